This design comes from an exercise in tuning for small area on the open sky130 flow, not from production work.
RTL that was checked went through simulation tests only; none was proved equivalent to the original.
Order is by start time. A run may have started before the one above it ended, and the first run may already hold edits.
The series may have gaps, and a smaller design here may also do less where the tests do not look.
Only the layout flow was run in runs 2 and 5 to 8; the RTL was not checked for function there.
Power and IR drop assume default switching activity. No driver is modelled on the clock port, so clocking that relies on it looks cheaper here than on a real chip.

**design.v**
```verilog
`default_nettype none
package dmem_pkg;
    localparam int DEPTH = 32;      
    localparam int IDX_W = 5;       
    localparam int RD_STEP = 3;     
    localparam int WR_STEP = 4;     
    localparam int N_RD = 11;       
    localparam int N_WR = 8;        
endpackage
`default_nettype wire
`default_nettype none
module dmem_array (
    input  logic                       clk,
    input  logic [dmem_pkg::N_WR-1:0]  i_wr_sel,    
    input  logic [dmem_pkg::N_WR-1:0]  i_wr_hold,   
    input  logic [63:0]                i_wr_data,
    output logic [dmem_pkg::N_RD*64-1:0] o_tap
);
    logic [dmem_pkg::DEPTH*64-1:0] r_slot;
    always_ff @(posedge clk) begin
        for (int s = 0; s < dmem_pkg::DEPTH; s++) begin
            if ((s % dmem_pkg::WR_STEP) == 0) begin
                r_slot[64*s +: 64] <=
                    (i_wr_data & {64{i_wr_sel[s / dmem_pkg::WR_STEP]}}) |
                    (r_slot[64*((s + dmem_pkg::DEPTH - 1) % dmem_pkg::DEPTH) +: 64] &
                     {64{i_wr_hold[s / dmem_pkg::WR_STEP]}});
            end else begin
                r_slot[64*s +: 64] <= r_slot[64*((s + dmem_pkg::DEPTH - 1) % dmem_pkg::DEPTH) +: 64];
            end
        end
    end
    always_comb begin
        for (int k = 0; k < dmem_pkg::N_RD; k++) begin
            o_tap[64*k +: 64] = r_slot[64*k*dmem_pkg::RD_STEP +: 64];
        end
    end
endmodule
`default_nettype wire
`default_nettype none
module dmem_responder (
    input  logic        CLK,
    input  logic        reset,
    input  logic        req_valid,
    output logic        req_ready,
    input  logic        req_write,
    input  logic [63:0] req_addr,
    input  logic [63:0] req_wdata,
    output logic        rsp_valid,
    input  logic        rsp_ready,
    output logic [63:0] rsp_rdata,
    output logic        rsp_err
);
    localparam int D  = dmem_pkg::DEPTH;
    localparam int IW = dmem_pkg::IDX_W;
    localparam logic [1:0] ST_IDLE = 2'd0;
    localparam logic [1:0] ST_W1   = 2'd1;
    localparam logic [1:0] ST_W2   = 2'd2;
    localparam logic [1:0] ST_RESP = 2'd3;
    logic [1:0]    r_state;
    logic [IW-1:0] r_phase;      
    logic [IW-1:0] r_idx;
    logic          r_write;
    logic          r_err;
    logic          r_ok;         
    logic          r_pend;       
    logic [D-1:0]  r_valid;      
    logic [63:0]   r_data;
    logic          w_idle;
    logic          w_accept;
    logic [IW-1:0] w_req_idx;
    logic          w_req_err;
    logic [IW-1:0] w_pos_req;    
    logic [IW-1:0] w_pos_cur;    
    logic          w_fwd;
    logic          w_cap_req;
    logic          w_cap_cur;
    logic [dmem_pkg::N_RD-1:0] w_rd_sel;
    logic [dmem_pkg::N_WR-1:0] r_wr_sel;     
    logic [dmem_pkg::N_WR-1:0] r_wr_hold;    
    logic [dmem_pkg::N_WR-1:0] w_wr_sel_nxt;
    logic          w_pend_nxt;
    logic [IW-1:0] w_idx_nxt;
    logic [IW-1:0] w_pos_nxt2;   
    logic          w_wr_now;
    logic [dmem_pkg::N_RD*64-1:0] w_tap;
    logic [63:0]   w_rd_data;
    assign w_idle    = (r_state == ST_IDLE);
    assign w_accept  = w_idle & req_valid;
    assign w_req_idx = req_addr[IW+2:3];
    assign w_req_err = (|req_addr[2:0]) | (|req_addr[63:IW+3]);
    assign w_pos_req = w_req_idx + r_phase;
    assign w_pos_cur = r_idx + r_phase;
    assign w_fwd     = r_pend & (r_idx == w_req_idx);
    assign w_cap_req = w_accept & ~req_write & ~w_req_err & ~w_fwd;
    assign w_cap_cur = ((r_state == ST_W1) | (r_state == ST_W2)) & ~r_write & ~r_err;
    always_comb begin
        for (int k = 0; k < dmem_pkg::N_RD; k++) begin
            w_rd_sel[k] = (w_cap_req & (w_pos_req == IW'(k * dmem_pkg::RD_STEP))) |
                          (w_cap_cur & (w_pos_cur == IW'(k * dmem_pkg::RD_STEP)));
        end
        for (int j = 0; j < dmem_pkg::N_WR; j++) begin
            w_wr_sel_nxt[j] = w_pend_nxt & (w_pos_nxt2 == IW'(j * dmem_pkg::WR_STEP));
        end
    end
    assign w_wr_now   = |r_wr_sel;
    assign w_idx_nxt  = w_accept ? w_req_idx : r_idx;
    assign w_pos_nxt2 = w_idx_nxt + r_phase + IW'(2);
    assign w_pend_nxt = ~reset & ((w_accept & req_write & ~w_req_err) | (r_pend & ~w_wr_now));
    always_ff @(posedge CLK) begin
        r_wr_sel  <= w_wr_sel_nxt;
        r_wr_hold <= ~w_wr_sel_nxt;
    end
    dmem_array u_array (
        .clk       (CLK),
        .i_wr_sel  (r_wr_sel),
        .i_wr_hold (r_wr_hold),
        .i_wr_data (r_data),
        .o_tap     (w_tap)
    );
    always_comb begin
        w_rd_data = '0;
        for (int k = 0; k < dmem_pkg::N_RD; k++) begin
            w_rd_data = w_rd_data | (w_tap[64*k +: 64] & {64{w_rd_sel[k]}});
        end
    end
    always_ff @(posedge CLK) begin
        if (w_accept & req_write) begin
            r_data <= req_wdata;
        end else if (|w_rd_sel) begin
            r_data <= w_rd_data;
        end
    end
    always_ff @(posedge CLK) begin
        if (reset) begin
            r_state <= ST_IDLE;
            r_phase <= '0;
            r_pend  <= 1'b0;
            r_valid <= '0;
        end else begin
            r_phase <= r_phase + 1'b1;
            case (r_state)
                ST_IDLE: if (req_valid) r_state <= ST_W1;
                ST_W1:   r_state <= ST_W2;
                ST_W2:   r_state <= ST_RESP;
                default: if (rsp_ready) r_state <= ST_IDLE;
            endcase
            r_pend <= w_pend_nxt;
            if (w_accept & req_write & ~w_req_err) begin
                r_valid[w_req_idx] <= 1'b1;
            end
        end
    end
    always_ff @(posedge CLK) begin
        if (w_accept) begin
            r_idx   <= w_req_idx;
            r_write <= req_write;
            r_err   <= w_req_err;
            r_ok    <= ~req_write & ~w_req_err & r_valid[w_req_idx];
        end
    end
    assign req_ready = w_idle;
    assign rsp_valid = (r_state == ST_RESP);
    assign rsp_rdata = r_data & {64{r_ok}};
    assign rsp_err   = r_err;
endmodule
`default_nettype wire
```
**run.sh**
```bash
#!/bin/bash
# synth_recipe.tcl (not shown) runs the flow's synth.tcl, then flattens the netlist and writes it again
# the make line also repeats each setting of config.mk as NAME=value (left out here)
make -C /OpenROAD-flow-scripts/flow DESIGN_CONFIG=/design/flow/config.mk WORK_HOME=/design/flow/orfs CLKGATE_MAP_FILE= SYNTH_SCRIPT=/design/flow/synth_recipe.tcl finish
```
**config.mk**
```make
export PLATFORM = sky130hd
export DESIGN_NAME = dmem_responder
export DESIGN_NICKNAME = dmem_responder
export VERILOG_FILES = /design/flow/design.v
export SDC_FILE = /design/flow/constraint.sdc
export NUM_CORES = 4
export LEC_CHECK = 0
export CAP_MARGIN = 20
export CORE_MARGIN = 2
export CORE_UTILIZATION = 40
export SLEW_MARGIN = 20
```
**constraint.sdc**
```tcl
create_clock -name core_clock -period 6.0 [get_ports {CLK}]
set_input_delay 1.2000 -clock core_clock [delete_from_list [all_inputs] [get_ports {CLK}]]
set_output_delay 1.2000 -clock core_clock [all_outputs]
set_load 0.01 [all_outputs]
```
==> results of run 1 <==
-- registers in the layout, indices dropped and copies added, names as in the netlist --
register,count
r_write,1
r_idx,5
r_wr_sel,8
r_data,64
r_valid,32
r_phase,5
u_array.r_slot,2048
r_ok,1
r_err,1
r_wr_hold,8
r_state,2
r_pend,1
-- worst max-delay path, cell delays in order, from the launching register on --
cell	delay, ps
dfxtp_1	400
ha_1	290
fa_1	470
nand3_1	170
nand3_1	190
a21oi_1	1020
and3_2	820
or2_2	540
buf_4	400
a221o_1	200
a21oi_1	50
a31oi_1	180
-- final cells by class --
class | count | area, sq um | share of cell area (%)
sequential | 2176 | 44300 | 62.9
multi-input combinational | 1853 | 13800 | 19.7
clock buffer | 310 | 6160 | 8.75
timing repair buffer | 303 | 2890 | 4.10
tap | 1930 | 2410 | 3.43
clock inverter | 62 | 709 | 1.01
inverter | 22 | 82.6 | 0.117
antenna | 3 | 7.51 | 0.0107
-- synth_stat cells (all sizes together) (14+ instances only) --
master and count:
nor4 25, a221o 25, a22o 579, dfxtp 2109, a22oi 152, a21oi 98, o21ai 21, and2 75
inv 21, a31oi 40, buf 171, a221oi 60, nand4 32, edfxtp 67, clkbuf 157, nand2 151
a222oi 84, nor3 34, a211oi 17, nor2 135, ha 23, xnor2 14, and3 61, nand3 54
-- metal layers --
metal	part of all wire, %	GRT usage, %	vias to the layer above	wire length, microns
met1	43	35.1	19200	83500
met5	0.012	0	-	23
met3	10	5.53	466	19700
met4	4.4	11.3	4	8720
li1	-	-	16400	-
met2	43	37.4	2349	84200
-- cells by family after synthesis --
kind of cell / after synthesis / synth area share, %
flops: 2176 / 74.5
simple gates: 609 / 5.31
buf+inv: 350 / 2.43
mux: 15 / 0.470
fa+ha+maj: 26 / 0.586
compound gates: 1178 / 16.4
xor+xnor: 25 / 0.369
-- power groups by stage --
stage | combinational (uW) | sequential (uW) | clock, uW
2_1_floorplan | 973 | 15100 | 0
6_report | 1720 | 14900 | 13000
3_3_place_gp | 1680 | 15300 | 0
5_1_grt | 1810 | 15000 | 13700
3_5_place_dp | 1700 | 15300 | 0
4_1_cts | 1700 | 14900 | 13100
-- per-stage QoR --
stage          power, uW  setup WS (ps)  cell area, sq um  cells  hold slack (ps)
4_1_cts            29700           1370             70400   6656              286
2_1_floorplan      16000            838             59400   4379              310
6_report           29700           1100             70400   6659              291
3_3_place_gp       16900            807             63500   6284              310
5_1_grt            30500           1190             70400   6656              292
3_5_place_dp       17000            794             63500   6284              312
-- worst paths after layout --
| path | slack (ps) | depth (start not counted) | end | start |
|---|---|---|---|---|
| worst max-delay path | 1100 | 11 | r_data[51] | r_phase[0] |
| worst min-delay path | 290 | 0 | u_array.r_slot[896] | u_array.r_slot[832] |
| worst min register to register | 290 | 0 | u_array.r_slot[896] | u_array.r_slot[832] |
| worst max register to register | 1100 | 11 | r_data[51] | r_phase[0] |
==> results.py, run 1 <==
metrics = {
    "global_route": {
        "antenna_found_initial": 7,
        "grt_max_degree": 51,
        "grt_first_pass_wirelength_microns": 274000,
        "grt_overflow_total": 0,
        "grt_usage_pct": 25.2,
        "grt_pass1_vias": 37700,
    },
    "floorplan": {
        "num_rows": 141,
        "dieArea_sq_mm": 0.152,
        "die_width_microns": 389,
        "fp.dieH_microns": 389,
        "coreArea_sq_mm": 0.147,
        "ios": 200,
        "start_util_pct": 40.3,
    },
    "sta": {
        "drv_slew": 0,
        "final_hold_viol_count": 0,
        "rsz0062_at_grt": "no",
        "tightest_slew_ps": 1230,
        "fmax_ghz": 0.204,
        "skew_ps": 38.6,
        "setup_viol": 0,
        "period_needed_ps": 4900,
        "period_share_pct": 81.6,
        "slew_headroom_pct": 17.9,
        "setup_tns_ps": 0,
    },
    "cts": {
        "cts_resized": 0,
        "cts_buffers": 199,
        "cts_tree": "done",
        "clk_latency_ps": 820,
        "clkTransAtPathRegs_ps": 70,
        "htree_levels": 4,
        "cts_hold_buf": 0,
        "clock_path_buffers": 3,
        "root_buffer": "clkbuf_16",
        "cts.sinks": 2176,
        "postCtsSetupRepairBufs": 0,
    },
    "setup_path": {
        "cp.required_ps": 6660,
        "worst_setup_path_end_kind": "register",
        "worstPathArrival_ps": 5560,
        "critPathMaxFanout": 13,
        "start_kind": "register",
        "path_class": "reg2reg",
    },
    "route": {
        "viasPerCell": 5.76,
        "drt_iter0_markers": 5196,
        "post_drt_wl_per_cell_microns": 29.5,
        "first_pass_iters": 8,
        "drc": 0,
        "via_count": 38400,
        "antenna_left": 0,
        "routed_wl_microns": 196000,
    },
    "place": {
        "dp_hpwl_microns": 110000,
        "routabilityCongestion": 0.879,
        "port-buffer-count": 199,
    },
    "finish": {
        "drive_gt1_share_pct": 10.8,
        "nets": 4714,
        "layout_commonest_cell": "dfxtp_1",
        "layout_common_cells": "2093 x dfxtp_1, 579 x a22o_1, 211 x clkbuf_16",
        "utilization_pct": 47.7,
        "fillCellCount": 13000,
        "syn_to_final_growth_pct": 18.5,
    },
    "synthesis": {
        "yosys.area.top_type_share_pct": 71.1,
        "synth_nets": 4538,
        "synth_edf_count": 67,
        "yosysSeqAreaShare_pct": 74.5,
        "synthArstFlopShare_pct": 0,
        "yosysWarnings": 2,
        "syn_inst": 4379,
        "synth_top_area_cell": "dfxtp_1",
        "synth_ff_type": "dfxtp_1",
        "synthTopCellsByArea": "dfxtp_1 71%, a22o_1 8.5%, edfxtp_1 3.4%, a22oi_1 1.9%, a222oi_1 1.4%",
        "syn-cell-area_sq_mm": 0.0594,
        "synth_cell_types": 82,
        "ys_ff_latch": 2176,
        "avgSynthCellArea_sq_um": 13.6,
    },
    "power": {
        "p_int_uw": 22800,
        "p_sw_uw": 6860,
        "ir_drop_mv": 0.241,
        "netSwitchingFraction_pct": 23.1,
        "combPwrFrac_pct": 5.8,
        "p_leak_uw": 0.0269,
        "clkPwrFrac_pct": 43.8,
        "pwr_density_cell_mw_per_mm2": 421,
        "seq_power_share_pct": 50.4,
    },
    "job": {
        "cap_violations": 0,
    },
    "status": {
        "status": "finished clean",
    },
    "worst_hold_path": {
        "min_path_type": "reg2reg",
    },
}
==> inputs of run 2 (changes only) <==
==> design.v (replaced) <==
`default_nettype none
package dmem_pkg;
    localparam int DEPTH  = 32;     
    localparam int IDX_W  = 5;      
    localparam int STEP   = 4;      
    localparam int N_TAP  = 8;      
    localparam int RD_OFF = 0;      
    localparam int WR_OFF = 0;      
endpackage
`default_nettype wire
`default_nettype none
module dmem_rdmux (
    input  logic [dmem_pkg::N_TAP*64-1:0]      i_tap,
    input  logic [dmem_pkg::N_TAP-1:0]         i_sel,
    output logic [63:0]                        o_data
);
    always_comb begin
        o_data = '0;
        for (int k = 0; k < dmem_pkg::N_TAP; k++) begin
            o_data = o_data | (i_tap[64*k +: 64] & {64{i_sel[k]}});
        end
    end
endmodule
`default_nettype wire
`default_nettype none
module dmem_responder (
    input  logic        CLK,
    input  logic        reset,
    input  logic        req_valid,
    output logic        req_ready,
    input  logic        req_write,
    input  logic [63:0] req_addr,
    input  logic [63:0] req_wdata,
    output logic        rsp_valid,
    input  logic        rsp_ready,
    output logic [63:0] rsp_rdata,
    output logic        rsp_err
);
    localparam int D  = dmem_pkg::DEPTH;
    localparam int IW = dmem_pkg::IDX_W;
    localparam int NT = dmem_pkg::N_TAP;
    localparam logic [1:0] ST_IDLE = 2'd0;
    localparam logic [1:0] ST_W1   = 2'd1;
    localparam logic [1:0] ST_W2   = 2'd2;
    localparam logic [1:0] ST_RESP = 2'd3;
    logic [1:0]    r_state;
    logic [IW-1:0] r_phase;      
    logic [IW-1:0] r_idx;
    logic          r_err;
    logic          r_ok;         
    logic          r_got;        
    logic          r_pend;       
    logic [D-1:0]  r_valid;      
    logic [63:0]   r_data;
    logic [NT-1:0] r_wr_sel;     
    logic [NT-1:0] r_wr_hold;    
    logic          w_idle;
    logic          w_accept;
    logic          w_store;
    logic [IW-1:0] w_req_idx;
    logic          w_req_err;
    logic          w_req_ok;
    logic [IW-1:0] w_pos_req;    
    logic [IW-1:0] w_pos_cur;    
    logic          w_fwd;
    logic          w_cap_req;
    logic          w_cap_cur;
    logic [NT-1:0] w_rd_sel;
    logic          w_rd_any;
    logic          w_pend_nxt;
    logic [IW-1:0] w_pos_wr;     
    logic [NT-1:0] w_wr_sel_nxt;
    logic [NT*64-1:0] w_tap;
    logic [63:0]   w_rd_data;
    assign w_idle    = (r_state == ST_IDLE);
    assign w_accept  = w_idle & req_valid;
    assign w_req_idx = req_addr[IW+2:3];
    assign w_req_err = (|req_addr[2:0]) | (|req_addr[63:IW+3]);
    assign w_store   = w_accept & req_write & ~w_req_err;
    assign w_req_ok  = ~req_write & ~w_req_err & r_valid[w_req_idx];
    assign w_pos_req = w_req_idx + r_phase;
    assign w_pos_cur = r_idx + r_phase;
    assign w_fwd     = r_pend & (r_idx == w_req_idx);
    assign w_cap_req = w_accept & w_req_ok & ~w_fwd;
    assign w_cap_cur = ~w_idle & r_ok;
    always_comb begin
        for (int k = 0; k < NT; k++) begin
            w_rd_sel[k] =
                (w_cap_req & (w_pos_req == IW'(dmem_pkg::STEP * k + dmem_pkg::RD_OFF))) |
                (w_cap_cur & (w_pos_cur == IW'(dmem_pkg::STEP * k + dmem_pkg::RD_OFF)));
        end
    end
    assign w_rd_any = |w_rd_sel;
    assign w_pend_nxt = ~reset & (w_store | (r_pend & ~(|r_wr_sel)));
    assign w_pos_wr   = (w_accept ? w_req_idx : r_idx) + r_phase + IW'(2);
    always_comb begin
        for (int j = 0; j < NT; j++) begin
            w_wr_sel_nxt[j] = w_pend_nxt &
                              (w_pos_wr == IW'(dmem_pkg::STEP * j + dmem_pkg::WR_OFF));
        end
    end
    always_ff @(posedge CLK) begin
        r_wr_sel  <= w_wr_sel_nxt;
        r_wr_hold <= ~w_wr_sel_nxt;
    end
    logic [D*64-1:0] r_slot;
    always_ff @(posedge CLK) begin
        for (int s = 0; s < D; s++) begin
            if ((s % dmem_pkg::STEP) == dmem_pkg::WR_OFF) begin
                r_slot[64*s +: 64] <=
                    (r_data & {64{r_wr_sel[s / dmem_pkg::STEP]}}) |
                    (r_slot[64*((s + D - 1) % D) +: 64] & {64{r_wr_hold[s / dmem_pkg::STEP]}});
            end else begin
                r_slot[64*s +: 64] <= r_slot[64*((s + D - 1) % D) +: 64];
            end
        end
    end
    always_comb begin
        for (int k = 0; k < NT; k++) begin
            w_tap[64*k +: 64] = r_slot[64*(dmem_pkg::STEP*k + dmem_pkg::RD_OFF) +: 64];
        end
    end
    dmem_rdmux u_rdmux (
        .i_tap  (w_tap),
        .i_sel  (w_rd_sel),
        .o_data (w_rd_data)
    );
    always_ff @(posedge CLK) begin
        if (w_accept & req_write) begin
            r_data <= req_wdata;
        end else if (w_rd_any) begin
            r_data <= w_rd_data;
        end
    end
    always_ff @(posedge CLK) begin
        if (reset) begin
            r_state <= ST_IDLE;
            r_phase <= '0;
            r_pend  <= 1'b0;
            r_valid <= '0;
        end else begin
            r_phase <= r_phase + 1'b1;
            r_pend  <= w_pend_nxt;
            case (r_state)
                ST_IDLE: if (req_valid) r_state <= ST_W1;
                ST_W1:   r_state <= ST_W2;
                ST_W2:   r_state <= ST_RESP;
                default: if (rsp_ready) r_state <= ST_IDLE;
            endcase
            if (w_store) begin
                r_valid[w_req_idx] <= 1'b1;
            end
        end
    end
    always_ff @(posedge CLK) begin
        if (w_accept) begin
            r_idx <= w_req_idx;
            r_err <= w_req_err;
            r_ok  <= w_req_ok;
            r_got <= w_rd_any | (w_fwd & w_req_ok);
        end else if (w_rd_any) begin
            r_got <= 1'b1;
        end
    end
    assign req_ready = w_idle;
    assign rsp_valid = (r_state == ST_RESP);
    assign rsp_rdata = (r_data & {64{r_got}}) | w_rd_data;
    assign rsp_err   = r_err;
endmodule
`default_nettype wire
--- a/config.mk
+++ b/config.mk
@@ -7,5 +7,8 @@
 export LEC_CHECK = 0
 export CAP_MARGIN = 20
 export CORE_MARGIN = 2
-export CORE_UTILIZATION = 40
+export CORE_UTILIZATION = 65
+export CTS_BUF_LIST = sky130_fd_sc_hd__clkbuf_8
+export CTS_CLUSTER_SIZE = 30
 export SLEW_MARGIN = 20
+export SYNTH_HIERARCHICAL = 1
==> results.py, run 2 <==
metrics = {
    "finish": {
        "drive_gt1_share_pct": 15.7,
        "fillCellCount": 5085,
        "layout_commonest_cell": "dfxtp_1",
        "utilization_pct": 78.0,
        "layout_common_cells": "2093 x dfxtp_1, 513 x a22o_1, 406 x clkbuf_8",
        "syn_to_final_growth_pct": 18.9,
        "reg_top3": "r_slot (2048), r_data (64), r_valid (32)",
        "regMostFlops": "r_slot",
        "nets": 4425,
        "stdcell_count": 5645,
        "design_area_sq_mm": 0.0665,
        "largest_reg_flops": 2048,
    },
    "global_route": {
        "antenna_found_initial": 3,
        "grt_overflow_total": 0,
        "grt_first_pass_wirelength_microns": 210000,
        "grt_usage_pct": 31.5,
        "grt_pass1_vias": 33900,
        "grt_max_degree": 56,
    },
    "synthesis": {
        "syn_inst": 3851,
        "synth_top_area_cell": "dfxtp_1",
        "synthTopCellsByArea": "dfxtp_1 75%, a22o_1 8.0%, edfxtp_1 3.6%, a22oi_1 3.4%, nand2_1 1.4%",
        "avgSynthCellArea_sq_um": 14.5,
        "yosysSeqAreaShare_pct": 79.1,
        "synthArstFlopShare_pct": 0,
        "synth.most_common_cell": "dfxtp_1",
        "yosys.area.top_type_share_pct": 75.5,
        "synth_cell_types": 54,
        "synth.top_cells.by_count": "2109 x dfxtp_1, 513 x a22o_1, 257 x a22oi_1",
        "syn-cell-area_sq_mm": 0.0559,
        "synth_edf_count": 67,
        "yosysWarnings": 8,
        "ys_ff_latch": 2176,
        "synth_ff_type": "dfxtp_1",
        "synth_nets": 4009,
    },
    "route": {
        "via_count": 32500,
        "drt_iter0_markers": 2698,
        "first_pass_iters": 5,
        "viasPerCell": 5.76,
        "post_drt_wl_per_cell_microns": 24.9,
        "antenna_left": 0,
        "routed_wl_microns": 140000,
        "drc": 0,
    },
    "sta": {
        "period_needed_ps": 6140,
        "period_share_pct": 102,
        "rsz0062_at_grt": "yes",
        "drv_slew": 0,
        "tightest_slew_ps": 1170,
        "fin_ws_ps": -140,
        "final_hold_viol_count": 0,
        "fmax_ghz": 0.163,
        "skew_ps": 62.6,
        "setup_tns_ps": -276,
        "slew_headroom_pct": 21.8,
        "setup_viol": 2,
    },
    "floorplan": {
        "start_util_pct": 65.6,
        "ios": 200,
        "fp.dieH_microns": 297,
        "die_width_microns": 297,
        "dieArea_sq_mm": 0.0884,
        "coreArea_sq_mm": 0.0853,
        "num_rows": 107,
    },
    "place": {
        "post-place-ws_ps": -391,
        "routabilityCongestion": 0.865,
        "place_area_sq_mm": 0.0596,
        "dp_hpwl_microns": 75300,
        "dpl.cell_count": 5042,
        "port-buffer-count": 199,
    },
    "cts": {
        "clkTransAtPathRegs_ps": 70,
        "clk_latency_ps": 940,
        "cts_buffers": 321,
        "cts_tree": "done",
        "root_buffer": "clkbuf_8",
        "htree_levels": 5,
        "cts.sinks": 2176,
        "clock_path_buffers": 4,
    },
    "setup_path": {
        "critPathMaxFanout": 13,
        "start_kind": "primary input",
        "cp_slowest_cell": "clkdlybuf4s50_1",
        "worstPathArrival_ps": 4940,
        "path_class": "in2out",
        "crit_chain": "clkdlybuf4s50_1 > nor4_4 > nand4_1 > nor4_4 > inv_2 > a2111o_1 > buf_12 > o41ai_4 > buf_6 > a22oi_1 > nand4_1 > a21o_1 > clkdlybuf4s50_1",
        "worst_setup_path_end_kind": "primary output",
        "cp.required_ps": 4800,
        "max_stage_delay_ps": 600,
    },
    "worst_hold_path": {
        "min_path_type": "reg2reg",
    },
    "power": {
        "ir_drop_mv": 0.297,
        "pwr_density_cell_mw_per_mm2": 426,
        "p_leak_uw": 0.0276,
    },
    "job": {
        "cap_violations": 0,
    },
    "status": {
        "so_faults": "negative setup slack",
        "status": "complete, but fails checks",
    },
}
[run 2: cell types whose count changed in the layout (fill, tap and decap cells not counted), moves of 58 or more]
cell,change
clkbuf_16,-210
a221oi_1,-58
a21o_1,+61
a22o_1,-66
a21oi_1,-95
nor2_1,-79
clkbuf_8,+355
a222oi_1,-84
and2_1,-68
clkdlybuf4s50_1,-69
inv_1,+102
a22oi_1,+103
and3_1,-58
[run 2: critical path: cells and delay by family]
kind                   cells  cell delay (ps)
AOI/OAI and AO/OA          4             1100
and+or+nand+nor            4             1040
buffers and inverters      5             1560
[run 2: final cells by class]
class / instances / area [sq um] / share of cell area (%)
inverter: 19 / 71.3 / 0.107
clock buffer: 406 / 5590 / 8.40
sequential: 2176 / 44300 / 66.6
multi-input combinational: 1379 / 10500 / 15.7
antenna: 3 / 7.51 / 0.0113
tap: 1144 / 1430 / 2.15
timing repair buffer: 370 / 3920 / 5.89
clock inverter: 148 / 747 / 1.12
[run 2: per-layer routing]
metal  part of all wire, %  track usage (%)
met5                 0.011                0
met4                   2.5             11.5
met3                   6.3             5.62
met2                    46             48.5
met1                    45             45.0
[run 2: kinds of logic (layout without fill, tap and decap cells)]
family / after synthesis / after routing / synth area share (%)
buf+inv: 296 / 943 / 2.70
other cells: 0 / 3 / 0
xor+xnor: 24 / 24 / 0.400
flops: 2176 / 2176 / 79.1
fa+ha+maj: 25 / 25 / 0.599
simple gates: 398 / 398 / 3.32
compound gates: 916 / 916 / 13.5
mux: 16 / 16 / 0.412
[run 2: final timing paths]
kind           startpoint       endpoint  slack [ps]  depth (start not counted)
max          req_addr[27]  rsp_rdata[11]        -140                         13
min           r_slot[693]    r_slot[757]         300                          0
max reg2reg    r_phase[0]      r_data[7]        2140                         17
min reg2reg   r_slot[693]    r_slot[757]         300                          0
[run 2: metrics by stage]
step | power (uW) | hold slack, ps
floorplan | 16100 | 310
CTS | 28400 | 288
global route | 29200 | 290
finish | 28300 | 301
global placement | 17100 | 310
detailed placement | 17100 | 312
[run 2: repair_timing]
item / 4_1_cts / 5_1_grt
pin swaps: 16 / 21
hold endpoints to repair: 0 / 0
hold buffers: 0 / 0
endpoints found under the setup margin: 64 / 64
setup buffers: 29 / 17
gates cloned: 0 / 1
gates resized for setup: 81 / 99
[run 2: Yosys stat by module (local to each module, per instance)]
module          flops+latches  cells
dmem_responder           2176   3475
dmem_rdmux                  0    376
[run 2: power breakdown]
part           internal (uW)  switching, uW
Combinational            664           1020
Clock                   6270           5230
Sequential             14700            382
==> inputs of run 3 (changes only) <==
==> design.v (replaced) <==
`default_nettype none
package dmem_pkg;
    localparam int DEPTH  = 32;     
    localparam int IDX_W  = 5;      
    localparam int STEP   = 4;      
    localparam int N_TAP  = 8;      
    localparam int RD_OFF = 0;      
    localparam int WR_OFF = 0;      
endpackage
`default_nettype wire
`default_nettype none
module dmem_array (
    input  logic [(dmem_pkg::N_TAP+1)*64-1:0] i_data,
    input  logic [dmem_pkg::N_TAP:0]          i_sel,
    output logic [63:0]                       o_data
);
    localparam int N = dmem_pkg::N_TAP + 1;
    always_comb begin
        o_data = '0;
        for (int k = 0; k < N; k++) begin
            o_data = o_data | (i_data[64*k +: 64] & {64{i_sel[k]}});
        end
    end
endmodule
`default_nettype wire
`default_nettype none
module dmem_responder (
    input  logic        CLK,
    input  logic        reset,
    input  logic        req_valid,
    output logic        req_ready,
    input  logic        req_write,
    input  logic [63:0] req_addr,
    input  logic [63:0] req_wdata,
    output logic        rsp_valid,
    input  logic        rsp_ready,
    output logic [63:0] rsp_rdata,
    output logic        rsp_err
);
    localparam int D    = dmem_pkg::DEPTH;
    localparam int IW   = dmem_pkg::IDX_W;
    localparam int NT   = dmem_pkg::N_TAP;
    localparam int STEP = dmem_pkg::STEP;
    localparam logic [1:0] ST_IDLE = 2'd0;
    localparam logic [1:0] ST_W1   = 2'd1;
    localparam logic [1:0] ST_W2   = 2'd2;
    localparam logic [1:0] ST_RESP = 2'd3;
    logic [1:0]    r_state;
    logic [IW-1:0] r_phase;      
    logic [IW-1:0] r_idx;
    logic          r_err;
    logic          r_ok;         
    logic          r_got;        
    logic          r_pend;       
    logic [63:0]   r_data;
    logic [NT-1:0] r_wr_sel;     
    logic [NT-1:0] r_wr_hold;    
    logic [D*64-1:0] r_slot;     
    logic [D-1:0]  r_slot_wr;    
    logic          w_idle;
    logic          w_accept;
    logic          w_store;
    logic          w_st_load;
    logic [IW-1:0] w_req_idx;
    logic          w_req_err;
    logic          w_req_ok;
    logic [IW-1:0] w_pos_req;    
    logic [IW-1:0] w_pos_cur;    
    logic          w_fwd;
    logic          w_cap_req;
    logic          w_cap_cur;
    logic [NT-1:0] w_rd_sel;
    logic          w_rd_any;
    logic          w_pend_nxt;
    logic [IW-1:0] w_pos_wr;     
    logic [NT-1:0] w_wr_sel_nxt;
    logic [(NT+1)*64-1:0] w_mux_in;
    logic [63:0]   w_rd_data;
    assign w_idle    = (r_state == ST_IDLE);
    assign w_accept  = w_idle & req_valid;
    assign w_req_idx = req_addr[IW+2:3];
    assign w_req_err = (|req_addr[2:0]) | (|req_addr[63:IW+3]);
    assign w_store   = w_accept & req_write & ~w_req_err;
    assign w_st_load = w_accept & req_write;
    assign w_req_ok  = ~req_write & ~w_req_err;
    assign w_pos_req = w_req_idx + r_phase;
    assign w_pos_cur = r_idx + r_phase;
    assign w_fwd     = r_pend & (r_idx == w_req_idx);
    assign w_cap_req = w_accept & ~req_write & ~w_fwd;
    assign w_cap_cur = ~w_idle & r_ok;
    always_comb begin
        for (int k = 0; k < NT; k++) begin
            w_rd_sel[k] = r_slot_wr[STEP * k + dmem_pkg::RD_OFF] &
                ((w_cap_req & (w_pos_req == IW'(STEP * k + dmem_pkg::RD_OFF))) |
                 (w_cap_cur & (w_pos_cur == IW'(STEP * k + dmem_pkg::RD_OFF))));
        end
    end
    assign w_rd_any = |w_rd_sel;
    assign w_pend_nxt = ~reset & (w_store | (r_pend & ~(|r_wr_sel)));
    assign w_pos_wr   = (w_accept ? w_req_idx : r_idx) + r_phase + IW'(2);
    always_comb begin
        for (int j = 0; j < NT; j++) begin
            w_wr_sel_nxt[j] = w_pend_nxt &
                              (w_pos_wr == IW'(STEP * j + dmem_pkg::WR_OFF));
        end
    end
    always_ff @(posedge CLK) begin
        r_wr_sel  <= w_wr_sel_nxt;
        r_wr_hold <= ~w_wr_sel_nxt;
    end
    always_ff @(posedge CLK) begin
        for (int s = 0; s < D; s++) begin
            if ((s % STEP) == dmem_pkg::WR_OFF) begin
                r_slot[64*s +: 64] <=
                    (r_data & {64{r_wr_sel[s / STEP]}}) |
                    (r_slot[64*((s + D - 1) % D) +: 64] & {64{r_wr_hold[s / STEP]}});
                r_slot_wr[s] <= ~reset & (r_wr_sel[s / STEP] |
                                          (r_slot_wr[(s + D - 1) % D] & r_wr_hold[s / STEP]));
            end else begin
                r_slot[64*s +: 64] <= r_slot[64*((s + D - 1) % D) +: 64];
                r_slot_wr[s] <= ~reset & r_slot_wr[(s + D - 1) % D];
            end
        end
    end
    always_comb begin
        for (int k = 0; k < NT; k++) begin
            w_mux_in[64*k +: 64] = r_slot[64*(STEP * k + dmem_pkg::RD_OFF) +: 64];
        end
        w_mux_in[64*NT +: 64] = req_wdata;
    end
    dmem_array u_rdmux (
        .i_data (w_mux_in),
        .i_sel  ({w_st_load, w_rd_sel}),
        .o_data (w_rd_data)
    );
    always_ff @(posedge CLK) begin
        if (w_st_load | w_rd_any) begin
            r_data <= w_rd_data;
        end
    end
    always_ff @(posedge CLK) begin
        if (reset) begin
            r_state <= ST_IDLE;
            r_phase <= '0;
            r_pend  <= 1'b0;
        end else begin
            r_phase <= r_phase + 1'b1;
            r_pend  <= w_pend_nxt;
            case (r_state)
                ST_IDLE: if (req_valid) r_state <= ST_W1;
                ST_W1:   r_state <= ST_W2;
                ST_W2:   r_state <= ST_RESP;
                default: if (rsp_ready) r_state <= ST_IDLE;
            endcase
        end
    end
    always_ff @(posedge CLK) begin
        if (w_accept) begin
            r_idx <= w_req_idx;
            r_err <= w_req_err;
            r_ok  <= w_req_ok;
            r_got <= w_req_ok & (w_rd_any | w_fwd);
        end else if (w_rd_any) begin
            r_got <= 1'b1;
        end
    end
    assign req_ready = w_idle;
    assign rsp_valid = (r_state == ST_RESP);
    assign rsp_rdata = (r_data & {64{r_got}}) | w_rd_data;
    assign rsp_err   = r_err;
endmodule
`default_nettype wire
--- a/config.mk
+++ b/config.mk
@@ -8,7 +8,8 @@
 export CAP_MARGIN = 20
 export CORE_MARGIN = 2
 export CORE_UTILIZATION = 65
-export CTS_BUF_LIST = sky130_fd_sc_hd__clkbuf_8
+export CTS_BUF_LIST = sky130_fd_sc_hd__clkbuf_16
+export CTS_CLUSTER_DIAMETER = 100
 export CTS_CLUSTER_SIZE = 30
 export SLEW_MARGIN = 20
 export SYNTH_HIERARCHICAL = 1
==> results.py, run 3 <==
metrics = {
    "status": {
        "status": "finished clean",
    },
    "route": {
        "routed_wl_microns": 130000,
        "drc": 0,
        "drt_iter0_markers": 2696,
        "via_count": 28900,
        "post_drt_wl_per_cell_microns": 26.5,
        "first_pass_iters": 6,
        "antenna_left": 0,
        "viasPerCell": 5.89,
    },
    "place": {
        "routabilityCongestion": 0.836,
        "dp_hpwl_microns": 70800,
        "place_area_sq_mm": 0.0585,
        "port-buffer-count": 199,
        "post-place-ws_ps": -171,
    },
    "sta": {
        "setup_tns_ps": 0,
        "final_hold_viol_count": 0,
        "drv_slew": 0,
        "slew_headroom_pct": 27.0,
        "fmax_ghz": 0.171,
        "skew_ps": 18.9,
        "worst_hold_slack_ps": 323,
        "tightest_slew_ps": 1100,
        "period_needed_ps": 5860,
        "period_share_pct": 97.6,
        "fin_ws_ps": 144,
        "setup_viol": 0,
    },
    "global_route": {
        "use_met1_pct": 45.6,
        "grt_usage_pct": 30.1,
        "antenna_found_initial": 2,
        "grt_max_degree": 51,
        "grtUsageMet2_pct": 46.1,
        "grt_first_pass_wirelength_microns": 194000,
        "grt_pass1_vias": 29500,
        "grt_overflow_total": 0,
        "top_usage_layer": "met2",
        "use_met3_pct": 3.79,
    },
    "finish": {
        "fillCellCount": 5346,
        "regMostFlops": "r_slot",
        "antenna_cells": 0,
        "reg_top3": "r_slot (2048), r_data (64), r_slot_wr (32)",
        "layout_commonest_cell": "dfxtp_1",
        "largest_reg_flops": 2048,
        "drive_gt1_share_pct": 8.41,
        "multiInputGateArea_sq_mm": 0.00962,
        "layout_common_cells": "2093 x dfxtp_1, 576 x a22o_1, 188 x clkdlybuf4s50_1",
        "syn_to_final_growth_pct": 11.4,
        "nets": 3870,
        "area.sequential_sq_mm": 0.0443,
        "design_area_sq_mm": 0.0611,
        "utilization_pct": 73.1,
    },
    "setup_path": {
        "start_kind": "primary input",
        "r2r-start": "r_phase[0]",
        "cp.required_ps": 4800,
        "path_class": "in2out",
        "regToRegSetupSlack_ps": 200,
        "worst_setup_path_end_kind": "primary output",
        "r2r-end": "r_data[24]",
        "rr_worst_depth": 32,
        "worstPathArrival_ps": 4660,
        "critPathMaxFanout": 33,
    },
    "cts": {
        "root_buffer": "clkbuf_16",
        "htree_levels": 3,
        "cts.sinks": 2176,
        "clock_path_buffers": 3,
        "clkTransAtPathRegs_ps": 110,
        "cts_buffers": 82,
        "clk_latency_ps": 680,
        "cts_tree": "done",
    },
    "power": {
        "pwr_density_cell_mw_per_mm2": 377,
        "p_leak_uw": 0.0243,
        "ir_drop_mv": 0.297,
    },
    "worst_hold_path": {
        "min_to": "r_slot[1932]",
        "hp-start": "r_slot[1868]",
        "hold_depth": 0,
        "min_path_type": "reg2reg",
    },
    "synthesis": {
        "avgSynthCellArea_sq_um": 15.4,
        "synth.most_common_cell": "dfxtp_1",
        "yosysWarnings": 8,
        "synthAdderAreaFrac_pct": 0.565,
        "syn_inst": 3563,
        "synth_compound_area_share_pct": 14.3,
        "synth_ff_type": "dfxtp_1",
        "synth.top_cells.by_count": "2109 x dfxtp_1, 576 x a22o_1, 119 x clkbuf_1",
        "synth_mux_area_share_pct": 0.0889,
        "yosysSeqAreaShare_pct": 80.6,
        "synth_top_area_cell": "dfxtp_1",
        "ys_ff_latch": 2176,
        "synth_cell_types": 53,
        "synth_comb_area_leader": "compound AO/OA/AOI/OAI gates",
        "synth-xor-area-share_pct": 0.376,
        "yosys.area.top_type_share_pct": 76.9,
        "yosys.area_share.simple_pct": 2.03,
        "synthTopCellsByArea": "dfxtp_1 77%, a22o_1 9.2%, edfxtp_1 3.7%, a221oi_2 1.6%, a222oi_1 1.2%",
        "synthArstFlopShare_pct": 0,
        "syn-cell-area_sq_mm": 0.0549,
        "synth_nets": 3719,
        "synth_edf_count": 67,
    },
    "floorplan": {
        "start_util_pct": 65.6,
        "fp.dieH_microns": 295,
        "num_rows": 106,
        "coreArea_sq_mm": 0.0837,
        "ios": 200,
        "die_width_microns": 295,
        "dieArea_sq_mm": 0.0868,
    },
    "job": {
        "cap_violations": 0,
    },
}
-- run 3: routing by layer --
layer / part of all wire [%] / vias up / wire length (microns)
met5: 0.010 / - / 13
met2: 45 / 984 / 57900
met1: 47 / 14700 / 61200
li1: - / 12900 / -
met4: 2.5 / 2 / 3210
met3: 6.0 / 219 / 7790
-- run 3: logic make-up (layout without fill, tap and decap cells) --
logic type	Yosys count	after routing
DFF	2176	2176
AOI/OAI and AO/OA	866	866
buffers and inverters	270	476
and+or+nand+nor	203	203
adders and majority gates	23	23
xor gates and xnor gates	21	21
muxes	4	4
-- run 3: worst max-delay path: stages --
cell	delay, ps
clkdlybuf4s50_1	520
ha_1	400
a21oi_1	240
xor2_1	380
nand3_1	190
o32ai_4	250
buf_12	330
buf_4	200
a22oi_1	80
nand3_1	100
a21o_1	130
clkdlybuf4s50_1	580
-- run 3: what timing repair did --
action / 4_1_cts / 5_1_grt
pin swaps: 8 / 4
hold endpoints to repair: 0 / 0
gates resized for setup: 15 / 2
setup buffers: 25 / 4
endpoints found under the setup margin: 62 / 58
hold buffers: 0 / 0
-- run 3: modules after synthesis, one instance, submodules excluded --
module / cell area [sq um] / flip-flops and latches
dmem_array: 3280 / 0
dmem_responder: 51600 / 2176
-- run 3: how the worst max path moves through the flow --
stage	start	to
2_1_floorplan	req_addr[3]	r_data[0]
3_3_place_gp	req_addr[3]	rsp_rdata[1]
3_5_place_dp	req_addr[3]	rsp_rdata[63]
4_1_cts	req_addr[3]	rsp_rdata[60]
5_1_grt	req_addr[5]	rsp_rdata[1]
6_report	req_addr[5]	rsp_rdata[25]
-- run 3: stage by stage --
step / power, uW / cells
after global routing: 23800 / 4903
after global placement: 16600 / 4735
after floorplan: 15900 / 3563
after CTS: 23100 / 4899
after detailed placement: 16600 / 4735
final: 23100 / 4903
-- run 3: power by group --
part / switching, uW / internal (uW)
Sequential: 197 / 14700
Clock: 4150 / 2610
Combinational: 792 / 671
Total: 5140 / 17900
-- run 3: cell type report --
class / instances / area share (%)
Sequential cell: 2176 / 72.4
Clock inverter: 55 / 0.430
Clock buffer: 84 / 3.44
Tap cell: 1134 / 2.32
Timing Repair Buffer: 320 / 5.54
Multi-Input combinational cell: 1117 / 15.7
Inverter: 17 / 0.104
==> inputs of run 4 (changes only) <==
==> flow/run.sh (new file) <==
#!/bin/bash
# Own layout flow: the standard ORFS flow (standard.sh), run whole, with two
# changes passed through ORFS's own environment hooks:
#  - port buffers are sky130_fd_sc_hd__buf_1 instead of the default pick
#    (every input and output port still gets its buffer);
#  - clock tree synthesis clusters about 30 flip-flops per leaf buffer within
#    100 um and inserts no dummy loads.
# The full output of the make run is kept in flow_make.log in this folder;
# ORFS's per-step logs stay under orfs/logs/.
set -euo pipefail
export BUFFER_PORTS_ARGS="-buffer_cell sky130_fd_sc_hd__buf_1"
export CTS_ARGS="-sink_clustering_enable -repair_clock_nets -dont_use_dummy_load -buf_list sky130_fd_sc_hd__clkbuf_16 -sink_clustering_size 30 -sink_clustering_max_diameter 100"
bash standard.sh finish > flow_make.log 2>&1
==> standard.sh (new file) <==
#!/bin/bash
# synth_recipe.tcl (not shown) runs the flow's synth.tcl, then flattens the netlist and writes it again
# the make line also repeats each setting of config.mk as NAME=value (left out here)
make -C /OpenROAD-flow-scripts/flow DESIGN_CONFIG=/design/flow/config.mk WORK_HOME=/design/flow/orfs CLKGATE_MAP_FILE= SYNTH_SCRIPT=/design/flow/synth_recipe.tcl "${@:-finish}"
removed: run.sh
==> results.py, run 4 <==
metrics = {
    "status": {
        "status": "finished clean",
    },
    "cts": {
        "postCtsSetupRepairBufs": 0,
        "cts_buffers": 82,
        "clock_path_buffers": 3,
        "root_buffer": "clkbuf_16",
        "cts_tree": "done",
        "htree_levels": 3,
        "cts_hold_buf": 0,
        "clkTransAtPathRegs_ps": 100,
        "clk_latency_ps": 670,
        "cts.sinks": 2176,
        "cts_resized": 0,
    },
    "synthesis": {
        "synthTopCellsByArea": "dfxtp_1 77%, a22o_1 9.2%, edfxtp_1 3.7%, a221oi_2 1.6%, a222oi_1 1.2%",
        "syn_inst": 3563,
        "yosysWarnings": 8,
        "synthArstFlopShare_pct": 0,
        "synth.top_cells.by_count": "2109 x dfxtp_1, 576 x a22o_1, 119 x clkbuf_1",
        "synth_ff_type": "dfxtp_1",
        "synth_nets": 3719,
        "synth_top_area_cell": "dfxtp_1",
        "yosysSeqAreaShare_pct": 80.6,
        "syn-cell-area_sq_mm": 0.0549,
        "yosys.area.top_type_share_pct": 76.9,
        "avgSynthCellArea_sq_um": 15.4,
        "synth.most_common_cell": "dfxtp_1",
        "synth_cell_types": 53,
        "synth_edf_count": 67,
        "ys_ff_latch": 2176,
    },
    "floorplan": {
        "dieArea_sq_mm": 0.0868,
        "die_width_microns": 295,
        "num_rows": 106,
        "coreArea_sq_mm": 0.0837,
        "fp.dieH_microns": 295,
        "start_util_pct": 65.6,
        "ios": 200,
    },
    "finish": {
        "reg_top3": "r_slot (2048), r_data (64), r_slot_wr (32)",
        "drive_gt1_share_pct": 6.22,
        "largest_reg_flops": 2048,
        "nets": 3792,
        "layout_common_cells": "2093 x dfxtp_1, 576 x a22o_1, 199 x buf_1",
        "regMostFlops": "r_slot",
        "syn_to_final_growth_pct": 6.91,
        "layout_commonest_cell": "dfxtp_1",
        "utilization_pct": 70.1,
    },
    "setup_path": {
        "cp_slowest_cell": "nor3b_1",
        "crit_chain": "buf_1 > ha_1 > inv_1 > fa_1 > xnor2_1 > nor3b_1 > nand3_1 > o32ai_4 > buf_12 > a22o_1 > a221oi_1 > nand3_1 > a21o_1 > buf_1",
        "regToRegSetupSlack_ps": 2040,
        "start_kind": "primary input",
        "cp.required_ps": 4800,
        "path_delay_family": "simple AND/OR/NAND/NOR gates",
        "r2r-start": "r_phase[0]",
        "path_buf_inv": 4,
        "path_class": "in2out",
        "max_stage_delay_ps": 480,
        "critPathMaxFanout": 47,
        "worst_setup_path_end_kind": "primary output",
        "worstPathArrival_ps": 4360,
        "r2r-end": "r_data[48]",
        "rr_worst_depth": 12,
    },
    "sta": {
        "rsz0062_at_grt": "no",
        "slew_headroom_pct": 21.9,
        "skew_ps": 45.6,
        "tightest_slew_ps": 1170,
        "setup_viol": 0,
        "worst_hold_slack_ps": 308,
        "final_hold_viol_count": 0,
        "period_needed_ps": 5560,
        "drv_slew": 0,
        "period_share_pct": 92.6,
        "setup_tns_ps": 0,
        "fin_ws_ps": 443,
        "fmax_ghz": 0.180,
    },
    "place": {
        "routabilityCongestion": 0.850,
        "post-place-ws_ps": 450,
        "port-buffer-count": 199,
        "dp_hpwl_microns": 65600,
    },
    "route": {
        "met3_length_microns": 8390,
        "post_drt_wl_per_cell_microns": 27.1,
        "met1Wirelength_microns": 58600,
        "via_count": 28500,
        "first_pass_iters": 6,
        "drt_iter0_markers": 2552,
        "viasPerCell": 5.97,
        "drc": 0,
        "routed-wl-met2_microns": 59600,
        "routed_wl_microns": 129000,
        "maxUsedRoutingLayer": "met4",
        "antenna_left": 0,
    },
    "global_route": {
        "grt_pass1_vias": 28900,
        "grt_usage_pct": 29.8,
        "grt_max_degree": 65,
        "grt_first_pass_wirelength_microns": 191000,
        "antenna_found_initial": 2,
        "grt_overflow_total": 0,
    },
    "worst_hold_path": {
        "min_path_type": "reg2reg",
        "hp-start": "r_slot[1859]",
        "min_to": "r_slot[1923]",
        "hold_depth": 0,
    },
    "power": {
        "ir_drop_mv": 0.293,
        "combPwrFrac_pct": 5.3,
        "p_sw_uw": 4950,
        "netSwitchingFraction_pct": 22.0,
        "p_total_uw": 22500,
        "seq_power_share_pct": 65.9,
        "p_int_uw": 17600,
        "p_leak_uw": 0.0229,
        "clkPwrFrac_pct": 28.7,
        "pwr_density_cell_mw_per_mm2": 384,
    },
    "job": {
        "cap_violations": 0,
    },
}
[run 4: cell count changes in the layout (fill, tap and decap cells not counted), sizes merged]
cell	previous run	this run
dlymetal6s2s	2	0
clkinv	1	0
dlygate4sd2	9	0
clkbuf	84	82
buf	121	242
clkdlybuf4s50	188	0
diode	0	1
inv	71	17
[run 4: area by class of cell]
type / instances / area, sq um
sequential: 2176 / 44300
fill: 5637 / 25000
tap: 1134 / 1420
multi-input combinational: 1117 / 9600
antenna: 1 / 2.50
clock buffer: 82 / 2050
inverter: 17 / 63.8
timing repair buffer: 242 / 1260
[run 4: worst reg2reg max path: cells and delay by family, from the launching register on]
family,cells,cell delay (ps)
simple gates,4,890
compound gates,2,550
xor+xnor,1,160
flops,1,440
buf+inv,3,880
fa+ha+maj,2,600
[run 4: per-module statistics from Yosys (local to each module, per instance)]
| module | flops+latches | times used | area, sq um |
|---|---|---|---|
| dmem_array | 0 | 1 | 3280 |
| dmem_responder | 2176 | 1 | 51600 |
[run 4: worst max path at each step]
stage	startpoint	to	slack, ps	cells after the start
6_report	req_addr[3]	rsp_rdata[0]	440	14
5_1_grt	req_addr[3]	rsp_rdata[4]	210	14
4_1_cts	req_addr[3]	rsp_rdata[4]	440	14
3_5_place_dp	req_addr[3]	rsp_rdata[4]	450	14
3_3_place_gp	req_addr[3]	rsp_rdata[0]	590	15
2_1_floorplan	req_addr[3]	r_data[0]	780	10
[run 4: kinds of logic (layout without fill, tap and decap cells)]
family | count (synthesis) | in the layout | synth area share (%)
flip-flops | 2176 | 2176 | 80.6
AO/OA/AOI/OAI | 866 | 866 | 14.3
buffers and inverters | 270 | 341 | 2.06
AND/OR/NAND/NOR | 203 | 203 | 2.03
adder cells (fa/ha/maj) | 23 | 23 | 0.565
XOR/XNOR | 21 | 21 | 0.376
multiplexers | 4 | 4 | 0.0889
other | 0 | 1 | 0
[run 4: per-layer routing]
layer  global-route usage (%)  up-vias
met5                        0        -
li1                         -    12700
met3                     3.63      178
met1                     44.4    14600
met4                     6.55        0
met2                     47.1     1020
[run 4: power groups by stage]
stage	sequential [uW]	combinational, uW	clock (uW)
after CTS	14800	1210	6550
after global routing	14900	1310	7030
after floorplan	15000	863	0
final	14800	1200	6470
after global placement	15200	1190	0
after detailed placement	15200	1200	0
[run 4: per-stage QoR]
| stage | cell area [sq um] | instances |
|---|---|---|
| floorplan | 54900 | 3563 |
| global placement | 56600 | 4686 |
| detailed placement | 56600 | 4686 |
| CTS | 58700 | 4768 |
| global route | 58700 | 4769 |
| finish | 58700 | 4769 |
==> inputs of run 5 (changes only) <==
--- a/design.v
+++ b/design.v
@@ -14,13 +14,34 @@
     input  logic [dmem_pkg::N_TAP:0]          i_sel,
     output logic [63:0]                       o_data
 );
-    localparam int N = dmem_pkg::N_TAP + 1;
-    always_comb begin
-        o_data = '0;
-        for (int k = 0; k < N; k++) begin
-            o_data = o_data | (i_data[64*k +: 64] & {64{i_sel[k]}});
+    localparam int N = dmem_pkg::N_TAP + 1;    
+    for (genvar b = 0; b < 64; b++) begin : g_bit
+        logic [2:0] w_grp_n;
+        for (genvar g = 0; g < 3; g++) begin : g_grp
+            dmem_aoi3 u_aoi (
+                .i_a   ({i_data[64*(3*g+2) + b], i_data[64*(3*g+1) + b], i_data[64*(3*g) + b]}),
+                .i_s   (i_sel[3*g +: 3]),
+                .o_y_n (w_grp_n[g])
+            );
         end
+        dmem_nand3 u_nand (
+            .i_a (w_grp_n),
+            .o_y (o_data[b])
+        );
     end
+endmodule
+module dmem_aoi3 (
+    input  logic [2:0] i_a,
+    input  logic [2:0] i_s,
+    output logic       o_y_n
+);
+    assign o_y_n = ~(|(i_a & i_s));
+endmodule
+module dmem_nand3 (
+    input  logic [2:0] i_a,
+    output logic       o_y
+);
+    assign o_y = ~(&i_a);
 endmodule
 `default_nettype wire
 `default_nettype none
==> flow/run.sh (replaced) <==
#!/bin/bash
# Own layout flow: the standard ORFS flow (standard.sh), run whole, with two
# changes passed through ORFS's own environment hooks:
#  - port buffers are sky130_fd_sc_hd__buf_1 instead of the default pick
#    (every input and output port still gets its buffer);
#  - clock tree synthesis clusters about 20 flip-flops per leaf buffer within
#    60 um, with clkbuf_8 buffers, and inserts no dummy loads.
# The full output of the make run is kept in flow_make.log in this folder;
# ORFS's per-step logs stay under orfs/logs/.
set -euo pipefail
export BUFFER_PORTS_ARGS="-buffer_cell sky130_fd_sc_hd__buf_1"
export CTS_ARGS="-sink_clustering_enable -repair_clock_nets -dont_use_dummy_load -buf_list sky130_fd_sc_hd__clkbuf_8 -sink_clustering_size 20 -sink_clustering_max_diameter 60"
bash standard.sh finish > flow_make.log 2>&1
==> results.py, run 5 <==
metrics = {
    "status": {
        "status": "finished clean",
    },
    "synthesis": {
        "synthTopCellsByArea": "dfxtp_1 78%, a22o_1 8.3%, edfxtp_1 3.7%, a222oi_1 3.6%, a21o_1 0.92%",
        "avgSynthCellArea_sq_um": 15.7,
        "yosys.area.top_type_share_pct": 78.4,
        "synth_top_area_cell": "dfxtp_1",
        "synth.top_cells.by_count": "2109 x dfxtp_1, 512 x a22o_1, 192 x a222oi_1",
        "synth_edf_count": 67,
        "synth.most_common_cell": "dfxtp_1",
        "ys_ff_latch": 2176,
        "synth_ff_type": "dfxtp_1",
        "yosysWarnings": 7,
        "syn-cell-area_sq_mm": 0.0539,
        "syn_inst": 3436,
        "synth_nets": 3592,
        "synthArstFlopShare_pct": 0,
        "synth_cell_types": 48,
        "yosysSeqAreaShare_pct": 82.1,
    },
    "route": {
        "routed_wl_microns": 126000,
        "drc": 0,
        "first_pass_iters": 9,
        "via_count": 28400,
        "antenna_left": 0,
        "post_drt_wl_per_cell_microns": 26.9,
        "viasPerCell": 6.05,
        "drt_iter0_markers": 2927,
    },
    "cts": {
        "clock_path_buffers": 3,
        "cts.sinks": 2176,
        "cts_buffers": 121,
        "cts_tree": "done",
        "root_buffer": "clkbuf_8",
        "htree_levels": 3,
        "clk_latency_ps": 790,
        "cts_resized": 0,
        "clkTransAtPathRegs_ps": 110,
    },
    "finish": {
        "reg_top3": "r_slot (2048), r_data (64), r_slot_wr (32)",
        "syn_to_final_growth_pct": 6.97,
        "layout_commonest_cell": "dfxtp_1",
        "utilization_pct": 70.2,
        "largest_reg_flops": 2048,
        "layout_common_cells": "2093 x dfxtp_1, 512 x a22o_1, 199 x buf_1",
        "nets": 3774,
        "design_area_sq_mm": 0.0576,
        "regMostFlops": "r_slot",
        "drive_gt1_share_pct": 5.89,
        "stdcell_count": 4688,
    },
    "floorplan": {
        "num_rows": 105,
        "start_util_pct": 65.6,
        "die_width_microns": 292,
        "ios": 200,
        "fp.dieH_microns": 292,
        "dieArea_sq_mm": 0.0852,
        "coreArea_sq_mm": 0.0821,
    },
    "worst_hold_path": {
        "min_path_type": "reg2reg",
        "hold_depth": 0,
        "min_to": "r_slot[450]",
        "hp-start": "r_slot[386]",
    },
    "sta": {
        "setup_viol": 0,
        "period_needed_ps": 5680,
        "worst_hold_slack_ps": 304,
        "slew_headroom_pct": 23.2,
        "period_share_pct": 94.7,
        "skew_ps": 85.3,
        "final_hold_viol_count": 0,
        "rsz0062_at_grt": "no",
        "setup_tns_ps": 0,
        "fmax_ghz": 0.176,
        "tightest_slew_ps": 1150,
        "drv_slew": 0,
    },
    "place": {
        "port-buffer-count": 199,
        "routabilityCongestion": 0.837,
        "dp_hpwl_microns": 64800,
        "dpl.cell_count": 4561,
        "place_area_sq_mm": 0.0559,
    },
    "global_route": {
        "grt_first_pass_wirelength_microns": 188000,
        "grt_usage_pct": 29.4,
        "grt_pass1_vias": 29400,
        "antenna_found_initial": 3,
        "grt_max_degree": 57,
        "grt_overflow_total": 0,
    },
    "setup_path": {
        "r2r-end": "r_data[32]",
        "cp_slowest_cell": "a21boi_4",
        "crit_chain": "ha_1 > inv_1 > fa_1 > nand2b_1 > a21oi_1 > xor2_2 > or3b_1 > a21boi_4 > buf_4 > a222oi_1 > nand3_1 > a21o_1 > buf_1",
        "start_kind": "register",
        "r2r-start": "r_phase[0]",
        "critPathMaxFanout": 10,
        "cp.required_ps": 4800,
        "worst_setup_path_end_kind": "primary output",
        "path_class": "reg2out",
        "regToRegSetupSlack_ps": 1680,
        "rr_worst_depth": 12,
        "max_stage_delay_ps": 620,
        "worstPathArrival_ps": 4480,
    },
    "power": {
        "ir_drop_mv": 0.285,
        "pwr_density_cell_mw_per_mm2": 379,
        "p_leak_uw": 0.0224,
    },
    "job": {
        "cap_violations": 0,
    },
}
run 5: cell types whose count changed after synthesis:
cell / previous run / this run
a222oi_1: 64 / 192
a22o_1: 576 / 512
a22oi_1: 64 / 0
a221oi_2: 59 / 0
buf_2: 32 / 3
clkbuf_1: 119 / 98
buf_6: 9 / 0
a221oi_1: 5 / 0
buf_4: 3 / 0
buf_1: 90 / 89
run 5: per-layer routing:
layer	track usage [%]	vias to the layer above	routed length (microns)
met3	4.32	222	7520
met2	47.0	998	58600
met4	8.49	4	3480
met5	0	-	28
met1	42.0	14500	56400
li1	-	12700	-
run 5: worst max path at each step:
stage                start           end  cells past startpoint
6_report        r_phase[0]  rsp_rdata[6]                     13
5_1_grt         r_phase[0]  rsp_rdata[6]                     13
4_1_cts         r_phase[0]  rsp_rdata[6]                     13
3_5_place_dp   req_addr[3]  rsp_rdata[1]                     14
3_3_place_gp   req_addr[3]  rsp_rdata[3]                     14
2_1_floorplan  req_addr[3]     r_data[0]                     10
run 5: critical path: cells and delay by family, from the launching register on:
family / cells / cell delay [ps]
AOI/OAI and AO/OA: 4 / 1170
adders and majority gates: 2 / 610
DFF: 1 / 470
buffers and inverters: 3 / 570
and+or+nand+nor: 3 / 750
xor gates and xnor gates: 1 / 170
run 5: per-module statistics from Yosys, one instance, submodules excluded, a selection:
module / copies in the design / cell area (sq um)
dmem_aoi3: 192 / 10.0
dmem_responder: 1 / 51600
dmem_nand3: 64 / 5.00
run 5: where the power goes:
group | switching [uW] | internal (uW) | leakage [uW]
clock | 3940 | 1810 | 0.000870
sequential | 204 | 14700 | 0.0176
combinational | 769 | 425 | 0.00392
run 5: through the flow:
| stage | worst slack [ps] | power (uW) |
|---|---|---|
| floorplan | 6.71 | 15900 |
| global placement | 453 | 16300 |
| detailed placement | 433 | 16400 |
| CTS | 251 | 21900 |
| global route | 57.5 | 22500 |
| finish | 316 | 21800 |
run 5: logic make-up (layout without fill, tap and decap cells):
group | after synthesis | count (layout) | synth area share, %
flops | 2176 | 2176 | 82.1
mux | 4 | 4 | 0.0906
other cells | 0 | 2 | 0
simple gates | 203 | 203 | 2.07
fa+ha+maj | 23 | 23 | 0.576
xor+xnor | 21 | 21 | 0.383
compound gates | 802 | 802 | 13.3
buf+inv | 207 | 387 | 1.45
run 5: area by class of cell:
class / count / area [sq um]
multi-input combinational: 1053 / 8910
sequential: 2176 / 44300
fill: 5536 / 24500
clock buffer: 121 / 1670
tap: 1070 / 1340
timing repair buffer: 249 / 1330
antenna: 2 / 5.00
inverter: 17 / 63.8
run 5: timing repair:
item                       4_1_cts  5_1_grt
setup endpoints to repair        0        2
hold buffers                     0        0
setup buffers                    0        4
==> inputs of run 6 (changes only) <==
--- a/design.v
+++ b/design.v
@@ -42,6 +42,17 @@
     output logic       o_y
 );
     assign o_y = ~(&i_a);
+endmodule
+`default_nettype wire
+`default_nettype none
+module dmem_tap (
+    input  logic i_d,
+    input  logic i_s,
+    input  logic i_p,
+    input  logic i_h,
+    output logic o_y
+);
+    assign o_y = (i_d & i_s) | (i_p & i_h);
 endmodule
 `default_nettype wire
 `default_nettype none
@@ -74,8 +85,8 @@
     logic          r_got;        
     logic          r_pend;       
     logic [63:0]   r_data;
-    logic [NT-1:0] r_wr_sel;     
-    logic [NT-1:0] r_wr_hold;    
+    logic [NT-1:0] w_wr_sel;     
+    logic [NT-1:0] w_wr_hold;    
     logic [D*64-1:0] r_slot;     
     logic [D-1:0]  r_slot_wr;    
     logic          w_idle;
@@ -94,7 +105,6 @@
     logic          w_rd_any;
     logic          w_pend_nxt;
     logic [IW-1:0] w_pos_wr;     
-    logic [NT-1:0] w_wr_sel_nxt;
     logic [(NT+1)*64-1:0] w_mux_in;
     logic [63:0]   w_rd_data;
     assign w_idle    = (r_state == ST_IDLE);
@@ -117,26 +127,32 @@
         end
     end
     assign w_rd_any = |w_rd_sel;
-    assign w_pend_nxt = ~reset & (w_store | (r_pend & ~(|r_wr_sel)));
-    assign w_pos_wr   = (w_accept ? w_req_idx : r_idx) + r_phase + IW'(2);
+    assign w_pos_wr = w_pos_cur + 1'b1;
     always_comb begin
         for (int j = 0; j < NT; j++) begin
-            w_wr_sel_nxt[j] = w_pend_nxt &
-                              (w_pos_wr == IW'(STEP * j + dmem_pkg::WR_OFF));
-        end
-    end
-    always_ff @(posedge CLK) begin
-        r_wr_sel  <= w_wr_sel_nxt;
-        r_wr_hold <= ~w_wr_sel_nxt;
+            w_wr_sel[j] = r_pend & (w_pos_wr == IW'(STEP * j + dmem_pkg::WR_OFF));
+        end
+    end
+    assign w_wr_hold  = ~w_wr_sel;
+    assign w_pend_nxt = ~reset & (w_store | (r_pend & ~(|w_wr_sel)));
+    logic [NT*64-1:0] w_slot_in;
+    for (genvar j = 0; j < NT; j++) begin : g_wtap
+        for (genvar b = 0; b < 64; b++) begin : g_bit
+            dmem_tap u_tap (
+                .i_d (r_data[b]),
+                .i_s (w_wr_sel[j]),
+                .i_p (r_slot[64*((STEP * j + dmem_pkg::WR_OFF + D - 1) % D) + b]),
+                .i_h (w_wr_hold[j]),
+                .o_y (w_slot_in[64*j + b])
+            );
+        end
     end
     always_ff @(posedge CLK) begin
         for (int s = 0; s < D; s++) begin
             if ((s % STEP) == dmem_pkg::WR_OFF) begin
-                r_slot[64*s +: 64] <=
-                    (r_data & {64{r_wr_sel[s / STEP]}}) |
-                    (r_slot[64*((s + D - 1) % D) +: 64] & {64{r_wr_hold[s / STEP]}});
-                r_slot_wr[s] <= ~reset & (r_wr_sel[s / STEP] |
-                                          (r_slot_wr[(s + D - 1) % D] & r_wr_hold[s / STEP]));
+                r_slot[64*s +: 64] <= w_slot_in[64*(s / STEP) +: 64];
+                r_slot_wr[s] <= ~reset & (w_wr_sel[s / STEP] |
+                                          (r_slot_wr[(s + D - 1) % D] & w_wr_hold[s / STEP]));
             end else begin
                 r_slot[64*s +: 64] <= r_slot[64*((s + D - 1) % D) +: 64];
                 r_slot_wr[s] <= ~reset & r_slot_wr[(s + D - 1) % D];
==> results.py, run 6 <==
metrics = {
    "cts": {
        "root_buffer": "clkbuf_8",
        "clkTransAtPathRegs_ps": 110,
        "cts.sinks": 2160,
        "cts_buffers": 121,
        "cts_hold_buf": 0,
        "cts_tree": "done",
        "cts_resized": 0,
        "clock_path_buffers": 3,
        "htree_levels": 3,
        "postCtsSetupRepairBufs": 0,
        "clk_latency_ps": 790,
    },
    "route": {
        "antenna_left": 0,
        "viasPerCell": 6.02,
        "routed_wl_microns": 125000,
        "drc": 0,
        "first_pass_iters": 9,
        "post_drt_wl_per_cell_microns": 26.9,
        "via_count": 27900,
        "drt_iter0_markers": 2675,
    },
    "finish": {
        "design_area_sq_mm": 0.0570,
        "stdcell_count": 4642,
        "fillCellCount": 5350,
        "reg_top3": "r_slot (2048), r_data (64), r_slot_wr (32)",
        "area.sequential_sq_mm": 0.0440,
        "largest_reg_flops": 2048,
        "regMostFlops": "r_slot",
        "utilization_pct": 71.0,
        "drive_gt1_share_pct": 5.73,
        "nets": 3727,
        "layout_common_cells": "2088 x dfxtp_1, 512 x a22o_1, 199 x buf_1",
        "layout_commonest_cell": "dfxtp_1",
        "multiInputGateArea_sq_mm": 0.00860,
        "syn_to_final_growth_pct": 8.36,
    },
    "power": {
        "pwr_density_cell_mw_per_mm2": 374,
        "p_sw_uw": 4720,
        "ir_drop_mv": 0.273,
        "clkPwrFrac_pct": 26.9,
        "combPwrFrac_pct": 4.1,
        "p_leak_uw": 0.0222,
        "netSwitchingFraction_pct": 22.1,
        "p_int_uw": 16600,
        "seq_power_share_pct": 69.0,
    },
    "setup_path": {
        "r2r-end": "r_slot[1081]",
        "path_buf_inv": 4,
        "max_stage_delay_ps": 470,
        "path_class": "in2out",
        "rr_worst_depth": 11,
        "worstPathArrival_ps": 4410,
        "start_kind": "primary input",
        "crit_chain": "buf_1 > ha_1 > inv_1 > fa_1 > nand2b_1 > a21oi_1 > xor2_1 > nor3_1 > o21a_4 > buf_12 > a222oi_1 > nand3_1 > a21o_1 > buf_1",
        "endpoint": "rsp_rdata[23]",
        "cp_num_cells": 14,
        "worstSetupStartpoint": "req_addr[3]",
        "r2r-start": "r_phase[0]",
        "path_delay_family": "compound AO/OA/AOI/OAI gates",
        "cp_slowest_cell": "a222oi_1",
        "cp.required_ps": 4800,
        "crit_top_cell": "buf_1",
        "worst_setup_path_end_kind": "primary output",
        "critPathMaxFanout": 45,
        "regToRegSetupSlack_ps": 1250,
    },
    "place": {
        "place_area_sq_mm": 0.0553,
        "port-buffer-count": 199,
        "post-place-ws_ps": 274,
        "routabilityCongestion": 0.796,
        "dp_hpwl_microns": 64600,
        "dpl.cell_count": 4516,
    },
    "synthesis": {
        "synth_edf_count": 72,
        "synth.top_cells.by_count": "2088 x dfxtp_1, 512 x a22o_1, 192 x a222oi_1",
        "synth.most_common_cell": "dfxtp_1",
        "yosysWarnings": 7,
        "synth_cell_types": 38,
        "ys_ff_latch": 2160,
        "synthTopCellsByArea": "dfxtp_1 80%, a22o_1 8.5%, edfxtp_1 4.1%, a222oi_1 3.7%, a21o_1 0.94%",
        "synthArstFlopShare_pct": 0,
        "yosys.area.top_type_share_pct": 79.5,
        "syn-cell-area_sq_mm": 0.0526,
        "synth_top_area_cell": "dfxtp_1",
        "syn_inst": 3217,
        "synth_ff_type": "dfxtp_1",
        "avgSynthCellArea_sq_um": 16.3,
        "yosysSeqAreaShare_pct": 83.6,
        "synth_nets": 3365,
    },
    "floorplan": {
        "coreArea_sq_mm": 0.0803,
        "dieArea_sq_mm": 0.0832,
        "die_width_microns": 288,
        "num_rows": 104,
        "ios": 200,
        "fp.dieH_microns": 288,
        "start_util_pct": 65.5,
    },
    "sta": {
        "drv_slew": 0,
        "setup_viol": 0,
        "period_needed_ps": 5610,
        "fmax_ghz": 0.178,
        "slew_headroom_pct": 30.0,
        "rsz0062_at_grt": "no",
        "tightest_slew_ps": 1050,
        "fin_ws_ps": 385,
        "skew_ps": 91.2,
        "period_share_pct": 93.6,
        "setup_tns_ps": 0,
        "final_hold_viol_count": 0,
    },
    "status": {
        "status": "finished clean",
    },
    "global_route": {
        "grtUsageMet2_pct": 46.3,
        "grt_max_degree": 53,
        "use_met1_pct": 43.5,
        "top_usage_layer": "met2",
        "grt_pass1_vias": 28700,
        "antenna_found_initial": 6,
        "grt_first_pass_wirelength_microns": 184000,
        "use_met3_pct": 4.76,
        "grt_overflow_total": 0,
        "grt_usage_pct": 29.8,
    },
    "job": {
        "cap_violations": 0,
    },
    "worst_hold_path": {
        "min_path_type": "reg2reg",
    },
}
[run 6: worst min-delay path by stage]
stage                      start           end  slack [ps]  cells after the start
finish              r_slot[1665]  r_slot[1729]         300                      0
floorplan            r_slot[936]  r_slot[1000]         310                      0
global placement     r_slot[941]  r_slot[1005]         310                      0
detailed placement   r_slot[115]   r_slot[179]         310                      0
global route        r_slot[1665]  r_slot[1729]         300                      0
CTS                  r_slot[150]   r_slot[214]         290                      0
[run 6: cell type report]
class / instances / share of cell area, %
Antenna cell: 5 / 0.0220
Clock buffer: 121 / 2.92
Inverter: 18 / 0.136
Multi-Input combinational cell: 1027 / 15.1
Sequential cell: 2160 / 77.2
Tap cell: 1060 / 2.33
Timing Repair Buffer: 251 / 2.33
[run 6: per-module statistics from Yosys (local to each module, per instance), excerpt]
| module | times used | flops+latches |
|---|---|---|
| dmem_responder | 1 | 2160 |
| dmem_aoi3 | 192 | 0 |
| dmem_tap | 512 | 0 |
| dmem_nand3 | 64 | 0 |
[run 6: worst register-to-register path, cell delays in order (launching register included)]
cell,delay (ps)
dfxtp_1,440
ha_1,210
inv_1,60
fa_1,430
nand2b_1,170
a21oi_1,240
xnor2_1,300
nand2_1,240
nor2_4,590
clkinv_2,1010
buf_4,690
a22o_1,270
[run 6: cell families (layout without fill, tap and decap cells)]
group,Yosys count,after routing,synth area share [%]
AOI/OAI and AO/OA,789,789,13.4
xor gates and xnor gates,20,20,0.347
adders and majority gates,15,15,0.386
buffers and inverters,30,390,0.228
DFF,2160,2160,83.6
muxes,4,4,0.0762
other,0,5,0
and+or+nand+nor,199,199,1.94
[run 6: stage by stage]
stage	power (uW)	hold slack, ps
final	21300	295
after global routing	22000	300
after CTS	21400	286
after detailed placement	15900	312
after global placement	15900	310
after floorplan	15400	310
[run 6: layer usage]
| metal | wire length (microns) | part of all wire (%) |
|---|---|---|
| met5 | 23 | 0.018 |
| met4 | 3110 | 2.5 |
| met3 | 8910 | 7.1 |
| met2 | 57100 | 46 |
| met1 | 55800 | 45 |
[run 6: power groups by stage]
stage	Combinational, uW	Sequential, uW	Clock [uW]
after floorplan	482	15000	0
after global routing	929	14700	6330
after CTS	868	14700	5830
after detailed placement	863	15000	0
final	873	14700	5750
after global placement	853	15000	0
==> inputs of run 7 (changes only) <==
--- a/design.v
+++ b/design.v
@@ -79,7 +79,7 @@
     localparam logic [1:0] ST_RESP = 2'd3;
     logic [1:0]    r_state;
     logic [IW-1:0] r_phase;      
-    logic [IW-1:0] r_idx;
+    logic [IW-1:0] r_pos;        
     logic          r_err;
     logic          r_ok;         
     logic          r_got;        
@@ -97,7 +97,6 @@
     logic          w_req_err;
     logic          w_req_ok;
     logic [IW-1:0] w_pos_req;    
-    logic [IW-1:0] w_pos_cur;    
     logic          w_fwd;
     logic          w_cap_req;
     logic          w_cap_cur;
@@ -115,19 +114,18 @@
     assign w_st_load = w_accept & req_write;
     assign w_req_ok  = ~req_write & ~w_req_err;
     assign w_pos_req = w_req_idx + r_phase;
-    assign w_pos_cur = r_idx + r_phase;
-    assign w_fwd     = r_pend & (r_idx == w_req_idx);
+    assign w_fwd     = r_pend & (r_pos == w_pos_req);
     assign w_cap_req = w_accept & ~req_write & ~w_fwd;
     assign w_cap_cur = ~w_idle & r_ok;
     always_comb begin
         for (int k = 0; k < NT; k++) begin
             w_rd_sel[k] = r_slot_wr[STEP * k + dmem_pkg::RD_OFF] &
                 ((w_cap_req & (w_pos_req == IW'(STEP * k + dmem_pkg::RD_OFF))) |
-                 (w_cap_cur & (w_pos_cur == IW'(STEP * k + dmem_pkg::RD_OFF))));
+                 (w_cap_cur & (r_pos == IW'(STEP * k + dmem_pkg::RD_OFF))));
         end
     end
     assign w_rd_any = |w_rd_sel;
-    assign w_pos_wr = w_pos_cur + 1'b1;
+    assign w_pos_wr = r_pos + 1'b1;
     always_comb begin
         for (int j = 0; j < NT; j++) begin
             w_wr_sel[j] = r_pend & (w_pos_wr == IW'(STEP * j + dmem_pkg::WR_OFF));
@@ -192,8 +190,10 @@
         end
     end
     always_ff @(posedge CLK) begin
+        r_pos <= (w_accept ? w_pos_req : r_pos) + 1'b1;
+    end
+    always_ff @(posedge CLK) begin
         if (w_accept) begin
-            r_idx <= w_req_idx;
             r_err <= w_req_err;
             r_ok  <= w_req_ok;
             r_got <= w_req_ok & (w_rd_any | w_fwd);
==> results.py, run 7 <==
metrics = {
    "status": {
        "status": "finished clean",
    },
    "synthesis": {
        "syn_inst": 3228,
        "synthArstFlopShare_pct": 0,
        "synth_cell_types": 45,
        "avgSynthCellArea_sq_um": 16.3,
        "synth_ff_type": "dfxtp_1",
        "synthTopCellsByArea": "dfxtp_1 80%, a22o_1 8.5%, edfxtp_1 3.8%, a222oi_1 3.7%, a21o_1 0.96%",
        "syn-cell-area_sq_mm": 0.0526,
        "synth.top_cells.by_count": "2093 x dfxtp_1, 512 x a22o_1, 192 x a222oi_1",
        "yosys.area.top_type_share_pct": 79.6,
        "synth_nets": 3372,
        "synth.most_common_cell": "dfxtp_1",
        "synth_top_area_cell": "dfxtp_1",
        "synth_edf_count": 67,
        "yosysSeqAreaShare_pct": 83.5,
        "yosysWarnings": 7,
        "ys_ff_latch": 2160,
    },
    "global_route": {
        "grt_overflow_total": 0,
        "grt_pass1_vias": 28700,
        "grt_usage_pct": 29.5,
        "grt_max_degree": 65,
        "grt_first_pass_wirelength_microns": 183000,
        "antenna_found_initial": 5,
    },
    "setup_path": {
        "start_kind": "primary input",
        "worst_setup_path_end_kind": "primary output",
        "critPathMaxFanout": 16,
        "worstPathArrival_ps": 4680,
        "cp.required_ps": 4800,
        "path_class": "in2out",
    },
    "cts": {
        "cts_tree": "done",
        "cts.sinks": 2160,
        "root_buffer": "clkbuf_8",
        "clk_latency_ps": 780,
        "cts_hold_buf": 0,
        "htree_levels": 3,
        "clock_path_buffers": 3,
        "clkTransAtPathRegs_ps": 110,
        "cts_buffers": 121,
    },
    "place": {
        "dp_hpwl_microns": 64300,
        "dpl.cell_count": 4525,
        "port-buffer-count": 199,
        "routabilityCongestion": 0.816,
    },
    "sta": {
        "tightest_slew_ps": 1200,
        "final_hold_viol_count": 0,
        "skew_ps": 67.7,
        "rsz0062_at_grt": "no",
        "setup_viol": 0,
        "drv_slew": 0,
        "fmax_ghz": 0.170,
        "period_share_pct": 98.0,
        "period_needed_ps": 5880,
        "slew_headroom_pct": 19.7,
        "setup_tns_ps": 0,
    },
    "finish": {
        "layout_commonest_cell": "dfxtp_1",
        "syn_to_final_growth_pct": 8.47,
        "largest_reg_flops": 2048,
        "multiInputGateArea_sq_mm": 0.00869,
        "drive_gt1_share_pct": 5.96,
        "area.sequential_sq_mm": 0.0439,
        "layout_common_cells": "2093 x dfxtp_1, 512 x a22o_1, 198 x buf_1",
        "nets": 3737,
        "reg_top3": "r_slot (2048), r_data (64), r_slot_wr (32)",
        "fillCellCount": 5287,
        "stdcell_count": 4655,
        "regMostFlops": "r_slot",
    },
    "floorplan": {
        "dieArea_sq_mm": 0.0832,
        "coreArea_sq_mm": 0.0803,
        "die_width_microns": 289,
        "start_util_pct": 65.5,
        "fp.dieH_microns": 289,
        "num_rows": 104,
        "ios": 200,
    },
    "job": {
        "cap_violations": 0,
    },
    "worst_hold_path": {
        "min_path_type": "reg2reg",
    },
    "route": {
        "drt_iter0_markers": 2995,
        "viasPerCell": 6.09,
        "first_pass_iters": 10,
        "routed_wl_microns": 124000,
        "antenna_left": 0,
        "post_drt_wl_per_cell_microns": 26.6,
        "via_count": 28400,
        "drc": 0,
    },
    "power": {
        "p_total_uw": 21500,
        "pwr_density_cell_mw_per_mm2": 376,
        "ir_drop_mv": 0.295,
        "p_leak_uw": 0.0223,
    },
}
## run 7: cell types whose count changed after synthesis, moves of 4 or more
cell	delta
nor2_1	-8
nor2b_1	+5
nand2_1	+18
edfxtp_1	-5
clkbuf_1	+6
xor2_1	-7
and2_1	+6
nor3_1	-14
dfxtp_1	+5
o21a_1	-6
inv_1	-4
o22ai_1	+4
## run 7: timing repair
action | 4_1_cts | 5_1_grt
endpoints found under the setup margin | 0 | 18
setup buffers | 0 | 5
gates resized for setup | 0 | 0
## run 7: cell families after synthesis
group	Yosys count	synth area share (%)
AOI/OAI and AO/OA	794	13.5
xor gates and xnor gates	17	0.361
adders and majority gates	11	0.276
buffers and inverters	30	0.243
DFF	2160	83.5
muxes	7	0.185
and+or+nand+nor	209	2.00
## run 7: per-layer routing
metal	global-route usage (%)	vias up	part of all wire [%]
met5	0	-	0
li1	-	12600	-
met3	4.42	220	7.3
met2	45.5	1181	45
met4	8.02	0	2.4
met1	43.9	14400	45
## run 7: modules after synthesis, one instance, submodules excluded, a selection
module / copies in the design / area [sq um]
dmem_aoi3: 192 / 10.0
dmem_nand3: 64 / 5.00
dmem_responder: 1 / 45900
dmem_tap: 512 / 8.76
## run 7: layout make-up
type,instances,area share [%]
Multi-Input combinational cell,1038,15.2
Sequential cell,2160,76.9
Timing Repair Buffer,258,2.46
Tap cell,1060,2.32
Inverter,14,0.107
Antenna cell,4,0.0175
Clock buffer,121,2.92
## run 7: final timing paths
check / from / end / slack, ps / depth (start not counted)
hold / removal: r_slot[1442] / r_slot[1506] / 290 / 0
setup / recovery: req_addr[3] / rsp_rdata[61] / 120 / 12
setup reg to reg: r_pos[1] / r_slot[1074] / 2190 / 6
hold reg to reg: r_slot[1442] / r_slot[1506] / 290 / 0
## run 7: critical path, cell delays in order
cell and delay [ps]:
buf_1 70, ha_1 210, fa_1 500, or4_1 610, nor2_1 150, a22oi_1 120
nor2b_4 640, buf_4 430, a222oi_1 180, nand3_1 150, a21o_1 180, buf_1 180
## run 7: stage by stage
stage	hold WS [ps]	util [%]	setup WS [ps]	area (sq um)
finish	290	71.1	118	57100
CTS	289	71.0	14.6	57000
global route	302	71.1	59.0	57100
detailed placement	312	68.9	22.5	55300
global placement	310	68.9	11.9	55300
floorplan	310	-	305	52600
## run 7: report_power, final
group	internal, uW	total (uW)	switching, uW
Combinational	345	997	652
Sequential	14500	14700	221
Clock	1810	5720	3910
Total	16700	21500	4780
==> inputs of run 8 (changes only) <==
--- a/design.v
+++ b/design.v
@@ -4,8 +4,8 @@
     localparam int IDX_W  = 5;      
     localparam int STEP   = 4;      
     localparam int N_TAP  = 8;      
-    localparam int RD_OFF = 0;      
-    localparam int WR_OFF = 0;      
+    localparam int TAP_OFF = 0;     
+    localparam int CLR_W  = 2;      
 endpackage
 `default_nettype wire
 `default_nettype none
@@ -88,7 +88,8 @@
     logic [NT-1:0] w_wr_sel;     
     logic [NT-1:0] w_wr_hold;    
     logic [D*64-1:0] r_slot;     
-    logic [D-1:0]  r_slot_wr;    
+    logic [dmem_pkg::CLR_W-1:0] r_clr;   
+    logic          w_clr;        
     logic          w_idle;
     logic          w_accept;
     logic          w_store;
@@ -119,19 +120,20 @@
     assign w_cap_cur = ~w_idle & r_ok;
     always_comb begin
         for (int k = 0; k < NT; k++) begin
-            w_rd_sel[k] = r_slot_wr[STEP * k + dmem_pkg::RD_OFF] &
-                ((w_cap_req & (w_pos_req == IW'(STEP * k + dmem_pkg::RD_OFF))) |
-                 (w_cap_cur & (r_pos == IW'(STEP * k + dmem_pkg::RD_OFF))));
+            w_rd_sel[k] =
+                ((w_cap_req & (w_pos_req == IW'(STEP * k + dmem_pkg::TAP_OFF))) |
+                 (w_cap_cur & (r_pos == IW'(STEP * k + dmem_pkg::TAP_OFF))));
         end
     end
     assign w_rd_any = |w_rd_sel;
     assign w_pos_wr = r_pos + 1'b1;
     always_comb begin
         for (int j = 0; j < NT; j++) begin
-            w_wr_sel[j] = r_pend & (w_pos_wr == IW'(STEP * j + dmem_pkg::WR_OFF));
-        end
-    end
-    assign w_wr_hold  = ~w_wr_sel;
+            w_wr_sel[j] = ~reset & r_pend & (w_pos_wr == IW'(STEP * j + dmem_pkg::TAP_OFF));
+        end
+    end
+    assign w_clr      = reset | (|r_clr);
+    assign w_wr_hold  = ~w_wr_sel & {NT{~w_clr}};
     assign w_pend_nxt = ~reset & (w_store | (r_pend & ~(|w_wr_sel)));
     logic [NT*64-1:0] w_slot_in;
     for (genvar j = 0; j < NT; j++) begin : g_wtap
@@ -139,7 +141,7 @@
             dmem_tap u_tap (
                 .i_d (r_data[b]),
                 .i_s (w_wr_sel[j]),
-                .i_p (r_slot[64*((STEP * j + dmem_pkg::WR_OFF + D - 1) % D) + b]),
+                .i_p (r_slot[64*((STEP * j + dmem_pkg::TAP_OFF + D - 1) % D) + b]),
                 .i_h (w_wr_hold[j]),
                 .o_y (w_slot_in[64*j + b])
             );
@@ -147,19 +149,16 @@
     end
     always_ff @(posedge CLK) begin
         for (int s = 0; s < D; s++) begin
-            if ((s % STEP) == dmem_pkg::WR_OFF) begin
+            if ((s % STEP) == dmem_pkg::TAP_OFF) begin
                 r_slot[64*s +: 64] <= w_slot_in[64*(s / STEP) +: 64];
-                r_slot_wr[s] <= ~reset & (w_wr_sel[s / STEP] |
-                                          (r_slot_wr[(s + D - 1) % D] & w_wr_hold[s / STEP]));
             end else begin
                 r_slot[64*s +: 64] <= r_slot[64*((s + D - 1) % D) +: 64];
-                r_slot_wr[s] <= ~reset & r_slot_wr[(s + D - 1) % D];
             end
         end
     end
     always_comb begin
         for (int k = 0; k < NT; k++) begin
-            w_mux_in[64*k +: 64] = r_slot[64*(STEP * k + dmem_pkg::RD_OFF) +: 64];
+            w_mux_in[64*k +: 64] = r_slot[64*(STEP * k + dmem_pkg::TAP_OFF) +: 64];
         end
         w_mux_in[64*NT +: 64] = req_wdata;
     end
@@ -178,8 +177,12 @@
             r_state <= ST_IDLE;
             r_phase <= '0;
             r_pend  <= 1'b0;
+            r_clr   <= '1;
         end else begin
             r_phase <= r_phase + 1'b1;
+            if (|r_clr) begin
+                r_clr <= r_clr - 1'b1;
+            end
             r_pend  <= w_pend_nxt;
             case (r_state)
                 ST_IDLE: if (req_valid) r_state <= ST_W1;
==> results.py, run 8 <==
metrics = {
    "global_route": {
        "grt_pass1_vias": 28400,
        "grt_max_degree": 53,
        "grt_first_pass_wirelength_microns": 181000,
        "grt_usage_pct": 29.6,
        "antenna_found_initial": 2,
        "grt_overflow_total": 0,
    },
    "power": {
        "p_sw_uw": 5140,
        "pwr_density_cell_mw_per_mm2": 386,
        "combPwrFrac_pct": 6.2,
        "seq_power_share_pct": 67.8,
        "p_int_uw": 16600,
        "ir_drop_mv": 0.288,
        "clkPwrFrac_pct": 26.0,
        "p_total_uw": 21700,
        "p_leak_uw": 0.0218,
        "netSwitchingFraction_pct": 23.7,
    },
    "finish": {
        "layout_commonest_cell": "dfxtp_1",
        "design_area_sq_mm": 0.0562,
        "syn_to_final_growth_pct": 8.79,
        "drive_gt1_share_pct": 6.08,
        "layout_common_cells": "2063 x dfxtp_1, 512 x a22o_1, 199 x buf_1",
        "reg_top3": "r_slot (2048), r_data (64)",
        "regMostFlops": "r_slot",
        "nets": 3634,
        "largest_reg_flops": 2048,
    },
    "sta": {
        "period_needed_ps": 5780,
        "tightest_slew_ps": 1120,
        "skew_ps": 101,
        "fmax_ghz": 0.173,
        "period_share_pct": 96.4,
        "final_hold_viol_count": 0,
        "setup_viol": 0,
        "drv_slew": 0,
        "setup_tns_ps": 0,
        "slew_headroom_pct": 25.4,
        "rsz0062_at_grt": "no",
    },
    "synthesis": {
        "synthTopCellsByArea": "dfxtp_1 80%, a22o_1 8.7%, edfxtp_1 3.9%, a222oi_1 3.7%, a21o_1 0.94%",
        "synth.top_cells.by_count": "2063 x dfxtp_1, 512 x a22o_1, 192 x a222oi_1",
        "syn-cell-area_sq_mm": 0.0517,
        "syn_inst": 3132,
        "synth_cell_types": 48,
        "synth_edf_count": 67,
        "avgSynthCellArea_sq_um": 16.5,
        "synth_top_area_cell": "dfxtp_1",
        "ys_ff_latch": 2130,
        "yosysWarnings": 7,
        "synthArstFlopShare_pct": 0,
        "synth.most_common_cell": "dfxtp_1",
        "yosys.area.top_type_share_pct": 79.9,
        "yosysSeqAreaShare_pct": 83.8,
        "synth_ff_type": "dfxtp_1",
        "synth_nets": 3277,
    },
    "cts": {
        "clk_latency_ps": 790,
        "cts_buffers": 119,
        "cts.sinks": 2130,
        "cts_tree": "done",
        "root_buffer": "clkbuf_8",
        "htree_levels": 3,
        "cts_resized": 0,
        "clkTransAtPathRegs_ps": 90,
        "clock_path_buffers": 3,
    },
    "route": {
        "viasPerCell": 6.10,
        "via_count": 27700,
        "antenna_left": 0,
        "first_pass_iters": 9,
        "routed_wl_microns": 122000,
        "post_drt_wl_per_cell_microns": 26.9,
        "drc": 0,
        "drt_iter0_markers": 3176,
    },
    "floorplan": {
        "die_width_microns": 286,
        "ios": 200,
        "start_util_pct": 65.5,
        "num_rows": 103,
        "fp.dieH_microns": 286,
        "dieArea_sq_mm": 0.0818,
        "coreArea_sq_mm": 0.0789,
    },
    "place": {
        "routabilityCongestion": 0.801,
        "port-buffer-count": 199,
        "dp_hpwl_microns": 62900,
        "place_area_sq_mm": 0.0545,
    },
    "status": {
        "status": "finished clean",
    },
    "setup_path": {
        "path_class": "in2out",
        "worstPathArrival_ps": 4580,
        "r2r-end": "r_data[62]",
        "worst_setup_path_end_kind": "primary output",
        "critPathMaxFanout": 32,
        "rr_worst_depth": 11,
        "start_kind": "primary input",
        "r2r-start": "r_phase[0]",
        "regToRegSetupSlack_ps": 2470,
        "cp.required_ps": 4800,
    },
    "job": {
        "cap_violations": 0,
    },
    "worst_hold_path": {
        "min_path_type": "reg2reg",
        "hp-start": "r_slot[1645]",
        "min_to": "r_slot[1709]",
        "hold_depth": 0,
    },
}
[run 8: cell types whose count changed in the layout (fill, tap and decap cells not counted), moves of 6 or more]
| cell | before | now |
|---|---|---|
| nand2_1 | 25 | 14 |
| clkinv_2 | 7 | 0 |
| buf_4 | 43 | 30 |
| o22ai_4 | 0 | 6 |
| nor2_4 | 3 | 14 |
| nor2_1 | 37 | 16 |
| nor2b_1 | 26 | 1 |
| dfxtp_1 | 2093 | 2063 |
[run 8: worst max path at each step]
stage	to	start	slack [ps]
3_5_place_dp	rsp_rdata[62]	req_addr[3]	150
5_1_grt	rsp_rdata[11]	req_addr[3]	10
4_1_cts	rsp_rdata[62]	req_addr[3]	160
6_report	rsp_rdata[62]	req_addr[3]	220
3_3_place_gp	rsp_rdata[62]	req_addr[3]	170
2_1_floorplan	r_slot[1024]	reset	80
[run 8: cell families after synthesis]
family | after synthesis | share of synthesized area [%]
flip-flops | 2130 | 83.8
AO/OA/AOI/OAI | 793 | 13.7
AND/OR/NAND/NOR | 153 | 1.50
buffers and inverters | 22 | 0.196
XOR/XNOR | 19 | 0.409
adder cells (fa/ha/maj) | 12 | 0.305
multiplexers | 3 | 0.0605
[run 8: worst max-delay path: stages]
cell	delay (ps)
buf_1	90
ha_1	220
fa_1	430
xnor2_2	270
xor2_1	170
nand4_1	290
o31ai_4	370
buf_12	160
o22ai_4	90
buf_12	220
a222oi_1	520
nand3_1	180
a21o_1	190
buf_1	120
[run 8: through the flow]
stage,hold WS [ps],utilization [%],worst slack [ps],std cells
after floorplan,310,-,82.1,3132
after CTS,268,71.2,156,4535
after detailed placement,312,69.2,154,4416
after global routing,276,71.3,14.2,4538
final,266,71.3,217,4540
after global placement,310,69.2,173,4416
[run 8: timing repair]
item	4_1_cts	5_1_grt
hold buffers	0	0
setup endpoints to repair	0	9
setup buffers	0	2
[run 8: per-module statistics from Yosys (local to each module, per instance), a selection]
module          cell area, sq um  flip-flops and latches  copies in the design  cells inside
dmem_responder             45000                    2130                     1          2364
dmem_tap                    8.76                       0                   512             1
dmem_nand3                  5.00                       0                    64             1
dmem_aoi3                   10.0                       0                   192             1
[run 8: area by class of cell]
cell class	count	area, sq um
fill	5268	22600
tap	1050	1310
antenna	3	7.51
inverter	8	30.0
timing repair buffer	250	1390
clock buffer	119	1640
sequential	2130	43300
multi-input combinational	980	8540
[run 8: power groups by stage]
stage          clock [uW]  combinational [uW]  sequential [uW]
2_1_floorplan           0                 702            14900
3_3_place_gp            0                1300            15000
3_5_place_dp            0                1320            15000
4_1_cts              5730                1320            14700
5_1_grt              6220                1400            14800
6_report             5640                1340            14700
[run 8: layer usage]
metal / track usage [%] / share of wire [%] / vias to the layer above
li1: - / - / 12200
met1: 43.3 / 45 / 14100
met2: 46.2 / 46 / 1168
met3: 4.59 / 7.1 / 202
met4: 8.27 / 2.5 / 0
met5: 0 / 0 / -
==> inputs of run 9 (changes only) <==
--- a/design.v
+++ b/design.v
@@ -78,7 +78,7 @@
     localparam logic [1:0] ST_W2   = 2'd2;
     localparam logic [1:0] ST_RESP = 2'd3;
     logic [1:0]    r_state;
-    logic [IW-1:0] r_phase;      
+    logic [IW-1:0] r_nphase;     
     logic [IW-1:0] r_pos;        
     logic          r_err;
     logic          r_ok;         
@@ -98,7 +98,8 @@
     logic          w_req_err;
     logic          w_req_ok;
     logic [IW-1:0] w_pos_req;    
-    logic          w_fwd;
+    logic          w_lo_hit;     
+    logic [2:0]    w_hi_tap;     
     logic          w_cap_req;
     logic          w_cap_cur;
     logic [NT-1:0] w_rd_sel;
@@ -114,14 +115,15 @@
     assign w_store   = w_accept & req_write & ~w_req_err;
     assign w_st_load = w_accept & req_write;
     assign w_req_ok  = ~req_write & ~w_req_err;
-    assign w_pos_req = w_req_idx + r_phase;
-    assign w_fwd     = r_pend & (r_pos == w_pos_req);
-    assign w_cap_req = w_accept & ~req_write & ~w_fwd;
+    assign w_pos_req = w_req_idx - r_nphase;
+    assign w_lo_hit  = (w_req_idx[1:0] == 2'(dmem_pkg::TAP_OFF + r_nphase[1:0]));
+    assign w_hi_tap  = w_req_idx[4:2] - r_nphase[4:2] - 3'(((dmem_pkg::TAP_OFF % STEP) + r_nphase[1:0]) >> 2);
+    assign w_cap_req = w_accept & ~req_write;
     assign w_cap_cur = ~w_idle & r_ok;
     always_comb begin
         for (int k = 0; k < NT; k++) begin
             w_rd_sel[k] =
-                ((w_cap_req & (w_pos_req == IW'(STEP * k + dmem_pkg::TAP_OFF))) |
+                ((w_cap_req & w_lo_hit & (w_hi_tap == 3'(k))) |
                  (w_cap_cur & (r_pos == IW'(STEP * k + dmem_pkg::TAP_OFF))));
         end
     end
@@ -175,11 +177,11 @@
     always_ff @(posedge CLK) begin
         if (reset) begin
             r_state <= ST_IDLE;
-            r_phase <= '0;
+            r_nphase <= '0;
             r_pend  <= 1'b0;
             r_clr   <= '1;
         end else begin
-            r_phase <= r_phase + 1'b1;
+            r_nphase <= r_nphase - 1'b1;
             if (|r_clr) begin
                 r_clr <= r_clr - 1'b1;
             end
@@ -199,7 +201,7 @@
         if (w_accept) begin
             r_err <= w_req_err;
             r_ok  <= w_req_ok;
-            r_got <= w_req_ok & (w_rd_any | w_fwd);
+            r_got <= w_req_ok & w_rd_any;
         end else if (w_rd_any) begin
             r_got <= 1'b1;
         end
==> results.py, run 9 <==
metrics = {
    "cts": {
        "cts_buffers": 118,
        "cts_hold_buf": 0,
        "htree_levels": 3,
        "root_buffer": "clkbuf_8",
        "clkTransAtPathRegs_ps": 120,
        "clk_latency_ps": 780,
        "cts.sinks": 2130,
        "clock_path_buffers": 3,
        "cts_tree": "done",
    },
    "place": {
        "port-buffer-count": 199,
        "place_area_sq_mm": 0.0545,
        "dp_hpwl_microns": 63400,
        "routabilityCongestion": 0.827,
        "post-place-ws_ps": 716,
    },
    "finish": {
        "largest_reg_flops": 2048,
        "reg_top3": "r_slot (2048), r_data (64)",
        "layout_common_cells": "2063 x dfxtp_1, 512 x a22o_1, 199 x buf_1",
        "design_area_sq_mm": 0.0562,
        "drive_gt1_share_pct": 5.86,
        "syn_to_final_growth_pct": 8.84,
        "fillCellCount": 5234,
        "layout_commonest_cell": "dfxtp_1",
        "regMostFlops": "r_slot",
        "nets": 3647,
    },
    "route": {
        "drt_iter0_markers": 3168,
        "antenna_left": 0,
        "routed_wl_microns": 120000,
        "post_drt_wl_per_cell_microns": 26.3,
        "first_pass_iters": 9,
        "drc": 0,
        "viasPerCell": 6.07,
        "via_count": 27600,
    },
    "synthesis": {
        "yosysWarnings": 7,
        "synth_nets": 3286,
        "synthTopCellsByArea": "dfxtp_1 80%, a22o_1 8.7%, edfxtp_1 3.9%, a222oi_1 3.7%, a21o_1 0.94%",
        "synth_top_area_cell": "dfxtp_1",
        "synth_edf_count": 67,
        "syn-cell-area_sq_mm": 0.0516,
        "ys_ff_latch": 2130,
        "syn_inst": 3139,
        "yosys.area.top_type_share_pct": 80.0,
        "synth.most_common_cell": "dfxtp_1",
        "synth.top_cells.by_count": "2063 x dfxtp_1, 512 x a22o_1, 192 x a222oi_1",
        "yosysSeqAreaShare_pct": 83.9,
        "avgSynthCellArea_sq_um": 16.5,
        "synth_cell_types": 43,
        "synth_ff_type": "dfxtp_1",
        "synthArstFlopShare_pct": 0,
    },
    "power": {
        "p_total_uw": 21900,
        "p_leak_uw": 0.0218,
        "ir_drop_mv": 0.252,
        "pwr_density_cell_mw_per_mm2": 389,
    },
    "global_route": {
        "grt_usage_pct": 28.9,
        "grt_max_degree": 65,
        "grt_overflow_total": 0,
        "grt_first_pass_wirelength_microns": 178000,
        "antenna_found_initial": 5,
        "grt_pass1_vias": 28200,
    },
    "floorplan": {
        "dieArea_sq_mm": 0.0817,
        "start_util_pct": 65.5,
        "ios": 200,
        "die_width_microns": 286,
        "fp.dieH_microns": 286,
        "num_rows": 103,
        "coreArea_sq_mm": 0.0789,
    },
    "setup_path": {
        "cp.required_ps": 4800,
        "r2r-start": "r_state[0]",
        "start_kind": "register",
        "regToRegSetupSlack_ps": 2490,
        "worst_setup_path_end_kind": "primary output",
        "rr_worst_depth": 8,
        "worstPathArrival_ps": 4380,
        "critPathMaxFanout": 18,
        "path_class": "reg2out",
        "r2r-end": "r_data[28]",
    },
    "sta": {
        "tightest_slew_ps": 1090,
        "setup_tns_ps": 0,
        "worst_hold_slack_ps": 278,
        "final_hold_viol_count": 0,
        "fmax_ghz": 0.179,
        "slew_headroom_pct": 26.7,
        "drv_slew": 0,
        "rsz0062_at_grt": "no",
        "setup_viol": 0,
        "fin_ws_ps": 422,
        "period_needed_ps": 5580,
        "period_share_pct": 93.0,
        "skew_ps": 64.2,
    },
    "job": {
        "cap_violations": 0,
    },
    "status": {
        "status": "finished clean",
    },
    "worst_hold_path": {
        "min_to": "r_slot[641]",
        "hold_depth": 0,
        "min_path_type": "reg2reg",
        "hp-start": "r_slot[577]",
    },
}
[run 9: worst max-delay path, stage by stage, from the launching register on]
cell	delay, ps
dfxtp_1	390
inv_1	80
ha_1	350
nor4b_1	570
nand2b_1	380
o21ai_4	940
buf_4	370
a222oi_1	90
nand3_1	150
a21o_1	150
buf_1	160
[run 9: through the flow]
step	util [%]	instances
after floorplan	-	3139
after global placement	69.2	4427
after detailed placement	69.2	4427
after CTS	71.2	4545
after global routing	71.3	4551
final	71.3	4551
[run 9: worst max-delay path by stage]
stage | startpoint | cells past startpoint | end | slack (ps)
2_1_floorplan | req_addr[5] | 8 | rsp_rdata[0] | 220
3_3_place_gp | req_addr[5] | 11 | rsp_rdata[15] | 730
3_5_place_dp | req_addr[5] | 11 | rsp_rdata[22] | 720
4_1_cts | r_state[0] | 10 | rsp_rdata[5] | 240
5_1_grt | r_state[0] | 10 | rsp_rdata[56] | 140
6_report | r_state[0] | 10 | rsp_rdata[56] | 420
[run 9: report_power, final]
group	total (uW)	internal, uW	switching [uW]
clock	5610	1770	3840
sequential	14800	14400	422
combinational	1410	417	995
[run 9: cells by family after synthesis]
group / after synthesis / share of synthesized area, %
AOI/OAI and AO/OA: 796 / 13.7
DFF: 2130 / 83.9
and+or+nand+nor: 153 / 1.57
adders and majority gates: 14 / 0.368
muxes: 4 / 0.0775
xor gates and xnor gates: 11 / 0.187
buffers and inverters: 31 / 0.233
[run 9: per-layer routing]
metal / track usage (%) / share of wire [%] / up-vias
met5: 0 / 0.0092 / -
met4: 8.43 / 2.7 / 2
met3: 4.30 / 6.6 / 200
met2: 46.0 / 46 / 1130
met1: 41.7 / 45 / 14000
li1: - / - / 12300
[run 9: cell type report]
cell class	instances	area, sq um	share of cell area [%]
clock buffers	118	1620	2.89
repair buffers	255	1390	2.48
well taps	1050	1310	2.34
inverters	17	63.8	0.114
diodes	3	7.51	0.0134
multi-input cells	978	8490	15.1
flip-flops and latches	2130	43300	77.1
[run 9: timing repair]
action / 4_1_cts / 5_1_grt
endpoints found under the hold margin: 0 / 0
gates resized for setup: 0 / 0
setup buffers: 0 / 3
endpoints found under the setup margin: 0 / 5
[run 9: per-module statistics from Yosys (local to each module, per instance), excerpt]
module	cells inside	flip-flops and latches	area, sq um
dmem_tap	1	0	8.76
dmem_aoi3	1	0	10.0
dmem_nand3	1	0	5.00
dmem_responder	2371	2130	44900
==> inputs of run 10 (changes only) <==
==> flow/run.sh (replaced) <==
#!/bin/bash
# Own layout flow: the standard ORFS flow (standard.sh), run whole, with two
# changes passed through ORFS's own environment hooks:
#  - port buffers are sky130_fd_sc_hd__buf_1 instead of the default pick
#    (every input and output port still gets its buffer);
#  - clock tree synthesis clusters about 16 flip-flops per leaf buffer within
#    50 um, with clkbuf_8 buffers, and inserts no dummy loads.
# The full output of the make run is kept in flow_make.log in this folder;
# ORFS's per-step logs stay under orfs/logs/.
set -euo pipefail
export BUFFER_PORTS_ARGS="-buffer_cell sky130_fd_sc_hd__buf_1"
export CTS_ARGS="-sink_clustering_enable -repair_clock_nets -dont_use_dummy_load -buf_list sky130_fd_sc_hd__clkbuf_8 -sink_clustering_size 16 -sink_clustering_max_diameter 50"
bash standard.sh finish > flow_make.log 2>&1
==> results.py, run 10 <==
metrics = {
    "setup_path": {
        "worst_setup_path_end_kind": "primary output",
        "r2r-start": "r_state[0]",
        "worstPathArrival_ps": 4410,
        "regToRegSetupSlack_ps": 2480,
        "cp_slowest_cell": "o21ai_4",
        "cp.required_ps": 4800,
        "crit_chain": "inv_1 > ha_1 > nor4b_1 > nand2b_1 > o21ai_4 > buf_4 > a222oi_1 > nand3_1 > a21o_1 > buf_1",
        "rr_worst_depth": 8,
        "start_kind": "register",
        "r2r-end": "r_data[13]",
        "critPathMaxFanout": 18,
        "max_stage_delay_ps": 920,
        "path_class": "reg2out",
    },
    "worst_hold_path": {
        "min_to": "r_slot[448]",
        "min_path_type": "reg2reg",
        "hold_depth": 0,
        "hp-start": "r_slot[384]",
    },
    "route": {
        "drt_iter0_markers": 2946,
        "first_pass_iters": 9,
        "post_drt_wl_per_cell_microns": 26.3,
        "routed_wl_microns": 121000,
        "drc": 0,
        "antenna_left": 0,
        "viasPerCell": 6.08,
        "via_count": 27900,
    },
    "sta": {
        "final_hold_viol_count": 0,
        "setup_viol": 0,
        "slew_headroom_pct": 26.6,
        "skew_ps": 89.8,
        "drv_slew": 0,
        "rsz0062_at_grt": "no",
        "setup_tns_ps": 0,
        "tightest_slew_ps": 1100,
        "period_share_pct": 93.5,
        "period_needed_ps": 5610,
        "fmax_ghz": 0.178,
    },
    "finish": {
        "fillCellCount": 5183,
        "layout_commonest_cell": "dfxtp_1",
        "largest_reg_flops": 2048,
        "nets": 3684,
        "drive_gt1_share_pct": 6.85,
        "syn_to_final_growth_pct": 9.83,
        "design_area_sq_mm": 0.0567,
        "reg_top3": "r_slot (2048), r_data (64)",
        "layout_common_cells": "2063 x dfxtp_1, 512 x a22o_1, 199 x buf_1",
        "regMostFlops": "r_slot",
    },
    "place": {
        "place_area_sq_mm": 0.0545,
        "dp_hpwl_microns": 63400,
        "port-buffer-count": 199,
        "routabilityCongestion": 0.827,
    },
    "global_route": {
        "grt_max_degree": 65,
        "grt_usage_pct": 29.3,
        "grt_overflow_total": 0,
        "grt_pass1_vias": 28700,
        "grt_first_pass_wirelength_microns": 179000,
        "antenna_found_initial": 4,
    },
    "cts": {
        "cts_buffers": 155,
        "cts.sinks": 2130,
        "htree_levels": 4,
        "root_buffer": "clkbuf_8",
        "clk_latency_ps": 810,
        "clock_path_buffers": 3,
        "clkTransAtPathRegs_ps": 80,
        "cts_tree": "done",
    },
    "synthesis": {
        "ys_ff_latch": 2130,
        "avgSynthCellArea_sq_um": 16.5,
        "yosysSeqAreaShare_pct": 83.9,
        "synthArstFlopShare_pct": 0,
        "synth_ff_type": "dfxtp_1",
        "synth_top_area_cell": "dfxtp_1",
        "synth_edf_count": 67,
        "synth_cell_types": 43,
        "synth.most_common_cell": "dfxtp_1",
        "syn-cell-area_sq_mm": 0.0516,
        "yosysWarnings": 7,
        "synth.top_cells.by_count": "2063 x dfxtp_1, 512 x a22o_1, 192 x a222oi_1",
        "syn_inst": 3139,
        "synthTopCellsByArea": "dfxtp_1 80%, a22o_1 8.7%, edfxtp_1 3.9%, a222oi_1 3.7%, a21o_1 0.94%",
        "synth_nets": 3286,
        "yosys.area.top_type_share_pct": 80.0,
    },
    "power": {
        "pwr_density_cell_mw_per_mm2": 398,
        "ir_drop_mv": 0.284,
        "p_leak_uw": 0.0220,
    },
    "floorplan": {
        "die_width_microns": 286,
        "start_util_pct": 65.5,
        "ios": 200,
        "fp.dieH_microns": 286,
        "num_rows": 103,
        "dieArea_sq_mm": 0.0817,
        "coreArea_sq_mm": 0.0789,
    },
    "status": {
        "status": "finished clean",
    },
    "job": {
        "cap_violations": 0,
    },
}
[run 10: cell counts after synthesis]
No cell type changed its count.
[run 10: metrics by stage]
| step | hold WS (ps) | power, uW | utilization, % | worst slack [ps] | std cells |
|---|---|---|---|---|---|
| floorplan | 310 | 15700 | - | 220 | 3139 |
| finish | 253 | 22600 | 71.9 | 389 | 4588 |
| detailed placement | 312 | 16600 | 69.2 | 716 | 4427 |
| global placement | 310 | 16500 | 69.2 | 731 | 4427 |
| CTS | 254 | 22700 | 71.9 | 196 | 4582 |
| global route | 245 | 23400 | 71.9 | 113 | 4587 |
[run 10: how the worst max path moves through the flow]
| stage | slack [ps] | from | endpoint | cells after the start |
|---|---|---|---|---|
| 2_1_floorplan | 220 | req_addr[5] | rsp_rdata[0] | 8 |
| 3_3_place_gp | 730 | req_addr[5] | rsp_rdata[15] | 11 |
| 5_1_grt | 110 | r_state[0] | rsp_rdata[56] | 10 |
| 4_1_cts | 200 | r_state[0] | rsp_rdata[5] | 10 |
| 6_report | 390 | r_state[0] | rsp_rdata[56] | 10 |
| 3_5_place_dp | 720 | req_addr[5] | rsp_rdata[22] | 11 |
[run 10: cell type report]
cell class	instances	area, sq um	area share [%]
Multi-Input combinational cell	978	8490	15.0
Tap cell	1050	1310	2.32
Clock buffer	155	2130	3.76
Inverter	17	63.8	0.113
Sequential cell	2130	43300	76.4
Timing Repair Buffer	255	1390	2.46
Antenna cell	3	7.51	0.0132
[run 10: power breakdown]
| part | internal, uW | switching, uW | total [uW] | leakage, uW |
|---|---|---|---|---|
| sequential | 14400 | 422 | 14800 | 0.0173 |
| combinational | 417 | 1000 | 1420 | 0.00368 |
| clock | 2320 | 4010 | 6330 | 0.00111 |
[run 10: worst max-delay path, delay by kind of cell (launching register included)]
kind                     cells  cell delay (ps)
AO/OA/AOI/OAI                3             1160
AND/OR/NAND/NOR              3             1070
buffers and inverters        3              610
flip-flops                   1              390
adder cells (fa/ha/maj)      1              350
[run 10: timing repair]
action,4_1_cts,5_1_grt
endpoints found under the setup margin,0,11
hold buffers,0,0
gates resized for setup,0,0
setup buffers,0,3
[run 10: per-layer routing]
layer / share of wire, % / vias to the layer above / track usage (%)
li1: - / 12400 / -
met1: 44 / 14200 / 41.6
met2: 46 / 1163 / 46.5
met3: 6.9 / 211 / 5.12
met4: 2.5 / 2 / 9.04
met5: 0.0075 / - / 0
[run 10: modules after synthesis, one instance, submodules excluded, a selection]
module / cell area [sq um] / cells inside
dmem_responder: 44900 / 2371
dmem_aoi3: 10.0 / 1
dmem_tap: 8.76 / 1
dmem_nand3: 5.00 / 1
[run 10: cells by family (layout without fill, tap and decap cells)]
family	after synthesis	after routing	share of synthesized area, %
flops	2130	2130	83.9
other cells	0	3	0
fa+ha+maj	14	14	0.368
compound gates	796	796	13.7
buf+inv	31	427	0.233
mux	4	4	0.0775
xor+xnor	11	11	0.187
simple gates	153	153	1.57
==> inputs of run 11 (changes only) <==
==> flow/run.sh (replaced) <==
#!/bin/bash
# Own layout flow: the standard ORFS flow (standard.sh), run whole, with two
# changes passed through ORFS's own environment hooks:
#  - port buffers are sky130_fd_sc_hd__buf_1 instead of the default pick
#    (every input and output port still gets its buffer);
#  - clock tree synthesis clusters about 20 flip-flops per leaf buffer within
#    60 um, with clkbuf_8 buffers, and inserts no dummy loads.
# The full output of the make run is kept in flow_make.log in this folder;
# ORFS's per-step logs stay under orfs/logs/.
set -euo pipefail
export BUFFER_PORTS_ARGS="-buffer_cell sky130_fd_sc_hd__buf_1"
export CTS_ARGS="-sink_clustering_enable -repair_clock_nets -dont_use_dummy_load -buf_list sky130_fd_sc_hd__clkbuf_8 -sink_clustering_size 20 -sink_clustering_max_diameter 60"
bash standard.sh finish > flow_make.log 2>&1
==> config.mk (replaced) <==
export PLATFORM = sky130hd
export DESIGN_NAME = dmem_responder
export DESIGN_NICKNAME = dmem_responder
export VERILOG_FILES = /design/flow/design.v
export SDC_FILE = /design/flow/constraint.sdc
export NUM_CORES = 4
export LEC_CHECK = 0
export CAP_MARGIN = 5
export CORE_MARGIN = 2
export CORE_UTILIZATION = 80
export SLEW_MARGIN = 5
export SYNTH_HIERARCHICAL = 1
==> results.py, run 11 <==
metrics = {
    "synthesis": {
        "yosys.area.top_type_share_pct": 80.0,
        "synth_nets": 3286,
        "avgSynthCellArea_sq_um": 16.5,
        "synthTopCellsByArea": "dfxtp_1 80%, a22o_1 8.7%, edfxtp_1 3.9%, a222oi_1 3.7%, a21o_1 0.94%",
        "synth_ff_type": "dfxtp_1",
        "syn_inst": 3139,
        "synth.most_common_cell": "dfxtp_1",
        "synth_edf_count": 67,
        "ys_ff_latch": 2130,
        "yosysWarnings": 7,
        "syn-cell-area_sq_mm": 0.0516,
        "synthArstFlopShare_pct": 0,
        "synth_top_area_cell": "dfxtp_1",
        "synth_cell_types": 43,
        "synth.top_cells.by_count": "2063 x dfxtp_1, 512 x a22o_1, 192 x a222oi_1",
        "yosysSeqAreaShare_pct": 83.9,
    },
    "setup_path": {
        "worstPathArrival_ps": 4560,
        "crit_chain": "inv_1 > ha_1 > nor4b_1 > nand2_1 > o21ai_4 > buf_4 > a222oi_1 > nand3_1 > a21o_1 > buf_1",
        "cp_slowest_cell": "o21ai_4",
        "worstSetupStartpoint": "r_state[0]",
        "path_class": "reg2out",
        "critPathMaxFanout": 19,
        "start_kind": "register",
        "cp.required_ps": 4800,
        "r2r-start": "r_state[0]",
        "worst_setup_path_end_kind": "primary output",
        "max_stage_delay_ps": 860,
    },
    "cts": {
        "clkTransAtPathRegs_ps": 120,
        "cts_hold_buf": 0,
        "htree_levels": 3,
        "root_buffer": "clkbuf_8",
        "postCtsSetupRepairBufs": 0,
        "cts_tree": "done",
        "clock_path_buffers": 3,
        "cts_resized": 0,
        "clk_latency_ps": 780,
        "cts_buffers": 116,
        "cts.sinks": 2130,
    },
    "sta": {
        "setup_tns_ps": 0,
        "skew_ps": 74.0,
        "tightest_slew_ps": 1190,
        "fmax_ghz": 0.174,
        "setup_viol": 0,
        "rsz0062_at_grt": "no",
        "slew_headroom_pct": 20.4,
        "final_hold_viol_count": 0,
        "period_share_pct": 95.9,
        "drv_slew": 0,
        "period_needed_ps": 5760,
    },
    "power": {
        "p_leak_uw": 0.0217,
        "ir_drop_mv": 0.322,
        "pwr_density_cell_mw_per_mm2": 391,
    },
    "floorplan": {
        "start_util_pct": 80.5,
        "fp.dieH_microns": 258,
        "num_rows": 93,
        "ios": 200,
        "dieArea_sq_mm": 0.0666,
        "die_width_microns": 258,
        "coreArea_sq_mm": 0.0641,
    },
    "finish": {
        "reg_top3": "r_slot (2048), r_data (64)",
        "largest_reg_flops": 2048,
        "drive_gt1_share_pct": 5.62,
        "nets": 3638,
        "syn_to_final_growth_pct": 8.23,
        "regMostFlops": "r_slot",
        "stdcell_count": 4345,
        "fillCellCount": 2695,
        "layout_common_cells": "2063 x dfxtp_1, 512 x a22o_1, 199 x buf_1",
        "layout_commonest_cell": "dfxtp_1",
    },
    "route": {
        "drc": 0,
        "post_drt_wl_per_cell_microns": 28.1,
        "via_count": 28400,
        "routed_wl_microns": 122000,
        "first_pass_iters": 8,
        "viasPerCell": 6.53,
        "antenna_left": 0,
        "drt_iter0_markers": 3528,
    },
    "global_route": {
        "grt_first_pass_wirelength_microns": 183000,
        "grt_overflow_total": 0,
        "grt_usage_pct": 36.5,
        "grt_pass1_vias": 29600,
        "use_met3_pct": 5.57,
        "use_met1_pct": 50.7,
        "antenna_found_initial": 2,
        "top_usage_layer": "met2",
        "grt_max_degree": 65,
        "grtUsageMet2_pct": 59.0,
    },
    "worst_hold_path": {
        "hp-start": "r_slot[644]",
        "min_path_type": "reg2reg",
    },
    "place": {
        "dp_hpwl_microns": 63700,
        "dpl.cell_count": 4228,
        "port-buffer-count": 199,
        "routabilityCongestion": 0.822,
    },
    "status": {
        "status": "finished clean",
    },
    "job": {
        "cap_violations": 0,
    },
}
-- run 11: cell counts after synthesis --
Identical to the previous run, type by type.
-- run 11: cells by family (layout without fill, tap and decap cells) --
kind of cell	count (synthesis)	after routing	synth area share (%)
XOR/XNOR	11	11	0.187
adder cells (fa/ha/maj)	14	14	0.368
AND/OR/NAND/NOR	153	153	1.57
other	0	1	0
multiplexers	4	4	0.0775
AO/OA/AOI/OAI	796	796	13.7
flip-flops	2130	2130	83.9
buffers and inverters	31	381	0.233
-- run 11: path summary, 6_finish.rpt --
path / endpoint / slack [ps] / cells past startpoint
setup / recovery: rsp_rdata[35] / 240 / 10
hold / removal: r_slot[708] / 290 / 0
setup reg to reg: r_data[31] / 2430 / 8
hold reg to reg: r_slot[708] / 290 / 0
-- run 11: per-module statistics from Yosys (local to each module, per instance), excerpt --
module	flops+latches	cells	times used	cell area, sq um
dmem_aoi3	0	1	192	10.0
dmem_nand3	0	1	64	5.00
dmem_responder	2130	2371	1	44900
dmem_tap	0	1	512	8.76
-- run 11: per-layer routing --
layer | up-vias | wire (microns)
li1 | 12300 | -
met1 | 14300 | 49500
met2 | 1510 | 58400
met3 | 312 | 9920
met4 | 2 | 4400
met5 | - | 13
-- run 11: metrics by stage --
stage	total power [uW]	instance area [sq um]	worst slack, ps	util (%)	hold WS, ps
floorplan	15700	51700	220	-	310
global placement	16500	54300	729	84.7	310
detailed placement	16500	54300	690	84.7	312
CTS	21800	55900	329	87.2	294
global route	22400	55900	68.1	87.2	296
finish	21900	55900	244	87.2	294
-- run 11: power by group --
part / internal (uW) / leakage (uW) / switching [uW]
logic: 418 / 0.00364 / 1020
clock network: 1740 / 0.000834 / 3860
registers: 14400 / 0.0173 / 413
total: 16600 / 0.0217 / 5290
-- run 11: area by class of cell --
class                           instances  area (sq um)  area share (%)
Sequential cell                      2130         43300            77.5
Clock buffer                          116          1600            2.86
Timing Repair Buffer                  248          1350            2.42
Multi-Input combinational cell        978          8490            15.2
Antenna cell                            1          2.50         0.00448
Inverter                               17          63.8           0.114
Tap cell                              855          1070            1.91
-- run 11: worst max-delay path: cells and delay by family (launching register included) --
kind            cells  cell delay (ps)
simple gates        3             1150
compound gates      3             1220
flops               1              400
fa+ha+maj           1              350
buf+inv             3              710
==> inputs of run 12 (changes only) <==
--- a/config.mk
+++ b/config.mk
@@ -5,8 +5,11 @@
 export SDC_FILE = /design/flow/constraint.sdc
 export NUM_CORES = 4
 export LEC_CHECK = 0
-export CAP_MARGIN = 5
+export CAP_MARGIN = 20
 export CORE_MARGIN = 2
 export CORE_UTILIZATION = 80
-export SLEW_MARGIN = 5
+export CTS_BUF_LIST = sky130_fd_sc_hd__clkbuf_16
+export CTS_CLUSTER_DIAMETER = 100
+export CTS_CLUSTER_SIZE = 30
+export SLEW_MARGIN = 20
 export SYNTH_HIERARCHICAL = 1
==> results.py, run 12 <==
metrics = {
    "finish": {
        "drive_gt1_share_pct": 5.62,
        "multiInputGateArea_sq_mm": 0.00849,
        "largest_reg_flops": 2048,
        "syn_to_final_growth_pct": 8.23,
        "area.sequential_sq_mm": 0.0433,
        "regMostFlops": "r_slot",
        "layout_commonest_cell": "dfxtp_1",
        "layout_common_cells": "2063 x dfxtp_1, 512 x a22o_1, 199 x buf_1",
        "fillCellCount": 2695,
        "nets": 3638,
        "reg_top3": "r_slot (2048), r_data (64)",
        "utilization_pct": 87.2,
    },
    "synthesis": {
        "yosysSeqAreaShare_pct": 83.9,
        "yosysWarnings": 7,
        "synth_edf_count": 67,
        "synth.top_cells.by_count": "2063 x dfxtp_1, 512 x a22o_1, 192 x a222oi_1",
        "synth_top_area_cell": "dfxtp_1",
        "synthArstFlopShare_pct": 0,
        "synthTopCellsByArea": "dfxtp_1 80%, a22o_1 8.7%, edfxtp_1 3.9%, a222oi_1 3.7%, a21o_1 0.94%",
        "syn_inst": 3139,
        "yosys.area.top_type_share_pct": 80.0,
        "synth_nets": 3286,
        "avgSynthCellArea_sq_um": 16.5,
        "synth.most_common_cell": "dfxtp_1",
        "ys_ff_latch": 2130,
        "synth_cell_types": 43,
        "synth_ff_type": "dfxtp_1",
        "syn-cell-area_sq_mm": 0.0516,
    },
    "power": {
        "p_leak_uw": 0.0217,
        "pwr_density_cell_mw_per_mm2": 391,
        "ir_drop_mv": 0.322,
    },
    "place": {
        "routabilityCongestion": 0.822,
        "dp_hpwl_microns": 63700,
        "port-buffer-count": 199,
    },
    "setup_path": {
        "worst_setup_path_end_kind": "primary output",
        "path_buf_inv": 3,
        "worstPathArrival_ps": 4560,
        "cp.required_ps": 4800,
        "critPathMaxFanout": 19,
        "path_delay_family": "compound AO/OA/AOI/OAI gates",
        "start_kind": "register",
        "cp_slowest_cell": "o21ai_4",
        "crit_chain": "inv_1 > ha_1 > nor4b_1 > nand2_1 > o21ai_4 > buf_4 > a222oi_1 > nand3_1 > a21o_1 > buf_1",
        "path_class": "reg2out",
        "max_stage_delay_ps": 860,
    },
    "cts": {
        "cts_tree": "done",
        "cts_resized": 0,
        "cts_buffers": 116,
        "root_buffer": "clkbuf_8",
        "cts_hold_buf": 0,
        "postCtsSetupRepairBufs": 0,
        "htree_levels": 3,
        "cts.sinks": 2130,
        "clk_latency_ps": 780,
        "clock_path_buffers": 3,
        "clkTransAtPathRegs_ps": 120,
    },
    "floorplan": {
        "num_rows": 93,
        "ios": 200,
        "start_util_pct": 80.5,
        "coreArea_sq_mm": 0.0641,
        "fp.dieH_microns": 258,
        "dieArea_sq_mm": 0.0666,
        "die_width_microns": 258,
    },
    "sta": {
        "period_needed_ps": 5760,
        "worst_hold_slack_ps": 294,
        "final_hold_viol_count": 0,
        "rsz0062_at_grt": "no",
        "tightest_slew_ps": 1190,
        "setup_tns_ps": 0,
        "fmax_ghz": 0.174,
        "period_share_pct": 95.9,
        "setup_viol": 0,
        "skew_ps": 74.0,
        "drv_slew": 0,
        "slew_headroom_pct": 20.4,
    },
    "global_route": {
        "grt_pass1_vias": 29600,
        "grt_overflow_total": 0,
        "grtUsageMet2_pct": 59.0,
        "antenna_found_initial": 2,
        "top_usage_layer": "met2",
        "grt_usage_pct": 36.5,
        "grt_max_degree": 65,
        "grt_first_pass_wirelength_microns": 183000,
        "use_met1_pct": 50.7,
        "use_met3_pct": 5.57,
    },
    "route": {
        "post_drt_wl_per_cell_microns": 28.1,
        "drt_iter0_markers": 3528,
        "via_count": 28400,
        "antenna_left": 0,
        "drc": 0,
        "first_pass_iters": 8,
        "viasPerCell": 6.53,
        "routed_wl_microns": 122000,
    },
    "status": {
        "status": "finished clean",
    },
    "worst_hold_path": {
        "min_path_type": "reg2reg",
    },
    "job": {
        "cap_violations": 0,
    },
}
## run 12: cell counts after synthesis
No cell type changed its count.
## run 12: metal layers
metal	wire length, microns	share of wire [%]
met3	9920	8.1
met2	58400	48
met1	49500	40
met4	4400	3.6
met5	13	0.011
## run 12: cell families after synthesis
kind of cell	synth area share [%]
flops	83.9
compound gates	13.7
simple gates	1.57
buf+inv	0.233
fa+ha+maj	0.368
xor+xnor	0.187
mux	0.0775
## run 12: worst reg2reg max path: stages, from the launching register on
cell and delay [ps]:
dfxtp_1 400, inv_1 90, ha_1 350, nor4b_1 590, nand2_1 390, o21ai_4 860
buf_4 440, a222oi_1 190, nand3_1 160
## run 12: path summary, 6_finish.rpt
kind,slack [ps],cells after the start,endpoint,start
worst max register to register,2430,8,r_data[31],r_state[0]
worst min register to register,290,0,r_slot[708],r_slot[644]
worst min-delay path,290,0,r_slot[708],r_slot[644]
worst max-delay path,240,10,rsp_rdata[35],r_state[0]
## run 12: stage by stage
stage	std cells	area, sq um	setup WS (ps)	power [uW]
2_1_floorplan	3139	51700	220	15700
3_3_place_gp	4228	54300	729	16500
3_5_place_dp	4228	54300	690	16500
4_1_cts	4344	55900	329	21800
5_1_grt	4345	55900	68.1	22400
6_report	4345	55900	244	21900
## run 12: final cells by class
type	instances	share of cell area (%)
multi-input combinational	978	15.2
antenna	1	0.00448
tap	855	1.91
inverter	17	0.114
sequential	2130	77.5
clock buffer	116	2.86
timing repair buffer	248	2.42
## run 12: power breakdown
part           switching, uW  total, uW  internal (uW)
logic                   1020       1440            418
clock network           3860       5600           1740
registers                413      14800          14400
total                   5290      21900          16600
## run 12: modules after synthesis (local to each module, per instance), a selection
module	cells inside	area, sq um	copies in the design
dmem_tap	1	8.76	512
dmem_nand3	1	5.00	64
dmem_aoi3	1	10.0	192
dmem_responder	2371	44900	1
==> inputs of run 13 (changes only) <==
--- a/config.mk
+++ b/config.mk
@@ -7,7 +7,7 @@
 export LEC_CHECK = 0
 export CAP_MARGIN = 20
 export CORE_MARGIN = 2
-export CORE_UTILIZATION = 80
+export CORE_UTILIZATION = 88
 export CTS_BUF_LIST = sky130_fd_sc_hd__clkbuf_16
 export CTS_CLUSTER_DIAMETER = 100
 export CTS_CLUSTER_SIZE = 30
==> results.py, run 13 <==
metrics = {
    "synthesis": {
        "avgSynthCellArea_sq_um": 16.5,
        "synth_ff_type": "dfxtp_1",
        "yosysSeqAreaShare_pct": 83.9,
        "syn_inst": 3139,
        "synth_edf_count": 67,
        "synthArstFlopShare_pct": 0,
        "synthTopCellsByArea": "dfxtp_1 80%, a22o_1 8.7%, edfxtp_1 3.9%, a222oi_1 3.7%, a21o_1 0.94%",
        "yosys.area.top_type_share_pct": 80.0,
        "synth_cell_types": 43,
        "synth.top_cells.by_count": "2063 x dfxtp_1, 512 x a22o_1, 192 x a222oi_1",
        "synth.most_common_cell": "dfxtp_1",
        "yosysWarnings": 7,
        "synth_nets": 3286,
        "synth_top_area_cell": "dfxtp_1",
        "syn-cell-area_sq_mm": 0.0516,
        "ys_ff_latch": 2130,
    },
    "floorplan": {
        "fp.dieH_microns": 246,
        "start_util_pct": 89.3,
        "ios": 200,
        "die_width_microns": 246,
        "num_rows": 88,
    },
    "status": {
        "haltStage": "detailed placement (3_5_place_dp)",
        "tool.error": "[ERROR DPL-0033] detailed placement checks failed during check placement.",
        "status": "stopped before the end",
    },
    "place": {
        "port-buffer-count": 199,
        "routabilityCongestion": 0.837,
        "dp_hpwl_microns": 82600,
    },
}
run 13: power groups by stage:
stage	clock (uW)	combinational, uW	sequential (uW)
after global placement	0	1310	15100
after floorplan	0	741	15000
run 13: cell families after synthesis:
| group | after synthesis | synth area share, % |
|---|---|---|
| muxes | 4 | 0.0775 |
| DFF | 2130 | 83.9 |
| xor gates and xnor gates | 11 | 0.187 |
| adders and majority gates | 14 | 0.368 |
| buffers and inverters | 31 | 0.233 |
| and+or+nand+nor | 153 | 1.57 |
| AOI/OAI and AO/OA | 796 | 13.7 |
run 13: how the worst max path moves through the flow:
stage | startpoint | end | slack, ps | cells after the start
floorplan | req_addr[5] | rsp_rdata[0] | 220 | 8
global placement | req_addr[5] | rsp_rdata[26] | 820 | 11
run 13: per-stage QoR:
stage / total power [uW] / hold WS (ps)
3_3_place_gp: 16400 / 310
2_1_floorplan: 15700 / 310
run 13: per-module statistics from Yosys, one instance, submodules excluded, a selection:
module / area, sq um / flip-flops and latches
dmem_nand3: 5.00 / 0
dmem_tap: 8.76 / 0
dmem_aoi3: 10.0 / 0
dmem_responder: 44900 / 2130
==> inputs of run 14 (changes only) <==
==> flow/run.sh (replaced) <==
#!/bin/bash
# Own layout flow: the standard ORFS flow (standard.sh), run whole, with two
# changes passed through ORFS's own environment hooks:
#  - port buffers are sky130_fd_sc_hd__buf_1 instead of the default pick
#    (every input and output port still gets its buffer);
#  - clock tree synthesis clusters about 10 flip-flops per leaf buffer within
#    40 um, with clkbuf_4 buffers, and inserts no dummy loads.
# The full output of the make run is kept in flow_make.log in this folder;
# ORFS's per-step logs stay under orfs/logs/.
set -euo pipefail
export BUFFER_PORTS_ARGS="-buffer_cell sky130_fd_sc_hd__buf_1"
export CTS_ARGS="-sink_clustering_enable -repair_clock_nets -dont_use_dummy_load -buf_list sky130_fd_sc_hd__clkbuf_4 -sink_clustering_size 10 -sink_clustering_max_diameter 40"
bash standard.sh finish > flow_make.log 2>&1
--- a/config.mk
+++ b/config.mk
@@ -7,7 +7,7 @@
 export LEC_CHECK = 0
 export CAP_MARGIN = 20
 export CORE_MARGIN = 2
-export CORE_UTILIZATION = 88
+export CORE_UTILIZATION = 80
 export CTS_BUF_LIST = sky130_fd_sc_hd__clkbuf_16
 export CTS_CLUSTER_DIAMETER = 100
 export CTS_CLUSTER_SIZE = 30
==> results.py, run 14 <==
metrics = {
    "cts": {
        "root_buffer": "clkbuf_4",
        "clock_path_buffers": 3,
        "clkTransAtPathRegs_ps": 100,
        "cts_hold_buf": 0,
        "cts_tree": "done",
        "cts_buffers": 233,
        "clk_latency_ps": 1080,
        "cts.sinks": 2130,
        "htree_levels": 4,
    },
    "floorplan": {
        "die_width_microns": 258,
        "start_util_pct": 80.5,
        "coreArea_sq_mm": 0.0641,
        "dieArea_sq_mm": 0.0666,
        "num_rows": 93,
        "ios": 200,
        "fp.dieH_microns": 258,
    },
    "global_route": {
        "grt_pass1_vias": 30300,
        "grt_usage_pct": 36.6,
        "antenna_found_initial": 4,
        "grt_overflow_total": 0,
        "grt_first_pass_wirelength_microns": 183000,
        "grt_max_degree": 65,
    },
    "route": {
        "first_pass_iters": 9,
        "met3_length_microns": 10900,
        "maxUsedRoutingLayer": "met5",
        "post_drt_wl_per_cell_microns": 27.3,
        "antenna_left": 0,
        "drc": 0,
        "viasPerCell": 6.49,
        "met1Wirelength_microns": 49700,
        "drt_iter0_markers": 3656,
        "via_count": 29000,
        "routed-wl-met2_microns": 57900,
        "routed_wl_microns": 122000,
    },
    "power": {
        "pwr_density_cell_mw_per_mm2": 393,
        "clkPwrFrac_pct": 26.3,
        "netSwitchingFraction_pct": 24.7,
        "ir_drop_mv": 0.289,
        "p_int_uw": 16600,
        "combPwrFrac_pct": 6.5,
        "p_total_uw": 22100,
        "seq_power_share_pct": 67.2,
        "p_leak_uw": 0.0220,
        "p_sw_uw": 5450,
    },
    "finish": {
        "regMostFlops": "r_slot",
        "multiInputGateArea_sq_mm": 0.00850,
        "utilization_pct": 87.6,
        "largest_reg_flops": 2048,
        "reg_top3": "r_slot (2048), r_data (64)",
        "syn_to_final_growth_pct": 8.75,
        "stdcell_count": 4474,
        "drive_gt1_share_pct": 8.91,
        "nets": 3763,
        "layout_commonest_cell": "dfxtp_1",
        "layout_common_cells": "2063 x dfxtp_1, 512 x a22o_1, 233 x clkbuf_4",
        "area.sequential_sq_mm": 0.0433,
        "fillCellCount": 2732,
    },
    "setup_path": {
        "worstPathArrival_ps": 4340,
        "path_class": "reg2out",
        "start_kind": "register",
        "critPathMaxFanout": 14,
        "rr_worst_depth": 6,
        "worst_setup_path_end_kind": "primary output",
        "cp.required_ps": 4800,
    },
    "place": {
        "dp_hpwl_microns": 63700,
        "port-buffer-count": 199,
        "routabilityCongestion": 0.822,
        "post-place-ws_ps": 690,
        "dpl.cell_count": 4228,
    },
    "sta": {
        "period_needed_ps": 5540,
        "tightest_slew_ps": 1180,
        "fmax_ghz": 0.181,
        "setup_tns_ps": 0,
        "fin_ws_ps": 463,
        "final_hold_viol_count": 0,
        "rsz0062_at_grt": "no",
        "slew_headroom_pct": 21.3,
        "setup_viol": 0,
        "skew_ps": 68.9,
        "drv_slew": 0,
        "period_share_pct": 92.3,
    },
    "synthesis": {
        "synthArstFlopShare_pct": 0,
        "synth_top_area_cell": "dfxtp_1",
        "avgSynthCellArea_sq_um": 16.5,
        "ys_ff_latch": 2130,
        "yosysSeqAreaShare_pct": 83.9,
        "yosysWarnings": 7,
        "syn-cell-area_sq_mm": 0.0516,
        "synth_ff_type": "dfxtp_1",
        "synth.most_common_cell": "dfxtp_1",
        "syn_inst": 3139,
        "yosys.area.top_type_share_pct": 80.0,
        "synth_edf_count": 67,
        "synth_nets": 3286,
        "synth.top_cells.by_count": "2063 x dfxtp_1, 512 x a22o_1, 192 x a222oi_1",
        "synthTopCellsByArea": "dfxtp_1 80%, a22o_1 8.7%, edfxtp_1 3.9%, a222oi_1 3.7%, a21o_1 0.94%",
        "synth_cell_types": 43,
    },
    "status": {
        "status": "finished clean",
    },
    "job": {
        "cap_violations": 0,
    },
    "worst_hold_path": {
        "min_path_type": "reg2reg",
        "hold_depth": 0,
    },
}
run 14: cell counts after synthesis:
Identical to the previous run, type by type.
run 14: Yosys stat by module, one instance, submodules excluded, excerpt:
module / flops+latches / times used / cells inside / area, sq um
dmem_aoi3: 0 / 192 / 1 / 10.0
dmem_responder: 2130 / 1 / 2371 / 44900
dmem_tap: 0 / 512 / 1 / 8.76
dmem_nand3: 0 / 64 / 1 / 5.00
run 14: cell type report:
class / instances / share of cell area, %
antenna: 5 / 0.0223
clock buffer: 233 / 3.11
inverter: 17 / 0.114
multi-input combinational: 978 / 15.1
sequential: 2130 / 77.1
tap: 855 / 1.91
timing repair buffer: 256 / 2.58
run 14: path summary, 6_finish.rpt:
| kind | start | end | slack [ps] |
|---|---|---|---|
| setup / recovery | r_state[0] | rsp_rdata[33] | 460 |
| hold reg to reg | r_slot[1155] | r_slot[1219] | 290 |
| setup reg to reg | r_clr[1] | r_slot[257] | 2770 |
| hold / removal | r_slot[1155] | r_slot[1219] | 290 |
run 14: cell families after synthesis:
kind of cell,count (synthesis),share of synthesized area (%)
flip-flops,2130,83.9
AO/OA/AOI/OAI,796,13.7
AND/OR/NAND/NOR,153,1.57
buffers and inverters,31,0.233
adder cells (fa/ha/maj),14,0.368
XOR/XNOR,11,0.187
multiplexers,4,0.0775
run 14: power groups by stage:
stage | clock network [uW] | registers, uW | logic [uW]
after floorplan | 0 | 15000 | 741
after global placement | 0 | 15100 | 1350
after detailed placement | 0 | 15100 | 1400
after CTS | 5820 | 14800 | 1410
after global routing | 6350 | 14900 | 1490
final | 5790 | 14800 | 1450
run 14: metal layers:
metal  global-route usage, %  up-vias
li1                        -    12600
met3                    6.69      257
met2                    57.9     1768
met4                    15.1        2
met1                    50.8    14400
met5                       0        -
run 14: stage by stage:
stage	area [sq um]	hold slack (ps)
floorplan	51700	310
global placement	54300	310
detailed placement	54300	312
CTS	56100	279
global route	56200	301
finish	56200	286
run 14: what timing repair did:
item                                    in CTS  in global routing
pin swaps                                    1                  1
setup buffers                                4                  4
gates resized for setup                      0                  1
endpoints found under the setup margin       1                 29
run 14: worst max-delay path, stage by stage, from the launching register on:
cell and delay [ps]:
dfxtp_1 390, inv_1 90, ha_1 350, nor4b_2 410, nand2b_1 350, o32ai_4 640, buf_4 400, a222oi_1 220
nand3_1 190, a21o_1 120, buf_1 150
==> inputs of run 15 (changes only) <==
==> run.sh (new file) <==
#!/bin/bash
# synth_recipe.tcl (not shown) runs the flow's synth.tcl, then flattens the netlist and writes it again
# the make line also repeats each setting of config.mk as NAME=value (left out here)
make -C /OpenROAD-flow-scripts/flow DESIGN_CONFIG=/design/flow/config.mk WORK_HOME=/design/flow/orfs CLKGATE_MAP_FILE= SYNTH_SCRIPT=/design/flow/synth_recipe.tcl finish
--- a/config.mk
+++ b/config.mk
@@ -11,5 +11,6 @@
 export CTS_BUF_LIST = sky130_fd_sc_hd__clkbuf_16
 export CTS_CLUSTER_DIAMETER = 100
 export CTS_CLUSTER_SIZE = 30
+export SETUP_SLACK_MARGIN = 0.3
 export SLEW_MARGIN = 20
 export SYNTH_HIERARCHICAL = 1
removed: flow/run.sh
removed: standard.sh
==> results.py, run 15 <==
metrics = {
    "status": {
        "status": "finished clean",
    },
    "finish": {
        "reg_top3": "r_slot (2048), r_data (64)",
        "multiInputGateArea_sq_mm": 0.00852,
        "syn_to_final_growth_pct": 12.9,
        "largest_reg_flops": 2048,
        "regMostFlops": "r_slot",
        "drive_gt1_share_pct": 5.82,
        "layout_common_cells": "2063 x dfxtp_1, 512 x a22o_1, 192 x a222oi_1",
        "area.sequential_sq_mm": 0.0433,
        "fillCellCount": 2048,
        "layout_commonest_cell": "dfxtp_1",
        "stdcell_count": 4393,
        "antenna_cells": 0,
        "nets": 3635,
    },
    "synthesis": {
        "synth_top_area_cell": "dfxtp_1",
        "yosysWarnings": 7,
        "syn-cell-area_sq_mm": 0.0516,
        "syn_inst": 3139,
        "yosysSeqAreaShare_pct": 83.9,
        "synth_nets": 3286,
        "ys_ff_latch": 2130,
        "synthTopCellsByArea": "dfxtp_1 80%, a22o_1 8.7%, edfxtp_1 3.9%, a222oi_1 3.7%, a21o_1 0.94%",
        "synth.top_cells.by_count": "2063 x dfxtp_1, 512 x a22o_1, 192 x a222oi_1",
        "avgSynthCellArea_sq_um": 16.5,
        "synthArstFlopShare_pct": 0,
        "synth_edf_count": 67,
        "synth_ff_type": "dfxtp_1",
        "yosys.area.top_type_share_pct": 80.0,
        "synth_cell_types": 43,
        "synth.most_common_cell": "dfxtp_1",
    },
    "sta": {
        "rsz0062_at_grt": "yes",
        "fmax_ghz": 0.174,
        "skew_ps": 24.6,
        "setup_tns_ps": 0,
        "final_hold_viol_count": 0,
        "tightest_slew_ps": 1190,
        "drv_slew": 0,
        "fin_ws_ps": 255,
        "period_needed_ps": 5750,
        "setup_viol": 0,
        "period_share_pct": 95.8,
        "slew_headroom_pct": 20.5,
    },
    "global_route": {
        "grt_pass1_vias": 32000,
        "grt_usage_pct": 42.5,
        "antenna_found_initial": 2,
        "grt_max_degree": 65,
        "grt_overflow_total": 0,
        "grt_first_pass_wirelength_microns": 208000,
    },
    "route": {
        "drt_iter0_markers": 4837,
        "drc": 0,
        "first_pass_iters": 8,
        "viasPerCell": 6.94,
        "antenna_left": 0,
        "via_count": 30500,
        "routed_wl_microns": 144000,
        "post_drt_wl_per_cell_microns": 32.9,
    },
    "power": {
        "pwr_density_cell_mw_per_mm2": 401,
        "clkPwrFrac_pct": 28.9,
        "seq_power_share_pct": 63.7,
        "ir_drop_mv": 0.433,
        "p_int_uw": 17600,
        "p_sw_uw": 5750,
        "combPwrFrac_pct": 7.4,
        "netSwitchingFraction_pct": 24.6,
        "p_leak_uw": 0.0233,
    },
    "setup_path": {
        "path_class": "in2out",
        "worst_setup_path_end_kind": "primary output",
        "critPathMaxFanout": 28,
        "worstPathArrival_ps": 4550,
        "start_kind": "primary input",
        "cp.required_ps": 4800,
    },
    "floorplan": {
        "ios": 200,
        "dieArea_sq_mm": 0.0666,
        "fp.dieH_microns": 258,
        "num_rows": 93,
        "die_width_microns": 258,
        "start_util_pct": 80.5,
        "coreArea_sq_mm": 0.0641,
    },
    "place": {
        "routabilityCongestion": 0.818,
        "post-place-ws_ps": 70.3,
        "port-buffer-count": 199,
        "dpl.cell_count": 4244,
        "dp_hpwl_microns": 71600,
    },
    "cts": {
        "cts_buffers": 80,
        "cts_tree": "done",
        "root_buffer": "clkbuf_16",
        "clkTransAtPathRegs_ps": 110,
        "htree_levels": 3,
        "clock_path_buffers": 3,
        "clk_latency_ps": 690,
        "cts.sinks": 2130,
        "cts_hold_buf": 0,
    },
    "worst_hold_path": {
        "min_path_type": "reg2reg",
    },
    "job": {
        "cap_violations": 0,
    },
}
[run 15: cell counts after synthesis]
No cell type changed its count.
[run 15: power by group through the flow]
stage | Combinational, uW | Sequential (uW) | Clock, uW
after floorplan | 749 | 15000 | 0
after global placement | 1640 | 15100 | 0
after detailed placement | 1700 | 15200 | 0
after CTS | 1660 | 14900 | 6640
after global routing | 1750 | 14900 | 7120
final | 1730 | 14900 | 6760
[run 15: final timing paths]
path	from	endpoint	slack, ps	depth (start not counted)
worst max-delay path	req_addr[3]	rsp_rdata[32]	250	13
worst min-delay path	r_slot[1694]	r_slot[1758]	320	0
worst max register to register	r_state[0]	r_data[35]	2640	10
worst min register to register	r_slot[1694]	r_slot[1758]	320	0
[run 15: worst max-delay path: stages]
cell,delay (ps)
clkdlybuf4s50_1,470
inv_1,50
ha_1,290
nand4_1,220
nor2_1,280
nand3_1,250
o32ai_4,240
buf_12,320
buf_4,330
a222oi_1,120
nand3_1,130
a21o_1,100
clkdlybuf4s50_1,530
[run 15: metrics by stage]
step	hold WS, ps	area [sq um]	power [uW]	util (%)
after floorplan	310	51700	15700	-
after global placement	310	55700	16800	86.9
after detailed placement	312	55700	16900	86.9
after CTS	324	58200	23200	90.8
after global routing	332	58300	23800	90.9
final	321	58300	23400	90.9
[run 15: what timing repair did]
| item | 4_1_cts | 5_1_grt |
|---|---|---|
| endpoints found under the setup margin | 64 | 37 |
| gates cloned | 2 | 0 |
| pin swaps | 16 | 16 |
| setup buffers | 10 | 4 |
| gates resized for setup | 62 | 21 |
| endpoints found under the hold margin | 0 | 0 |
[run 15: modules after synthesis, one instance, submodules excluded, a selection]
module          copies in the design  flip-flops and latches  cells  area, sq um
dmem_nand3                        64                       0      1         5.00
dmem_tap                         512                       0      1         8.76
dmem_responder                     1                    2130   2371        44900
dmem_aoi3                        192                       0      1         10.0
[run 15: final cells by class]
class	count	area share, %
flip-flops and latches	2130	74.3
multi-input cells	978	14.6
repair buffers	281	5.18
clock buffers	84	3.61
well taps	855	1.84
clock inverters	48	0.339
inverters	17	0.109
[run 15: metal layers]
metal	vias to the layer above	GRT usage (%)	wire length, microns
met3	649	8.44	14800
met2	2521	69.3	68500
met5	-	0	16
li1	12300	-	-
met4	2	23.2	8750
met1	15000	54.1	52300
[run 15: cell families after synthesis]
kind of cell | share of synthesized area (%)
buffers and inverters | 0.233
flip-flops | 83.9
adder cells (fa/ha/maj) | 0.368
multiplexers | 0.0775
XOR/XNOR | 0.187
AND/OR/NAND/NOR | 1.57
AO/OA/AOI/OAI | 13.7

[static timing again, ports no longer ideal]
The flow's constraints put no driver on any port. The routed layouts listed below were extracted and timed again, unchanged, in two steps. Step 1 (the two cells are an assumption about what drives the block):
set clk [get_ports {CLK}]
set_driving_cell -lib_cell sky130_fd_sc_hd__clkbuf_16 $clk
set_driving_cell -lib_cell sky130_fd_sc_hd__buf_2 [delete_from_list [all_inputs] $clk]
Step 2, shift: input delay + t, output delay - t, t = (earliest + latest rising clock arrival at the registers) / 2. This alone moves slack from input paths to output paths. Slacks: ideal / step 1 / step 2; pairs: ideal / step 1.
run	shift t [ns]	setup WS [ns]	hold slack, ns	latest minus earliest clock arrival (ns)
run 1	0.885	1.104 / 1.104 / 0.744	0.291 / 0.291 / 0.291	0.056 / 0.055
run 2	0.971	-0.140 / -0.163 / -0.163	0.301 / 0.301 / 0.301	0.067 / 0.067
run 3	0.732	0.144 / 0.111 / -0.509	0.323 / 0.323 / 0.323	0.026 / 0.026
run 4	0.712	0.443 / 0.407 / 0.407	0.308 / 0.308 / 0.308	0.046 / 0.046
run 5	0.810	0.316 / 0.253 / 0.378	0.304 / 0.304 / 0.304	0.088 / 0.087
run 6	0.808	0.385 / 0.353 / 0.360	0.295 / 0.295 / 0.295	0.094 / 0.094
run 7	0.816	0.118 / 0.091 / 0.091	0.290 / 0.290 / 0.290	0.068 / 0.068
run 8	0.803	0.217 / 0.189 / 0.189	0.266 / 0.266 / 0.266	0.101 / 0.101
run 9	0.795	0.422 / 0.359 / 0.669	0.278 / 0.278 / 0.278	0.090 / 0.090
run 10	0.840	0.389 / 0.326 / 0.647	0.253 / 0.253 / 0.253	0.103 / 0.103
run 11	0.809	0.244 / 0.177 / 0.578	0.294 / 0.294 / 0.294	0.074 / 0.074
run 12	0.809	0.244 / 0.177 / 0.578	0.294 / 0.294 / 0.294	0.074 / 0.074
run 14	1.103	0.463 / 0.398 / 0.573	0.286 / 0.286 / 0.286	0.088 / 0.088
run 15	0.746	0.255 / 0.227 / 0.227	0.321 / 0.321 / 0.321	0.030 / 0.030
Met with ideal ports but missed after step 2: setup timing in run 3. For run 3, which loses most, drivers alone change the setup slack by -0.033 ns; drivers and shift together by -0.653 ns.
